Source: an optimization exercise on an open RTL-to-GDS flow (aim: small area, a short achievable clock period and few clock cycles per item). Production flows keep margins and buffers that such runs may drop.
The RTL was checked by simulation tests, not by an equivalence proof against the original design.
Runs are listed by start time; runs that overlapped did not see each other's results, and the first one shown may already differ from the original design.
The series may have gaps, and a smaller design here may also do less where the tests do not look.
No activity file was given, so power comes from the tool's default toggle rates.

## flow/design.v

```verilog
module seq_alu #(
  parameter int WIDTH = 32,
  parameter int SHW   = $clog2(WIDTH)
) (
  input  logic             clk,
  input  logic             clear_n,
  input  logic             start,
  input  logic [5:0]       op,
  input  logic [WIDTH-1:0] A,
  input  logic [WIDTH-1:0] B,
  output logic             busy,
  output logic             done,
  output logic [WIDTH-1:0] result_lo,
  output logic [WIDTH-1:0] result_hi,
  output logic             carry_out,
  output logic             div_zero,
  output logic             illegal_op
);
  localparam int CW = SHW + 1;
  localparam logic [5:0] OP_ADD  = 6'd0;
  localparam logic [5:0] OP_SUB  = 6'd1;
  localparam logic [5:0] OP_DIV  = 6'd2;
  localparam logic [5:0] OP_AND  = 6'd3;
  localparam logic [5:0] OP_OR   = 6'd4;
  localparam logic [5:0] OP_XOR  = 6'd5;
  localparam logic [5:0] OP_MUL  = 6'd6;
  localparam logic [5:0] OP_SHR  = 6'd7;
  localparam logic [5:0] OP_SHL  = 6'd8;
  localparam logic [5:0] OP_ROR  = 6'd9;
  localparam logic [5:0] OP_ROL  = 6'd10;
  localparam logic [5:0] OP_NEG  = 6'd11;
  localparam logic [5:0] OP_NOT  = 6'd12;
  localparam logic [5:0] OP_SHRA = 6'd13;
  typedef enum logic [1:0] {S_IDLE, S_MUL, S_DIV, S_DONE} state_t;
  state_t           state_q, state_d;
  logic [CW-1:0]    cnt_q, cnt_d;
  logic [WIDTH:0]   acc_q, acc_d;
  logic [WIDTH-1:0] q_q, q_d;         
  logic             qm1_q, qm1_d;     
  logic [WIDTH:0]   m_q, m_d;         
  logic             qneg_q, qneg_d;
  logic             rneg_q, rneg_d;
  logic [WIDTH-1:0] lo_q, lo_d;
  logic [WIDTH-1:0] hi_q, hi_d;
  logic             carry_q, carry_d;
  logic             dz_q, dz_d;
  logic             ill_q, ill_d;
  logic [SHW-1:0]   amt;
  logic [WIDTH:0]   sum_add;
  logic [WIDTH:0]   sum_sub;
  logic [WIDTH-1:0] ror_v, rol_v;
  logic [WIDTH-1:0] abs_a, abs_b;
  assign amt     = A[SHW-1:0];
  assign sum_add = {1'b0, A} + {1'b0, B};
  assign sum_sub = {1'b0, B} + {1'b0, ~A} + {{WIDTH{1'b0}}, 1'b1};
  assign ror_v   = (B >> amt) | (B << (WIDTH - int'(amt)));
  assign rol_v   = (B << amt) | (B >> (WIDTH - int'(amt)));
  assign abs_a   = A[WIDTH-1] ? -A : A;
  assign abs_b   = B[WIDTH-1] ? -B : B;
  logic [WIDTH:0]   booth_sum;
  logic [WIDTH:0]   booth_acc;
  logic [WIDTH-1:0] booth_q;
  always_comb begin
    booth_sum = acc_q;
    case ({q_q[0], qm1_q})
      2'b01:   booth_sum = acc_q + m_q;
      2'b10:   booth_sum = acc_q - m_q;
      default: booth_sum = acc_q;
    endcase
  end
  assign booth_acc = {booth_sum[WIDTH], booth_sum[WIDTH:1]};
  assign booth_q   = {booth_sum[0], q_q[WIDTH-1:1]};
  logic [WIDTH:0]   r_shift;
  logic [WIDTH:0]   r_diff;
  logic [WIDTH-1:0] div_r;
  logic [WIDTH-1:0] div_q;
  assign r_shift = {acc_q[WIDTH-1:0], q_q[WIDTH-1]};
  assign r_diff  = r_shift - m_q;
  assign div_r   = r_diff[WIDTH] ? r_shift[WIDTH-1:0] : r_diff[WIDTH-1:0];
  assign div_q   = {q_q[WIDTH-2:0], ~r_diff[WIDTH]};
  always_comb begin
    state_d = state_q;
    cnt_d   = cnt_q;
    acc_d   = acc_q;
    q_d     = q_q;
    qm1_d   = qm1_q;
    m_d     = m_q;
    qneg_d  = qneg_q;
    rneg_d  = rneg_q;
    lo_d    = lo_q;
    hi_d    = hi_q;
    carry_d = carry_q;
    dz_d    = dz_q;
    ill_d   = ill_q;
    case (state_q)
      S_IDLE, S_DONE: begin
        state_d = S_IDLE;
        if (start) begin
          state_d = S_DONE;
          carry_d = 1'b0;
          dz_d    = 1'b0;
          ill_d   = 1'b0;
          hi_d    = '0;
          case (op)
            OP_ADD:  {carry_d, lo_d} = sum_add;
            OP_SUB:  {carry_d, lo_d} = sum_sub;
            OP_AND:  lo_d = A & B;
            OP_OR:   lo_d = A | B;
            OP_XOR:  lo_d = A ^ B;
            OP_SHR:  lo_d = B >> amt;
            OP_SHL:  lo_d = B << amt;
            OP_ROR:  lo_d = ror_v;
            OP_ROL:  lo_d = rol_v;
            OP_NEG:  lo_d = -A;
            OP_NOT:  lo_d = ~A;
            OP_SHRA: lo_d = $signed(B) >>> amt;
            OP_MUL: begin
              state_d = S_MUL;
              hi_d    = hi_q;
              acc_d   = '0;
              q_d     = B;
              qm1_d   = 1'b0;
              m_d     = {A[WIDTH-1], A};
              cnt_d   = CW'(WIDTH);
            end
            OP_DIV: begin
              if (B == '0) begin
                dz_d = 1'b1;
                lo_d = '1;
                hi_d = A;
              end else begin
                state_d = S_DIV;
                hi_d    = hi_q;
                acc_d   = '0;
                q_d     = abs_a;
                m_d     = {1'b0, abs_b};
                qneg_d  = A[WIDTH-1] ^ B[WIDTH-1];
                rneg_d  = A[WIDTH-1];
                cnt_d   = CW'(WIDTH);
              end
            end
            default: begin
              ill_d = 1'b1;
              lo_d  = '0;
            end
          endcase
        end
      end
      S_MUL: begin
        acc_d = booth_acc;
        q_d   = booth_q;
        qm1_d = q_q[0];
        cnt_d = cnt_q - CW'(1);
        if (cnt_q == CW'(1)) begin
          state_d      = S_DONE;
          {hi_d, lo_d} = {booth_acc[WIDTH-1:0], booth_q};
        end
      end
      S_DIV: begin
        acc_d = {1'b0, div_r};
        q_d   = div_q;
        cnt_d = cnt_q - CW'(1);
        if (cnt_q == CW'(1)) begin
          state_d = S_DONE;
          lo_d    = qneg_q ? -div_q : div_q;
          hi_d    = rneg_q ? -div_r : div_r;
        end
      end
      default: state_d = S_IDLE;
    endcase
  end
  always_ff @(posedge clk) begin
    if (!clear_n) begin
      state_q <= S_IDLE;
      cnt_q   <= '0;
      acc_q   <= '0;
      q_q     <= '0;
      qm1_q   <= 1'b0;
      m_q     <= '0;
      qneg_q  <= 1'b0;
      rneg_q  <= 1'b0;
      lo_q    <= '0;
      hi_q    <= '0;
      carry_q <= 1'b0;
      dz_q    <= 1'b0;
      ill_q   <= 1'b0;
    end else begin
      state_q <= state_d;
      cnt_q   <= cnt_d;
      acc_q   <= acc_d;
      q_q     <= q_d;
      qm1_q   <= qm1_d;
      m_q     <= m_d;
      qneg_q  <= qneg_d;
      rneg_q  <= rneg_d;
      lo_q    <= lo_d;
      hi_q    <= hi_d;
      carry_q <= carry_d;
      dz_q    <= dz_d;
      ill_q   <= ill_d;
    end
  end
  assign busy       = (state_q == S_MUL) || (state_q == S_DIV);
  assign done       = (state_q == S_DONE);
  assign result_lo  = lo_q;
  assign result_hi  = hi_q;
  assign carry_out  = carry_q;
  assign div_zero   = dz_q;
  assign illegal_op = ill_q;
endmodule
```

## flow/run.sh

```bash
#!/bin/bash
# synth_recipe.tcl (not shown) runs the flow's synth.tcl, then flattens the netlist and writes it again
# the make line also repeats each setting of config.mk as NAME=value (left out here)
make -C /OpenROAD-flow-scripts/flow DESIGN_CONFIG=/design/flow/config.mk WORK_HOME=/design/flow/orfs CLKGATE_MAP_FILE= SYNTH_SCRIPT=/design/flow/synth_recipe.tcl finish
```

## flow/config.mk

```make
export PLATFORM = sky130hd
export DESIGN_NAME = seq_alu
export DESIGN_NICKNAME = seq_alu
export VERILOG_FILES = /design/flow/design.v
export SDC_FILE = /design/flow/constraint.sdc
export NUM_CORES = 4
export LEC_CHECK = 0
export CAP_MARGIN = 20
export CORE_MARGIN = 2
export CORE_UTILIZATION = 40
export SLEW_MARGIN = 20
```

## flow/constraint.sdc

```tcl
create_clock -name core_clock -period 8.0 [get_ports {clk}]
set_input_delay 1.6000 -clock core_clock [delete_from_list [all_inputs] [get_ports {clk}]]
set_output_delay 1.6000 -clock core_clock [all_outputs]
set_load 0.01 [all_outputs]
```

==> results of run 1 <==
-- final cells by class --
class	instances	area, µm²
Antenna cell	1	2.50
Sequential cell	176	3520
Fill cell	7611	39600
Tap cell	950	1190
Inverter	174	656
Timing Repair Buffer	280	2450
Multi-Input combinational cell	3640	23200
Clock inverter	15	186
Clock buffer	17	425
-- registers in the layout, indices dropped and copies added, names as in the netlist, 2 cells and up --
signal and cells:
acc_q 33, cnt_q 6, hi_q 32, lo_q 32
m_q 33, q_q 32, state_q 2
-- metal layers --
| layer | part of all wire [%] | vias up | global-route usage [%] | wire length (µm) |
|---|---|---|---|---|
| li1 | - | 15900 | - | - |
| met1 | 37 | 16800 | 50.6 | 58600 |
| met2 | 44 | 2514 | 65.0 | 69000 |
| met3 | 11 | 635 | 7.77 | 17400 |
| met4 | 7.7 | 6 | 25.7 | 12100 |
| met5 | 0.025 | - | 0 | 39 |
-- cells by family after synthesis --
kind of cell,Yosys count,synth area share (%)
AND/OR/NAND/NOR,1447,22.6
AO/OA/AOI/OAI,1640,36.5
multiplexers,164,7.02
adder cells (fa/ha/maj),177,7.84
XOR/XNOR,212,6.48
buffers and inverters,550,7.29
flip-flops,176,12.3
-- critical path, stage by stage, from the launching register on --
cell,delay [ps]
dfxtp_1,600
inv_1,90
ha_1,220
fa_1,410
nor2b_1,220
o31a_1,280
o21ai_2,170
a2111o_1,570
a211o_1,380
nand3_4,290
nand2_4,150
o21ai_0,240
ha_1,360
or4b_2,670
nor2_1,230
nand3_1,130
o21a_1,190
o41a_1,490
a21oi_1,200
mux2i_1,220
nand2_1,70
-- power groups by stage --
stage	logic [mW]	clock network [mW]	registers, mW
finish	13.2	0.927	1.58
global route	14.0	0.957	1.60
CTS	12.7	0.929	1.56
detailed placement	12.6	0	1.58
global placement	12.6	0	1.58
floorplan	8.87	0	1.39
-- synth_stat cells, types with 13 or more instances --
cell type / instances / area (µm²)
o21a_1: 23 / 173
clkbuf_1: 318 / 1190
nor3_1: 99 / 495
or2_2: 18 / 113
or4_1: 17 / 128
mux2i_1: 106 / 1060
dfxtp_1: 176 / 3520
xnor2_1: 172 / 1510
o211ai_1: 57 / 428
nand4_1: 26 / 163
inv_1: 167 / 627
a221oi_1: 78 / 683
a311oi_1: 29 / 254
and3_1: 22 / 138
a21oi_1: 477 / 2390
xor2_1: 40 / 350
a2111oi_0: 15 / 131
o31ai_1: 43 / 323
mux2_2: 31 / 349
o22ai_1: 61 / 382
and2_1: 21 / 131
a21o_1: 39 / 293
o21bai_1: 36 / 270
mux4_2: 26 / 586
o2111ai_1: 22 / 193
nor2_1: 511 / 1920
or3_1: 38 / 238
ha_1: 173 / 2160
a31oi_1: 58 / 363
nand2_1: 471 / 1770
a22oi_1: 43 / 323
buf_1: 46 / 173
o21ai_0: 382 / 1910
nor4_1: 32 / 200
nor2b_1: 13 / 81.3
nand3_1: 99 / 495
a21boi_0: 19 / 143
o221ai_1: 23 / 201
nand2b_1: 44 / 275
a211oi_1: 97 / 728
o41ai_1: 19 / 166
-- path summary, 6_finish.rpt --
path,startpoint,end,slack (ps)
hold reg to reg,dz_q,dz_q,460
setup / recovery,q_q[31],hi_q[28],1670
setup reg to reg,q_q[31],hi_q[28],1670
hold / removal,dz_q,dz_q,460
-- stage by stage --
| stage | area (µm²) | hold slack, ps | instances | power, mW |
|---|---|---|---|---|
| final | 31600 | 456 | 5253 | 15.7 |
| after global routing | 31600 | 487 | 5253 | 16.5 |
| after CTS | 31600 | 459 | 5252 | 15.2 |
| after detailed placement | 31000 | 450 | 5220 | 14.2 |
| after global placement | 31000 | 448 | 5220 | 14.2 |
| after floorplan | 28600 | 471 | 4366 | 10.3 |
==> run notes, run 1 <==
* Outcome: no timing/DRC/antenna violations
* Power Density at slightly below 500 mW/mm²
* First-pass GRT wire length at between 200000 and 250000 µm
* Clock Power Share at about 5.9%
* Leakage at 12.0 nW
* Wire per inst at between 20 and 30 µm
* Pin count of the biggest net entering global routing at 79
* Max Transition Viols Final at 0
* DRC at 0
* RSZ-0062 raised after global routing: false
* Sw Pwr at approximately 9.4 mW
* Main flop type after synthesis: dfxtp_1
* Mapped cell area at 0.0286 mm²
* Row count at 98
* DR vias at about 36000
* Hold-critical path depth at 2
* Initial DRC count at approximately 5200
* Pre-CTS setup slack at between 1000 and 1500 ps
* Peak supply drop at between 0.0005 and 0.0006 V
* R2R cell count at 20
* Post-synthesis cell count at roughly 4400
* Sequential share of power at 10.1%
* Critical-path maximum fanout at 19
* Fin Setup TNS at 0 ps
* Worst Skew at roughly 18 ps
* Detailed Route WL at about 160000 µm
* Max cap viols at 0
* Clock transition at the registers of the reported paths at ~80 ps
* Min cycle time layout at about 6300 ps
* Final setup violation count at 0
* Critical path data required time at 8360 ps
* Int Pwr at 6.29 mW
* H-tree Lvls at 4
* Clock latency (worst-skew pair) at about 470 ps
* Layout area overhead at 10.3%
* Final Util at 44.4%
* Total CTS buffers at 17
* Initial antenna violation count at 5
* Commonest non-fill, non-tap cell in the layout: nor2_1
* Final period utilization at roughly 79%
* Critical Path End Type: flip-flop
* Number of synthesized register bits at between 150 and 200
* Max-slew headroom at between 10% and 20%
* Commonest cells after routing, fill and taps aside: nor2_1 (510), a21oi_1 (476), nand2_1 (470)
* Net Sw Frac at 59.8%
* DP Wirelength at 121000 µm
* First-pass DRT Iterations at 8
* CTS max path bufs at 2
* Post-synth ARST share at 0%
* Post-CTS setup buffer count at 0
* Die area at 0.0738 mm²
* # resized after CTS at 0
* Hold Buf Count CTS at 0
* Syn Area/Cell at 6.56 µm²
* Area of the core at roughly 0.071 mm²
* Cell variety after synth at 90
* Clk root buf: clkbuf_16
* # port buffers at 141
* Register area share after synthesis at between 10 and 15%
* Setup slack after layout at approximately 1700 ps
* Actual slew at the worst max-slew pin at between 1000 and 1500 ps
* Vias in the first global route at ~33000
* Vias per cell at approximately 7
* CTS tree: built
* Gpl congestion at 1.07
* Peak Freq at approximately 0.16 GHz
* Io pins at 142
* Number of synthesized flops with an enable pin at 0
* Hold Crit Class: reg -> reg
* DIE HEIGHT at 272 µm
* Critical Path AT at 6690 ps
* Final Hold Fails at 0
* Grt total ovfl at 0
* Share of power burned in combinational logic at a little over four fifths
* Yosys warning count at 1
* Syn_nets at 4616
* Share of cells above drive strength 1 at 7.07%
* Initial Util at about two fifths
* Nets at ~4500
* Die width at around 270 µm
* Remaining antenna violation count at 0
* Kind of start point of the critical path: flip-flop
* CTS sink cnt at roughly 180
* GR Util All Layers at 40.8%
* Critical path class: reg -> reg
Testbench counts, summed over its fixed seeds: cycles 123,240, ops 8,000.
==> run 2: changes to the inputs <==
==> flow/design.v (replaced) <==
module seq_alu (
  input  logic        clk,
  input  logic        clear_n,
  input  logic        start,
  input  logic [5:0]  op,
  input  logic [31:0] A,
  input  logic [31:0] B,
  output logic        busy,
  output logic        done,
  output logic [31:0] result_lo,
  output logic [31:0] result_hi,
  output logic        carry_out,
  output logic        div_zero,
  output logic        illegal_op
);
  localparam int K     = 4;             
  localparam int NSTEP = 16 / K;
  localparam logic [31:0] K0 = 32'h5555_5556;   
  typedef enum logic [2:0] {E_IDLE, E_MUL, E_MFIN, E_D0, E_D1, E_DIT, E_DFIN} est_t;
  est_t        st_q;
  logic        busy_q, done_q;
  logic [31:0] a_q, b_q;
  logic [4:0]  r_q;                     
  logic [4:0]  cnt_q;
  logic v_add, v_sub, v_neg, v_and, v_or, v_xor, v_not;
  logic v_shl, v_shr, v_sra, v_rot, v_dz, v_ill;
  logic mfirst_q;
  logic [31:0] lo_q, hi_q;
  logic        sx_q;                    
  logic [32:0] c_q;                     
  logic [1:0]  cr_q;                    
  logic        qm1_q;
  logic        qneg_q;
  logic        carry_q, dz_q, ill_q;
  logic accept;
  assign accept = start & ~busy_q;
  logic        add_inv, add_useb;
  logic [32:0] add_s;
  assign add_inv  = v_sub | v_neg;
  assign add_useb = v_add | v_sub;
  assign add_s    = {1'b0, a_q ^ {32{add_inv}}} + {1'b0, b_q & {32{add_useb}}} + {32'd0, add_inv};
  logic [31:0] rot, rt0, rt1, rt2, rt3;
  assign rt0 = r_q[0] ? {b_q[30:0], b_q[31]}    : b_q;
  assign rt1 = r_q[1] ? {rt0[29:0], rt0[31:30]} : rt0;
  assign rt2 = r_q[2] ? {rt1[27:0], rt1[31:28]} : rt1;
  assign rt3 = r_q[3] ? {rt2[23:0], rt2[31:24]} : rt2;
  assign rot = r_q[4] ? {rt3[15:0], rt3[31:16]} : rt3;
  logic [31:0] therm, smask;
  always_comb begin
    for (int i = 0; i < 32; i++) therm[i] = (5'(i) >= a_q[4:0]);
  end
  always_comb begin
    for (int i = 0; i < 32; i++) smask[i] = v_shl ? therm[i] : therm[31 - i];
  end
  logic [31:0] alu_lo;
  always_comb begin
    alu_lo = ({32{v_add | v_sub | v_neg}} & add_s[31:0])
           | ({32{v_and}} & (a_q & b_q))
           | ({32{v_or}}  & (a_q | b_q))
           | ({32{v_xor}} & (a_q ^ b_q))
           | ({32{v_not}} & ~a_q)
           | ({32{v_rot}} & rot)
           | ({32{v_shl | v_shr | v_sra}} & rot & smask)
           | ({32{v_sra & b_q[31]}} & ~smask)
           | {32{v_dz}};
  end
  localparam int W = 34 + 2*K + 2;
  logic [K-1:0]  bneg, bone, btwo;
  logic [33:0]   ppx [K];
  logic [33:0]   pp [K];
  logic [32:0]   s_in, c_in;
  logic [33:0]   a1, a2;
  assign s_in = mfirst_q ? 33'd0 : {sx_q, hi_q};
  assign c_in = c_q;
  assign a1   = {{2{a_q[31]}}, a_q};
  assign a2   = {a_q[31], a_q, 1'b0};
  genvar gj;
  generate
    for (gj = 0; gj < K; gj++) begin : g_pp
      logic b2, b1, b0;
      assign b2 = b_q[2*gj+1];
      assign b1 = b_q[2*gj];
      if (gj == 0) begin : g_lsb
        assign b0 = qm1_q;
      end else begin : g_mid
        assign b0 = b_q[2*gj-1];
      end
      assign bone[gj] = b1 ^ b0;
      assign btwo[gj] = (b2 & ~b1 & ~b0) | (~b2 & b1 & b0);
      assign bneg[gj] = b2 & ~(b1 & b0);
      assign ppx[gj]  = ((a1 & {34{bone[gj]}}) | (a2 & {34{btwo[gj]}})) ^ {34{bneg[gj]}};
      assign pp[gj]   = {~ppx[gj][33], ppx[gj][32:0]};
    end
  endgenerate
  logic [W-1:0] rows [K+2];
  always_comb begin
    for (int j = 0; j < K; j++) begin
      rows[j] = W'(pp[j]) << (2*j);
      if (j > 0) rows[j][2*j-2] = bneg[j-1];
    end
    rows[K]   = W'(s_in);
    rows[K+1] = W'(c_in);
  end
  logic [W-1:0] ms, mc;
  logic [W-1:0] l1s, l1c, l2s, l2c, l3s, l3c, l4s, l4c;
  generate
    if (K == 4) begin : g_k4
      assign l1s = rows[0] ^ rows[1] ^ rows[2];
      assign l1c = {((rows[0][W-2:0] & rows[1][W-2:0]) | (rows[0][W-2:0] & rows[2][W-2:0]) |
                     (rows[1][W-2:0] & rows[2][W-2:0])), cr_q[0]};
      assign l2s = rows[3] ^ rows[4] ^ rows[5];
      assign l2c = {((rows[3][W-2:0] & rows[4][W-2:0]) | (rows[3][W-2:0] & rows[5][W-2:0]) |
                     (rows[4][W-2:0] & rows[5][W-2:0])), cr_q[1]};
      assign l3s = l1s ^ l1c ^ l2s;
      assign l3c = {((l1s[W-2:0] & l1c[W-2:0]) | (l1s[W-2:0] & l2s[W-2:0]) |
                     (l1c[W-2:0] & l2s[W-2:0])), cr_q[1]};
      assign l4s = l3s ^ l3c ^ l2c;
      assign l4c = {((l3s[W-2:0] & l3c[W-2:0]) | (l3s[W-2:0] & l2c[W-2:0]) |
                     (l3c[W-2:0] & l2c[W-2:0])), 1'b0};
      assign ms = l4s;
      assign mc = l4c;
    end else begin : g_k2
      assign l1s = rows[0] ^ rows[1] ^ rows[2];
      assign l1c = {((rows[0][W-2:0] & rows[1][W-2:0]) | (rows[0][W-2:0] & rows[2][W-2:0]) |
                     (rows[1][W-2:0] & rows[2][W-2:0])), cr_q[0]};
      assign l2s = l1s ^ l1c ^ rows[3];
      assign l2c = {((l1s[W-2:0] & l1c[W-2:0]) | (l1s[W-2:0] & rows[3][W-2:0]) |
                     (l1c[W-2:0] & rows[3][W-2:0])), cr_q[1]};
      assign l3s = '0; assign l3c = '0; assign l4s = '0; assign l4c = '0;
      assign ms = l2s;
      assign mc = l2c;
    end
  endgenerate
  logic [2*K+1:0] ret;
  assign ret = {2'b0, ms[2*K-1:0]} + {2'b0, mc[2*K-1:0]} + ((2*K+2)'(bneg[K-1]) << (2*K-2))
             + ((K == 2) ? (2*K+2)'(cr_q[1]) : '0);
  logic [31:0] fs, fc, kc;
  logic [31:0] mul_hi;
  always_comb begin
    kc = K0 + {30'd0, cr_q};
    fs = hi_q ^ c_q[31:0] ^ kc;
    fc = {((hi_q[30:0] & c_q[30:0]) | (hi_q[30:0] & kc[30:0]) | (c_q[30:0] & kc[30:0])), 1'b0};
    mul_hi = fs + fc;
  end
  function automatic logic [31:0] cneg(input logic [31:0] x, input logic s);
    logic [31:0] r;
    logic        p;
    p = 1'b0;
    for (int i = 0; i < 32; i++) begin
      r[i] = x[i] ^ (s & p);
      p = p | x[i];
    end
    cneg = r;
  endfunction
  function automatic logic [5:0] clz(input logic [31:0] x);
    logic [5:0] n;
    n = 6'd32;
    for (int i = 0; i < 32; i++) if (x[i]) n = 6'(31 - i);
    clz = n;
  endfunction
  logic        d0;
  logic [31:0] ng1_in, ng2_in, ng1, ng2;
  logic        ng1_s, ng2_s;
  assign d0     = (st_q == E_D0);
  assign ng1_in = d0 ? a_q : lo_q;
  assign ng2_in = d0 ? b_q : hi_q;
  assign ng1_s  = d0 ? a_q[31] : qneg_q;
  assign ng2_s  = d0 ? b_q[31] : a_q[31];
  assign ng1    = cneg(ng1_in, ng1_s);
  assign ng2    = cneg(ng2_in, ng2_s);
  logic [5:0] za, zb;
  logic [6:0] sdiff;
  assign za    = clz(ng1);
  assign zb    = clz(ng2);
  assign sdiff = {1'b0, zb} - {1'b0, za};   
  logic [32:0] dsub;
  assign dsub = {1'b0, hi_q} - {1'b0, b_q};
  logic [5:0] opx;
  logic       bz;
  assign opx = op;
  assign bz  = (B == 32'd0);
  always_ff @(posedge clk) begin
    v_add <= 1'b0; v_sub <= 1'b0; v_neg <= 1'b0; v_and <= 1'b0; v_or <= 1'b0;
    v_xor <= 1'b0; v_not <= 1'b0; v_shl <= 1'b0; v_shr <= 1'b0; v_sra <= 1'b0;
    v_rot <= 1'b0; v_dz <= 1'b0; v_ill <= 1'b0;
    mfirst_q <= 1'b0;
    done_q <= 1'b0;
    if (!busy_q) begin
      a_q <= A;
      b_q <= B;
      r_q <= (op == 6'd7 || op == 6'd9 || op == 6'd13) ? 5'd0 - A[4:0] : A[4:0];
    end
    if (v_add | v_sub | v_neg | v_and | v_or | v_xor | v_not | v_shl | v_shr | v_sra |
        v_rot | v_dz | v_ill) begin
      lo_q    <= alu_lo;
      hi_q    <= v_dz ? a_q : 32'd0;
      carry_q <= (v_add | v_sub) & add_s[32];
      dz_q    <= v_dz;
      ill_q   <= v_ill;
      done_q  <= 1'b1;
    end
    case (st_q)
      E_MUL: begin
        lo_q  <= {ret[2*K-1:0], lo_q[31:2*K]};
        {sx_q, hi_q} <= ms[2*K+32:2*K];
        c_q   <= mc[2*K+32:2*K];
        cr_q  <= ret[2*K+1:2*K];
        qm1_q <= b_q[2*K-1];
        b_q   <= b_q >> (2*K);
        cnt_q <= cnt_q - 5'd1;
        st_q  <= (cnt_q == 5'd0) ? E_MFIN : E_MUL;
        busy_q <= (cnt_q != 5'd0);
      end
      E_MFIN: begin
        hi_q    <= mul_hi;
        carry_q <= 1'b0; dz_q <= 1'b0; ill_q <= 1'b0;
        done_q  <= 1'b1;
        st_q    <= E_IDLE;
      end
      E_D0: begin
        if (sdiff[6]) begin
          lo_q    <= 32'd0;
          hi_q    <= a_q;
          carry_q <= 1'b0; dz_q <= 1'b0; ill_q <= 1'b0;
          done_q  <= 1'b1;
          st_q    <= E_IDLE;
          busy_q  <= 1'b0;
        end else begin
          lo_q   <= 32'd0;
          hi_q   <= ng1;
          b_q    <= ng2;
          r_q    <= sdiff[4:0];
          cnt_q  <= sdiff[4:0];
          qneg_q <= a_q[31] ^ b_q[31];
          st_q   <= E_D1;
        end
      end
      E_D1: begin
        b_q  <= rot;
        st_q <= E_DIT;
      end
      E_DIT: begin
        if (!dsub[32]) hi_q <= dsub[31:0];
        lo_q  <= {lo_q[30:0], ~dsub[32]};
        b_q   <= b_q >> 1;
        cnt_q <= cnt_q - 5'd1;
        st_q  <= (cnt_q == 5'd0) ? E_DFIN : E_DIT;
        busy_q <= (cnt_q != 5'd0);
      end
      E_DFIN: begin
        lo_q    <= ng1;
        hi_q    <= ng2;
        carry_q <= 1'b0; dz_q <= 1'b0; ill_q <= 1'b0;
        done_q  <= 1'b1;
        st_q    <= E_IDLE;
      end
      default: ;
    endcase
    if (accept) begin
      case (op)
        6'd0:  v_add <= 1'b1;
        6'd1:  v_sub <= 1'b1;
        6'd2:  if (bz) v_dz <= 1'b1;
        6'd3:  v_and <= 1'b1;
        6'd4:  v_or  <= 1'b1;
        6'd5:  v_xor <= 1'b1;
        6'd6:  ;
        6'd7:  v_shr <= 1'b1;
        6'd8:  v_shl <= 1'b1;
        6'd9:  v_rot <= 1'b1;
        6'd10: v_rot <= 1'b1;
        6'd11: v_neg <= 1'b1;
        6'd12: v_not <= 1'b1;
        6'd13: v_sra <= 1'b1;
        default: v_ill <= 1'b1;
      endcase
      if (op == 6'd6) begin
        st_q     <= E_MUL;
        busy_q   <= 1'b1;
        mfirst_q <= 1'b1;
        cnt_q    <= 5'(NSTEP - 1);
        c_q      <= 33'd0;
        cr_q     <= 2'd0;
        qm1_q    <= 1'b0;
      end else if (op == 6'd2 && !bz) begin
        st_q   <= E_D0;
        busy_q <= 1'b1;
      end
    end
    if (!clear_n) begin
      st_q   <= E_IDLE;
      busy_q <= 1'b0;
      done_q <= 1'b0;
      v_add <= 1'b0; v_sub <= 1'b0; v_neg <= 1'b0; v_and <= 1'b0; v_or <= 1'b0;
      v_xor <= 1'b0; v_not <= 1'b0; v_shl <= 1'b0; v_shr <= 1'b0; v_sra <= 1'b0;
      v_rot <= 1'b0; v_dz <= 1'b0; v_ill <= 1'b0;
      mfirst_q <= 1'b0;
    end
  end
  assign busy       = busy_q;
  assign done       = done_q;
  assign result_lo  = lo_q;
  assign result_hi  = hi_q;
  assign carry_out  = carry_q;
  assign div_zero   = dz_q;
  assign illegal_op = ill_q;
endmodule
==> run 2 against run 1 <==
Hold slack better by 2.1 ps. Critical path depth up 5. Synthesized cell count down 8.2%. Die area up 7.9%. First-iteration DRC count up 0.60%. Highest routed layer unchanged. Core utilization up 0.41 points.
==> run notes, run 2 <==
* Outcome: no timing/DRC/antenna violations
* Critical Path End Type: flip-flop
* Initial DRC count at 5241 (+0.60%)
* Vias per cell at 6.67 (-2.4%)
* Peak Freq at 0.136 GHz (-14%)
* Total CTS buffers at 17 (unchanged)
* Post-CTS setup buffer count at 0 (unchanged)
* First-pass DRT Iterations at 8 (unchanged)
* Clock latency (worst-skew pair) at 550 ps (+80 ps)
* Leakage at 14.2 nW (+18%)
* Clock transition at the registers of the reported paths at 90 ps (about the same)
* FF+latch area at 0.00461 mm² (+31%)
* Io pins at 142 (unchanged)
* Critical path class: reg -> reg
* Top reg by flops: c_q
* XOR/XNOR Fraction of Synth Area at 8.89% (+2.4 points)
* Initial antenna violation count at 15 (+10)
* Final period utilization at 91.9% (+13 points)
* Adder-cell share of the synthesized area at 17.9% (+10 points)
* Pin count of the biggest net entering global routing at 52 (-34%)
* Peak supply drop at 0.000468 V (-9.0%)
* First-pass GRT wire length at 233000 µm (+2.8%)
* Slowest stage delay, CP at 840 ps (+170 ps)
* Placed Cells at 5012 (-4.0%)
* Critical-path maximum fanout at 25 (+6)
* Fill count at 7837 (+3.0%)
* Power Density at 306 mW/mm² (-38%)
* Mapped cell area at 0.0309 mm² (+8.0%)
* Area of the core at 0.0762 mm² (+7.0%)
* Critical Path AT at 7760 ps (+1070 ps)
* Vias in the first global route at 31700 (-2.8%)
* Largest cells by area after synthesis: ha_1 (9.1%), fa_1 (8.8%), dfxtp_1 (8.5%), edfxtp_1 (6.3%), a21oi_1 (6.2%)
* Initial Util at 40.6% (+0.39 points)
* Final instance area at 0.0341 mm² (+8.0%)
* Max cap viols at 0 (unchanged)
* Kind of start point of the critical path: flip-flop
* Commonest cells after routing, fill and taps aside: a21oi_1 (384), inv_1 (335), nand2_1 (325)
* Top cell by count, worst path: o21ai_0
* Yosys warning count at 4 (+3)
* DRC at 0 (unchanged)
* Multi-input gate area at 0.0239 mm² (+3.3%)
* Wire per inst at 32.4 µm (+8.4%)
* Min cycle time layout at 7350 ps (+1020 ps)
* Post-synth ARST share at 0% (unchanged)
* CTS max path bufs at 2 (unchanged)
* Synth area leader: ha_1
* Commonest cells in the netlist: a21oi_1 (385), inv_1 (337), nand2_1 (326)
* Hold Crit Class: reg -> reg
* # resized after CTS at 0 (unchanged)
* Die area at 0.0796 mm² (+7.9%)
* Commonest non-fill, non-tap cell in the layout: a21oi_1
* Largest family of logic cells by synthesized area: compound AO/OA/AOI/OAI gates
* Buf/Inv on CP at 2 (+1)
* # port buffers at 141 (unchanged)
* Final Hold Fails at 0 (unchanged)
* Layout area overhead at 10.3% (about the same)
* Row count at 101 (+3.1%)
* Final Util at 44.8% (+0.41 points)
* DR vias at 33700 (-6.2%)
* H-tree Lvls at 4 (unchanged)
* GR Util All Layers at 40.8% (about the same)
* Critical path data required time at 8410 ps (+50 ps)
* Number of synthesized register bits at 197 (+12%)
* Max Transition Viols Final at 0 (unchanged)
* CTS sink cnt at 197 (+12%)
* Post-synth top area share at 9.06% (-3.2 points)
* Nets at 4435 (-2.3%)
* Share of cells above drive strength 1 at 7.87% (+0.80 points)
* Main flop type after synthesis: dfxtp_1
* Fin cells at 5050 (-3.9%)
* Worst Skew at 21.1 ps (+3.05 ps)
* DIE HEIGHT at 282 µm (+3.9%)
* Syn_nets at 4442 (-3.8%)
* DP Wirelength at 126000 µm (+3.9%)
* CTS tree: built
* Hold Buf Count CTS at 0 (unchanged)
* Post-synthesis cell count at 4009 (-8.2%)
* Detailed Route WL at 164000 µm (+4.2%)
* Max FFs per register at 33
* Number of synthesized flops with an enable pin at 65 (+65)
* Remaining antenna violation count at 0 (unchanged)
* Cell variety after synth at 106 (+18%)
* Gpl congestion at 1.08 (+0.62%)
* Syn Area/Cell at 7.72 µm² (+18%)
* Multiplexer share of the synthesized area at 7.83% (+0.81 points)
* Actual slew at the worst max-slew pin at 1350 ps (+46.2 ps)
* Max-slew headroom at 7.38% (-4.7 points)
* Most common cell in the netlist: a21oi_1
* Die width at 282 µm (+3.9%)
* Final setup violation count at 0 (unchanged)
* Clk root buf: clkbuf_16
* Grt total ovfl at 0 (unchanged)
* Area post-placement at 0.0335 mm² (+8.1%)
* Register area share after synthesis at 14.8% (+2.6 points)
* CP top delay family: simple AND/OR/NAND/NOR gates
* RSZ-0062 raised after global routing: false
* Min Hold Slack at 458 ps (+2.08 ps)
* Post-synthesis simple-gate area fraction at 14.1% (-8.4 points)
* Slowest cell on crit path: nor2_1
* Compound-Gate Fraction of Synth Area at 28.2% (-8.2 points)
* Fin Setup TNS at 0 ps (unchanged)
-- run 2: cell count changes after synthesis, sizes merged, moves of 77 or more --
cell / before / now
o21ai: 388 / 300
nor2: 511 / 295
clkbuf: 318 / 241
inv: 169 / 338
nand2: 472 / 327
a21oi: 477 / 386
fa: 4 / 136
a22oi: 43 / 166
xor2: 40 / 136
-- run 2: tightest hold or removal path, stage by stage (launching register included) --
cell	delay, ps
dfxtp_1	320
nand2_1	50
a21oi_1	50
-- run 2: path summary, 6_finish.rpt --
kind | startpoint | endpoint | slack, ps | cells past startpoint
hold / removal | c_q[12] | c_q[12] | 460 | 2
setup / recovery | a_q[1] | b_q[27] | 650 | 25
setup reg to reg | a_q[1] | b_q[27] | 650 | 25
hold reg to reg | c_q[12] | c_q[12] | 460 | 2
-- run 2: through the flow --
step | power [mW] | setup slack, ps
final | 10.4 | 651
after global routing | 11.2 | 316
after CTS | 10.3 | 909
after detailed placement | 9.27 | 944
after global placement | 9.17 | 1090
after floorplan | 6.30 | 2680
-- run 2: report_power, final --
part | total [mW] | switching, mW | internal [mW]
combinational | 7.97 | 4.99 | 2.98
sequential | 1.49 | 0.289 | 1.20
clock | 0.975 | 0.552 | 0.423
-- run 2: final cells by class --
cell class	count	area share (%)
timing repair buffer	275	7.08
clock buffer	18	1.29
multi-input combinational	3169	70.1
antenna	5	0.0367
clock inverter	14	0.418
sequential	197	13.5
inverter	342	3.76
tap	1030	3.78
-- run 2: routing by layer --
metal	global-route usage, %	share of wire [%]
met1	52.0	39
met2	58.7	41
met3	12.9	13
met4	27.7	8.2
met5	0	0.020
-- run 2: cell families after synthesis --
kind of cell,count (synthesis)
flops,197
mux,194
fa+ha+maj,362
compound gates,1353
buf+inv,643
xor+xnor,314
simple gates,946
Testbench counts for the RTL of run 2, summed over its fixed seeds: cycles 23,864, ops 8,000.
==> run 3: changes to the inputs <==
--- a/flow/design.v
+++ b/flow/design.v
@@ -17,5 +17,5 @@
   localparam int NSTEP = 16 / K;
   localparam logic [31:0] K0 = 32'h5555_5556;   
-  typedef enum logic [2:0] {E_IDLE, E_MUL, E_MFIN, E_D0, E_D1, E_DIT, E_DFIN} est_t;
+  typedef enum logic [2:0] {E_IDLE, E_MUL, E_MFIN, E_D0, E_DIT} est_t;
   est_t        st_q;
   logic        busy_q, done_q;
@@ -32,18 +32,29 @@
   logic        qm1_q;
   logic        qneg_q;
+  logic [5:0]  la_q, lb_q;              
   logic        carry_q, dz_q, ill_q;
   logic accept;
   assign accept = start & ~busy_q;
+  logic        dit;
   logic        add_inv, add_useb;
+  logic [31:0] add_x;
   logic [32:0] add_s;
-  assign add_inv  = v_sub | v_neg;
-  assign add_useb = v_add | v_sub;
-  assign add_s    = {1'b0, a_q ^ {32{add_inv}}} + {1'b0, b_q & {32{add_useb}}} + {32'd0, add_inv};
+  assign dit      = (st_q == E_DIT);
+  assign add_inv  = v_sub | v_neg | dit;
+  assign add_useb = v_add | v_sub | dit;
+  assign add_x    = dit ? hi_q : a_q;
+  assign add_s    = {1'b0, add_x ^ {32{add_inv}}} + {1'b0, b_q & {32{add_useb}}} + {32'd0, add_inv};
+  logic        d0;
+  logic [6:0]  sdiff;
+  logic [4:0]  ramt;
   logic [31:0] rot, rt0, rt1, rt2, rt3;
-  assign rt0 = r_q[0] ? {b_q[30:0], b_q[31]}    : b_q;
-  assign rt1 = r_q[1] ? {rt0[29:0], rt0[31:30]} : rt0;
-  assign rt2 = r_q[2] ? {rt1[27:0], rt1[31:28]} : rt1;
-  assign rt3 = r_q[3] ? {rt2[23:0], rt2[31:24]} : rt2;
-  assign rot = r_q[4] ? {rt3[15:0], rt3[31:16]} : rt3;
+  assign d0    = (st_q == E_D0);
+  assign sdiff = {1'b0, la_q} - {1'b0, lb_q};    
+  assign ramt  = d0 ? sdiff[4:0] : r_q;
+  assign rt0 = ramt[0] ? {b_q[30:0], b_q[31]}    : b_q;
+  assign rt1 = ramt[1] ? {rt0[29:0], rt0[31:30]} : rt0;
+  assign rt2 = ramt[2] ? {rt1[27:0], rt1[31:28]} : rt1;
+  assign rt3 = ramt[3] ? {rt2[23:0], rt2[31:24]} : rt2;
+  assign rot = ramt[4] ? {rt3[15:0], rt3[31:16]} : rt3;
   logic [31:0] therm, smask;
   always_comb begin
@@ -143,37 +154,55 @@
     mul_hi = fs + fc;
   end
+  function automatic logic [31:0] por(input logic [31:0] x);
+    logic [31:0] p;
+    p = x;
+    p = p | {p[30:0], 1'b0};
+    p = p | {p[29:0], 2'b0};
+    p = p | {p[27:0], 4'b0};
+    p = p | {p[23:0], 8'b0};
+    p = p | {p[15:0], 16'b0};
+    por = p;
+  endfunction
   function automatic logic [31:0] cneg(input logic [31:0] x, input logic s);
-    logic [31:0] r;
-    logic        p;
-    p = 1'b0;
-    for (int i = 0; i < 32; i++) begin
-      r[i] = x[i] ^ (s & p);
-      p = p | x[i];
-    end
-    cneg = r;
+    logic [31:0] p;
+    p = por(x);
+    cneg = x ^ ({32{s}} & {p[30:0], 1'b0});
   endfunction
-  function automatic logic [5:0] clz(input logic [31:0] x);
-    logic [5:0] n;
-    n = 6'd32;
-    for (int i = 0; i < 32; i++) if (x[i]) n = 6'(31 - i);
-    clz = n;
+  function automatic logic [5:0] blen(input logic [31:0] x);
+    logic [31:0] y;
+    logic [15:0] y1;
+    logic [7:0]  y2;
+    logic [3:0]  y3;
+    logic [1:0]  y4;
+    logic [4:0]  pos;
+    logic        nz, ones;
+    y  = x ^ {32{x[31]}};
+    pos[4] = |y[31:16];  y1 = pos[4] ? y[31:16] : y[15:0];
+    pos[3] = |y1[15:8];  y2 = pos[3] ? y1[15:8] : y1[7:0];
+    pos[2] = |y2[7:4];   y3 = pos[2] ? y2[7:4]  : y2[3:0];
+    pos[1] = |y3[3:2];   y4 = pos[1] ? y3[3:2]  : y3[1:0];
+    pos[0] = y4[1];
+    nz   = |y4;
+    ones = &(~y[31:1] | y[30:0]);
+    blen = (nz ? {1'b0, pos} + 6'd1 : 6'd0) + {5'd0, x[31] & ones};
   endfunction
-  logic        d0;
-  logic [31:0] ng1_in, ng2_in, ng1, ng2;
-  logic        ng1_s, ng2_s;
-  assign d0     = (st_q == E_D0);
-  assign ng1_in = d0 ? a_q : lo_q;
-  assign ng2_in = d0 ? b_q : hi_q;
-  assign ng1_s  = d0 ? a_q[31] : qneg_q;
-  assign ng2_s  = d0 ? b_q[31] : a_q[31];
-  assign ng1    = cneg(ng1_in, ng1_s);
-  assign ng2    = cneg(ng2_in, ng2_s);
-  logic [5:0] za, zb;
-  logic [6:0] sdiff;
-  assign za    = clz(ng1);
-  assign zb    = clz(ng2);
-  assign sdiff = {1'b0, zb} - {1'b0, za};   
+  logic [31:0] abs_a, abs_b;
+  assign abs_a = cneg(a_q, a_q[31]);
+  assign abs_b = cneg(B, B[31]);
   logic [32:0] dsub;
+  logic        qb;
+  logic [31:0] qn, rn, qfin, rfin, negq, rpre;
   assign dsub = {1'b0, hi_q} - {1'b0, b_q};
+  assign qb   = ~dsub[32];
+  assign qn   = {lo_q[30:0], qb};
+  assign rn   = qb ? dsub[31:0] : hi_q;
+  assign rpre = por(lo_q);    
+  always_comb begin
+    negq[0] = qb;
+    negq[1] = lo_q[0] ^ qb;
+    for (int i = 2; i < 32; i++) negq[i] = lo_q[i-1] ^ (rpre[i-2] | qb);
+  end
+  assign qfin = qneg_q ? negq : qn;
+  assign rfin = a_q[31] ? (qb ? add_s[31:0] : cneg(hi_q, 1'b1)) : rn;
   logic [5:0] opx;
   logic       bz;
@@ -188,5 +217,8 @@
     if (!busy_q) begin
       a_q <= A;
-      b_q <= B;
+      b_q <= (op == 6'd2) ? abs_b : B;
+      la_q <= blen(A);
+      lb_q <= blen(B);
+      qneg_q <= A[31] ^ B[31];
       r_q <= (op == 6'd7 || op == 6'd9 || op == 6'd13) ? 5'd0 - A[4:0] : A[4:0];
     end
@@ -219,6 +251,6 @@
       end
       E_D0: begin
+        lo_q <= 32'd0;
         if (sdiff[6]) begin
-          lo_q    <= 32'd0;
           hi_q    <= a_q;
           carry_q <= 1'b0; dz_q <= 1'b0; ill_q <= 1'b0;
@@ -227,31 +259,25 @@
           busy_q  <= 1'b0;
         end else begin
-          lo_q   <= 32'd0;
-          hi_q   <= ng1;
-          b_q    <= ng2;
-          r_q    <= sdiff[4:0];
+          hi_q   <= abs_a;
+          b_q    <= rot;
           cnt_q  <= sdiff[4:0];
-          qneg_q <= a_q[31] ^ b_q[31];
-          st_q   <= E_D1;
+          st_q   <= E_DIT;
+          busy_q <= (sdiff[4:0] != 5'd0);
         end
       end
-      E_D1: begin
-        b_q  <= rot;
-        st_q <= E_DIT;
-      end
       E_DIT: begin
-        if (!dsub[32]) hi_q <= dsub[31:0];
-        lo_q  <= {lo_q[30:0], ~dsub[32]};
-        b_q   <= b_q >> 1;
-        cnt_q <= cnt_q - 5'd1;
-        st_q  <= (cnt_q == 5'd0) ? E_DFIN : E_DIT;
-        busy_q <= (cnt_q != 5'd0);
-      end
-      E_DFIN: begin
-        lo_q    <= ng1;
-        hi_q    <= ng2;
-        carry_q <= 1'b0; dz_q <= 1'b0; ill_q <= 1'b0;
-        done_q  <= 1'b1;
-        st_q    <= E_IDLE;
+        if (cnt_q == 5'd0) begin
+          lo_q    <= qfin;
+          hi_q    <= rfin;
+          carry_q <= 1'b0; dz_q <= 1'b0; ill_q <= 1'b0;
+          done_q  <= 1'b1;
+          st_q    <= E_IDLE;
+        end else begin
+          lo_q   <= qn;
+          hi_q   <= rn;
+          b_q    <= b_q >> 1;
+          cnt_q  <= cnt_q - 5'd1;
+          busy_q <= (cnt_q != 5'd1);
+        end
       end
       default: ;
==> run 3 against run 2 <==
Still clean. Count of clock-buffer cells in the layout increased by 16. Flip-flop and latch count grew 11. Clock skew rose by 6.4 ps. Largest power group unchanged.
==> run notes, run 3 <==
* Die area at 0.0817 mm² (+2.6%)
* Fin Setup TNS at 0 ps (unchanged)
* Layout area overhead at 10.3% (about the same)
* Initial DRC count at 4084 (-22%)
* Max-slew headroom at 22.0% (+15 points)
* Met1 WL at 56700 µm (-10%)
* DR vias at 32200 (-4.5%)
* R2R cell count at 22 (-12%)
* Syn_nets at 4465 (+0.52%)
* Outcome: no timing/DRC/antenna violations
* R2r endpoint: lo_q[31]
* FF-to-FF Start: b_q[1]
* Number of synthesized flops with an enable pin at 113 (+74%)
* DR WL met2 at 60300 µm (-9.3%)
* Worst Skew at 27.5 ps (+6.39 ps)
* Initial Util at 40.3% (-0.27 points)
* Gpl congestion at 1.01 (-6.4%)
* GR Util All Layers at 32.8% (-8.0 points)
* Io pins at 142 (unchanged)
* Critical Path AT at 6190 ps (-1570 ps)
* Syn Area/Cell at 7.89 µm² (+2.3%)
* Commonest cells in the netlist: a21oi_1 (382), inv_1 (322), nor2_1 (291)
* Main flop type after synthesis: edfxtp_1
* Top reg by flops: c_q
* Most common cell in the netlist: a21oi_1
* Setup crit end: lo_q[31]
* Power Density at 282 mW/mm² (-7.7%)
* Clk root buf: clkbuf_16
* Grt total ovfl at 0 (unchanged)
* Min cycle time layout at 5860 ps (-1490 ps)
* CTS sink cnt at 208 (+5.6%)
* FF-to-FF setup slack at 2140 ps (+1490 ps)
* Power, Total at 9.89 mW (-5.3%)
* DIE HEIGHT at 286 µm (+1.3%)
* Critical Path End Type: flip-flop
* Nets at 4419 (-0.36%)
* Number of synthesized register bits at 208 (+5.6%)
* DP Wirelength at 105000 µm (-16%)
* Max FFs per register at 33 (unchanged)
* Register area share after synthesis at 16.7% (+1.8 points)
* First-pass GRT wire length at 204000 µm (-13%)
* Row count at 103 (+2.0%)
* Critical path class: reg -> reg
* Actual slew at the worst max-slew pin at 1160 ps (-191 ps)
* RSZ-0062 raised after global routing: false
* Hold Buf Count CTS at 0 (unchanged)
* Vias per cell at 6.37 (-4.6%)
* Critical path data required time at 8330 ps (-80 ps)
* Area of the core at 0.0787 mm² (+3.3%)
* Final setup violation count at 0 (unchanged)
* Detailed Route WL at 138000 µm (-16%)
* Total CTS buffers at 29 (+12)
* Post-synthesis cell count at 4023 (+0.35%)
* Commonest non-fill, non-tap cell in the layout: a21oi_1
* Worst Setup SP: b_q[1]
* Kind of start point of the critical path: flip-flop
* Peak supply drop at 0.000324 V (-31%)
* Initial antenna violation count at 5 (-10)
* CTS max path bufs at 3 (+1)
* Cell variety after synth at 110 (+3.8%)
* Post-synth top area share at 10.7% (+1.6 points)
* # resized after CTS at 0 (unchanged)
* Commonest cells after routing, fill and taps aside: a21oi_1 (382), inv_1 (322), nor2_1 (283)
* Die width at 286 µm (+1.3%)
* Hold Crit Class: reg -> reg
* Pin count of the biggest net entering global routing at 77 (+48%)
* Post-synth ARST share at 0% (unchanged)
* Leakage at 14.5 nW (+2.4%)
* Critical-path maximum fanout at 32 (+28%)
* Peak Freq at 0.171 GHz (+25%)
* Min Hold Slack at 455 ps (-3.32 ps)
* DRC at 0 (unchanged)
* Max cap viols at 0 (unchanged)
* Vias in the first global route at 30400 (-4.1%)
* Met3 wire length at 12900 µm (-37%)
* Final Hold Fails at 0 (unchanged)
* First-pass DRT Iterations at 9 (+1)
* Final period utilization at 73.2% (-19 points)
* Wire per inst at 27.3 µm (-16%)
* Largest cells by area after synthesis: edfxtp_1 (11%), ha_1 (9.2%), fa_1 (8.6%), a21oi_1 (6.0%), dfxtp_1 (6.0%)
* Clock transition at the registers of the reported paths at 70 ps (-20 ps)
* Max Transition Viols Final at 0 (unchanged)
* Post-CTS setup buffer count at 0 (unchanged)
* # port buffers at 141 (unchanged)
* CTS tree: built
* Synth area leader: edfxtp_1
* Yosys warning count at 4 (unchanged)
* Clock latency (worst-skew pair) at 620 ps (+70 ps)
* Mapped cell area at 0.0318 mm² (+2.6%)
* Remaining antenna violation count at 0 (unchanged)
* H-tree Lvls at 1 (-3)
* Share of cells above drive strength 1 at 6.28% (-1.6 points)
* Highest routed layer: met5
## run 3: worst min-delay path by stage
stage,startpoint,end,slack [ps],cells after the start
after floorplan,c_q[32],c_q[32],410,2
after global placement,c_q[28],c_q[28],440,2
after detailed placement,c_q[14],c_q[14],450,2
after CTS,c_q[14],c_q[14],460,2
after global routing,c_q[14],c_q[14],470,2
final,c_q[30],c_q[30],450,2
## run 3: cell families (layout without fill, tap and decap cells)
kind of cell | count (synthesis) | after routing | share of synthesized area [%]
compound gates | 1334 | 1334 | 27.6
xor+xnor | 351 | 351 | 9.68
fa+ha+maj | 369 | 369 | 17.8
buf+inv | 637 | 614 | 7.76
flops | 208 | 208 | 16.7
mux | 170 | 170 | 6.08
other cells | 0 | 2 | 0
simple gates | 954 | 954 | 14.5
## run 3: stage by stage
step,util [%],instance area [µm²],worst slack (ps),cells
finish,44.5,35000,2140,5052
global route,44.5,35000,1970,5052
CTS,44.5,35000,2210,5050
detailed placement,43.3,34100,1930,4996
global placement,43.3,34100,2020,4996
floorplan,-,31800,2980,4023
## run 3: area by class of cell
type | count | area (µm²)
antenna | 2 | 5.00
clock buffer | 34 | 776
clock inverter | 20 | 171
fill | 7934 | 43700
inverter | 326 | 1220
multi-input combinational | 3178 | 24100
sequential | 208 | 5300
tap | 1050 | 1310
timing repair buffer | 234 | 2100
## run 3: critical path: stages (launching register included)
cell,delay [ps]
dfxtp_1,310
buf_4,200
inv_1,260
or3_1,450
o21ai_2,60
buf_4,360
a22oi_1,140
xor2_1,190
ha_1,300
inv_1,50
fa_1,460
fa_1,490
inv_1,40
ha_1,280
ha_1,280
a21o_1,180
a21o_1,190
a21o_1,170
a21oi_1,220
xor2_1,350
o221ai_1,210
o32ai_1,270
a21oi_1,80
## run 3: per-layer routing
layer / up-vias / GRT usage [%]
met2: 1877 / 50.8
met4: 2 / 16.6
li1: 14500 / -
met5: - / 0
met1: 15500 / 44.2
met3: 376 / 5.44
## run 3: where the power goes
group          internal, mW  switching, mW  total [mW]
registers              1.30          0.244        1.55
logic                  2.77           4.22        6.99
clock network         0.738          0.613        1.35
total                  4.81           5.08        9.89
Testbench counts for the RTL of run 3, summed over its fixed seeds: cycles 21,956, ops 8,000.
==> run 4: changes to the inputs <==
==> flow/design.v (replaced) <==
module seq_alu (
  input  logic        clk,
  input  logic        clear_n,
  input  logic        start,
  input  logic [5:0]  op,
  input  logic [31:0] A,
  input  logic [31:0] B,
  output logic        busy,
  output logic        done,
  output logic [31:0] result_lo,
  output logic [31:0] result_hi,
  output logic        carry_out,
  output logic        div_zero,
  output logic        illegal_op
);
  localparam int K     = 4;             
  localparam int NSTEP = 16 / K;
  localparam logic [31:0] K0 = 32'h5555_5556;   
  logic        s_mul, s_mfin, s_d0, s_dit;   
  logic        busy_q, done_q;
  logic [31:0] a_q, b_q;
  logic [4:0]  r_q;                     
  logic [4:0]  cnt_q;
  logic v_add, v_sub, v_neg, v_and, v_or, v_xor, v_not;
  logic v_shl, v_shr, v_sra, v_rot, v_dz, v_ill;
  logic mfirst_q;
  logic [31:0] lo_q, hi_q;
  logic        sx_q;                    
  logic        cx_q;                    
  logic [3*K-1:0] bc_q;                 
  logic [1:0]  cr_q;                    
  logic [2*K-1:0] rls_q, rlc_q;         
  logic        rln_q;                   
  logic        qneg_q;
  logic [4:0]  pa_q, pb_q;
  logic        na_q, nb_q, ca_q, cb_q;
  logic        carry_q, dz_q, ill_q;
  logic accept;
  assign accept = start & ~busy_q;
  function automatic logic [31:0] por(input logic [31:0] x);
    logic [31:0] p;
    p = x;
    p = p | {p[30:0], 1'b0};
    p = p | {p[29:0], 2'b0};
    p = p | {p[27:0], 4'b0};
    p = p | {p[23:0], 8'b0};
    p = p | {p[15:0], 16'b0};
    por = p;
  endfunction
  function automatic logic [31:0] cneg(input logic [31:0] x, input logic s);
    logic [31:0] p;
    p = por(x);
    cneg = x ^ ({32{s}} & {p[30:0], 1'b0});
  endfunction
  function automatic logic [4:0] topone(input logic [31:0] x);
    logic [15:0] v1;  logic [15:0] p1;
    logic [7:0]  v2;  logic [15:0] p2;
    logic [3:0]  v3;  logic [11:0] p3;
    logic [1:0]  v4;  logic [7:0]  p4;
    for (int i = 0; i < 16; i++) begin
      v1[i] = x[2*i+1] | x[2*i];
      p1[i] = x[2*i+1];
    end
    for (int i = 0; i < 8; i++) begin
      v2[i] = v1[2*i+1] | v1[2*i];
      p2[2*i+:2] = v1[2*i+1] ? {1'b1, p1[2*i+1]} : {1'b0, p1[2*i]};
    end
    for (int i = 0; i < 4; i++) begin
      v3[i] = v2[2*i+1] | v2[2*i];
      p3[3*i+:3] = v2[2*i+1] ? {1'b1, p2[2*(2*i+1)+:2]} : {1'b0, p2[2*(2*i)+:2]};
    end
    for (int i = 0; i < 2; i++) begin
      v4[i] = v3[2*i+1] | v3[2*i];
      p4[4*i+:4] = v3[2*i+1] ? {1'b1, p3[3*(2*i+1)+:3]} : {1'b0, p3[3*(2*i)+:3]};
    end
    topone = v4[1] ? {1'b1, p4[7:4]} : {1'b0, p4[3:0]};
  endfunction
  logic [31:0] ya, yb;
  assign ya = A ^ {32{A[31]}};
  assign yb = B ^ {32{B[31]}};
  localparam int W = 34 + 2*K + 2;
  logic [K-1:0]  bneg, bone, btwo;
  logic [33:0]   ppx [K];
  logic [33:0]   pp [K];
  logic [32:0]   s_in, c_in;
  logic [33:0]   a1, a2;
  assign s_in = mfirst_q ? 33'd0 : {sx_q, hi_q};
  assign c_in = mfirst_q ? 33'd0 : {cx_q, b_q};
  assign a1   = {{2{a_q[31]}}, a_q};
  assign a2   = {a_q[31], a_q, 1'b0};
  function automatic logic [3*K-1:0] brec(input logic [2*K:0] m);
    logic [3*K-1:0] r;
    for (int j = 0; j < K; j++) begin
      r[3*j]   = m[2*j+1] ^ m[2*j];                                               
      r[3*j+1] = (m[2*j+2] & ~m[2*j+1] & ~m[2*j]) | (~m[2*j+2] & m[2*j+1] & m[2*j]);  
      r[3*j+2] = m[2*j+2] & ~(m[2*j+1] & m[2*j]);                               
    end
    brec = r;
  endfunction
  always_comb begin
    for (int j = 0; j < K; j++) begin
      bone[j] = bc_q[3*j];
      btwo[j] = bc_q[3*j+1];
      bneg[j] = bc_q[3*j+2];
      ppx[j]  = ((a1 & {34{bone[j]}}) | (a2 & {34{btwo[j]}})) ^ {34{bneg[j]}};
      pp[j]   = {~ppx[j][33], ppx[j][32:0]};
    end
  end
  logic [W-1:0] rows [K+2];
  always_comb begin
    for (int j = 0; j < K; j++) begin
      rows[j] = W'(pp[j]) << (2*j);
      if (j > 0) rows[j][2*j-2] = bneg[j-1];
    end
    rows[K]   = W'(s_in);
    rows[K+1] = W'(c_in);
  end
  logic [W-1:0] ms, mc;
  logic [W-1:0] l1s, l1c, l2s, l2c, l3s, l3c, l4s, l4c;
  assign l1s = rows[0] ^ rows[1] ^ rows[2];
  assign l1c = {((rows[0][W-2:0] & rows[1][W-2:0]) | (rows[0][W-2:0] & rows[2][W-2:0]) |
                 (rows[1][W-2:0] & rows[2][W-2:0])), 1'b0};
  assign l2s = rows[3] ^ rows[4] ^ rows[5];
  assign l2c = {((rows[3][W-2:0] & rows[4][W-2:0]) | (rows[3][W-2:0] & rows[5][W-2:0]) |
                 (rows[4][W-2:0] & rows[5][W-2:0])), 1'b0};
  assign l3s = l1s ^ l1c ^ l2s;
  assign l3c = {((l1s[W-2:0] & l1c[W-2:0]) | (l1s[W-2:0] & l2s[W-2:0]) |
                 (l1c[W-2:0] & l2s[W-2:0])), 1'b0};
  assign l4s = l3s ^ l3c ^ l2c;
  assign l4c = {((l3s[W-2:0] & l3c[W-2:0]) | (l3s[W-2:0] & l2c[W-2:0]) |
                 (l3c[W-2:0] & l2c[W-2:0])), 1'b0};
  assign ms = l4s;
  assign mc = l4c;
  logic [2*K+1:0] ret;
  assign ret = {2'b0, rls_q} + {2'b0, rlc_q} + ((2*K+2)'(rln_q) << (2*K-2)) + {{(2*K){1'b0}}, cr_q};
  logic [39:0] fx, fy, kc, fs, fc;
  always_comb begin
    fx = {hi_q, rls_q};
    fy = {b_q, rlc_q};
    kc = {K0, 1'b0, rln_q, 4'd0, cr_q};
    fs = fx ^ fy ^ kc;
    fc = {((fx[38:0] & fy[38:0]) | (fx[38:0] & kc[38:0]) | (fy[38:0] & kc[38:0])), 1'b0};
  end
  logic        add_inv, add_useb, add_hi;
  logic [39:0] add_x, add_y;
  logic [40:0] add_sum;
  logic [32:0] add_s;
  assign add_hi   = s_dit;
  assign add_inv  = v_sub | v_neg | add_hi;
  assign add_useb = v_add | v_sub | add_hi;
  assign add_x    = s_mfin ? fs : {(add_hi ? hi_q : a_q) ^ {32{add_inv}}, {8{add_inv}}};
  assign add_y    = s_mfin ? fc : {b_q & {32{add_useb}}, 8'd0};
  assign add_sum  = {1'b0, add_x} + {1'b0, add_y} + {40'd0, add_inv};
  assign add_s    = add_sum[40:8];
  logic [6:0]  la, lb, sdiff;
  assign la    = na_q ? {2'b0, pa_q} + 7'd1 + {6'd0, ca_q} : {6'd0, ca_q};
  assign lb    = nb_q ? {2'b0, pb_q} + 7'd1 + {6'd0, cb_q} : {6'd0, cb_q};
  assign sdiff = la - lb;                 
  logic [4:0]  ramt;
  logic [31:0] rin, ng2;
  logic [31:0] rot, rt0, rt1, rt2, rt3;
  assign ramt = s_d0 ? sdiff[4:0] : r_q;
  assign rin  = s_d0 ? ng2 : b_q;
  assign rt0 = ramt[0] ? {rin[30:0], rin[31]}    : rin;
  assign rt1 = ramt[1] ? {rt0[29:0], rt0[31:30]} : rt0;
  assign rt2 = ramt[2] ? {rt1[27:0], rt1[31:28]} : rt1;
  assign rt3 = ramt[3] ? {rt2[23:0], rt2[31:24]} : rt2;
  assign rot = ramt[4] ? {rt3[15:0], rt3[31:16]} : rt3;
  logic [31:0] therm, smask;
  always_comb begin
    for (int i = 0; i < 32; i++) therm[i] = (5'(i) >= a_q[4:0]);
  end
  always_comb begin
    for (int i = 0; i < 32; i++) smask[i] = v_shl ? therm[i] : therm[31 - i];
  end
  logic [31:0] alu_lo;
  always_comb begin
    alu_lo = ({32{v_add | v_sub | v_neg}} & add_s[31:0])
           | ({32{v_and}} & (a_q & b_q))
           | ({32{v_or}}  & (a_q | b_q))
           | ({32{v_xor}} & (a_q ^ b_q))
           | ({32{v_not}} & ~a_q)
           | ({32{v_rot}} & rot)
           | ({32{v_shl | v_shr | v_sra}} & rot & smask)
           | ({32{v_sra & b_q[31]}} & ~smask)
           | {32{v_dz}};
  end
  logic [32:0] dsub;
  logic        qb;
  logic [31:0] qn, rn, qfin, rfin, ng_in, ng, ng2_in;
  assign dsub = {1'b0, hi_q} - {1'b0, b_q};
  assign qb   = ~dsub[32];
  assign qn   = {lo_q[30:0], qb};
  assign rn   = qb ? dsub[31:0] : hi_q;
  assign ng_in  = s_d0 ? a_q : hi_q;
  assign ng     = cneg(ng_in, ~s_d0 | a_q[31]);
  assign ng2_in = s_d0 ? b_q : {1'b0, lo_q[30:0]};
  assign ng2    = cneg(ng2_in, ~s_d0 | b_q[31]);
  assign qfin   = qneg_q ? (qb ? {~lo_q[30:0], 1'b1} : {ng2[30:0], 1'b0}) : qn;
  assign rfin   = a_q[31] ? (qb ? add_s[31:0] : ng) : rn;
  logic bz, single, m_first, m_step, d_early, d_align, d_step, d_last;
  assign bz      = (B == 32'd0);
  assign single  = v_add | v_sub | v_neg | v_and | v_or | v_xor | v_not | v_shl | v_shr |
                   v_sra | v_rot | v_dz | v_ill;
  assign m_first = s_mul & mfirst_q;
  assign m_step  = s_mul & ~mfirst_q;
  assign d_early = s_d0 & sdiff[6];
  assign d_align = s_d0 & ~sdiff[6];
  assign d_last  = s_dit & (cnt_q == 5'd0);
  assign d_step  = s_dit & (cnt_q != 5'd0);
  logic        lo_en, hi_en, fin;
  logic [31:0] lo_d, hi_d, b_d;
  assign fin   = single | s_mfin | d_early | d_last;    
  assign lo_en = fin | s_mul | s_d0 | s_dit;
  assign hi_en = lo_en;
  always_comb begin
    lo_d = ({32{single}}  & alu_lo)
         | ({32{m_first}} & {ret[2*K-1:0], b_q[31:2*K]})
         | ({32{m_step}}  & {ret[2*K-1:0], lo_q[31:2*K]})
         | ({32{s_mfin}}  & {add_sum[7:0], lo_q[31:8]})
         | ({32{d_step}}  & qn)
         | ({32{d_last}}  & qfin);
    hi_d = ({32{v_dz}}    & a_q)
         | ({32{s_mul}}   & ms[2*K+31:2*K])
         | ({32{s_mfin}}  & add_sum[39:8])
         | ({32{d_early}} & a_q)
         | ({32{d_align}} & ng)
         | ({32{d_step}}  & rn)
         | ({32{d_last}}  & rfin);
    b_d  = ({32{~busy_q}}  & B)
         | ({32{s_mul}}   & mc[2*K+31:2*K])
         | ({32{d_align}} & rot)
         | ({32{d_step}}  & {1'b0, b_q[31:1]});
  end
  always_ff @(posedge clk) begin
    if (lo_en) lo_q <= lo_d;
    if (hi_en) hi_q <= hi_d;
    if (~busy_q | s_mul | d_align | d_step) b_q <= b_d;
    if (!busy_q) begin
      a_q    <= A;
      r_q    <= (op == 6'd7 || op == 6'd9 || op == 6'd13) ? 5'd0 - A[4:0] : A[4:0];
      qneg_q <= A[31] ^ B[31];
      pa_q   <= topone(ya);
      pb_q   <= topone(yb);
      na_q   <= |ya;
      nb_q   <= |yb;
      ca_q   <= A[31] & (&(~ya[31:1] | ya[30:0]));
      cb_q   <= B[31] & (&(~yb[31:1] | yb[30:0]));
    end
    if (fin) begin
      carry_q <= single & (v_add | v_sub) & add_s[32];
      dz_q    <= single & v_dz;
      ill_q   <= single & v_ill;
    end
    if (!busy_q) begin
      bc_q <= brec({B[2*K-1:0], 1'b0});
    end else if (s_mul) begin
      bc_q <= mfirst_q ? brec(b_q[4*K-1:2*K-1]) : brec(lo_q[4*K-1:2*K-1]);
    end
    if (s_mul) begin
      cr_q  <= mfirst_q ? 2'd0 : ret[2*K+1:2*K];
      sx_q  <= ms[2*K+32];
      cx_q  <= mc[2*K+32];
      rls_q <= ms[2*K-1:0];
      rlc_q <= mc[2*K-1:0];
      rln_q <= bneg[K-1];
    end
    if (s_mul | d_align | d_step) begin
      cnt_q <= d_align ? sdiff[4:0] : cnt_q - 5'd1;
    end else if (accept) begin
      cnt_q <= 5'(NSTEP - 1);
    end
    done_q   <= fin;
    mfirst_q <= accept & (op == 6'd6);
    s_mul    <= (s_mul & (cnt_q != 5'd0)) | (accept & (op == 6'd6));
    s_mfin   <= s_mul & (cnt_q == 5'd0);
    s_d0     <= accept & (op == 6'd2) & ~bz;
    s_dit    <= d_align | d_step;
    busy_q   <= (s_mul & (cnt_q != 5'd0)) | (d_align & (sdiff[4:0] != 5'd0)) |
                (d_step & (cnt_q != 5'd1)) | (accept & ((op == 6'd6) | ((op == 6'd2) & ~bz)));
    v_add <= accept & (op == 6'd0);
    v_sub <= accept & (op == 6'd1);
    v_dz  <= accept & (op == 6'd2) & bz;
    v_and <= accept & (op == 6'd3);
    v_or  <= accept & (op == 6'd4);
    v_xor <= accept & (op == 6'd5);
    v_shr <= accept & (op == 6'd7);
    v_shl <= accept & (op == 6'd8);
    v_rot <= accept & ((op == 6'd9) | (op == 6'd10));
    v_neg <= accept & (op == 6'd11);
    v_not <= accept & (op == 6'd12);
    v_sra <= accept & (op == 6'd13);
    v_ill <= accept & (op > 6'd13);
    if (!clear_n) begin
      s_mul  <= 1'b0;
      s_mfin <= 1'b0;
      s_d0   <= 1'b0;
      s_dit  <= 1'b0;
      busy_q <= 1'b0;
      done_q <= 1'b0;
      v_add <= 1'b0; v_sub <= 1'b0; v_neg <= 1'b0; v_and <= 1'b0; v_or <= 1'b0;
      v_xor <= 1'b0; v_not <= 1'b0; v_shl <= 1'b0; v_shr <= 1'b0; v_sra <= 1'b0;
      v_rot <= 1'b0; v_dz <= 1'b0; v_ill <= 1'b0;
      mfirst_q <= 1'b0;
    end
  end
  assign busy       = busy_q;
  assign done       = done_q;
  assign result_lo  = lo_q;
  assign result_hi  = hi_q;
  assign carry_out  = carry_q;
  assign div_zero   = dz_q;
  assign illegal_op = ill_q;
endmodule
--- a/flow/config.mk
+++ b/flow/config.mk
@@ -6,6 +6,8 @@
 export NUM_CORES = 4
 export LEC_CHECK = 0
+export ABC_AREA = 1
 export CAP_MARGIN = 20
 export CORE_MARGIN = 2
 export CORE_UTILIZATION = 40
+export SETUP_SLACK_MARGIN = 3.5
 export SLEW_MARGIN = 20
==> run 4 against run 3 <==
Global-route usage up 18 points. Final cell count rose by 26%. Synthesized area up 6.8%. Still clean. Power shrank 37%. Count of clock-buffer cells in the layout is 1 higher. First-iteration DRC count rose by 73%. Critical path depth decreased by 4. Setup slack better by 1300 ps.
==> run notes, run 4 <==
* Placed Cells at 6185 (+24%)
* Wire per inst at 35.7 µm (+31%)
* Layout area overhead at 12.9%
* Int Pwr at 3.11 mW (-35%)
* Yosys warning count at 4 (unchanged)
* Remaining antenna violation count at 0 (unchanged)
* Share of cells above drive strength 1 at 7.57% (+1.3 points)
* DP Wirelength at 174000 µm (+65%)
* Outcome: no timing/DRC/antenna violations
* RSZ-0062 raised after global routing: true
* H-tree Lvls at 1 (unchanged)
* Hold Crit Class: reg -> reg
* FF-to-FF setup slack at 3440 ps (+1300 ps)
* CTS sink cnt at 204 (-1.9%)
* Min Hold Slack at 524 ps (+69.0 ps)
* Vias in the first global route at 38000 (+25%)
* Critical-path maximum fanout at 12 (-63%)
* Fill count at 8995 (+13%)
* Critical Path AT at 4900 ps (-1290 ps)
* Synth area leader: edfxtp_1
* Final setup violation count at 0 (unchanged)
* DRC at 0 (unchanged)
* Clock Power Share at 21.9% (+8.2 points)
* Main flop type after synthesis: edfxtp_1
* Max-slew headroom at 14.0% (-8.0 points)
* Total CTS buffers at 30 (+3.4%)
* Final Hold Fails at 0 (unchanged)
* Hold Buf Count CTS at 0 (unchanged)
* Actual slew at the worst max-slew pin at 1280 ps (+118 ps)
* Top Registers: b_q: 32 flops, hi_q: 32 flops, lo_q: 32 flops
* Vias per cell at 6.64 (+4.3%)
* Commonest non-fill, non-tap cell in the layout: nand2_1
* CTS tree: built
* Post-synthesis cell count at 5128 (+27%)
* Leakage at 17.1 nW (+18%)
* GR Util All Layers at 50.4% (+18 points)
* Clk root buf: clkbuf_16
* Pre-CTS setup slack at 2580 ps (+650 ps)
* Commonest cells after routing, fill and taps aside: nand2_1 (1004), nand3_1 (718), inv_1 (590)
* Register area share after synthesis at 17.5% (+0.80 points)
* Worst Skew at 25.5 ps (-2.01 ps)
* Sw Pwr at 3.07 mW (-40%)
* Detailed Route WL at 227000 µm (+64%)
* First-pass DRT Iterations at 8 (-1)
* Critical path data required time at 8340 ps (about the same)
* Initial DRC count at 7077 (+73%)
* Gpl congestion at 1.14 (+13%)
* Die area at 0.0871 mm² (+6.7%)
* Area of the core at 0.0838 mm² (+6.4%)
* Initial Util at 40.5% (+0.12 points)
* Min cycle time layout at 4560 ps (-1300 ps)
* Clock latency (worst-skew pair) at 630 ps (about the same)
* Number of synthesized register bits at 204 (-1.9%)
* Post-synth ARST share at 0% (unchanged)
* Area post-placement at 0.0361 mm² (+6.0%)
* Power, Total at 6.18 mW (-37%)
* Max cap viols at 0 (unchanged)
* Grt total ovfl at 0 (unchanged)
* Net Sw Frac at 49.7% (-1.7 points)
* Setup slack after layout at 3440 ps (+1300 ps)
* Pin count of the biggest net entering global routing at 75 (-2.6%)
* Io pins at 142 (unchanged)
* Hold-critical path depth at 0 (-2)
* Final instance area at 0.0383 mm² (+9.3%)
* CTS max path bufs at 3 (unchanged)
* Critical Path End Type: flip-flop
* Most common cell in the netlist: nand2_1
* R2R cell count at 18 (-18%)
* Mapped cell area at 0.0339 mm² (+6.8%)
* First-pass GRT wire length at 305000 µm (+50%)
* Largest cells by area after synthesis: edfxtp_1 (16%), nand2_1 (11%), nand3_1 (11%), ha_1 (8.3%), fa_1 (7.6%)
* Final period utilization at 57.0% (-16 points)
* Syn Area/Cell at 6.61 µm² (-16%)
* Row count at 106 (+2.9%)
* Peak Freq at 0.219 GHz (+28%)
* Clock transition at the registers of the reported paths at 60 ps (about the same)
* Power Density at 162 mW/mm² (-43%)
* Post-synth top area share at 16.3% (+5.6 points)
* Max Transition Viols Final at 0 (unchanged)
* Cell variety after synth at 63 (-43%)
* DR vias at 42200 (+31%)
* Die width at 295 µm (+3.3%)
* Fin cells at 6358 (+26%)
* Peak supply drop at 0.000165 V (-49%)
* Final Util at 45.7% (+1.2 points)
* Fin Setup TNS at 0 ps (unchanged)
* Nets at 5593 (+27%)
* Kind of start point of the critical path: flip-flop
* Commonest cells in the netlist: nand2_1 (1006), nand3_1 (719), inv_1 (616)
* DIE HEIGHT at 295 µm (+3.3%)
* Sequential share of power at 22.2% (+6.6 points)
* Number of synthesized flops with an enable pin at 184 (+63%)
* Syn_nets at 5554 (+24%)
* Critical path class: reg -> reg
* Initial antenna violation count at 25 (+20)
* # port buffers at 141 (unchanged)
* Share of power burned in combinational logic at 55.8% (-15 points)
## run 4: cell count changes after synthesis, sizes merged, moves of 77 or more
cell,before,now
a22oi,150,9
nand3,61,720
buf,60,137
a21oi,385,257
inv,324,627
mux2i,142,0
nand2,276,1014
xnor2,180,63
o22ai,35,170
o21ai,265,404
## run 4: repair_timing
| action | CTS | global route |
|---|---|---|
| setup buffers | 24 | 56 |
| pin swaps | 1 | 2 |
| endpoints found under the hold margin | 0 | 0 |
| gates cloned | 2 | 2 |
| endpoints found under the setup margin | 65 | 72 |
| resized for setup | 33 | 91 |
## run 4: logic make-up (layout without fill, tap and decap cells)
| family | count (synthesis) | count (layout) | synth area share [%] |
|---|---|---|---|
| XOR/XNOR | 269 | 269 | 6.95 |
| flip-flops | 204 | 204 | 17.5 |
| AO/OA/AOI/OAI | 1118 | 1118 | 19.7 |
| other | 0 | 34 | 0 |
| buffers and inverters | 972 | 1034 | 11.6 |
| AND/OR/NAND/NOR | 2212 | 2212 | 28.4 |
| adder cells (fa/ha/maj) | 353 | 353 | 15.9 |
## run 4: per-layer routing
metal | vias to the layer above | part of all wire (%) | GRT usage (%)
li1 | 17600 | - | -
met1 | 20100 | 37 | 62.9
met2 | 3729 | 38 | 67.5
met3 | 772 | 16 | 24.0
met4 | 22 | 8.6 | 35.4
met5 | - | 0.087 | 0
## run 4: power by group through the flow
stage | registers [mW] | logic, mW | clock network [mW]
global route | 1.37 | 3.60 | 1.37
detailed placement | 1.41 | 3.12 | 0
CTS | 1.37 | 3.18 | 1.34
floorplan | 1.32 | 1.76 | 0
finish | 1.37 | 3.45 | 1.36
global placement | 1.41 | 3.09 | 0
## run 4: final timing paths
check,startpoint,to
setup / recovery,a_q[17],lo_q[26]
hold / removal,v_ill,ill_q
setup reg to reg,a_q[17],lo_q[26]
hold reg to reg,v_ill,ill_q
## run 4: cell type report
cell class | instances | area [µm²] | share of cell area (%)
Multi-Input combinational cell | 3952 | 24400 | 63.7
Sequential cell | 204 | 5940 | 15.5
Timing Repair Buffer | 333 | 2960 | 7.74
Inverter | 642 | 2510 | 6.56
Tap cell | 1134 | 1420 | 3.71
Clock buffer | 35 | 769 | 2.01
Clock inverter | 20 | 188 | 0.490
Antenna cell | 34 | 85.1 | 0.222
Timing Repair inverter | 4 | 30.0 | 0.0784
## run 4: worst max-delay path: stages (launching register included)
cell and delay, ps:
edfxtp_1 530, inv_1 90, buf_4 360, o21ai_0 180, a21oi_1 180, o21ai_0 110
o21ai_1 210, ha_2 420, inv_1 70, o21bai_1 110, a31oi_1 290, o21ai_0 270
a221oi_2 360, nand3_1 180, or2_2 340, nand3_1 210, nand3_1 180, inv_1 100
nand3_1 70
Testbench counts for the RTL of run 4, summed over its fixed seeds: cycles 21,956, ops 8,000.
==> run 5: changes to the inputs <==
--- a/flow/design.v
+++ b/flow/design.v
@@ -33,6 +33,5 @@
   logic        rln_q;                   
   logic        qneg_q;
-  logic [4:0]  pa_q, pb_q;
-  logic        na_q, nb_q, ca_q, cb_q;
+  logic [5:0]  la_q, lb_q;              
   logic        carry_q, dz_q, ill_q;
   logic accept;
@@ -76,7 +75,12 @@
     topone = v4[1] ? {1'b1, p4[7:4]} : {1'b0, p4[3:0]};
   endfunction
-  logic [31:0] ya, yb;
-  assign ya = A ^ {32{A[31]}};
-  assign yb = B ^ {32{B[31]}};
+  function automatic logic [5:0] blen(input logic [31:0] x);
+    logic [31:0] t;
+    logic        nz, c;
+    t  = {1'b0, x[30:0] ^ x[31:1]};
+    nz = |t;
+    c  = x[31] & (&(x[31:1] | ~x[30:0]));
+    blen = (nz ? {1'b0, topone(t)} + 6'd1 : 6'd0) + {5'd0, c};
+  endfunction
   localparam int W = 34 + 2*K + 2;
   logic [K-1:0]  bneg, bone, btwo;
@@ -142,24 +146,21 @@
     fc = {((fx[38:0] & fy[38:0]) | (fx[38:0] & kc[38:0]) | (fy[38:0] & kc[38:0])), 1'b0};
   end
-  logic        add_inv, add_useb, add_hi;
+  logic        add_inv, add_useb;
   logic [39:0] add_x, add_y;
   logic [40:0] add_sum;
   logic [32:0] add_s;
-  assign add_hi   = s_dit;
-  assign add_inv  = v_sub | v_neg | add_hi;
-  assign add_useb = v_add | v_sub | add_hi;
-  assign add_x    = s_mfin ? fs : {(add_hi ? hi_q : a_q) ^ {32{add_inv}}, {8{add_inv}}};
+  assign add_inv  = v_sub | v_neg;
+  assign add_useb = v_add | v_sub;
+  assign add_x    = s_mfin ? fs : {a_q ^ {32{add_inv}}, {8{add_inv}}};
   assign add_y    = s_mfin ? fc : {b_q & {32{add_useb}}, 8'd0};
   assign add_sum  = {1'b0, add_x} + {1'b0, add_y} + {40'd0, add_inv};
   assign add_s    = add_sum[40:8];
-  logic [6:0]  la, lb, sdiff;
-  assign la    = na_q ? {2'b0, pa_q} + 7'd1 + {6'd0, ca_q} : {6'd0, ca_q};
-  assign lb    = nb_q ? {2'b0, pb_q} + 7'd1 + {6'd0, cb_q} : {6'd0, cb_q};
-  assign sdiff = la - lb;                 
+  logic [6:0]  sdiff;
+  assign sdiff = {1'b0, la_q} - {1'b0, lb_q};    
   logic [4:0]  ramt;
-  logic [31:0] rin, ng2;
+  logic [31:0] rin;
   logic [31:0] rot, rt0, rt1, rt2, rt3;
   assign ramt = s_d0 ? sdiff[4:0] : r_q;
-  assign rin  = s_d0 ? ng2 : b_q;
+  assign rin  = b_q;
   assign rt0 = ramt[0] ? {rin[30:0], rin[31]}    : rin;
   assign rt1 = ramt[1] ? {rt0[29:0], rt0[31:30]} : rt0;
@@ -186,17 +187,19 @@
            | {32{v_dz}};
   end
-  logic [32:0] dsub;
-  logic        qb;
-  logic [31:0] qn, rn, qfin, rfin, ng_in, ng, ng2_in;
-  assign dsub = {1'b0, hi_q} - {1'b0, b_q};
-  assign qb   = ~dsub[32];
+  logic        dneg;
+  logic [32:0] dx, dy, dsub, zt;
+  logic        dz0, qb;
+  logic [31:0] qn, rn, qfin, ng2;
+  assign dneg = a_q[31];
+  assign dx   = {hi_q[31], hi_q};
+  assign dy   = dneg ? {1'b0, b_q} : {1'b1, ~b_q};
+  assign dsub = dx + dy + {32'd0, ~dneg};
+  assign zt   = (dx ^ dy) ^ {(dx[31:0] | dy[31:0]), 1'b0};
+  assign dz0  = ~|zt;
+  assign qb   = dneg ? (dsub[32] | dz0) : ~dsub[32];
   assign qn   = {lo_q[30:0], qb};
   assign rn   = qb ? dsub[31:0] : hi_q;
-  assign ng_in  = s_d0 ? a_q : hi_q;
-  assign ng     = cneg(ng_in, ~s_d0 | a_q[31]);
-  assign ng2_in = s_d0 ? b_q : {1'b0, lo_q[30:0]};
-  assign ng2    = cneg(ng2_in, ~s_d0 | b_q[31]);
+  assign ng2    = cneg({1'b0, lo_q[30:0]}, 1'b1);
   assign qfin   = qneg_q ? (qb ? {~lo_q[30:0], 1'b1} : {ng2[30:0], 1'b0}) : qn;
-  assign rfin   = a_q[31] ? (qb ? add_s[31:0] : ng) : rn;
   logic bz, single, m_first, m_step, d_early, d_align, d_step, d_last;
   assign bz      = (B == 32'd0);
@@ -209,9 +212,7 @@
   assign d_last  = s_dit & (cnt_q == 5'd0);
   assign d_step  = s_dit & (cnt_q != 5'd0);
-  logic        lo_en, hi_en, fin;
+  logic        fin;
   logic [31:0] lo_d, hi_d, b_d;
   assign fin   = single | s_mfin | d_early | d_last;    
-  assign lo_en = fin | s_mul | s_d0 | s_dit;
-  assign hi_en = lo_en;
   always_comb begin
     lo_d = ({32{single}}  & alu_lo)
@@ -224,9 +225,7 @@
          | ({32{s_mul}}   & ms[2*K+31:2*K])
          | ({32{s_mfin}}  & add_sum[39:8])
-         | ({32{d_early}} & a_q)
-         | ({32{d_align}} & ng)
-         | ({32{d_step}}  & rn)
-         | ({32{d_last}}  & rfin);
-    b_d  = ({32{~busy_q}}  & B)
+         | ({32{s_d0}}    & a_q)
+         | ({32{s_dit}}   & rn);
+    b_d  = ({32{~busy_q}}  & ((op == 6'd2) ? cneg(B, B[31]) : B))
          | ({32{s_mul}}   & mc[2*K+31:2*K])
          | ({32{d_align}} & rot)
@@ -234,41 +233,26 @@
   end
   always_ff @(posedge clk) begin
-    if (lo_en) lo_q <= lo_d;
-    if (hi_en) hi_q <= hi_d;
-    if (~busy_q | s_mul | d_align | d_step) b_q <= b_d;
+    lo_q <= lo_d;
+    hi_q <= hi_d;
+    b_q  <= b_d;
     if (!busy_q) begin
       a_q    <= A;
-      r_q    <= (op == 6'd7 || op == 6'd9 || op == 6'd13) ? 5'd0 - A[4:0] : A[4:0];
       qneg_q <= A[31] ^ B[31];
-      pa_q   <= topone(ya);
-      pb_q   <= topone(yb);
-      na_q   <= |ya;
-      nb_q   <= |yb;
-      ca_q   <= A[31] & (&(~ya[31:1] | ya[30:0]));
-      cb_q   <= B[31] & (&(~yb[31:1] | yb[30:0]));
-    end
-    if (fin) begin
-      carry_q <= single & (v_add | v_sub) & add_s[32];
-      dz_q    <= single & v_dz;
-      ill_q   <= single & v_ill;
-    end
-    if (!busy_q) begin
-      bc_q <= brec({B[2*K-1:0], 1'b0});
-    end else if (s_mul) begin
-      bc_q <= mfirst_q ? brec(b_q[4*K-1:2*K-1]) : brec(lo_q[4*K-1:2*K-1]);
-    end
-    if (s_mul) begin
-      cr_q  <= mfirst_q ? 2'd0 : ret[2*K+1:2*K];
-      sx_q  <= ms[2*K+32];
-      cx_q  <= mc[2*K+32];
-      rls_q <= ms[2*K-1:0];
-      rlc_q <= mc[2*K-1:0];
-      rln_q <= bneg[K-1];
-    end
-    if (s_mul | d_align | d_step) begin
-      cnt_q <= d_align ? sdiff[4:0] : cnt_q - 5'd1;
-    end else if (accept) begin
-      cnt_q <= 5'(NSTEP - 1);
     end
+    r_q  <= (op == 6'd7 || op == 6'd9 || op == 6'd13) ? 5'd0 - A[4:0] : A[4:0];
+    la_q <= blen(A);
+    lb_q <= blen(B);
+    carry_q <= single & (v_add | v_sub) & add_s[32];
+    dz_q    <= single & v_dz;
+    ill_q   <= single & v_ill;
+    bc_q  <= ~s_mul ? brec({B[2*K-1:0], 1'b0}) :
+             mfirst_q ? brec(b_q[4*K-1:2*K-1]) : brec(lo_q[4*K-1:2*K-1]);
+    cr_q  <= mfirst_q ? 2'd0 : ret[2*K+1:2*K];
+    sx_q  <= ms[2*K+32];
+    cx_q  <= mc[2*K+32];
+    rls_q <= ms[2*K-1:0];
+    rlc_q <= mc[2*K-1:0];
+    rln_q <= bneg[K-1];
+    cnt_q <= accept ? 5'(NSTEP - 1) : s_d0 ? sdiff[4:0] : cnt_q - 5'd1;
     done_q   <= fin;
     mfirst_q <= accept & (op == 6'd6);
--- a/flow/config.mk
+++ b/flow/config.mk
@@ -10,4 +10,4 @@
 export CORE_MARGIN = 2
 export CORE_UTILIZATION = 40
-export SETUP_SLACK_MARGIN = 3.5
+export SETUP_SLACK_MARGIN = 4.5
 export SLEW_MARGIN = 20
==> run 5 against run 4 <==
Global-route usage down 4.5 points. Via count is 6.9% lower. First-iteration DRC count down 18%. Count of clock-buffer cells in the layout up 4. Hold slack lost 110 ps. Core utilization increased by 4.1 points. Sequential share of layout area fell by 4.1 points. Non-clock buffer count rose by 93. Flip-flop and latch count fell by 1. Critical endpoint is now lo_q[10].
==> run notes, run 5 <==
* Critical path class: reg -> reg
* Grt total ovfl at 0 (unchanged)
* DR vias at 39300 (-6.9%)
* Max cap viols at 0 (unchanged)
* Clk root buf: clkbuf_16
* Die area at 0.0823 mm² (-5.6%)
* Largest cells by area after synthesis: nand2_1 (15%), ha_1 (12%), dfxtp_1 (11%), nand3_1 (9.9%), fa_1 (8.1%)
* Critical path data required time at 8520 ps (+180 ps)
* Fill count at 8412 (-6.5%)
* Post-synth ARST share at 0% (unchanged)
* Commonest cells in the netlist: nand2_1 (1239), inv_1 (673), nand3_1 (636)
* Slowest stage delay, CP at 420 ps (-110 ps)
* Row count at 103 (-2.8%)
* Vias per cell at 6.15 (-7.4%)
* Die width at 287 µm (-2.8%)
* Most common cell in the netlist: nand2_1
* Critical Path AT at 4120 ps (-780 ps)
* Kind of start point of the critical path: flip-flop
* Commonest cells after routing, fill and taps aside: nand2_1 (1203), inv_1 (598), nand3_1 (582)
* DRC at 0 (unchanged)
* Final Hold Fails at 0 (unchanged)
* CTS sink cnt at 203 (-0.49%)
* H-tree Lvls at 1 (unchanged)
* Initial antenna violation count at 13 (-48%)
* Outcome: no timing/DRC/antenna violations
* Clock latency (worst-skew pair) at 640 ps (about the same)
* Total CTS buffers at 29 (-3.3%)
* # port buffers at 141 (unchanged)
* CTS max path bufs at 3 (unchanged)
* RSZ-0062 raised after global routing: true
* Initial DRC count at 5782 (-18%)
* Actual slew at the worst max-slew pin at 1280 ps (+4.97 ps)
* Worst Skew at 23.2 ps (-2.34 ps)
* Layout area overhead at 23.0%
* Initial Util at 40.4% (about the same)
* Fin Setup TNS at 0 ps (unchanged)
* Slowest cell on crit path: ha_2
* Buf/Inv on CP at 2 (-2)
* Multi-input gate area at 0.0258 mm² (+5.8%)
* Share of cells above drive strength 1 at 16.9% (+9.3 points)
* Remaining antenna violation count at 0 (unchanged)
* Cell variety after synth at 55 (-13%)
* DP Wirelength at 150000 µm (-14%)
* Clock transition at the registers of the reported paths at 60 ps (about the same)
* CP Cell Sequence: buf_8, clkinvlp_4, ha_4, mux2i_1, ha_2, nand2_1, nor2_2, nand2_1, nor3_1, o21ai_0, nand3_2, nand3_2, nor2_1, nand2_1
* First-pass GRT wire length at 270000 µm (-11%)
* Min cycle time layout at 3600 ps (-961 ps)
* Commonest non-fill, non-tap cell in the layout: nand2_1
* FF+latch area at 0.00450 mm² (-24%)
* Pin count of the biggest net entering global routing at 61 (-19%)
* First-pass DRT Iterations at 8 (unchanged)
* GR Util All Layers at 45.9% (-4.5 points)
* Critical-path maximum fanout at 8 (-4)
* Max-slew headroom at 14.5% (+0.57 points)
* Number of synthesized register bits at 203 (-0.49%)
* Power Density at 150 mW/mm² (-6.8%)
* Post-synthesis cell count at 5117 (-0.21%)
* Power, Total at 5.92 mW (-4.2%)
* Post-synth top area share at 14.5% (-1.8 points)
* Vias in the first global route at 36300 (-4.5%)
* Leakage at 18.8 nW (+10%)
* Max Transition Viols Final at 0 (unchanged)
* Detailed Route WL at 196000 µm (-14%)
* Syn_nets at 5621 (+1.2%)
* Wire per inst at 30.7 µm (-14%)
* CTS tree: built
* CP top delay family: simple AND/OR/NAND/NOR gates
* Peak Freq at 0.278 GHz (+27%)
* Final Util at 49.7% (+4.1 points)
* Final setup violation count at 0 (unchanged)
* Gpl congestion at 1.12 (-1.6%)
* Critical Path End Type: flip-flop
* Top cell by count, worst path: nand2_1
* Number of synthesized flops with an enable pin at 33 (-82%)
* Hold Crit Class: reg -> reg
* Final period utilization at 45.0% (-12 points)
* Io pins at 142 (unchanged)
* Main flop type after synthesis: dfxtp_1
* Synth area leader: nand2_1
* Register area share after synthesis at 13.7% (-3.7 points)
* Peak supply drop at 0.000180 V (+9.2%)
* Yosys warning count at 4 (unchanged)
* DIE HEIGHT at 287 µm (-2.8%)
* Syn Area/Cell at 6.25 µm² (-5.4%)
* Nets at 5816 (+4.0%)
* Mapped cell area at 0.0320 mm² (-5.6%)
* Area of the core at 0.0791 mm² (-5.6%)
==> run 5: per-stage QoR <==
stage,setup WS [ps],hold slack (ps),cells,instance area (µm²)
detailed placement,2600,411,6114,34300
global route,4420,422,6385,39300
CTS,4390,424,6301,37600
finish,4400,410,6390,39400
floorplan,4370,329,5117,32100
global placement,2590,430,6114,34200
==> run 5: kinds of logic (layout without fill, tap and decap cells) <==
family	count (synthesis)	in the layout	share of synthesized area, %
other cells	0	5	0
compound gates	818	818	15.1
fa+ha+maj	431	431	19.9
xor+xnor	230	230	6.29
mux	17	17	0.536
simple gates	2445	2451	32.4
flops	203	203	13.7
buf+inv	973	1185	12.0
==> run 5: final cells by class <==
type                    count  area share [%]
clock inverters            15           0.496
repair buffers            426            9.84
diodes                      5          0.0318
inverters                 700            7.11
well taps                1050            3.34
flip-flops and latches    203            11.4
multi-input cells        3947            65.6
repair inverters            5          0.0986
clock buffers              39            2.08
==> run 5: worst paths after layout <==
kind / from / end / slack, ps / depth (start not counted)
min reg2reg: v_ill / ill_q / 410 / 0
max reg2reg: b_q[8] / lo_q[10] / 4400 / 14
min: v_ill / ill_q / 410 / 0
max: b_q[8] / lo_q[10] / 4400 / 14
==> run 5: repair_timing <==
item,4_1_cts,5_1_grt
hold buffers,0,0
endpoints found under the setup margin,132,101
resized for setup,391,388
cloned,13,4
setup buffers,120,80
pin swaps,24,60
==> run 5: power breakdown <==
part	leakage (nW)	switching, mW	internal, mW
Combinational	16.6	2.08	1.17
Clock	0.489	0.613	0.821
Sequential	1.77	0.113	1.12
==> run 5: metal layers <==
metal  GRT usage, %  part of all wire [%]
met5          0.814                 0.075
met4           34.2                   9.7
met3           16.7                    13
met2           66.4                    40
met1           55.7                    36
Testbench counts for the RTL of run 5, summed over its fixed seeds: cycles 21,956, ops 8,000.
==> run 6: changes to the inputs <==
--- a/flow/config.mk
+++ b/flow/config.mk
@@ -10,4 +10,4 @@
 export CORE_MARGIN = 2
 export CORE_UTILIZATION = 40
-export SETUP_SLACK_MARGIN = 4.5
+export SETUP_SLACK_MARGIN = 4.0
 export SLEW_MARGIN = 20
==> run 6 against run 5 <==
Fmax down 13%. Via count down 3.8%. Still clean on timing, DRC and antenna. Wire length down 7.2%. Clock power up 12%. Sequential power about the same. Critical endpoint is now hi_q[14]. Non-clock buffer count down 154. First-iteration DRC count down 4.7%.
==> run notes, run 6 <==
* GR Util All Layers at 42.6% (-3.3 points)
* Gpl congestion at 1.13 (+0.71%)
* Global Route met2 Usage at 61.7% (-4.6 points)
* H-tree Lvls at 1 (unchanged)
* Kind of start point of the critical path: flip-flop
* Int Pwr at 3.08 mW (-0.95%)
* Critical Path AT at 4610 ps (+490 ps)
* Pin count of the biggest net entering global routing at 67 (+9.8%)
* Die area at 0.0823 mm² (unchanged)
* GR peak layer: met2
* Clock latency (worst-skew pair) at 660 ps (+20 ps)
* Syn_nets at 5621 (unchanged)
* Met3 Use GR at 14.2% (-2.5 points)
* Clk root buf: clkbuf_16
* Post-synth ARST share at 0% (unchanged)
* Clock transition at the registers of the reported paths at 60 ps (about the same)
* Area post-placement at 0.0341 mm² (-0.54%)
* RSZ-0062 raised after global routing: false
* Initial antenna violation count at 6 (-7)
* Outcome: no timing/DRC/antenna violations
* DP Wirelength at 143000 µm (-4.2%)
* Detailed Route WL at 182000 µm (-7.2%)
* Share of cells above drive strength 1 at 6.68% (-10 points)
* Peak Freq at 0.242 GHz (-13%)
* Sw Pwr at 2.68 mW (-4.5%)
* Actual slew at the worst max-slew pin at 1320 ps (+38.6 ps)
* Area of the core at 0.0791 mm² (unchanged)
* Share of power burned in combinational logic at 50.3% (-4.6 points)
* Final setup violation count at 0 (unchanged)
* Layout area overhead at 13.3%
* Net Sw Frac at 46.5% (-0.92 points)
* Final Hold Fails at 0 (unchanged)
* Final Util at 45.8% (-3.9 points)
* Wire per inst at 29.2 µm (-4.8%)
* Row count at 103 (unchanged)
* Vias per cell at 6.07 (-1.4%)
* Total CTS buffers at 30 (+3.4%)
* Io pins at 142 (unchanged)
* Post-synthesis cell count at 5117 (unchanged)
* Initial Util at 40.4% (unchanged)
* Cell variety after synth at 55 (unchanged)
* Critical path data required time at 8480 ps (-40 ps)
* Yosys warning count at 4 (unchanged)
* Vias in the first global route at 34700 (-4.4%)
* Number of synthesized register bits at 203 (unchanged)
* Commonest cells after routing, fill and taps aside: nand2_1 (1235), inv_1 (647), nand3_1 (630)
* Power, Total at 5.77 mW (-2.6%)
* Sequential share of power at 21.9% (+1.1 points)
* Commonest non-fill, non-tap cell in the layout: nand2_1
* Fin Setup TNS at 0 ps (unchanged)
* Largest cells by area after synthesis: nand2_1 (15%), ha_1 (12%), dfxtp_1 (11%), nand3_1 (9.9%), fa_1 (8.1%)
* First-pass DRT Iterations at 6 (-2)
* Register area share after synthesis at 13.7% (unchanged)
* CP Cell Sequence: inv_1, o22ai_1, xor2_1, fa_1, fa_1, inv_1, fa_1, nor2_1, a21oi_1, nand3_1
* Post-synth top area share at 14.5% (unchanged)
* Clock Power Share at 27.7% (+3.5 points)
* M1 GR Usage at 52.7% (-3.1 points)
* Hold Crit Class: reg -> reg
* Power Density at 159 mW/mm² (+5.6%)
* Setup slack after layout at 3870 ps (-528 ps)
* Final instance area at 0.0363 mm² (-7.8%)
* Top cell by count, worst path: fa_1
* Number of synthesized flops with an enable pin at 33 (unchanged)
* Min cycle time layout at 4130 ps (+528 ps)
* CTS max path bufs at 3 (unchanged)
* Slowest stage delay, CP at 820 ps (+400 ps)
* Grt total ovfl at 0 (unchanged)
* Max cap viols at 0 (unchanged)
* Synth area leader: nand2_1
* CP top delay family: adder cells
* Worst Skew at 55.9 ps (+32.8 ps)
* Critical Path End Type: flip-flop
* Most common cell in the netlist: nand2_1
* Main flop type after synthesis: dfxtp_1
* Mapped cell area at 0.0320 mm² (unchanged)
* Leakage at 17.9 nW (-5.0%)
* Remaining antenna violation count at 0 (unchanged)
* CTS sink cnt at 203 (unchanged)
* Buf/Inv on CP at 2 (unchanged)
* First-pass GRT wire length at 252000 µm (-6.6%)
* Syn Area/Cell at 6.25 µm² (unchanged)
* Peak supply drop at 0.000172 V (-4.4%)
* Critical-path maximum fanout at 11 (+3)
* Nets at 5659 (-2.7%)
* DIE HEIGHT at 287 µm (unchanged)
* Critical path class: reg -> reg
* DR vias at 37800 (-3.8%)
* Max-slew headroom at 9.67% (-4.8 points)
* Final period utilization at 51.6% (+6.6 points)
* Die width at 287 µm (unchanged)
* Slowest cell on crit path: edfxtp_1
* Initial DRC count at 5512 (-4.7%)
* DRC at 0 (unchanged)
* # port buffers at 141 (unchanged)
* Max Transition Viols Final at 0 (unchanged)
* Commonest cells in the netlist: nand2_1 (1239), inv_1 (673), nand3_1 (636)
* CTS tree: built
* Pre-CTS setup slack at 2760 ps (+160 ps)
run 6: cell type report:
| class | count | area [µm²] |
|---|---|---|
| clock buffer | 30 | 751 |
| timing repair inverter | 3 | 20.0 |
| inverter | 700 | 2740 |
| timing repair buffer | 272 | 2520 |
| clock inverter | 25 | 392 |
| fill | 8601 | 42900 |
| tap | 1050 | 1310 |
| sequential | 203 | 4430 |
| antenna | 6 | 15.0 |
| multi-input combinational | 3945 | 24100 |
run 6: power groups by stage:
stage | clock (mW) | combinational (mW) | sequential, mW
finish | 1.60 | 2.90 | 1.26
global route | 1.63 | 3.13 | 1.26
CTS | 1.60 | 2.73 | 1.26
detailed placement | 0 | 2.70 | 1.28
global placement | 0 | 2.72 | 1.28
floorplan | 0 | 1.71 | 1.19
run 6: cell families after synthesis:
kind of cell / Yosys count / share of synthesized area [%]
multiplexers: 17 / 0.536
AO/OA/AOI/OAI: 818 / 15.1
AND/OR/NAND/NOR: 2445 / 32.4
buffers and inverters: 973 / 12.0
XOR/XNOR: 230 / 6.29
adder cells (fa/ha/maj): 431 / 19.9
flip-flops: 203 / 13.7
run 6: path summary, 6_finish.rpt:
| path | from | to | slack, ps | cells after the start |
|---|---|---|---|---|
| worst max-delay path | a_q[21] | hi_q[14] | 3870 | 10 |
| worst min-delay path | v_ill | ill_q | 430 | 0 |
| worst max register to register | a_q[21] | hi_q[14] | 3870 | 10 |
| worst min register to register | v_ill | ill_q | 430 | 0 |
run 6: layer usage:
| metal | vias to the layer above | wire [µm] | part of all wire [%] |
|---|---|---|---|
| met4 | 6 | 16900 | 9.3 |
| met5 | - | 70 | 0.038 |
| met2 | 2485 | 73300 | 40 |
| li1 | 16900 | - | - |
| met3 | 592 | 23300 | 13 |
| met1 | 17800 | 68400 | 38 |
run 6: through the flow:
| stage | hold slack (ps) | std cells |
|---|---|---|
| global route | 438 | 6228 |
| CTS | 437 | 6174 |
| floorplan | 329 | 5117 |
| detailed placement | 426 | 6106 |
| global placement | 437 | 6106 |
| finish | 435 | 6234 |
run 6: timing repair:
action,in CTS,in global routing
pin swaps,2,5
setup buffers,9,50
cloned,4,4
gates resized for setup,45,105
setup endpoints to repair,82,85
hold buffers,0,0
==> run 7: changes to the inputs <==
--- a/flow/design.v
+++ b/flow/design.v
@@ -22,5 +22,6 @@
   logic [4:0]  r_q;                     
   logic [4:0]  cnt_q;
-  logic v_add, v_sub, v_neg, v_and, v_or, v_xor, v_not;
+  logic v_arith, v_inv, v_useb, v_carry;   
+  logic [3:0] v_tt;                         
   logic v_shl, v_shr, v_sra, v_rot, v_dz, v_ill;
   logic mfirst_q;
@@ -150,6 +151,6 @@
   logic [40:0] add_sum;
   logic [32:0] add_s;
-  assign add_inv  = v_sub | v_neg;
-  assign add_useb = v_add | v_sub;
+  assign add_inv  = v_inv;
+  assign add_useb = v_useb;
   assign add_x    = s_mfin ? fs : {a_q ^ {32{add_inv}}, {8{add_inv}}};
   assign add_y    = s_mfin ? fc : {b_q & {32{add_useb}}, 8'd0};
@@ -177,9 +178,7 @@
   logic [31:0] alu_lo;
   always_comb begin
-    alu_lo = ({32{v_add | v_sub | v_neg}} & add_s[31:0])
-           | ({32{v_and}} & (a_q & b_q))
-           | ({32{v_or}}  & (a_q | b_q))
-           | ({32{v_xor}} & (a_q ^ b_q))
-           | ({32{v_not}} & ~a_q)
+    alu_lo = ({32{v_arith}} & add_s[31:0])
+           | (a_q & b_q & {32{v_tt[3]}}) | (a_q & ~b_q & {32{v_tt[2]}})
+           | (~a_q & b_q & {32{v_tt[1]}}) | (~a_q & ~b_q & {32{v_tt[0]}})
            | ({32{v_rot}} & rot)
            | ({32{v_shl | v_shr | v_sra}} & rot & smask)
@@ -193,5 +192,5 @@
   assign dneg = a_q[31];
   assign dx   = {hi_q[31], hi_q};
-  assign dy   = dneg ? {1'b0, b_q} : {1'b1, ~b_q};
+  assign dy   = {~dneg, b_q};              
   assign dsub = dx + dy + {32'd0, ~dneg};
   assign zt   = (dx ^ dy) ^ {(dx[31:0] | dy[31:0]), 1'b0};
@@ -204,5 +203,5 @@
   logic bz, single, m_first, m_step, d_early, d_align, d_step, d_last;
   assign bz      = (B == 32'd0);
-  assign single  = v_add | v_sub | v_neg | v_and | v_or | v_xor | v_not | v_shl | v_shr |
+  assign single  = v_arith | (|v_tt) | v_shl | v_shr |
                    v_sra | v_rot | v_dz | v_ill;
   assign m_first = s_mul & mfirst_q;
@@ -229,6 +228,6 @@
     b_d  = ({32{~busy_q}}  & ((op == 6'd2) ? cneg(B, B[31]) : B))
          | ({32{s_mul}}   & mc[2*K+31:2*K])
-         | ({32{d_align}} & rot)
-         | ({32{d_step}}  & {1'b0, b_q[31:1]});
+         | ({32{d_align}} & (rot ^ {32{~dneg}}))
+         | ({32{d_step}}  & {~dneg, b_q[31:1]});
   end
   always_ff @(posedge clk) begin
@@ -243,5 +242,5 @@
     la_q <= blen(A);
     lb_q <= blen(B);
-    carry_q <= single & (v_add | v_sub) & add_s[32];
+    carry_q <= v_carry & add_s[32];
     dz_q    <= single & v_dz;
     ill_q   <= single & v_ill;
@@ -263,15 +262,14 @@
     busy_q   <= (s_mul & (cnt_q != 5'd0)) | (d_align & (sdiff[4:0] != 5'd0)) |
                 (d_step & (cnt_q != 5'd1)) | (accept & ((op == 6'd6) | ((op == 6'd2) & ~bz)));
-    v_add <= accept & (op == 6'd0);
-    v_sub <= accept & (op == 6'd1);
+    v_arith <= accept & ((op == 6'd0) | (op == 6'd1) | (op == 6'd11));
+    v_inv   <= accept & ((op == 6'd1) | (op == 6'd11));
+    v_useb  <= accept & ((op == 6'd0) | (op == 6'd1));
+    v_carry <= accept & ((op == 6'd0) | (op == 6'd1));
     v_dz  <= accept & (op == 6'd2) & bz;
-    v_and <= accept & (op == 6'd3);
-    v_or  <= accept & (op == 6'd4);
-    v_xor <= accept & (op == 6'd5);
+    v_tt  <= {4{accept}} & ((op == 6'd3) ? 4'b1000 : (op == 6'd4) ? 4'b1110 :
+                            (op == 6'd5) ? 4'b0110 : (op == 6'd12) ? 4'b0011 : 4'b0000);
     v_shr <= accept & (op == 6'd7);
     v_shl <= accept & (op == 6'd8);
     v_rot <= accept & ((op == 6'd9) | (op == 6'd10));
-    v_neg <= accept & (op == 6'd11);
-    v_not <= accept & (op == 6'd12);
     v_sra <= accept & (op == 6'd13);
     v_ill <= accept & (op > 6'd13);
@@ -283,6 +281,6 @@
       busy_q <= 1'b0;
       done_q <= 1'b0;
-      v_add <= 1'b0; v_sub <= 1'b0; v_neg <= 1'b0; v_and <= 1'b0; v_or <= 1'b0;
-      v_xor <= 1'b0; v_not <= 1'b0; v_shl <= 1'b0; v_shr <= 1'b0; v_sra <= 1'b0;
+      v_arith <= 1'b0; v_inv <= 1'b0; v_useb <= 1'b0; v_carry <= 1'b0; v_tt <= 4'd0;
+      v_shl <= 1'b0; v_shr <= 1'b0; v_sra <= 1'b0;
       v_rot <= 1'b0; v_dz <= 1'b0; v_ill <= 1'b0;
       mfirst_q <= 1'b0;
--- a/flow/config.mk
+++ b/flow/config.mk
@@ -10,4 +10,4 @@
 export CORE_MARGIN = 2
 export CORE_UTILIZATION = 40
-export SETUP_SLACK_MARGIN = 4.0
+export SETUP_SLACK_MARGIN = 4.5
 export SLEW_MARGIN = 20
==> run 7 against run 6 <==
Power is 3.2% lower. Die area is 2.8% lower. Critical path depth is 4 higher. Flip-flop and latch count stayed put. Sequential share of layout area is 0.30 points lower. First-iteration DRC count is 7.2% higher. Critical path type unchanged. Largest power group unchanged. Highest routed layer unchanged.
==> run notes, run 7 <==
* Outcome: no timing/DRC/antenna violations
* Hold-critical path depth at 0 (unchanged)
* Clk root buf: clkbuf_16
* Largest cells by area after synthesis: nand2_1 (16%), dfxtp_1 (11%), nand3_1 (9.3%), ha_1 (8.4%), fa_1 (8.4%)
* R2r endpoint: b_q[27]
* CTS max path bufs at 3 (unchanged)
* Io pins at 142 (unchanged)
* FF-to-FF Start: bc_q[5]
* R2R cell count at 14 (+4)
* Initial Util at 40.3% (-0.16 points)
* Most common cell in the netlist: nand2_1
* Worst Skew at 50.7 ps (-5.27 ps)
* DIE HEIGHT at 283 µm (-1.4%)
* Syn_nets at 5490 (-2.3%)
* Min cycle time layout at 3550 ps (-576 ps)
* Layout area overhead at 20.9%
* Final period utilization at 44.4% (-7.2 points)
* Critical Path End Type: flip-flop
* Hold Buf Count CTS at 0 (unchanged)
* Vias per cell at 6.18 (+1.9%)
* Clock latency (worst-skew pair) at 630 ps (-30 ps)
* Max-slew headroom at 14.1% (+4.4 points)
* Clock transition at the registers of the reported paths at 70 ps (about the same)
* Die area at 0.0800 mm² (-2.8%)
* Remaining antenna violation count at 0 (unchanged)
* First-pass GRT wire length at 256000 µm (+1.3%)
* Vias in the first global route at 35300 (+1.7%)
* H-tree Lvls at 1 (unchanged)
* Total CTS buffers at 27 (-10%)
* Final Hold Fails at 0 (unchanged)
* Detailed Route WL at 184000 µm (+1.0%)
* Register area share after synthesis at 14.1% (+0.40 points)
* Gpl congestion at 1.12 (-0.80%)
* Post-synth ARST share at 0% (unchanged)
* Final setup violation count at 0 (unchanged)
* Main flop type after synthesis: dfxtp_1
* First-pass DRT Iterations at 9 (+3)
* Number of synthesized register bits at 203 (unchanged)
* Post-synth top area share at 15.7% (+1.2 points)
* HP Start: v_ill
* # port buffers at 141 (unchanged)
* RSZ-0062 raised after global routing: true
* Nets at 5647 (-0.21%)
* Share of cells above drive strength 1 at 15.7% (+9.0 points)
* CTS tree: built
* CTS sink cnt at 203 (unchanged)
* Critical Path AT at 4030 ps (-580 ps)
* Area of the core at 0.0772 mm² (-2.4%)
* DP Wirelength at 142000 µm (-1.3%)
* Fin Setup TNS at 0 ps (unchanged)
* Initial DRC count at 5908 (+7.2%)
* Actual slew at the worst max-slew pin at 1290 ps (-32.3 ps)
* Kind of start point of the critical path: flip-flop
* Hold Path End: ill_q
* Cell variety after synth at 57 (+3.6%)
* GR Util All Layers at 44.5% (+1.9 points)
* Mapped cell area at 0.0311 mm² (-2.8%)
* DR vias at 39000 (+3.1%)
* Syn Area/Cell at 6.12 µm² (-2.1%)
* Peak Freq at 0.282 GHz (+16%)
* Initial antenna violation count at 16 (+10)
* Post-synthesis cell count at 5078 (-0.76%)
* Leakage at 17.8 nW (-0.33%)
* Critical path data required time at 8480 ps (about the same)
* Final Util at 48.7% (+2.9 points)
* Die width at 283 µm (-1.4%)
* Max cap viols at 0 (unchanged)
* Grt total ovfl at 0 (unchanged)
* Pin count of the biggest net entering global routing at 63 (-6.0%)
* Commonest cells in the netlist: nand2_1 (1304), inv_1 (678), nand3_1 (577)
* Synth area leader: nand2_1
* Hold Crit Class: reg -> reg
* FF-to-FF setup slack at 4450 ps (+580 ps)
* Critical-path maximum fanout at 31 (+20)
* Wire per inst at 29.2 µm (-0.15%)
* Yosys warning count at 4 (unchanged)
* Max Transition Viols Final at 0 (unchanged)
* Commonest cells after routing, fill and taps aside: nand2_1 (1274), inv_1 (591), nand3_1 (524)
* DRC at 0 (unchanged)
* Row count at 102 (-0.97%)
* Critical path class: reg -> reg
* Peak supply drop at 0.000139 V (-19%)
* Commonest non-fill, non-tap cell in the layout: nand2_1
* Power Density at 149 mW/mm² (-6.6%)
* Number of synthesized flops with an enable pin at 33 (unchanged)
[run 7: kinds of logic (layout without fill, tap and decap cells)]
logic type	count (synthesis)	count (layout)	synth area share [%]
AO/OA/AOI/OAI	931	931	17.9
XOR/XNOR	184	184	5.18
adder cells (fa/ha/maj)	339	339	16.8
buffers and inverters	980	1153	12.6
flip-flops	203	203	14.1
multiplexers	1	1	0.0362
other	0	11	0
AND/OR/NAND/NOR	2440	2445	33.4
[run 7: cell type report]
class,count,area (µm²)
Antenna cell,11,27.5
Clock buffer,31,711
Clock inverter,19,198
Fill cell,8236,39600
Inverter,700,2870
Multi-Input combinational cell,3900,24500
Sequential cell,203,4480
Tap cell,1040,1300
Timing Repair Buffer,401,3530
Timing Repair inverter,2,15.0
[run 7: how the worst max path moves through the flow]
stage | to | slack, ps | depth (start not counted) | start
2_1_floorplan | lb_q[4] | 4390 | 19 | B[27]
3_3_place_gp | lb_q[4] | 3310 | 15 | B[31]
3_5_place_dp | lb_q[4] | 3280 | 15 | B[31]
4_1_cts | result_hi[31] | 4440 | 2 | hi_q[31]
5_1_grt | lb_q[4] | 4430 | 17 | B[5]
6_report | b_q[27] | 4450 | 14 | bc_q[5]
[run 7: critical path, stage by stage (launching register included)]
cell and delay, ps:
dfxtp_2 320, buf_6 390, clkinvlp_4 170, buf_4 200, xor2_1 220, inv_1 70, ha_1 280, inv_1 50
fa_1 470, inv_1 40, ha_1 190, nand2_1 80, o21ai_0 390, a31oi_1 420, o21ai_1 110
[run 7: repair_timing]
item | CTS | global route
gates cloned | 6 | 3
setup buffers | 89 | 103
pin swaps | 14 | 61
endpoints found under the setup margin | 120 | 106
gates resized for setup | 373 | 343
[run 7: where the power goes]
group	internal [mW]	switching (mW)	leakage, nW
clock	0.737	0.590	0.441
sequential	1.13	0.121	1.77
combinational	1.07	1.93	15.6
total	2.94	2.64	17.8
[run 7: metrics by stage]
step	hold slack, ps	cells	setup WS (ps)	total power, mW	cell area [µm²]
3_3_place_gp	402	6045	3310	3.95	33100
5_1_grt	403	6299	4430	5.87	37600
6_report	407	6307	4450	5.58	37600
4_1_cts	412	6190	4440	5.36	35800
3_5_place_dp	403	6045	3280	3.95	33100
2_1_floorplan	329	5078	4390	2.89	31200
[run 7: metal layers]
layer / global-route usage (%) / routed length (µm) / up-vias
met3: 14.5 / 24500 / 725
met5: 0.977 / 130 / -
met4: 30.1 / 16600 / 12
li1: - / - / 17100
met1: 56.3 / 69100 / 18300
met2: 64.1 / 73600 / 2811
Testbench counts for the RTL of run 7, summed over its fixed seeds: cycles 21,956, ops 8,000.
==> run 8: changes to the inputs <==
==> flow/flow/run.sh (new file) <==
#!/bin/bash
# The standard layout (standard.sh: ORFS from synthesis to finish) with one change: the
# buffers that ORFS puts on every input and output port are sky130_fd_sc_hd__buf_2 instead of
# the delay cell that buffer_ports picks by default. Everything else is the standard flow.
set -euo pipefail
export BUFFER_PORTS_ARGS="-buffer_cell sky130_fd_sc_hd__buf_2"
bash standard.sh > standard.log 2>&1
==> flow/standard.sh (new file) <==
#!/bin/bash
# synth_recipe.tcl (not shown) runs the flow's synth.tcl, then flattens the netlist and writes it again
# the make line also repeats each setting of config.mk as NAME=value (left out here)
make -C /OpenROAD-flow-scripts/flow DESIGN_CONFIG=/design/flow/config.mk WORK_HOME=/design/flow/orfs CLKGATE_MAP_FILE= SYNTH_SCRIPT=/design/flow/synth_recipe.tcl "${@:-finish}"
removed: flow/run.sh
==> run 8 against run 7 <==
Sequential share of layout area hardly changed. Global-route usage increased by 0.63 points. Sequential power hardly changed. Die area is the same. Final cell count up 0.17%. Via count grew 0.85%. First-iteration DRC count up 5.5%. Flip-flop and latch count did not move. Critical endpoint is now b_q[24].
==> run notes, run 8 <==
* Layout area overhead at 20.8% (about the same)
* Met1 WL at 68500 µm (-0.78%)
* Register area share after synthesis at 14.1% (unchanged)
* Initial DRC count at 6233 (+5.5%)
* Clk root buf: clkbuf_16
* Critical-path maximum fanout at 32 (+3.2%)
* DP Wirelength at 143000 µm (+1.2%)
* Fill count at 8211 (-0.30%)
* CTS sink cnt at 203 (unchanged)
* First-pass GRT wire length at 258000 µm (+0.93%)
* Final instance area at 0.0376 mm² (about the same)
* Cell variety after synth at 57 (unchanged)
* Peak Freq at 0.277 GHz (-1.6%)
* Die width at 283 µm (unchanged)
* Max-slew headroom at 15.6% (+1.5 points)
* Yosys warning count at 4 (unchanged)
* Critical Path AT at 4160 ps (+130 ps)
* Highest routed layer: met5
* DR WL met2 at 75500 µm (+2.6%)
* Min Hold Slack at 386 ps (-21.4 ps)
* Share of cells above drive strength 1 at 17.9% (+2.2 points)
* Hold-critical path depth at 0 (unchanged)
* Peak supply drop at 0.000152 V (+9.2%)
* CTS max path bufs at 3 (unchanged)
* Detailed Route WL at 188000 µm (+2.3%)
* Min cycle time layout at 3610 ps (+58.4 ps)
* GR Util All Layers at 45.1% (+0.63 points)
* HP Start: v_ill
* Clock transition at the registers of the reported paths at 70 ps (about the same)
* Clock latency (worst-skew pair) at 620 ps (about the same)
* Setup slack after layout at 4390 ps (-58.4 ps)
* Kind of start point of the critical path: flip-flop
* Remaining antenna violation count at 0 (unchanged)
* Critical path data required time at 8550 ps (+70 ps)
* First-pass DRT Iterations at 9 (unchanged)
* DR vias at 39300 (+0.85%)
* Commonest cells after routing, fill and taps aside: nand2_1 (1269), inv_1 (596), nand3_1 (519)
* Nets at 5656 (+0.16%)
* Row count at 102 (unchanged)
* Met3 wire length at 26100 µm (+6.5%)
* Fin Setup TNS at 0 ps (unchanged)
* Area of the core at 0.0772 mm² (unchanged)
* Commonest non-fill, non-tap cell in the layout: nand2_1
* Leakage at 17.9 nW (+0.65%)
* CTS tree: built
* Post-synth ARST share at 0% (unchanged)
* Initial antenna violation count at 13 (-3)
* FF-to-FF Start: bc_q[10]
* Fin cells at 6318 (+0.17%)
* R2r endpoint: b_q[24]
* Main flop type after synthesis: dfxtp_1
* Hold Buf Count CTS at 0 (unchanged)
* Actual slew at the worst max-slew pin at 1250 ps (-35.0 ps)
* Wire per inst at 29.8 µm (+2.1%)
* Final setup violation count at 0 (unchanged)
* Grt total ovfl at 0 (unchanged)
* Post-synth top area share at 15.7% (unchanged)
* Largest cells by area after synthesis: nand2_1 (16%), dfxtp_1 (11%), nand3_1 (9.3%), ha_1 (8.4%), fa_1 (8.4%)
* FF-to-FF setup slack at 4390 ps (-60 ps)
* Total CTS buffers at 28 (+3.7%)
* Initial Util at 40.3% (unchanged)
* Hold Crit Class: reg -> reg
* Critical path class: reg -> reg
* Number of synthesized flops with an enable pin at 33 (unchanged)
* Final Hold Fails at 0 (unchanged)
* Max cap viols at 0 (unchanged)
* Placed Cells at 6055 (+0.17%)
* Final Util at 48.7% (about the same)
* Power Density at 156 mW/mm² (+5.0%)
* # port buffers at 141 (unchanged)
* RSZ-0062 raised after global routing: true
* Vias per cell at 6.22 (+0.67%)
* Outcome: no timing/DRC/antenna violations
* Io pins at 142 (unchanged)
* R2R cell count at 11 (-3)
* Mapped cell area at 0.0311 mm² (unchanged)
* H-tree Lvls at 1 (unchanged)
* Gpl congestion at 1.12 (-0.72%)
* Vias in the first global route at 35500 (+0.63%)
* DRC at 0 (unchanged)
* DIE HEIGHT at 283 µm (unchanged)
* Hold Path End: ill_q
* Max Transition Viols Final at 0 (unchanged)
* Critical Path End Type: flip-flop
* Syn_nets at 5490 (unchanged)
* Worst Skew at 15.8 ps (-34.8 ps)
* Commonest cells in the netlist: nand2_1 (1304), inv_1 (678), nand3_1 (577)
* Final period utilization at 45.1% (+0.73 points)
* Syn Area/Cell at 6.12 µm² (unchanged)
* Number of synthesized register bits at 203 (unchanged)
* Pin count of the biggest net entering global routing at 64 (+1.6%)
* Most common cell in the netlist: nand2_1
* Die area at 0.0800 mm² (unchanged)
* Power, Total at 5.86 mW (+5.0%)
* Pre-CTS setup slack at 3430 ps (+155 ps)
* Synth area leader: nand2_1
* Post-synthesis cell count at 5078 (unchanged)
* Area post-placement at 0.0325 mm² (-1.9%)
==> run 8: cell counts after synthesis <==
Identical to the previous run, type by type.
==> run 8: power breakdown <==
part	total [mW]	switching, mW	internal, mW
combinational	3.09	2.00	1.09
clock	1.52	0.607	0.910
sequential	1.25	0.119	1.13
total	5.86	2.73	3.13
==> run 8: timing repair <==
| item | CTS | global route |
|---|---|---|
| pin swaps | 3 | 51 |
| resized for setup | 247 | 330 |
| gates cloned | 4 | 8 |
| setup buffers | 86 | 100 |
| setup endpoints to repair | 107 | 98 |
| endpoints found under the hold margin | 0 | 0 |
==> run 8: worst max path at each step <==
stage / startpoint / endpoint / slack, ps
after floorplan: B[27] / lb_q[4] / 4390
after global placement: s_mfin / lo_q[22] / 3500
after detailed placement: s_mfin / lo_q[22] / 3430
after CTS: b_q[5] / lo_q[23] / 4380
after global routing: a_q[24] / hi_q[23] / 4370
final: bc_q[10] / b_q[24] / 4390
==> run 8: area by class of cell <==
cell class / count / area, µm² / area share [%]
diodes: 12 / 30.0 / 0.0799
clock buffers: 34 / 763 / 2.03
clock inverters: 18 / 304 / 0.809
inverters: 700 / 2890 / 7.70
multi-input cells: 3896 / 24500 / 65.2
flip-flops and latches: 203 / 4470 / 11.9
well taps: 1040 / 1300 / 3.46
repair buffers: 412 / 3300 / 8.77
repair inverters: 3 / 20.0 / 0.0533
==> run 8: logic make-up after synthesis <==
logic type / count (synthesis) / synth area share [%]
adder cells (fa/ha/maj): 339 / 16.8
flip-flops: 203 / 14.1
buffers and inverters: 980 / 12.6
AO/OA/AOI/OAI: 931 / 17.9
multiplexers: 1 / 0.0362
XOR/XNOR: 184 / 5.18
AND/OR/NAND/NOR: 2440 / 33.4
==> run 8: per-layer routing <==
metal / vias up / GRT usage (%)
met5: - / 0
met4: 8 / 32.3
met3: 886 / 16.5
met2: 3006 / 65.0
met1: 18300 / 55.4
li1: 17100 / -
==> run 8: critical path, stage by stage, from the launching register on <==
cell      delay [ps]
dfxtp_1          320
inv_1             70
buf_6            320
o22ai_1          200
xor2_1           190
fa_1             500
inv_1             60
fa_1             540
inv_1             50
fa_1             370
o22ai_1          670
nand3b_1         200
==> run 9: changes to the inputs <==
--- a/flow/design.v
+++ b/flow/design.v
@@ -30,4 +30,5 @@
   logic        cx_q;                    
   logic [3*K-1:0] bc_q;                 
+  logic [3*K-1:0] bcn_q;                
   logic [1:0]  cr_q;                    
   logic [2*K-1:0] rls_q, rlc_q;         
@@ -82,5 +83,5 @@
     nz = |t;
     c  = x[31] & (&(x[31:1] | ~x[30:0]));
-    blen = (nz ? {1'b0, topone(t)} + 6'd1 : 6'd0) + {5'd0, c};
+    blen = nz ? {1'b0, topone(t)} + {5'd0, c} : {6{~c}};
   endfunction
   localparam int W = 34 + 2*K + 2;
@@ -108,5 +109,6 @@
       btwo[j] = bc_q[3*j+1];
       bneg[j] = bc_q[3*j+2];
-      ppx[j]  = ((a1 & {34{bone[j]}}) | (a2 & {34{btwo[j]}})) ^ {34{bneg[j]}};
+      ppx[j]  = ((a1 & {~{17{bcn_q[3*j]}}, {17{bone[j]}}}) | (a2 & {~{17{bcn_q[3*j+1]}}, {17{btwo[j]}}}))
+              ^ {~{17{bcn_q[3*j+2]}}, {17{bneg[j]}}};
       pp[j]   = {~ppx[j][33], ppx[j][32:0]};
     end
@@ -158,5 +160,5 @@
   assign add_s    = add_sum[40:8];
   logic [6:0]  sdiff;
-  assign sdiff = {1'b0, la_q} - {1'b0, lb_q};    
+  assign sdiff = {la_q[5], la_q} - {lb_q[5], lb_q};    
   logic [4:0]  ramt;
   logic [31:0] rin;
@@ -247,4 +249,6 @@
     bc_q  <= ~s_mul ? brec({B[2*K-1:0], 1'b0}) :
              mfirst_q ? brec(b_q[4*K-1:2*K-1]) : brec(lo_q[4*K-1:2*K-1]);
+    bcn_q <= ~s_mul ? ~brec({B[2*K-1:0], 1'b0}) :
+             mfirst_q ? ~brec(b_q[4*K-1:2*K-1]) : ~brec(lo_q[4*K-1:2*K-1]);
     cr_q  <= mfirst_q ? 2'd0 : ret[2*K+1:2*K];
     sx_q  <= ms[2*K+32];
==> flow/run.sh (new file) <==
#!/bin/bash
# synth_recipe.tcl (not shown) runs the flow's synth.tcl, then flattens the netlist and writes it again
# the make line also repeats each setting of config.mk as NAME=value (left out here)
make -C /OpenROAD-flow-scripts/flow DESIGN_CONFIG=/design/flow/config.mk WORK_HOME=/design/flow/orfs CLKGATE_MAP_FILE= SYNTH_SCRIPT=/design/flow/synth_recipe.tcl finish
removed: flow/flow/run.sh
removed: flow/standard.sh
==> run 9 against run 8 <==
Synthesized area decreased by 0.16%. First-iteration DRC count decreased by 12%. Setup slack improved by 1.6 ps. Non-clock buffer count decreased by 21. Fmax about the same. Wire length increased by 1.2%. Sequential power increased by 6%. Count of clock-buffer cells in the layout increased by 7. Global-route usage increased by 1.1 points. Register-to-register slack about the same. Critical path type unchanged.
==> run notes, run 9 <==
* Outcome: no timing/DRC/antenna violations
* R2R cell count at 13 (+2)
* Final period utilization at 45.1% (about the same)
* First-pass GRT wire length at 262000 µm (+1.4%)
* Commonest cells after routing, fill and taps aside: nand2_1 (1128), inv_1 (575), nand3_1 (513)
* Yosys warning count at 4 (unchanged)
* Setup slack after layout at 4390 ps (+1.63 ps)
* Vias in the first global route at 35500 (unchanged)
* Final setup violation count at 0 (unchanged)
* R2r endpoint: hi_q[23]
* Critical path class: reg -> reg
* # port buffers at 141 (unchanged)
* Hold-critical path depth at 0 (unchanged)
* Gpl congestion at 1.09 (-2.5%)
* CTS sink cnt at 215 (+5.9%)
* Max Transition Viols Final at 0 (unchanged)
* Area of the core at 0.0772 mm² (unchanged)
* Syn_nets at 5401 (-1.6%)
* Power Density at 152 mW/mm² (-2.8%)
* Critical Path AT at 4120 ps (-40 ps)
* Critical path data required time at 8520 ps (-30 ps)
* Initial DRC count at 5492 (-12%)
* First-pass DRT Iterations at 7 (-2)
* Number of synthesized register bits at 215 (+5.9%)
* Die area at 0.0799 mm² (-0.16%)
* CTS tree: built
* Layout area overhead at 21.9%
* Initial antenna violation count at 19 (+6)
* Min Hold Slack at 392 ps (+5.85 ps)
* FF-to-FF Start: a_q[31]
* Clock latency (worst-skew pair) at 630 ps (about the same)
* Pin count of the biggest net entering global routing at 58 (-9.4%)
* Max cap viols at 0 (unchanged)
* Hold Crit Class: reg -> reg
* Initial Util at 40.2% (-0.065 points)
* Max-slew headroom at 8.40% (-7.2 points)
* Worst Skew at 23.0 ps (+7.16 ps)
* Final Hold Fails at 0 (unchanged)
* Main flop type after synthesis: dfxtp_1
* Post-synth top area share at 14.0% (-1.7 points)
* DR vias at 38700 (-1.6%)
* Synth area leader: nand2_1
* Post-synth ARST share at 0% (unchanged)
* Total CTS buffers at 30 (+7.1%)
* Peak supply drop at 0.000193 V (+27%)
* Power, Total at 5.74 mW (-2.1%)
* Number of synthesized flops with an enable pin at 33 (unchanged)
* Detailed Route WL at 190000 µm (+1.2%)
* Slowest cell on crit path: fa_1
* Multi-input gate area at 0.0242 mm² (-1.2%)
* Hold Path End: ill_q
* Mapped cell area at 0.0310 mm² (-0.16%)
* Nets at 5562 (-1.7%)
* DP Wirelength at 144000 µm (+0.27%)
* Vias per cell at 6.21 (-0.14%)
* HP Start: v_ill
* Clk root buf: clkbuf_16
* Top cell by count, worst path: fa_1
* DIE HEIGHT at 283 µm (about the same)
* Min cycle time layout at 3610 ps (-1.63 ps)
* Most common cell in the netlist: nand2_1
* GR Util All Layers at 46.3% (+1.1 points)
* H-tree Lvls at 1 (unchanged)
* Die width at 283 µm (about the same)
* Io pins at 142 (unchanged)
* CP top delay family: adder cells
* DRC at 0 (unchanged)
* Grt total ovfl at 0 (unchanged)
* FF+latch area at 0.00472 mm² (+5.5%)
* Fill count at 8106 (-1.3%)
* Fin Setup TNS at 0 ps (unchanged)
* Post-synthesis cell count at 4990 (-1.7%)
* CP Cell Sequence: buf_12, inv_6, buf_12, o22ai_2, xor2_1, fa_1, fa_1, inv_1, fa_1, o22ai_1, a31o_2, inv_1, nand2_1
* Peak Freq at 0.277 GHz (about the same)
* Cell variety after synth at 56 (-1.8%)
* Kind of start point of the critical path: flip-flop
* Slowest stage delay, CP at 570 ps (-100 ps)
* Wire per inst at 30.6 µm (+2.7%)
* Actual slew at the worst max-slew pin at 1370 ps (+121 ps)
* Register area share after synthesis at 14.9% (+0.80 points)
* Row count at 102 (unchanged)
* CTS max path bufs at 3 (unchanged)
* Pre-CTS setup slack at 3180 ps (-258 ps)
* RSZ-0062 raised after global routing: true
* Largest cells by area after synthesis: nand2_1 (14%), dfxtp_1 (12%), nand3_1 (9.2%), fa_1 (8.4%), ha_1 (8.4%)
* Share of cells above drive strength 1 at 15.1% (-2.9 points)
* Commonest cells in the netlist: nand2_1 (1160), inv_1 (648), nand3_1 (571)
* Buf/Inv on CP at 5 (+1)
* Syn Area/Cell at 6.22 µm² (+1.6%)
* FF-to-FF setup slack at 4390 ps (about the same)
* Commonest non-fill, non-tap cell in the layout: nand2_1
* Remaining antenna violation count at 0 (unchanged)
* Leakage at 17.7 nW (-1.1%)
* Critical-path maximum fanout at 5 (-84%)
* Clock transition at the registers of the reported paths at 60 ps (about the same)
* Critical Path End Type: flip-flop
-- run 9: layout make-up --
cell class,instances,area share (%)
Clock buffer,41,2.26
Multi-Input combinational cell,3827,64.0
Timing Repair Buffer,391,9.84
Tap cell,1040,3.44
Timing Repair inverter,2,0.0463
Clock inverter,15,0.460
Antenna cell,10,0.0661
Inverter,684,7.47
Sequential cell,215,12.5
-- run 9: worst register-to-register path: cells and delay by family (launching register included) --
| family | cells | cell delay [ps] |
|---|---|---|
| AOI/OAI and AO/OA | 3 | 600 |
| and+or+nand+nor | 1 | 50 |
| adders and majority gates | 3 | 1560 |
| buffers and inverters | 5 | 620 |
| DFF | 1 | 430 |
| xor gates and xnor gates | 1 | 240 |
-- run 9: what timing repair did --
item | 4_1_cts | 5_1_grt
setup endpoints to repair | 119 | 106
gates resized for setup | 315 | 300
pin swaps | 25 | 49
setup buffers | 95 | 79
gates cloned | 11 | 3
hold endpoints to repair | 0 | 0
hold buffers | 0 | 0
-- run 9: per-layer routing --
layer  global-route usage [%]  vias to the layer above  part of all wire (%)
li1                         -                    16900                     -
met1                     56.0                    18200                    36
met2                     67.4                     2728                    41
met3                     16.0                      788                    14
met4                     34.5                       20                   9.6
met5                    0.977                        -                  0.12
-- run 9: logic make-up after synthesis --
| kind of cell | after synthesis | share of synthesized area (%) |
|---|---|---|
| fa+ha+maj | 338 | 16.8 |
| xor+xnor | 193 | 5.44 |
| buf+inv | 956 | 12.6 |
| flops | 215 | 14.9 |
| compound gates | 1004 | 18.9 |
| simple gates | 2284 | 31.3 |
-- run 9: how the worst max path moves through the flow --
stage	end	start	cells after the start	slack (ps)
finish	hi_q[23]	a_q[31]	13	4390
global route	lo_q[26]	b_q[16]	17	4330
CTS	lo_q[19]	b_q[10]	16	4400
detailed placement	lo_q[24]	a_q[31]	18	3180
global placement	lo_q[24]	a_q[31]	18	3150
floorplan	lb_q[4]	B[8]	17	4460
-- run 9: metrics by stage --
stage / utilization, % / std cells / area (µm²)
2_1_floorplan: - / 4990 / 31100
3_3_place_gp: 42.8 / 5968 / 33100
3_5_place_dp: 42.8 / 5968 / 33100
4_1_cts: 46.6 / 6130 / 36000
6_report: 49.0 / 6225 / 37800
5_1_grt: 49.0 / 6215 / 37800
-- run 9: report_power, final --
part	total (mW)	leakage [nW]	switching [mW]	internal (mW)
logic	2.95	15.4	1.89	1.05
registers	1.33	1.87	0.135	1.19
clock network	1.46	0.489	0.620	0.844
Testbench counts for the RTL of run 9, summed over its fixed seeds: cycles 21,956, ops 8,000.
==> run 10: changes to the inputs <==
--- a/flow/config.mk
+++ b/flow/config.mk
@@ -7,7 +7,7 @@
 export LEC_CHECK = 0
 export ABC_AREA = 1
-export CAP_MARGIN = 20
+export CAP_MARGIN = 35
 export CORE_MARGIN = 2
 export CORE_UTILIZATION = 40
 export SETUP_SLACK_MARGIN = 4.5
-export SLEW_MARGIN = 20
+export SLEW_MARGIN = 35
==> run 10 against run 9 <==
Sequential power hardly changed. Global-route usage about the same. Count of clock-buffer cells in the layout decreased by 4. Hold slack got worse by 5.9 ps. Core utilization about the same. Synthesized area unchanged. Fmax increased by 1.6%. Via count increased by 0.31%. Die area did not move. Setup slack gained 56 ps. Power fell by 0.25%. Register-to-register slack improved by 60 ps.
==> run notes, run 10 <==
* DIE HEIGHT at 283 µm (unchanged)
* Die width at 283 µm (unchanged)
* Clk root buf: clkbuf_16
* Clock transition at the registers of the reported paths at 60 ps (about the same)
* Area of the core at 0.0772 mm² (unchanged)
* Largest cells by area after synthesis: nand2_1 (14%), dfxtp_1 (12%), nand3_1 (9.2%), fa_1 (8.4%), ha_1 (8.4%)
* Post-synthesis simple-gate area fraction at 31.3% (unchanged)
* Min cycle time layout at 3550 ps (-56.4 ps)
* Multiplexer share of the synthesized area at 0% (unchanged)
* Main flop type after synthesis: dfxtp_1
* Syn Area/Cell at 6.22 µm² (unchanged)
* Commonest cells in the netlist: nand2_1 (1160), inv_1 (648), nand3_1 (571)
* Gpl congestion at 1.09 (unchanged)
* CTS max path bufs at 3 (unchanged)
* Hold Crit Class: reg -> reg
* DRC at 0 (unchanged)
* Adder-cell share of the synthesized area at 16.8% (unchanged)
* Total CTS buffers at 30 (unchanged)
* Worst Skew at 42.4 ps (+19.4 ps)
* R2R cell count at 13 (unchanged)
* Actual slew at the worst max-slew pin at 970 ps (-404 ps)
* Post-synth ARST share at 0% (unchanged)
* Detailed Route WL at 190000 µm (-0.16%)
* Critical Path End Type: flip-flop
* Peak Freq at 0.282 GHz (+1.6%)
* Final Util at 49.0% (about the same)
* Hold-critical path depth at 0 (unchanged)
* Post-synth top area share at 14.0% (unchanged)
* Final setup violation count at 0 (unchanged)
* Commonest cells after routing, fill and taps aside: nand2_1 (1125), inv_1 (575), nand3_1 (512)
* Largest family of logic cells by synthesized area: simple AND/OR/NAND/NOR gates
* Power, Total at 5.73 mW (-0.25%)
* First-pass DRT Iterations at 7 (unchanged)
* Max cap viols at 0 (unchanged)
* CTS tree: built
* Die area at 0.0799 mm² (unchanged)
* Row count at 102 (unchanged)
* Critical-path maximum fanout at 6 (+1)
* Most common cell in the netlist: nand2_1
* Area post-placement at 0.0331 mm² (+0.24%)
* Synth area leader: nand2_1
* Grt total ovfl at 0 (unchanged)
* Final Hold Fails at 0 (unchanged)
* XOR/XNOR Fraction of Synth Area at 5.44% (unchanged)
* RSZ-0062 raised after global routing: true
* Kind of start point of the critical path: flip-flop
* H-tree Lvls at 1 (unchanged)
* Wire per inst at 30.5 µm (-0.13%)
* Peak supply drop at 0.000177 V (-8.2%)
* Max Transition Viols Final at 0 (unchanged)
* Io pins at 142 (unchanged)
* Post-synthesis cell count at 4990 (unchanged)
* Number of synthesized flops with an enable pin at 33 (unchanged)
* # port buffers at 141 (unchanged)
* Layout area overhead at 21.9% (about the same)
* Min Hold Slack at 386 ps (-5.91 ps)
* Critical path data required time at 8520 ps (about the same)
* Vias per cell at 6.23 (+0.34%)
* GR Util All Layers at 46.2% (about the same)
* Mapped cell area at 0.0310 mm² (unchanged)
* DR vias at 38800 (+0.31%)
* Register area share after synthesis at 14.9% (unchanged)
* Critical Path AT at 4080 ps (-40 ps)
* Fin Setup TNS at 0 ps (unchanged)
* Final instance area at 0.0378 mm² (about the same)
* Pin count of the biggest net entering global routing at 58 (unchanged)
* Leakage at 17.7 nW (-0.45%)
* Power Density at 151 mW/mm² (-0.22%)
* Syn_nets at 5401 (unchanged)
* Number of synthesized register bits at 215 (unchanged)
* Compound-Gate Fraction of Synth Area at 18.9% (unchanged)
* Remaining antenna violation count at 0 (unchanged)
* Share of cells above drive strength 1 at 15.7% (+0.56 points)
* First-pass GRT wire length at 261000 µm (-0.24%)
* Clock latency (worst-skew pair) at 640 ps (about the same)
* Vias in the first global route at 35400 (-0.42%)
* Initial Util at 40.2% (unchanged)
* Outcome: no timing/DRC/antenna violations
* Max-slew headroom at 35.2% (+27 points)
* Fill count at 8202 (+1.2%)
* Final period utilization at 44.4% (-0.71 points)
* Cell variety after synth at 56 (unchanged)
* DP Wirelength at 144000 µm (+0.23%)
* Nets at 5562 (unchanged)
* Critical path class: reg -> reg
* Yosys warning count at 4 (unchanged)
* Commonest non-fill, non-tap cell in the layout: nand2_1
* Initial antenna violation count at 21 (+2)
* Initial DRC count at 5681 (+3.4%)
* CTS sink cnt at 215 (unchanged)
[run 10: repair_timing]
item | in CTS | in global routing
setup endpoints to repair | 119 | 110
setup buffers | 80 | 94
pin swaps | 20 | 53
gates resized for setup | 317 | 335
hold buffers | 0 | 0
gates cloned | 11 | 3
hold endpoints to repair | 0 | 0
[run 10: where the power goes]
group / switching, mW / total [mW] / internal (mW)
clock: 0.627 / 1.43 / 0.800
sequential: 0.141 / 1.33 / 1.19
combinational: 1.90 / 2.96 / 1.06
[run 10: metal layers]
metal	part of all wire [%]	vias to the layer above	global-route usage, %	wire [µm]
li1	-	16900	-	-
met1	36	18300	56.7	69100
met2	41	2755	67.5	77400
met3	13	777	14.8	25300
met4	9.5	14	34.3	18000
met5	0.045	-	0	86
[run 10: worst max-delay path, cell delays in order (launching register included)]
cell and delay [ps]:
edfxtp_1 430, buf_12 180, inv_6 150, buf_12 170, o22ai_2 100, xor2_2 190
fa_1 520, fa_1 500, inv_1 50, fa_1 560, o22ai_1 160, a31o_2 300
inv_1 60, nand2_1 40
[run 10: final timing paths]
check | from | to | slack, ps
worst min register to register | v_ill | ill_q | 390
worst min-delay path | v_ill | ill_q | 390
worst max-delay path | a_q[31] | hi_q[23] | 4450
worst max register to register | a_q[31] | hi_q[23] | 4450
[run 10: through the flow]
stage | cells | setup WS (ps)
3_5_place_dp | 5971 | 3260
2_1_floorplan | 4990 | 4460
4_1_cts | 6117 | 4430
3_3_place_gp | 5968 | 3150
5_1_grt | 6215 | 4360
6_report | 6223 | 4450
[run 10: cells by family after synthesis]
group / Yosys count
buffers and inverters: 956
adders and majority gates: 338
AOI/OAI and AO/OA: 1004
and+or+nand+nor: 2284
DFF: 215
xor gates and xnor gates: 193
[run 10: area by class of cell]
type                       count  area (µm²)  area share, %
antenna                        9        22.5         0.0595
clock buffer                  37         828           2.19
clock inverter                18         173          0.456
inverter                     684        2830           7.47
multi-input combinational   3826       24300           64.3
sequential                   215        4730           12.5
tap                         1040        1300           3.44
timing repair buffer         391        3600           9.52
timing repair inverter         3        22.5         0.0595
==> run 11: changes to the inputs <==
--- a/flow/design.v
+++ b/flow/design.v
@@ -17,4 +17,5 @@
   localparam int NSTEP = 16 / K;
   localparam logic [31:0] K0 = 32'h5555_5556;   
+  localparam logic [31:0] K8 = 32'h5556_0000;   
   logic        s_mul, s_mfin, s_d0, s_dit;   
   logic        busy_q, done_q;
@@ -30,9 +31,9 @@
   logic        cx_q;                    
   logic [3*K-1:0] bc_q;                 
-  logic [3*K-1:0] bcn_q;                
   logic [1:0]  cr_q;                    
   logic [2*K-1:0] rls_q, rlc_q;         
   logic        rln_q;                   
   logic        qneg_q;
+  logic        msm_q;                   
   logic [5:0]  la_q, lb_q;              
   logic        carry_q, dz_q, ill_q;
@@ -83,5 +84,5 @@
     nz = |t;
     c  = x[31] & (&(x[31:1] | ~x[30:0]));
-    blen = nz ? {1'b0, topone(t)} + {5'd0, c} : {6{~c}};
+    blen = (nz ? {1'b0, topone(t)} + 6'd1 : 6'd0) + {5'd0, c};
   endfunction
   localparam int W = 34 + 2*K + 2;
@@ -109,6 +110,5 @@
       btwo[j] = bc_q[3*j+1];
       bneg[j] = bc_q[3*j+2];
-      ppx[j]  = ((a1 & {~{17{bcn_q[3*j]}}, {17{bone[j]}}}) | (a2 & {~{17{bcn_q[3*j+1]}}, {17{btwo[j]}}}))
-              ^ {~{17{bcn_q[3*j+2]}}, {17{bneg[j]}}};
+      ppx[j]  = ((a1 & {34{bone[j]}}) | (a2 & {34{btwo[j]}})) ^ {34{bneg[j]}};
       pp[j]   = {~ppx[j][33], ppx[j][32:0]};
     end
@@ -145,5 +145,5 @@
     fx = {hi_q, rls_q};
     fy = {b_q, rlc_q};
-    kc = {K0, 1'b0, rln_q, 4'd0, cr_q};
+    kc = {msm_q ? K8 : K0, 1'b0, rln_q, 4'd0, cr_q};
     fs = fx ^ fy ^ kc;
     fc = {((fx[38:0] & fy[38:0]) | (fx[38:0] & kc[38:0]) | (fy[38:0] & kc[38:0])), 1'b0};
@@ -160,5 +160,5 @@
   assign add_s    = add_sum[40:8];
   logic [6:0]  sdiff;
-  assign sdiff = {la_q[5], la_q} - {lb_q[5], lb_q};    
+  assign sdiff = {1'b0, la_q} - {1'b0, lb_q};    
   logic [4:0]  ramt;
   logic [31:0] rin;
@@ -203,4 +203,9 @@
   assign ng2    = cneg({1'b0, lo_q[30:0]}, 1'b1);
   assign qfin   = qneg_q ? (qb ? {~lo_q[30:0], 1'b1} : {ng2[30:0], 1'b0}) : qn;
+  logic asm, bsm, mswap, m_last;
+  assign asm    = &A[31:15] | ~|A[31:15];
+  assign bsm    = &B[31:15] | ~|B[31:15];
+  assign mswap  = (op == 6'd6) & asm & ~bsm;
+  assign m_last = s_mul & ((cnt_q == 5'd0) | (msm_q & (cnt_q == 5'(NSTEP - 2))));
   logic bz, single, m_first, m_step, d_early, d_align, d_step, d_last;
   assign bz      = (B == 32'd0);
@@ -220,13 +225,15 @@
          | ({32{m_first}} & {ret[2*K-1:0], b_q[31:2*K]})
          | ({32{m_step}}  & {ret[2*K-1:0], lo_q[31:2*K]})
-         | ({32{s_mfin}}  & {add_sum[7:0], lo_q[31:8]})
+         | ({32{s_mfin & ~msm_q}} & {add_sum[7:0], lo_q[31:8]})
+         | ({32{s_mfin & msm_q}}  & {add_sum[23:0], lo_q[31:24]})
          | ({32{d_step}}  & qn)
          | ({32{d_last}}  & qfin);
     hi_d = ({32{v_dz}}    & a_q)
          | ({32{s_mul}}   & ms[2*K+31:2*K])
-         | ({32{s_mfin}}  & add_sum[39:8])
+         | ({32{s_mfin & ~msm_q}} & add_sum[39:8])
+         | ({32{s_mfin & msm_q}}  & {{16{add_sum[39]}}, add_sum[39:24]})
          | ({32{s_d0}}    & a_q)
          | ({32{s_dit}}   & rn);
-    b_d  = ({32{~busy_q}}  & ((op == 6'd2) ? cneg(B, B[31]) : B))
+    b_d  = ({32{~busy_q}}  & ((op == 6'd2) ? cneg(B, B[31]) : mswap ? A : B))
          | ({32{s_mul}}   & mc[2*K+31:2*K])
          | ({32{d_align}} & (rot ^ {32{~dneg}}))
@@ -238,5 +245,6 @@
     b_q  <= b_d;
     if (!busy_q) begin
-      a_q    <= A;
+      a_q    <= mswap ? B : A;
+      msm_q  <= asm | bsm;
       qneg_q <= A[31] ^ B[31];
     end
@@ -247,8 +255,6 @@
     dz_q    <= single & v_dz;
     ill_q   <= single & v_ill;
-    bc_q  <= ~s_mul ? brec({B[2*K-1:0], 1'b0}) :
+    bc_q  <= ~s_mul ? brec({mswap ? A[2*K-1:0] : B[2*K-1:0], 1'b0}) :
              mfirst_q ? brec(b_q[4*K-1:2*K-1]) : brec(lo_q[4*K-1:2*K-1]);
-    bcn_q <= ~s_mul ? ~brec({B[2*K-1:0], 1'b0}) :
-             mfirst_q ? ~brec(b_q[4*K-1:2*K-1]) : ~brec(lo_q[4*K-1:2*K-1]);
     cr_q  <= mfirst_q ? 2'd0 : ret[2*K+1:2*K];
     sx_q  <= ms[2*K+32];
@@ -260,9 +266,9 @@
     done_q   <= fin;
     mfirst_q <= accept & (op == 6'd6);
-    s_mul    <= (s_mul & (cnt_q != 5'd0)) | (accept & (op == 6'd6));
-    s_mfin   <= s_mul & (cnt_q == 5'd0);
+    s_mul    <= (s_mul & ~m_last) | (accept & (op == 6'd6));
+    s_mfin   <= m_last;
     s_d0     <= accept & (op == 6'd2) & ~bz;
     s_dit    <= d_align | d_step;
-    busy_q   <= (s_mul & (cnt_q != 5'd0)) | (d_align & (sdiff[4:0] != 5'd0)) |
+    busy_q   <= (s_mul & ~m_last) | (d_align & (sdiff[4:0] != 5'd0)) |
                 (d_step & (cnt_q != 5'd1)) | (accept & ((op == 6'd6) | ((op == 6'd2) & ~bz)));
     v_arith <= accept & ((op == 6'd0) | (op == 6'd1) | (op == 6'd11));
--- a/flow/config.mk
+++ b/flow/config.mk
@@ -7,7 +7,7 @@
 export LEC_CHECK = 0
 export ABC_AREA = 1
-export CAP_MARGIN = 35
+export CAP_MARGIN = 20
 export CORE_MARGIN = 2
 export CORE_UTILIZATION = 40
 export SETUP_SLACK_MARGIN = 4.5
-export SLEW_MARGIN = 35
+export SLEW_MARGIN = 20
==> run 11 against run 10 <==
Register-to-register slack got worse by 140 ps. Power is 0.47% higher. Global-route usage fell by 3.4 points. Final cell count rose by 7.4%. Combinational power rose by 4%. Synthesized area increased by 5.8%. Fmax shrank 3.7%. Hold slack lost 11 ps. Critical path type unchanged. Critical endpoint is now lo_q[29]. Largest power group unchanged.
==> run notes, run 11 <==
* First-pass DRT Iterations at 9 (+2)
* Kind of start point of the critical path: flip-flop
* CTS sink cnt at 204 (-5.1%)
* Number of synthesized register bits at 204 (-5.1%)
* Initial DRC count at 6225 (+9.6%)
* Peak Freq at 0.271 GHz (-3.7%)
* Layout area overhead at 24.5%
* FF+latch area at 0.00454 mm² (-3.8%)
* Initial Util at 40.2% (about the same)
* Register area share after synthesis at 13.5% (-1.5 points)
* Post-synthesis cell count at 5385 (+7.9%)
* DRC at 0 (unchanged)
* CP Cell Sequence: inv_8, buf_12, nand2_2, buf_12, o22ai_1, ha_2, nand2_1, nor2_1, nand2_1, nor2_1, nand3_1, nand3_1, nand2_1, nand3_2, nand3_4, nor2_4, nand2_1
* Clock latency (worst-skew pair) at 650 ps (about the same)
* Power, Total at 5.75 mW (+0.47%)
* Synth area leader: nand2_1
* Row count at 105 (+2.9%)
* Mapped cell area at 0.0329 mm² (+5.8%)
* Slowest stage delay, CP at 480 ps (-80 ps)
* Final setup violation count at 0 (unchanged)
* Commonest cells in the netlist: nand2_1 (1371), inv_1 (649), nand3_1 (595)
* Share of cells above drive strength 1 at 18.5% (+2.8 points)
* First-pass GRT wire length at 267000 µm (+2.1%)
* Clock transition at the registers of the reported paths at 60 ps (about the same)
* Multi-input gate area at 0.0268 mm² (+10%)
* Die area at 0.0845 mm² (+5.7%)
* Critical path data required time at 8530 ps (about the same)
* Most common cell in the netlist: nand2_1
* Min cycle time layout at 3690 ps (+136 ps)
* Commonest cells after routing, fill and taps aside: nand2_1 (1321), inv_1 (540), nand3_1 (524)
* Post-synth ARST share at 0% (unchanged)
* Final Hold Fails at 0 (unchanged)
* DR vias at 42000 (+8.3%)
* Syn Area/Cell at 6.10 µm² (-1.9%)
* Nets at 6022 (+8.3%)
* H-tree Lvls at 1 (unchanged)
* Max cap viols at 0 (unchanged)
* Global Route met2 Usage at 63.3% (-4.2 points)
* Worst Skew at 30.5 ps (-11.9 ps)
* Fin Setup TNS at 0 ps (unchanged)
* RSZ-0062 raised after global routing: true
* Commonest non-fill, non-tap cell in the layout: nand2_1
* GR Util All Layers at 42.8% (-3.4 points)
* Met3 Use GR at 13.5% (-1.3 points)
* CTS tree: built
* Post-synth top area share at 15.7% (+1.6 points)
* Initial antenna violation count at 5 (-76%)
* Area of the core at 0.0817 mm² (+5.8%)
* Critical-path maximum fanout at 16 (+10)
* Leakage at 19.2 nW (+8.5%)
* Yosys warning count at 4 (unchanged)
* Top cell by count, worst path: nand2_1
* Die width at 291 µm (+2.8%)
* Gpl congestion at 1.12 (+3.0%)
* Power Density at 141 mW/mm² (-7.1%)
* Io pins at 142 (unchanged)
* Outcome: no timing/DRC/antenna violations
* Hold Crit Class: reg -> reg
* Largest cells by area after synthesis: nand2_1 (16%), dfxtp_1 (10%), nand3_1 (9.1%), ha_1 (8.6%), fa_1 (8.5%)
* Remaining antenna violation count at 0 (unchanged)
* DP Wirelength at 142000 µm (-1.5%)
* Pin count of the biggest net entering global routing at 63 (+8.6%)
* Syn_nets at 5825 (+7.9%)
* Wire per inst at 28.8 µm (-5.8%)
* Fill count at 8539 (+4.1%)
* Number of synthesized flops with an enable pin at 34 (+3.0%)
* Critical Path AT at 4220 ps (+140 ps)
* CTS max path bufs at 3 (unchanged)
* Actual slew at the worst max-slew pin at 1090 ps (+121 ps)
* GR peak layer: met2
* M1 GR Usage at 52.9% (-3.8 points)
* Cell variety after synth at 60 (+7.1%)
* DIE HEIGHT at 291 µm (+2.8%)
* Clk root buf: clkbuf_16
* Grt total ovfl at 0 (unchanged)
* Main flop type after synthesis: dfxtp_1
* Vias per cell at 6.29 (+0.86%)
* Critical Path End Type: flip-flop
* Max Transition Viols Final at 0 (unchanged)
* Buf/Inv on CP at 3 (-2)
* CP top delay family: simple AND/OR/NAND/NOR gates
* Peak supply drop at 0.000162 V (-8.8%)
* Final period utilization at 46.1% (+1.7 points)
* Vias in the first global route at 38600 (+9.1%)
* Total CTS buffers at 29 (-3.3%)
* Detailed Route WL at 192000 µm (+1.1%)
* Max-slew headroom at 27.1% (-8.2 points)
* # port buffers at 141 (unchanged)
* Critical path class: reg -> reg
* Slowest cell on crit path: dfxtp_4
-- run 11: cells by family after synthesis --
family          synth area share [%]
xor+xnor                        5.36
simple gates                    33.5
fa+ha+maj                       17.2
mux                           0.0305
buf+inv                         11.9
compound gates                  18.5
flops                           13.5
-- run 11: worst paths after layout --
check             startpoint  endpoint  slack [ps]  cells after the start
setup / recovery      s_mfin  lo_q[29]        4310                     17
hold / removal         v_ill     ill_q         370                      0
setup reg to reg      s_mfin  lo_q[29]        4310                     17
hold reg to reg        v_ill     ill_q         370                      0
-- run 11: per-stage QoR --
| stage | cells | utilization, % | setup WS, ps | hold slack [ps] | instance area [µm²] |
|---|---|---|---|---|---|
| 2_1_floorplan | 5385 | - | 4300 | 329 | 33100 |
| 3_3_place_gp | 6370 | 42.9 | 2740 | 360 | 35100 |
| 3_5_place_dp | 6370 | 42.9 | 2730 | 367 | 35100 |
| 4_1_cts | 6546 | 47.1 | 4460 | 376 | 38500 |
| 5_1_grt | 6676 | 50.1 | 4300 | 378 | 40900 |
| 6_report | 6681 | 50.1 | 4310 | 375 | 40900 |
-- run 11: repair_timing --
| action | CTS | global route |
|---|---|---|
| setup buffers | 111 | 121 |
| resized for setup | 593 | 424 |
| setup endpoints to repair | 161 | 107 |
| cloned | 11 | 8 |
| pin swaps | 65 | 104 |
| hold buffers | 0 | 0 |
-- run 11: layer usage --
metal,part of all wire (%),vias to the layer above
li1,-,18300
met1,36,19600
met2,41,3245
met3,14,856
met4,9.2,4
met5,0.043,-
-- run 11: power breakdown --
part	internal, mW	switching [mW]	leakage, nW
clock	0.786	0.629	0.474
sequential	1.14	0.127	1.79
combinational	1.13	1.94	16.9
-- run 11: layout make-up --
class / count / area share, %
inverters: 691 / 7.17
repair inverters: 4 / 0.0611
clock inverters: 23 / 0.575
multi-input cells: 4201 / 65.5
diodes: 6 / 0.0367
repair buffers: 451 / 10.4
well taps: 1070 / 3.27
clock buffers: 31 / 1.84
flip-flops and latches: 204 / 11.1
Testbench counts for the RTL of run 11, summed over its fixed seeds: cycles 21,056, ops 8,000.
==> run 12: changes to the inputs <==
--- a/flow/design.v
+++ b/flow/design.v
@@ -203,8 +203,6 @@
   assign ng2    = cneg({1'b0, lo_q[30:0]}, 1'b1);
   assign qfin   = qneg_q ? (qb ? {~lo_q[30:0], 1'b1} : {ng2[30:0], 1'b0}) : qn;
-  logic asm, bsm, mswap, m_last;
-  assign asm    = &A[31:15] | ~|A[31:15];
+  logic bsm, m_last;
   assign bsm    = &B[31:15] | ~|B[31:15];
-  assign mswap  = (op == 6'd6) & asm & ~bsm;
   assign m_last = s_mul & ((cnt_q == 5'd0) | (msm_q & (cnt_q == 5'(NSTEP - 2))));
   logic bz, single, m_first, m_step, d_early, d_align, d_step, d_last;
@@ -235,5 +233,5 @@
          | ({32{s_d0}}    & a_q)
          | ({32{s_dit}}   & rn);
-    b_d  = ({32{~busy_q}}  & ((op == 6'd2) ? cneg(B, B[31]) : mswap ? A : B))
+    b_d  = ({32{~busy_q}}  & ((op == 6'd2) ? cneg(B, B[31]) : B))
          | ({32{s_mul}}   & mc[2*K+31:2*K])
          | ({32{d_align}} & (rot ^ {32{~dneg}}))
@@ -245,6 +243,6 @@
     b_q  <= b_d;
     if (!busy_q) begin
-      a_q    <= mswap ? B : A;
-      msm_q  <= asm | bsm;
+      a_q    <= A;
+      msm_q  <= bsm;
       qneg_q <= A[31] ^ B[31];
     end
@@ -255,5 +253,5 @@
     dz_q    <= single & v_dz;
     ill_q   <= single & v_ill;
-    bc_q  <= ~s_mul ? brec({mswap ? A[2*K-1:0] : B[2*K-1:0], 1'b0}) :
+    bc_q  <= ~s_mul ? brec({B[2*K-1:0], 1'b0}) :
              mfirst_q ? brec(b_q[4*K-1:2*K-1]) : brec(lo_q[4*K-1:2*K-1]);
     cr_q  <= mfirst_q ? 2'd0 : ret[2*K+1:2*K];
==> run 12 against run 11 <==
Count of clock-buffer cells in the layout up 1. Die area shrank 2.0%. First-iteration DRC count increased by 4.7%. Flip-flop and latch count did not move. Synthesized cell count decreased by 2.5%. Synthesized area shrank 2.0%. Core utilization down 0.33 points. Cell area decreased by 2.6%. Combinational power up 12%.
==> run notes, run 12 <==
* Fin Setup TNS at 0 ps (unchanged)
* Hold Crit Class: reg -> reg
* H-tree Lvls at 1 (unchanged)
* Pin count of the biggest net entering global routing at 59 (-6.3%)
* Max-slew headroom at 14.9% (-12 points)
* Grt total ovfl at 0 (unchanged)
* Total CTS buffers at 27 (-6.9%)
* Clk root buf: clkbuf_16
* Die area at 0.0828 mm² (-2.0%)
* Outcome: no timing/DRC/antenna violations
* Number of synthesized flops with an enable pin at 34 (unchanged)
* Synth area leader: nand2_1
* Final Hold Fails at 0 (unchanged)
* Commonest cells after routing, fill and taps aside: nand2_1 (1334), inv_1 (576), nand3_1 (543)
* Post-synth top area share at 16.1% (+0.39 points)
* CTS tree: built
* Number of synthesized register bits at 204 (unchanged)
* Critical Path End Type: flip-flop
* CTS max path bufs at 3 (unchanged)
* R2r endpoint: hi_q[19]
* FF-to-FF setup slack at 4370 ps (+60 ps)
* Area of the core at 0.0802 mm² (-1.9%)
* Max Transition Viols Final at 0 (unchanged)
* Min Hold Slack at 399 ps (+24.7 ps)
* Peak Freq at 0.276 GHz (+1.7%)
* R2R cell count at 15 (-2)
* Wire per inst at 31.6 µm (+10%)
* Detailed Route WL at 208000 µm (+8.2%)
* Max cap viols at 0 (unchanged)
* Main flop type after synthesis: dfxtp_1
* Largest cells by area after synthesis: nand2_1 (16%), dfxtp_1 (11%), nand3_1 (9.5%), fa_1 (8.7%), ha_1 (8.5%)
* HP Start: v_ill
* Io pins at 142 (unchanged)
* Post-synthesis cell count at 5253 (-2.5%)
* Row count at 104 (-0.95%)
* Vias per cell at 6.29 (about the same)
* Nets at 5912 (-1.8%)
* Yosys warning count at 4 (unchanged)
* # port buffers at 141 (unchanged)
* Die width at 288 µm (-0.99%)
* Critical path class: reg -> reg
* Actual slew at the worst max-slew pin at 1260 ps (+172 ps)
* Syn_nets at 5684 (-2.4%)
* Setup slack after layout at 4370 ps (+61.5 ps)
* First-pass GRT wire length at 281000 µm (+5.3%)
* Gpl congestion at 1.13 (+0.68%)
* DP Wirelength at 156000 µm (+10%)
* Remaining antenna violation count at 0 (unchanged)
* Leakage at 18.9 nW (-1.6%)
* DIE HEIGHT at 288 µm (-0.99%)
* Critical path data required time at 8490 ps (-40 ps)
* Hold Path End: ill_q
* Clock latency (worst-skew pair) at 610 ps (-40 ps)
* Fill count at 8571 (+0.37%)
* Final period utilization at 45.3% (-0.77 points)
* Power Density at 152 mW/mm² (+8.0%)
* Commonest cells in the netlist: nand2_1 (1377), inv_1 (654), nand3_1 (613)
* Area post-placement at 0.0344 mm² (-1.8%)
* First-pass DRT Iterations at 7 (-2)
* Layout area overhead at 23.8%
* CTS sink cnt at 204 (unchanged)
* DRC at 0 (unchanged)
* Final setup violation count at 0 (unchanged)
* Min cycle time layout at 3630 ps (-61.5 ps)
* GR Util All Layers at 47.9% (+5.1 points)
* Vias in the first global route at 36900 (-4.3%)
* Share of cells above drive strength 1 at 17.6% (-0.90 points)
* Clock transition at the registers of the reported paths at 70 ps (about the same)
* Post-synth ARST share at 0% (unchanged)
* FF-to-FF Start: hi_q[9]
* Critical-path maximum fanout at 5 (-11)
* Mapped cell area at 0.0322 mm² (-2.0%)
* Final instance area at 0.0399 mm² (-2.6%)
* Initial Util at 40.2% (-0.041 points)
* Syn Area/Cell at 6.13 µm² (+0.46%)
* Register area share after synthesis at 13.7% (+0.28 points)
* Power, Total at 6.05 mW (+5.2%)
* Worst Skew at 19.9 ps (-10.6 ps)
* Initial antenna violation count at 16 (+11)
* Commonest non-fill, non-tap cell in the layout: nand2_1
* Peak supply drop at 0.000189 V (+17%)
* Cell variety after synth at 54 (-10%)
* Critical Path AT at 4110 ps (-110 ps)
* Most common cell in the netlist: nand2_1
* DR vias at 41400 (-1.5%)
* Initial DRC count at 6517 (+4.7%)
* Hold-critical path depth at 0 (unchanged)
* Pre-CTS setup slack at 3050 ps (+319 ps)
* RSZ-0062 raised after global routing: true
* Kind of start point of the critical path: flip-flop
==> run 12: changes by cell type after synthesis, sizes merged, moves of 10 or more <==
cell / change
a221oi: -12
nand3b: -18
nand3: +17
clkbuf: -31
o22ai: -33
o21ai: -77
o21bai: +12
a21oi: -47
buf: +10
o221ai: +15
xnor2: +28
==> run 12: per-stage QoR <==
step,instances,util [%]
final,6574,49.8
after floorplan,5253,-
after global routing,6563,49.7
after global placement,6260,42.9
after detailed placement,6260,42.9
after CTS,6429,46.8
==> run 12: cells by family (layout without fill, tap and decap cells) <==
logic type	after synthesis	after routing	share of synthesized area, %
simple gates	2577	2587	34.0
fa+ha+maj	358	358	17.2
compound gates	916	917	16.6
mux	11	11	0.346
other cells	0	13	0
buf+inv	961	1198	11.9
xor+xnor	226	226	6.15
flops	204	204	13.7
==> run 12: area by class of cell <==
type | instances | area, µm² | area share [%]
multi-input cells | 4099 | 26100 | 65.4
flip-flops and latches | 204 | 4550 | 11.4
repair buffers | 453 | 4130 | 10.4
inverters | 691 | 2810 | 7.03
well taps | 1060 | 1330 | 3.33
clock buffers | 32 | 714 | 1.79
clock inverters | 17 | 196 | 0.493
repair inverters | 5 | 35.0 | 0.0879
diodes | 13 | 32.5 | 0.0816
==> run 12: repair_timing <==
item                                    4_1_cts  5_1_grt
resized for setup                           398      457
pin swaps                                    24       84
cloned                                       14       10
hold buffers                                  0        0
setup buffers                               106      121
endpoints found under the setup margin      121      109
==> run 12: routing by layer <==
metal / vias to the layer above / GRT usage, % / part of all wire [%]
li1: 17800 / - / -
met1: 19200 / 56.9 / 36
met2: 3290 / 67.5 / 39
met3: 1053 / 17.6 / 14
met4: 12 / 41.7 / 12
met5: - / 1.69 / 0.088
==> run 12: worst max path at each step <==
stage | end | depth (start not counted) | from
2_1_floorplan | lb_q[4] | 19 | B[27]
3_3_place_gp | lo_q[4] | 18 | v_inv
3_5_place_dp | lo_q[10] | 14 | b_q[11]
4_1_cts | lb_q[4] | 20 | B[24]
5_1_grt | hi_q[14] | 20 | a_q[31]
6_report | hi_q[19] | 15 | hi_q[9]
==> run 12: power by group <==
part           switching [mW]  internal [mW]  total, mW  leakage, nW
logic                    2.26           1.19       3.44         16.6
registers               0.125           1.14       1.26         1.79
clock network           0.584          0.765       1.35        0.449
==> run 12: worst max-delay path, stage by stage, from the launching register on <==
cell	delay, ps
dfxtp_2	510
ha_1	410
inv_1	240
o22ai_1	240
ha_1	330
nand2_2	160
inv_1	70
a21oi_2	190
buf_4	130
nand2_1	100
a21oi_4	200
nand3b_1	310
nand3_2	240
nand2_1	110
nor2_1	150
nand3_1	100
Testbench counts for the RTL of run 12, summed over its fixed seeds: cycles 21,492, ops 8,000.
==> run 13: changes to the inputs <==
--- a/flow/design.v
+++ b/flow/design.v
@@ -17,5 +17,4 @@
   localparam int NSTEP = 16 / K;
   localparam logic [31:0] K0 = 32'h5555_5556;   
-  localparam logic [31:0] K8 = 32'h5556_0000;   
   logic        s_mul, s_mfin, s_d0, s_dit;   
   logic        busy_q, done_q;
@@ -35,5 +34,4 @@
   logic        rln_q;                   
   logic        qneg_q;
-  logic        msm_q;                   
   logic [5:0]  la_q, lb_q;              
   logic        carry_q, dz_q, ill_q;
@@ -88,6 +86,6 @@
   localparam int W = 34 + 2*K + 2;
   logic [K-1:0]  bneg, bone, btwo;
-  logic [33:0]   ppx [K];
-  logic [33:0]   pp [K];
+  logic [K-1:0][33:0] ppx;
+  logic [K-1:0][33:0] pp;
   logic [32:0]   s_in, c_in;
   logic [33:0]   a1, a2;
@@ -105,22 +103,22 @@
     brec = r;
   endfunction
-  always_comb begin
-    for (int j = 0; j < K; j++) begin
-      bone[j] = bc_q[3*j];
-      btwo[j] = bc_q[3*j+1];
-      bneg[j] = bc_q[3*j+2];
-      ppx[j]  = ((a1 & {34{bone[j]}}) | (a2 & {34{btwo[j]}})) ^ {34{bneg[j]}};
-      pp[j]   = {~ppx[j][33], ppx[j][32:0]};
-    end
-  end
-  logic [W-1:0] rows [K+2];
-  always_comb begin
-    for (int j = 0; j < K; j++) begin
-      rows[j] = W'(pp[j]) << (2*j);
-      if (j > 0) rows[j][2*j-2] = bneg[j-1];
-    end
-    rows[K]   = W'(s_in);
-    rows[K+1] = W'(c_in);
-  end
+  logic [K+1:0][W-1:0] rows;
+  genvar gj;
+  generate
+    for (gj = 0; gj < K; gj++) begin : g_row
+      assign bone[gj] = bc_q[3*gj];
+      assign btwo[gj] = bc_q[3*gj+1];
+      assign bneg[gj] = bc_q[3*gj+2];
+      assign ppx[gj]  = ((a1 & {34{bone[gj]}}) | (a2 & {34{btwo[gj]}})) ^ {34{bneg[gj]}};
+      assign pp[gj]   = {~ppx[gj][33], ppx[gj][32:0]};
+      if (gj == 0) begin : g_first
+        assign rows[gj] = W'(pp[gj]);
+      end else begin : g_next
+        assign rows[gj] = (W'(pp[gj]) << (2*gj)) | (W'(bneg[gj-1]) << (2*gj-2));
+      end
+    end
+  endgenerate
+  assign rows[K]   = W'(s_in);
+  assign rows[K+1] = W'(c_in);
   logic [W-1:0] ms, mc;
   logic [W-1:0] l1s, l1c, l2s, l2c, l3s, l3c, l4s, l4c;
@@ -145,5 +143,5 @@
     fx = {hi_q, rls_q};
     fy = {b_q, rlc_q};
-    kc = {msm_q ? K8 : K0, 1'b0, rln_q, 4'd0, cr_q};
+    kc = {K0, 1'b0, rln_q, 4'd0, cr_q};
     fs = fx ^ fy ^ kc;
     fc = {((fx[38:0] & fy[38:0]) | (fx[38:0] & kc[38:0]) | (fy[38:0] & kc[38:0])), 1'b0};
@@ -203,7 +201,4 @@
   assign ng2    = cneg({1'b0, lo_q[30:0]}, 1'b1);
   assign qfin   = qneg_q ? (qb ? {~lo_q[30:0], 1'b1} : {ng2[30:0], 1'b0}) : qn;
-  logic bsm, m_last;
-  assign bsm    = &B[31:15] | ~|B[31:15];
-  assign m_last = s_mul & ((cnt_q == 5'd0) | (msm_q & (cnt_q == 5'(NSTEP - 2))));
   logic bz, single, m_first, m_step, d_early, d_align, d_step, d_last;
   assign bz      = (B == 32'd0);
@@ -223,12 +218,10 @@
          | ({32{m_first}} & {ret[2*K-1:0], b_q[31:2*K]})
          | ({32{m_step}}  & {ret[2*K-1:0], lo_q[31:2*K]})
-         | ({32{s_mfin & ~msm_q}} & {add_sum[7:0], lo_q[31:8]})
-         | ({32{s_mfin & msm_q}}  & {add_sum[23:0], lo_q[31:24]})
+         | ({32{s_mfin}}  & {add_sum[7:0], lo_q[31:8]})
          | ({32{d_step}}  & qn)
          | ({32{d_last}}  & qfin);
     hi_d = ({32{v_dz}}    & a_q)
          | ({32{s_mul}}   & ms[2*K+31:2*K])
-         | ({32{s_mfin & ~msm_q}} & add_sum[39:8])
-         | ({32{s_mfin & msm_q}}  & {{16{add_sum[39]}}, add_sum[39:24]})
+         | ({32{s_mfin}}  & add_sum[39:8])
          | ({32{s_d0}}    & a_q)
          | ({32{s_dit}}   & rn);
@@ -244,5 +237,4 @@
     if (!busy_q) begin
       a_q    <= A;
-      msm_q  <= bsm;
       qneg_q <= A[31] ^ B[31];
     end
@@ -264,9 +256,9 @@
     done_q   <= fin;
     mfirst_q <= accept & (op == 6'd6);
-    s_mul    <= (s_mul & ~m_last) | (accept & (op == 6'd6));
-    s_mfin   <= m_last;
+    s_mul    <= (s_mul & (cnt_q != 5'd0)) | (accept & (op == 6'd6));
+    s_mfin   <= s_mul & (cnt_q == 5'd0);
     s_d0     <= accept & (op == 6'd2) & ~bz;
     s_dit    <= d_align | d_step;
-    busy_q   <= (s_mul & ~m_last) | (d_align & (sdiff[4:0] != 5'd0)) |
+    busy_q   <= (s_mul & (cnt_q != 5'd0)) | (d_align & (sdiff[4:0] != 5'd0)) |
                 (d_step & (cnt_q != 5'd1)) | (accept & ((op == 6'd6) | ((op == 6'd2) & ~bz)));
     v_arith <= accept & ((op == 6'd0) | (op == 6'd1) | (op == 6'd11));
==> run 13 against run 12 <==
Still clean on timing, DRC and antenna. Synthesized area decreased by 4.1%. Via count shrank 6.6%. Fmax is 1.1% higher. Core utilization is 0.27 points lower. Wire length fell by 14%. Setup slack gained 39 ps. Largest power group unchanged. Count of clock-buffer cells in the layout rose by 8. Flip-flop and latch count down 1. Final cell count fell by 4.8%. Power shrank 6.0%. Combinational power fell by 12%.
==> run notes, run 13 <==
* Actual slew at the worst max-slew pin at 1340 ps (+74.0 ps)
* Net Sw Frac at 47.0% (-2.0 points)
* Initial DRC count at 5394 (-17%)
* Placed Cells at 6030 (-3.7%)
* Critical path class: reg -> reg
* Min Hold Slack at 383 ps (-16.1 ps)
* Clock transition at the registers of the reported paths at 60 ps (about the same)
* Critical-path maximum fanout at 7 (+2)
* Min cycle time layout at 3590 ps (-39.3 ps)
* Leakage at 17.8 nW (-5.8%)
* Pin count of the biggest net entering global routing at 57 (-3.4%)
* Final setup violation count at 0 (unchanged)
* Critical Path AT at 4100 ps (about the same)
* Final period utilization at 44.8% (-0.49 points)
* Fin Setup TNS at 0 ps (unchanged)
* Gpl congestion at 1.12 (-0.58%)
* Most common cell in the netlist: nand2_1
* Slowest cell on crit path: ha_1
* Commonest cells after routing, fill and taps aside: nand2_1 (1252), inv_1 (548), nand3_1 (491)
* DP Wirelength at 138000 µm (-12%)
* CP Cell Sequence: inv_1, ha_1, a22oi_1, ha_1, inv_1, o21ai_0, a21oi_1, nand2_1, nor2_2, nand4_1, nand3_2, nand3_1, nor2_1, nand2_1
* Mapped cell area at 0.0309 mm² (-4.1%)
* Number of synthesized register bits at 203 (-0.49%)
* Share of power burned in combinational logic at 52.9% (-4.0 points)
* Power Density at 151 mW/mm² (-0.61%)
* Commonest non-fill, non-tap cell in the layout: nand2_1
* Outcome: no timing/DRC/antenna violations
* Fill count at 7961 (-7.1%)
* CTS tree: built
* CTS sink cnt at 203 (-0.49%)
* Vias per cell at 6.17 (-1.9%)
* Final Util at 49.5% (-0.27 points)
* Max cap viols at 0 (unchanged)
* Peak supply drop at 0.000158 V (-17%)
* Critical Path End Type: flip-flop
* Kind of start point of the critical path: flip-flop
* Initial antenna violation count at 4 (-12)
* Initial Util at 40.5% (+0.37 points)
* Peak Freq at 0.279 GHz (+1.1%)
* DIE HEIGHT at 282 µm (-2.0%)
* Clk root buf: clkbuf_16
* Buf/Inv on CP at 2 (-1)
* Die area at 0.0795 mm² (-4.0%)
* Clock latency (worst-skew pair) at 630 ps (+20 ps)
* Main flop type after synthesis: dfxtp_1
* Total CTS buffers at 31 (+15%)
* Nets at 5617 (-5.0%)
* Post-synth ARST share at 0% (unchanged)
* Max Transition Viols Final at 0 (unchanged)
* Post-synth top area share at 15.7% (-0.38 points)
* Number of synthesized flops with an enable pin at 33 (-2.9%)
* First-pass GRT wire length at 248000 µm (-12%)
* Hold Crit Class: reg -> reg
* DRC at 0 (unchanged)
* Layout area overhead at 22.1%
* Area post-placement at 0.0332 mm² (-3.7%)
* Final instance area at 0.0377 mm² (-5.4%)
* Pre-CTS setup slack at 3280 ps (+239 ps)
* Largest cells by area after synthesis: nand2_1 (16%), dfxtp_1 (11%), nand3_1 (9.1%), ha_1 (8.5%), fa_1 (8.4%)
* Slowest stage delay, CP at 470 ps (-40 ps)
* Register area share after synthesis at 14.2% (+0.48 points)
* First-pass DRT Iterations at 7 (unchanged)
* Row count at 101 (-2.9%)
* Vias in the first global route at 34900 (-5.6%)
* Final Hold Fails at 0 (unchanged)
* Int Pwr at 3.01 mW (-2.4%)
* Power, Total at 5.69 mW (-6.0%)
* Area of the core at 0.0762 mm² (-4.9%)
* Synth area leader: nand2_1
* Hold Buf Count CTS at 0 (unchanged)
* Critical path data required time at 8520 ps (+30 ps)
* Sequential share of power at 21.9% (+1.1 points)
* RSZ-0062 raised after global routing: true
* Io pins at 142 (unchanged)
* Worst Skew at 34.5 ps (+14.6 ps)
* GR Util All Layers at 43.2% (-4.7 points)
* Die width at 282 µm (-2.0%)
* Cell variety after synth at 57 (+5.6%)
* CP top delay family: simple AND/OR/NAND/NOR gates
* Detailed Route WL at 180000 µm (-14%)
* Setup slack after layout at 4410 ps (+39.3 ps)
* Yosys warning count at 1 (-3)
* Share of cells above drive strength 1 at 15.8% (-1.7 points)
* Commonest cells in the netlist: nand2_1 (1290), inv_1 (622), nand3_1 (562)
* Syn_nets at 5460 (-3.9%)
* # port buffers at 141 (unchanged)
* Fin cells at 6261 (-4.8%)
* Wire per inst at 28.7 µm (-9.2%)
* DR vias at 38600 (-6.6%)
* CTS max path bufs at 3 (unchanged)
* Grt total ovfl at 0 (unchanged)
* Remaining antenna violation count at 0 (unchanged)
* Clock Power Share at 25.2% (+2.9 points)
* Max-slew headroom at 10.8% (-4.0 points)
* Sw Pwr at 2.67 mW (-9.8%)
* Post-synthesis cell count at 5048 (-3.9%)
* H-tree Lvls at 1 (unchanged)
* Syn Area/Cell at 6.12 µm² (-0.16%)
## run 13: timing repair
item / CTS / global route
pin swaps: 24 / 53
gates cloned: 11 / 6
setup endpoints to repair: 113 / 97
gates resized for setup: 377 / 349
setup buffers: 68 / 86
## run 13: layout make-up
class	count	area, µm²	share of cell area [%]
Clock inverter	17	149	0.395
Inverter	673	2740	7.27
Timing Repair Buffer	378	3470	9.19
Tap cell	1030	1290	3.42
Sequential cell	203	4450	11.8
Clock buffer	40	882	2.34
Multi-Input combinational cell	3918	24700	65.6
Antenna cell	2	5.00	0.0133
## run 13: worst reg2reg max path, delay by kind of cell, from the launching register on
kind,cells,cell delay (ps)
compound gates,3,650
buf+inv,2,540
simple gates,7,1100
flops,1,340
fa+ha+maj,2,880
## run 13: logic make-up (layout without fill, tap and decap cells)
kind of cell,count (synthesis),in the layout,synth area share [%]
AO/OA/AOI/OAI,977,977,18.5
XOR/XNOR,193,193,5.47
adder cells (fa/ha/maj),339,339,16.9
buffers and inverters,936,1108,12.1
flip-flops,203,203,14.2
other,0,2,0
AND/OR/NAND/NOR,2400,2409,32.8
## run 13: metal layers
| layer | up-vias | global-route usage, % | wire length (µm) |
|---|---|---|---|
| li1 | 17100 | - | - |
| met1 | 18100 | 54.8 | 67500 |
| met2 | 2731 | 61.9 | 71900 |
| met3 | 696 | 13.1 | 23300 |
| met4 | 6 | 31.3 | 16900 |
| met5 | - | 0 | 118 |
## run 13: power groups by stage
stage | clock (mW) | combinational [mW] | sequential (mW)
2_1_floorplan | 0 | 1.68 | 1.22
3_3_place_gp | 0 | 2.70 | 1.27
3_5_place_dp | 0 | 2.69 | 1.27
4_1_cts | 1.43 | 2.79 | 1.25
5_1_grt | 1.47 | 3.24 | 1.25
6_report | 1.43 | 3.01 | 1.24
## run 13: path summary, 6_finish.rpt
| check | start | to | slack [ps] | cells past startpoint |
|---|---|---|---|---|
| max | b_q[30] | lo_q[31] | 4410 | 14 |
| min | v_ill | ill_q | 380 | 0 |
| max reg2reg | b_q[30] | lo_q[31] | 4410 | 14 |
| min reg2reg | v_ill | ill_q | 380 | 0 |
Testbench counts for the RTL of run 13, summed over its fixed seeds: cycles 21,956, ops 8,000.
==> run 14: changes to the inputs <==
==> flow/flow/run.sh (new file) <==
#!/bin/bash
# The standard layout (standard.sh: ORFS from synthesis to finish) with one change: the
# buffers that ORFS puts on every input and output port are sky130_fd_sc_hd__buf_2 instead of
# the delay cell that buffer_ports picks by default. Everything else is the standard flow.
set -euo pipefail
export BUFFER_PORTS_ARGS="-buffer_cell sky130_fd_sc_hd__buf_2"
bash standard.sh > standard.log 2>&1
==> flow/standard.sh (new file) <==
#!/bin/bash
# synth_recipe.tcl (not shown) runs the flow's synth.tcl, then flattens the netlist and writes it again
# the make line also repeats each setting of config.mk as NAME=value (left out here)
make -C /OpenROAD-flow-scripts/flow DESIGN_CONFIG=/design/flow/config.mk WORK_HOME=/design/flow/orfs CLKGATE_MAP_FILE= SYNTH_SCRIPT=/design/flow/synth_recipe.tcl "${@:-finish}"
removed: flow/run.sh
==> run 14 against run 13 <==
Fmax is 0.12% higher. Count of clock-buffer cells in the layout decreased by 6. Sequential power barely moved. Global-route usage is 0.68 points lower. Combinational power about the same. Synthesized cell count stayed put. Setup slack better by 4.3 ps. Synthesized area unchanged. Hold slack better by 17 ps. Wire length decreased by 1.9%. Via count rose by 0.26%. Final cell count down 0.37%. Largest cell class unchanged.
==> run notes, run 14 <==
* Layout area overhead at 18.7%
* Cell variety after synth at 57 (unchanged)
* Peak Freq at 0.279 GHz (+0.12%)
* H-tree Lvls at 1 (unchanged)
* Post-synth top area share at 15.7% (unchanged)
* Remaining antenna violation count at 0 (unchanged)
* Syn_nets at 5460 (unchanged)
* Post-synthesis cell count at 5048 (unchanged)
* First-pass DRT Iterations at 7 (unchanged)
* Vias in the first global route at 35000 (+0.37%)
* Grt total ovfl at 0 (unchanged)
* Critical path data required time at 8480 ps (-40 ps)
* Die area at 0.0795 mm² (unchanged)
* Fill count at 8105 (+1.8%)
* Final Util at 48.1% (-1.4 points)
* Power, Total at 5.51 mW (-3.1%)
* Initial antenna violation count at 12 (+8)
* # port buffers at 141 (unchanged)
* Most common cell in the netlist: nand2_1
* Number of synthesized flops with an enable pin at 33 (unchanged)
* DIE HEIGHT at 282 µm (unchanged)
* Final instance area at 0.0367 mm² (-2.8%)
* Max Transition Viols Final at 0 (unchanged)
* Outcome: no timing/DRC/antenna violations
* DP Wirelength at 134000 µm (-2.6%)
* Mapped cell area at 0.0309 mm² (unchanged)
* Gpl congestion at 1.15 (+2.5%)
* Row count at 101 (unchanged)
* Number of synthesized register bits at 203 (unchanged)
* CTS tree: built
* Critical-path maximum fanout at 5 (-2)
* Wire per inst at 28.2 µm (-1.6%)
* DR vias at 38700 (+0.26%)
* Main flop type after synthesis: dfxtp_1
* Nets at 5593 (-0.43%)
* Clock latency (worst-skew pair) at 620 ps (about the same)
* Synth area leader: nand2_1
* CTS max path bufs at 3 (unchanged)
* Fin cells at 6238 (-0.37%)
* Min Hold Slack at 400 ps (+16.5 ps)
* Share of cells above drive strength 1 at 16.7% (+0.83 points)
* Post-synth ARST share at 0% (unchanged)
* Final period utilization at 44.8% (-0.054 points)
* Final setup violation count at 0 (unchanged)
* Die width at 282 µm (unchanged)
* Slowest stage delay, CP at 410 ps (-60 ps)
* CTS sink cnt at 203 (unchanged)
* Total CTS buffers at 28 (-9.7%)
* Initial DRC count at 5915 (+9.7%)
* Initial Util at 40.5% (unchanged)
* Peak supply drop at 0.000166 V (+5.3%)
* Commonest non-fill, non-tap cell in the layout: nand2_1
* Critical path class: reg -> reg
* RSZ-0062 raised after global routing: true
* CP top delay family: compound AO/OA/AOI/OAI gates
* Detailed Route WL at 176000 µm (-1.9%)
* First-pass GRT wire length at 246000 µm (-0.83%)
* Max cap viols at 0 (unchanged)
* Pre-CTS setup slack at 3310 ps (+24.4 ps)
* Top cell by count, worst path: buf_4
* Area of the core at 0.0762 mm² (unchanged)
* Slowest cell on crit path: ha_2
* Worst Skew at 36.8 ps (+2.31 ps)
* Fin Setup TNS at 0 ps (unchanged)
* Pin count of the biggest net entering global routing at 63 (+11%)
* Register area share after synthesis at 14.2% (unchanged)
* Yosys warning count at 1 (unchanged)
* DRC at 0 (unchanged)
* Min cycle time layout at 3580 ps (-4.31 ps)
* Hold Crit Class: reg -> reg
* Power Density at 150 mW/mm² (-0.35%)
* Io pins at 142 (unchanged)
* Leakage at 17.5 nW (-1.7%)
* Area post-placement at 0.0324 mm² (-2.3%)
* Kind of start point of the critical path: flip-flop
* Clk root buf: clkbuf_16
* Clock transition at the registers of the reported paths at 60 ps (about the same)
* Placed Cells at 6020 (-0.17%)
* Largest cells by area after synthesis: nand2_1 (16%), dfxtp_1 (11%), nand3_1 (9.1%), ha_1 (8.5%), fa_1 (8.4%)
* Setup slack after layout at 4420 ps (+4.31 ps)
* Syn Area/Cell at 6.12 µm² (unchanged)
* Max-slew headroom at 14.5% (+3.6 points)
* GR Util All Layers at 42.6% (-0.68 points)
* Commonest cells after routing, fill and taps aside: nand2_1 (1265), inv_1 (558), nand3_1 (504)
* Critical Path AT at 4060 ps (-40 ps)
* Actual slew at the worst max-slew pin at 1270 ps (-67.9 ps)
* CP Cell Sequence: buf_4, clkinvlp_4, buf_4, buf_4, o22ai_1, ha_2, a21o_1, a21oi_1, nand2_1, a21oi_2, nand4_1, nand3_1, nand3_2, nor2_1, nand2_1
* Commonest cells in the netlist: nand2_1 (1290), inv_1 (622), nand3_1 (562)
* Vias per cell at 6.21 (+0.63%)
* Buf/Inv on CP at 4 (+2)
* Critical Path End Type: flip-flop
* Final Hold Fails at 0 (unchanged)
[run 14: changes by cell type in the layout (fill, tap and decap cells not counted), sizes merged, moves of 5 or more]
| cell | before | now |
|---|---|---|
| dlygate4sd2 | 10 | 0 |
| nand3 | 572 | 567 |
| buf | 238 | 350 |
| inv | 624 | 616 |
| dlymetal6s2s | 10 | 0 |
| clkinvlp | 33 | 46 |
| clkbuf | 73 | 39 |
| clkdlybuf4s50 | 77 | 0 |
[run 14: per-layer routing]
metal,vias to the layer above,GRT usage (%),share of wire (%)
li1,17000,-,-
met1,18100,53.4,37
met2,2910,60.8,40
met3,744,15.4,14
met4,16,28.2,8.7
met5,-,1.16,0.26
[run 14: repair_timing]
| item | in CTS | in global routing |
|---|---|---|
| gates resized for setup | 268 | 242 |
| hold buffers | 0 | 0 |
| pin swaps | 10 | 38 |
| gates cloned | 9 | 6 |
| endpoints found under the setup margin | 106 | 99 |
| setup buffers | 57 | 88 |
[run 14: path summary, 6_finish.rpt]
path	startpoint	to	slack [ps]	depth (start not counted)
hold reg to reg	v_ill	ill_q	400	0
setup / recovery	b_q[19]	lo_q[30]	4420	15
setup reg to reg	b_q[19]	lo_q[30]	4420	15
hold / removal	v_ill	ill_q	400	0
[run 14: logic make-up (layout without fill, tap and decap cells)]
family | after synthesis | count (layout) | synth area share [%]
DFF | 203 | 203 | 14.2
other | 0 | 6 | 0
adders and majority gates | 339 | 339 | 16.9
buffers and inverters | 936 | 1087 | 12.1
AOI/OAI and AO/OA | 977 | 977 | 18.5
xor gates and xnor gates | 193 | 193 | 5.47
and+or+nand+nor | 2400 | 2403 | 32.8
[run 14: final cells by class]
| class | count | area (µm²) | share of cell area, % |
|---|---|---|---|
| multi-input combinational | 3912 | 24500 | 66.7 |
| clock inverter | 17 | 158 | 0.430 |
| clock buffer | 34 | 753 | 2.05 |
| tap | 1030 | 1290 | 3.52 |
| timing repair buffer | 358 | 2740 | 7.47 |
| inverter | 673 | 2740 | 7.48 |
| timing repair inverter | 5 | 37.5 | 0.102 |
| antenna | 6 | 15.0 | 0.0410 |
| sequential | 203 | 4470 | 12.2 |
[run 14: where the power goes]
group	internal, mW	switching [mW]	total, mW	leakage (nW)
sequential	1.13	0.111	1.24	1.77
clock	0.707	0.575	1.28	0.434
combinational	1.06	1.93	2.99	15.3
==> run 15: changes to the inputs <==
==> flow/flow/run.sh (replaced) <==
#!/bin/bash
# The standard layout (standard.sh: ORFS from synthesis to finish) with one change: the
# buffers that ORFS puts on every input and output port are sky130_fd_sc_hd__buf_1 instead of
# the delay cell that buffer_ports picks by default. Everything else is the standard flow.
set -euo pipefail
export BUFFER_PORTS_ARGS="-buffer_cell sky130_fd_sc_hd__buf_1"
bash standard.sh > standard.log 2>&1
==> run 15 against run 14 <==
Die area is the same. Clock skew fell by 15 ps. Combinational power hardly changed. Final cell count about the same. Sequential share of layout area barely moved. Flip-flop and latch count is the same. Via count down 0.30%. Clock power increased by 11%. Global-route usage increased by 0.20 points. Sequential power barely moved. Critical path depth unchanged. Largest cell class unchanged. Highest routed layer unchanged.
==> run notes, run 15 <==
* Outcome: no timing/DRC/antenna violations
* Commonest cells after routing, fill and taps aside: nand2_1 (1254), inv_1 (550), nand3_1 (504)
* CTS sink cnt at 203 (unchanged)
* DP Wirelength at 134000 µm (-0.17%)
* CP top delay family: simple AND/OR/NAND/NOR gates
* Area of the core at 0.0762 mm² (unchanged)
* GR Util All Layers at 42.8% (+0.20 points)
* Final period utilization at 44.0% (-0.82 points)
* Commonest cells in the netlist: nand2_1 (1290), inv_1 (622), nand3_1 (562)
* Slowest stage delay, CP at 600 ps (+190 ps)
* Slowest cell on crit path: o21ai_0
* Die width at 282 µm (unchanged)
* Hold-critical path depth at 0 (unchanged)
* Most common cell in the netlist: nand2_1
* Nets at 5588 (-0.089%)
* Synth area leader: nand2_1
* H-tree Lvls at 1 (unchanged)
* RSZ-0062 raised after global routing: true
* Total CTS buffers at 28 (unchanged)
* Initial antenna violation count at 6 (-6)
* Setup slack after layout at 4480 ps (+65.3 ps)
* Clk root buf: clkbuf_16
* Kind of start point of the critical path: flip-flop
* Max-slew headroom at 17.2% (+2.7 points)
* Io pins at 142 (unchanged)
* Largest cells by area after synthesis: nand2_1 (16%), dfxtp_1 (11%), nand3_1 (9.1%), ha_1 (8.5%), fa_1 (8.4%)
* Final Hold Fails at 0 (unchanged)
* Fin Setup TNS at 0 ps (unchanged)
* FF-to-FF setup slack at 4480 ps (+70 ps)
* Critical-path maximum fanout at 5 (unchanged)
* Grt total ovfl at 0 (unchanged)
* Fill count at 8133 (+0.35%)
* Post-synthesis cell count at 5048 (unchanged)
* DIE HEIGHT at 282 µm (unchanged)
* Post-synth ARST share at 0% (unchanged)
* Initial DRC count at 6143 (+3.9%)
* Actual slew at the worst max-slew pin at 1240 ps (-27.5 ps)
* Clock transition at the registers of the reported paths at 60 ps (about the same)
* Detailed Route WL at 175000 µm (-0.69%)
* Commonest non-fill, non-tap cell in the layout: nand2_1
* Register area share after synthesis at 14.2% (unchanged)
* Max Transition Viols Final at 0 (unchanged)
* Critical path class: reg -> reg
* DRC at 0 (unchanged)
* CP Cell Sequence: clkinvlp_4, buf_4, o21ai_0, ha_4, nand2_1, nor2_1, nand2_1, nor2_1, nand3_1, nand3_1, nand2_1, nand3_1, nand3_1, nor2_1, nand2_1
* Share of cells above drive strength 1 at 15.1% (-1.6 points)
* CTS max path bufs at 3 (unchanged)
* Pin count of the biggest net entering global routing at 63 (unchanged)
* DR vias at 38600 (-0.30%)
* Max cap viols at 0 (unchanged)
* Wire per inst at 28.1 µm (-0.59%)
* Mapped cell area at 0.0309 mm² (unchanged)
* Number of synthesized register bits at 203 (unchanged)
* Critical path data required time at 8490 ps (about the same)
* Hold Buf Count CTS at 0 (unchanged)
* Pre-CTS setup slack at 3340 ps (+26.6 ps)
* R2R cell count at 15 (unchanged)
* Leakage at 17.2 nW (-1.8%)
* Worst Skew at 22.2 ps (-14.5 ps)
* Multi-input gate area at 0.0244 mm² (-0.22%)
* Critical Path End Type: flip-flop
* Final setup violation count at 0 (unchanged)
* Min cycle time layout at 3520 ps (-65.3 ps)
* Initial Util at 40.5% (unchanged)
* Clock latency (worst-skew pair) at 610 ps (about the same)
* Vias per cell at 6.20 (-0.21%)
* R2r endpoint: lo_q[28]
* HP Start: v_ill
* Cell variety after synth at 57 (unchanged)
* Remaining antenna violation count at 0 (unchanged)
* Main flop type after synthesis: dfxtp_1
* Yosys warning count at 1 (unchanged)
* Hold Crit Class: reg -> reg
* Power Density at 154 mW/mm² (+2.5%)
* Buf/Inv on CP at 2 (-2)
* Syn Area/Cell at 6.12 µm² (unchanged)
* Critical Path AT at 4010 ps (-50 ps)
* Power, Total at 5.65 mW (+2.4%)
* First-pass DRT Iterations at 9 (+2)
* Hold Path End: ill_q
* Vias in the first global route at 34800 (-0.58%)
* Layout area overhead at 18.6% (about the same)
* Gpl congestion at 1.20 (+4.5%)
* CTS tree: built
* Die area at 0.0795 mm² (unchanged)
* FF-to-FF Start: b_q[20]
* Syn_nets at 5460 (unchanged)
* Peak Freq at 0.284 GHz (+1.9%)
* # port buffers at 141 (unchanged)
* Min Hold Slack at 398 ps (-1.97 ps)
* Post-synth top area share at 15.7% (unchanged)
* Peak supply drop at 0.000143 V (-14%)
* Number of synthesized flops with an enable pin at 33 (unchanged)
* Row count at 101 (unchanged)
* FF+latch area at 0.00446 mm² (-0.25%)
* First-pass GRT wire length at 246000 µm (about the same)
-- run 15: cell types whose count changed in the layout (fill, tap and decap cells not counted), sizes merged, moves of 2 or more --
cell	previous run	this run
clkbuf	39	68
bufbuf	3	5
inv	616	614
bufinv	1	4
clkinvlp	46	40
buf	350	321
-- run 15: cell type report --
class,instances,share of cell area (%)
multi-input cells,3909,66.6
flip-flops and latches,203,12.2
inverters,673,7.50
repair buffers,357,7.35
well taps,1030,3.52
clock buffers,37,2.20
clock inverters,14,0.540
repair inverters,4,0.0751
diodes,5,0.0341
-- run 15: how the worst max path moves through the flow --
stage                     cells past startpoint       end  startpoint
after CTS                                    10    b_q[7]      a_q[8]
after floorplan                              19   lb_q[4]       B[10]
after global placement                       11   b_q[12]        B[1]
final                                        15  lo_q[28]     b_q[20]
after detailed placement                     23  lo_q[24]      s_mfin
after global routing                         18  lo_q[22]     b_q[12]
-- run 15: routing by layer --
metal / global-route usage, % / share of wire, % / vias up
li1: - / - / 17000
met1: 52.3 / 36 / 18000
met2: 60.9 / 40 / 2833
met3: 17.7 / 15 / 727
met4: 29.0 / 9.2 / 8
met5: 0 / 0.13 / -
-- run 15: timing repair --
action                     4_1_cts  5_1_grt
resized for setup              254      311
setup endpoints to repair      109       97
setup buffers                   63       75
gates cloned                     9        4
pin swaps                       11       54
-- run 15: report_power, final --
group	internal (mW)	switching [mW]	total [mW]
logic	1.05	1.92	2.98
registers	1.13	0.117	1.25
clock network	0.840	0.579	1.42
total	3.03	2.62	5.65
-- run 15: kinds of logic (layout without fill, tap and decap cells) --
kind of cell / after synthesis / after routing / share of synthesized area [%]
and+or+nand+nor: 2400 / 2400 / 32.8
AOI/OAI and AO/OA: 977 / 977 / 18.5
buffers and inverters: 936 / 1085 / 12.1
adders and majority gates: 339 / 339 / 16.9
DFF: 203 / 203 / 14.2
xor gates and xnor gates: 193 / 193 / 5.47
other: 0 / 5 / 0
-- run 15: stage by stage --
step / util, % / cell area, µm² / std cells
final: 48.1 / 36600 / 6232
after CTS: 45.7 / 34800 / 6147
after global placement: 42.3 / 32200 / 6023
after global routing: 48.1 / 36600 / 6228
after floorplan: - / 31100 / 5048
after detailed placement: 42.3 / 32200 / 6024
==> run 16: changes to the inputs <==
==> flow/flow/run.sh (replaced) <==
#!/bin/bash
# The standard layout (standard.sh: ORFS from synthesis to finish) with one change: the
# buffers that ORFS puts on every input and output port are sky130_fd_sc_hd__buf_2 instead of
# the delay cell that buffer_ports picks by default. Everything else is the standard flow.
set -euo pipefail
export BUFFER_PORTS_ARGS="-buffer_cell sky130_fd_sc_hd__buf_2"
bash standard.sh > standard.log 2>&1
--- a/flow/config.mk
+++ b/flow/config.mk
@@ -9,5 +9,5 @@
 export CAP_MARGIN = 20
 export CORE_MARGIN = 2
-export CORE_UTILIZATION = 40
+export CORE_UTILIZATION = 46
 export SETUP_SLACK_MARGIN = 4.5
 export SLEW_MARGIN = 20
==> run 16 against run 15 <==
Still clean on timing, DRC and antenna. Non-clock buffer count grew 22. Global-route usage grew 6.7 points. Flip-flop and latch count is the same. Sequential power is essentially flat. Clock skew shrank 0.78 ps. Synthesized cell count is the same. Wire length grew 3.5%. Sequential share of layout area shrank 0.056 points. Hold slack gained 21 ps. Setup slack lost 75 ps. Largest power group unchanged.
==> run notes, run 16 <==
* Outcome: no timing/DRC/antenna violations
* Commonest non-fill, non-tap cell in the layout: nand2_1
* Cell variety after synth at 57 (unchanged)
* DR vias at 39400 (+2.0%)
* Remaining antenna violation count at 0 (unchanged)
* RSZ-0062 raised after global routing: true
* Final period utilization at 44.9% (+0.94 points)
* Initial DRC count at 6407 (+4.3%)
* Power, Total at 5.63 mW (-0.24%)
* Commonest cells after routing, fill and taps aside: nand2_1 (1261), inv_1 (548), nand3_1 (507)
* Clock Power Share at 24.0% (-1.1 points)
* H-tree Lvls at 1 (unchanged)
* Commonest cells in the netlist: nand2_1 (1290), inv_1 (622), nand3_1 (562)
* GR Util All Layers at 49.5% (+6.7 points)
* Gpl congestion at 1.13 (-6.3%)
* Sequential share of power at 22.0% (about the same)
* FF-to-FF Start: b_q[1]
* Initial Util at 46.2% (+5.7 points)
* Final Util at 55.2% (+7.1 points)
* Syn_nets at 5460 (unchanged)
* Yosys warning count at 1 (unchanged)
* R2r endpoint: lo_q[18]
* FF-to-FF setup slack at 4410 ps (-80 ps)
* DIE HEIGHT at 263 µm (-6.7%)
* CTS tree: built
* Sw Pwr at 2.67 mW (+1.8%)
* Die area at 0.0692 mm² (-13%)
* Hold Path End: ill_q
* HP Start: v_ill
* Number of synthesized flops with an enable pin at 33 (unchanged)
* Hold-critical path depth at 0 (unchanged)
* Critical Path AT at 4090 ps (+80 ps)
* Nets at 5615 (+0.48%)
* Critical path class: reg -> reg
* Peak supply drop at 0.000190 V (+32%)
* Vias in the first global route at 34800 (-0.035%)
* Detailed Route WL at 181000 µm (+3.5%)
* Min cycle time layout at 3590 ps (+75.3 ps)
* Io pins at 142 (unchanged)
* Grt total ovfl at 0 (unchanged)
* Syn Area/Cell at 6.12 µm² (unchanged)
* Clock transition at the registers of the reported paths at 70 ps (about the same)
* Critical Path End Type: flip-flop
* Hold Buf Count CTS at 0 (unchanged)
* Max cap viols at 0 (unchanged)
* Actual slew at the worst max-slew pin at 1290 ps (+44.3 ps)
* DP Wirelength at 137000 µm (+2.4%)
* Final Hold Fails at 0 (unchanged)
* Critical path data required time at 8490 ps (about the same)
* Min Hold Slack at 419 ps (+21.0 ps)
* Initial antenna violation count at 14 (+8)
* Largest cells by area after synthesis: nand2_1 (16%), dfxtp_1 (11%), nand3_1 (9.1%), ha_1 (8.5%), fa_1 (8.4%)
* Most common cell in the netlist: nand2_1
* Clock latency (worst-skew pair) at 620 ps (about the same)
* Area of the core at 0.0668 mm² (-12%)
* Kind of start point of the critical path: flip-flop
* CTS sink cnt at 203 (unchanged)
* Share of power burned in combinational logic at 54.0% (+1.3 points)
* DRC at 0 (unchanged)
* Max-slew headroom at 14.2% (-3.0 points)
* Leakage at 17.6 nW (+2.8%)
* Synth area leader: nand2_1
* Worst Skew at 21.5 ps (-0.780 ps)
* Register area share after synthesis at 14.2% (unchanged)
* Post-synth ARST share at 0% (unchanged)
* Net Sw Frac at 47.4% (+0.96 points)
* Post-synthesis cell count at 5048 (unchanged)
* Vias per cell at 6.45 (+4.0%)
* # port buffers at 141 (unchanged)
* Row count at 95 (-5.9%)
* Number of synthesized register bits at 203 (unchanged)
* Die width at 263 µm (-6.7%)
* First-pass GRT wire length at 250000 µm (+1.6%)
* R2R cell count at 17 (+2)
* Power Density at 153 mW/mm² (-0.84%)
* Layout area overhead at 19.3%
* Int Pwr at 2.96 mW (-2.0%)
* Share of cells above drive strength 1 at 17.2% (+2.1 points)
* Pin count of the biggest net entering global routing at 63 (unchanged)
* Final setup violation count at 0 (unchanged)
* Hold Crit Class: reg -> reg
* Clk root buf: clkbuf_16
* Peak Freq at 0.278 GHz (-2.1%)
* Total CTS buffers at 29 (+3.6%)
* Mapped cell area at 0.0309 mm² (unchanged)
* Fin Setup TNS at 0 ps (unchanged)
* CTS max path bufs at 3 (unchanged)
* Main flop type after synthesis: dfxtp_1
* Wire per inst at 29.6 µm (+5.6%)
* Post-synth top area share at 15.7% (unchanged)
* Max Transition Viols Final at 0 (unchanged)
* Critical-path maximum fanout at 6 (+1)
* First-pass DRT Iterations at 9 (unchanged)
## run 16: cell counts after synthesis
Identical to the previous run, type by type.
## run 16: area by class of cell
type	instances	area, µm²
antenna	10	25.0
clock buffer	34	764
clock inverter	20	204
fill	6941	29900
inverter	673	2770
multi-input combinational	3914	24500
sequential	203	4460
tap	873	1090
timing repair buffer	379	2990
timing repair inverter	3	20.0
## run 16: routing by layer
| metal | up-vias | part of all wire, % | global-route usage (%) |
|---|---|---|---|
| met5 | - | 0.28 | 0 |
| met4 | 18 | 9.7 | 36.2 |
| met3 | 815 | 15 | 19.7 |
| met2 | 3133 | 39 | 68.8 |
| met1 | 18300 | 36 | 61.6 |
| li1 | 17100 | - | - |
## run 16: worst max-delay path by stage
stage / slack, ps / start / to
after floorplan: 4410 / B[10] / lb_q[4]
after global placement: 3420 / B[1] / b_q[12]
after detailed placement: 3510 / s_mfin / lo_q[14]
after CTS: 4400 / b_q[14] / lo_q[18]
after global routing: 4420 / s_mfin / lo_q[0]
final: 4410 / b_q[1] / lo_q[18]
## run 16: worst max-delay path: stages (launching register included)
cell and delay [ps]:
dfxtp_4 440, clkinvlp_4 250, ha_4 360, inv_1 40, o22ai_1 150, a21oi_1 70, ha_1 360, nand2_1 150
nor2_2 170, nand4_1 260, nor2_2 210, o21ai_1 140, nand3_1 130, nand2_1 200, nand3_2 170, nand3_1 160
nor2_1 130, nand2_1 70
## run 16: logic make-up after synthesis
kind of cell / share of synthesized area (%)
simple gates: 32.8
xor+xnor: 5.47
flops: 14.2
buf+inv: 12.1
compound gates: 18.5
fa+ha+maj: 16.9
## run 16: repair_timing
item / in CTS / in global routing
setup endpoints to repair: 107 / 100
gates resized for setup: 201 / 330
setup buffers: 67 / 88
pin swaps: 7 / 45
cloned: 6 / 8
## run 16: stage by stage
stage / setup WS (ps) / instance area [µm²] / instances
final: 4410 / 36900 / 6109
after CTS: 4400 / 34600 / 6000
after floorplan: 4410 / 31100 / 5048
after global routing: 4420 / 36800 / 6100
after detailed placement: 3510 / 32300 / 5873
after global placement: 3420 / 32300 / 5872
## run 16: power groups by stage
stage / logic, mW / clock network (mW) / registers (mW)
floorplan: 1.68 / 0 / 1.22
global placement: 2.63 / 0 / 1.26
detailed placement: 2.64 / 0 / 1.26
CTS: 2.75 / 1.35 / 1.23
global route: 3.24 / 1.38 / 1.24
finish: 3.04 / 1.35 / 1.24

==> afterwards: timing with drivers on the ports <==
Ports are ideal in the flow. The routed layouts listed here were re-timed in OpenROAD. Step 1: set_driving_cell puts a clkbuf_16 on clk and a buf_2 on each other input, an assumption about the parent block. Step 2 times the ports against the registers' clock, not the clock port: input delays grow and output delays shrink by t, the midpoint of the rising clock arrivals with the driver on. Three values: no drivers, after step 1, after step 2; two values: the first two.
run	t, ns	slack for setup (ns)	worst hold slack (ns)
run 1	0.521	1.668 / 1.668 / 1.204	0.456 / 0.456 / 0.456
run 2	0.601	0.651 / 0.651 / 0.651	0.458 / 0.458 / 0.458
run 3	0.673	2.142 / 2.142 / 1.878	0.455 / 0.455 / 0.455
run 4	0.690	3.441 / 3.441 / 3.086	0.524 / 0.524 / 0.524
run 5	0.698	4.401 / 4.387 / 4.000	0.410 / 0.410 / 0.410
run 6	0.705	3.873 / 3.873 / 3.495	0.435 / 0.435 / 0.435
run 7	0.672	4.449 / 4.439 / 3.888	0.407 / 0.407 / 0.407
run 8	0.677	4.390 / 4.390 / 3.958	0.386 / 0.386 / 0.386
run 9	0.692	4.392 / 4.392 / 3.927	0.392 / 0.392 / 0.392
run 10	0.692	4.448 / 4.396 / 3.902	0.386 / 0.386 / 0.386
run 11	0.705	4.313 / 4.313 / 3.930	0.375 / 0.375 / 0.375
run 12	0.664	4.375 / 4.347 / 3.909	0.399 / 0.399 / 0.399
run 13	0.683	4.414 / 4.414 / 3.984	0.383 / 0.383 / 0.383
run 14	0.667	4.418 / 4.418 / 3.872	0.400 / 0.400 / 0.400
run 15	0.663	4.483 / 4.483 / 4.011	0.398 / 0.398 / 0.398
run 16	0.675	4.408 / 4.408 / 4.013	0.419 / 0.419 / 0.419
After both steps setup and hold are still met in every run listed. The setup slack of run 7, which loses most, moves by -0.010 ns with the drivers and by -0.561 ns with both steps.
